Source: an optimization exercise on an open RTL-to-GDS flow (aim: small area). Production flows keep margins and buffers that such runs may drop. Function was checked by simulation only, so behaviour that the tests miss may differ from the original. Runs are listed by start time; runs that overlapped did not see each other's results, and the first one shown may already differ from the original design. Not every run is shown, and edits may drop behaviour that the tests do not exercise. Power is estimated from default activity; no workload was simulated.

File: flow/config.mk
export PLATFORM = sky130hd
export DESIGN_NAME = stats_top
export DESIGN_NICKNAME = stats_top
export VERILOG_FILES = /design/flow/design.v
export SDC_FILE = /design/flow/constraint.sdc
export NUM_CORES = 4
export LEC_CHECK = 0
export CAP_MARGIN = 20
export CORE_MARGIN = 2
export CORE_UTILIZATION = 40
export SLEW_MARGIN = 20
File: flow/constraint.sdc
create_clock -name core_clock -period 5.0 [get_ports {clk}]
set_input_delay 1.0000 -clock core_clock [delete_from_list [all_inputs] [get_ports {clk}]]
set_output_delay 1.0000 -clock core_clock [all_outputs]
set_load 0.01 [all_outputs]
File: flow/design.v
package pkt_meta_pkg;
    typedef struct packed {
        logic valid;
        logic sop;
        logic eop;
    } pkt_mark_t;
    typedef enum logic [3:0] {
        ACTION_NOMATCH = 4'd0,
        ACTION_MATCH   = 4'd1,
        ACTION_DROP    = 4'd2,
        ACTION_FORWARD = 4'd3
    } pdu_action_e;
    typedef struct packed {
        pdu_action_e action;
        logic [23:0] tag;
    } pdu_meta_t;
    typedef logic [4*16-1:0] fill_vec_t;
endpackage
package stats_reg_pkg;
    typedef enum logic [8-1:0] {
        REG_IN_PKT          = 8'd0,
        REG_OUT_PKT         = 8'd1,
        REG_DMA_PKT         = 8'd2,
        REG_CPU_NOMATCH_PKT = 8'd3,
        REG_CPU_MATCH_PKT   = 8'd4,
        REG_CTRL            = 8'd5,
        REG_MAX_DM2SM       = 8'd6,
        REG_MAX_SM2PG       = 8'd7,
        REG_MAX_PG2NF       = 8'd8,
        REG_MAX_NF2PDU      = 8'd9
    } stat_reg_e;
    typedef struct packed {
        logic [4-1:0]                          sel;
        logic [30-4-8-1:0] rsvd;
        logic [8-1:0]                          ofs;
    } status_addr_t;
    typedef struct packed {
        logic               read;
        logic               write;
        status_addr_t       addr;
        logic [32-1:0] writedata;
    } status_req_t;
    typedef struct packed {
        logic               valid;
        logic [32-1:0] readdata;
    } status_resp_t;
    typedef struct packed {
        logic [32-1:0] in_pkt;
        logic [32-1:0] out_pkt;
        logic [32-1:0] dma_pkt;
        logic [32-1:0] cpu_nomatch_pkt;
        logic [32-1:0] cpu_match_pkt;
    } evt_count_t;
    typedef logic [4*32-1:0] peak_vec_t;
    typedef struct packed {
        evt_count_t evt;
        peak_vec_t  peak;
    } stat_snapshot_t;
endpackage
`timescale 1ns/10ps
module pkt_event_counter (
    input  logic                      clk_pkt,
    input  logic                      rst_pkt,
    input  pkt_meta_pkg::pkt_mark_t   in_mark_i,
    input  pkt_meta_pkg::pkt_mark_t   out_mark_i,
    input  logic                      out_ready_i,
    input  logic                      rb_update_valid_i,
    input  logic                      disable_pcie_i,
    input  pkt_meta_pkg::pdu_meta_t   pdumeta_cpu_data_i,
    input  logic                      pdumeta_cpu_valid_i,
    input  logic                      pdumeta_cpu_ready_i,
    input  logic [4:0]                cnt_load_i,
    input  logic [32-1:0]        cnt_load_data_i,
    output logic                      pcie_rb_update_valid_o,
    output stats_reg_pkg::evt_count_t evt_count_o
);
    logic in_done;
    logic out_done;
    logic cpu_accept;
    assign in_done    = in_mark_i.valid & in_mark_i.eop;
    assign out_done   = out_mark_i.valid & out_mark_i.eop & out_ready_i;
    assign cpu_accept = pdumeta_cpu_valid_i & pdumeta_cpu_ready_i;
    assign pcie_rb_update_valid_o = rb_update_valid_i & ~disable_pcie_i;
    always_ff @(posedge clk_pkt) begin
        if (rst_pkt) begin
            evt_count_o <= '0;
        end else begin
            if (in_done) begin
                evt_count_o.in_pkt <= evt_count_o.in_pkt + 1'b1;
            end
            if (out_done) begin
                evt_count_o.out_pkt <= evt_count_o.out_pkt + 1'b1;
            end
            if (rb_update_valid_i) begin
                evt_count_o.dma_pkt <= evt_count_o.dma_pkt + 1'b1;
            end
            if (cpu_accept) begin
                case (pdumeta_cpu_data_i.action)
                    pkt_meta_pkg::ACTION_NOMATCH: begin
                        evt_count_o.cpu_nomatch_pkt <= evt_count_o.cpu_nomatch_pkt + 1'b1;
                    end
                    pkt_meta_pkg::ACTION_MATCH: begin
                        evt_count_o.cpu_match_pkt <= evt_count_o.cpu_match_pkt + 1'b1;
                    end
                    default: begin
                    end
                endcase
            end
            if (cnt_load_i[0]) evt_count_o.in_pkt          <= cnt_load_data_i;
            if (cnt_load_i[1]) evt_count_o.out_pkt         <= cnt_load_data_i;
            if (cnt_load_i[2]) evt_count_o.dma_pkt         <= cnt_load_data_i;
            if (cnt_load_i[3]) evt_count_o.cpu_nomatch_pkt <= cnt_load_data_i;
            if (cnt_load_i[4]) evt_count_o.cpu_match_pkt   <= cnt_load_data_i;
        end
    end
endmodule
`timescale 1ns/10ps
module fill_peak_tracker #(
    parameter int N_CH = 4
) (
    input  logic                     clk_pkt,
    input  logic                     rst_pkt,
    input  pkt_meta_pkg::fill_vec_t  fill_level_i,
    output stats_reg_pkg::peak_vec_t peak_o
);
    stats_reg_pkg::peak_vec_t fill_ext;
    always_comb begin
        fill_ext = '0;
        for (int ch = 0; ch < N_CH; ch++) begin
            fill_ext[ch*32 +: 32] = {{(32-16){1'b0}}, fill_level_i[ch*16 +: 16]};
        end
    end
    always_ff @(posedge clk_pkt) begin
        if (rst_pkt) begin
            peak_o <= '0;
        end else begin
            for (int ch = 0; ch < N_CH; ch++) begin
                if (fill_ext[ch*32 +: 32] > peak_o[ch*32 +: 32]) begin
                    peak_o[ch*32 +: 32] <= fill_ext[ch*32 +: 32];
                end
            end
        end
    end
endmodule
`timescale 1ns/10ps
module status_sync #(
    parameter int STAGES = 2
) (
    input  logic                          clk_status,
    input  stats_reg_pkg::evt_count_t     evt_count_i,
    input  stats_reg_pkg::peak_vec_t      peak_i,
    output stats_reg_pkg::stat_snapshot_t snapshot_o
);
    localparam int W = 5*32 + 4*32;
    stats_reg_pkg::stat_snapshot_t snap_in;
    logic [STAGES*W-1:0] stage_q;
    assign snap_in = {evt_count_i, peak_i};
    always_ff @(posedge clk_status) begin
        stage_q[0 +: W] <= snap_in;
        for (int s = 1; s < STAGES; s++) begin
            stage_q[s*W +: W] <= stage_q[(s-1)*W +: W];
        end
    end
    assign snapshot_o = stage_q[(STAGES-1)*W +: W];
endmodule
`timescale 1ns/10ps
module status_csr (
    input  logic                          clk_status,
    input  logic                          rst,
    input  stats_reg_pkg::status_req_t    status_req_i,
    input  stats_reg_pkg::stat_snapshot_t snapshot_i,
    output stats_reg_pkg::status_resp_t   status_resp_o,
    output logic [32-1:0]            ctrl_o,
    output logic [4:0]                    cnt_load_o,
    output logic [32-1:0]            cnt_load_data_o
);
    logic               rd_q;
    logic               wr_q;
    stats_reg_pkg::status_addr_t       addr_q;
    logic [32-1:0] wdata_q;
    logic               sel_hit;
    logic [32-1:0] rd_word;
    logic               resp_valid_q;
    logic [32-1:0] resp_data_q;
    logic [32-1:0] ctrl_q;
    always_ff @(posedge clk_status) begin
        if (rst) begin
            rd_q <= 1'b0;
            wr_q <= 1'b0;
        end else begin
            rd_q <= status_req_i.read;
            wr_q <= status_req_i.write;
        end
    end
    always_ff @(posedge clk_status) begin
        addr_q  <= status_req_i.addr;
        wdata_q <= status_req_i.writedata;
    end
    assign sel_hit = (addr_q.sel == 4'(0));
    always_comb begin
        case (addr_q.ofs)
            stats_reg_pkg::REG_IN_PKT:          rd_word = snapshot_i.evt.in_pkt;
            stats_reg_pkg::REG_OUT_PKT:         rd_word = snapshot_i.evt.out_pkt;
            stats_reg_pkg::REG_DMA_PKT:         rd_word = snapshot_i.evt.dma_pkt;
            stats_reg_pkg::REG_CPU_NOMATCH_PKT: rd_word = snapshot_i.evt.cpu_nomatch_pkt;
            stats_reg_pkg::REG_CPU_MATCH_PKT:   rd_word = snapshot_i.evt.cpu_match_pkt;
            stats_reg_pkg::REG_CTRL:            rd_word = ctrl_q;
            stats_reg_pkg::REG_MAX_DM2SM:       rd_word = snapshot_i.peak[0*32 +: 32];
            stats_reg_pkg::REG_MAX_SM2PG:       rd_word = snapshot_i.peak[1*32 +: 32];
            stats_reg_pkg::REG_MAX_PG2NF:       rd_word = snapshot_i.peak[2*32 +: 32];
            stats_reg_pkg::REG_MAX_NF2PDU:      rd_word = snapshot_i.peak[3*32 +: 32];
            default:             rd_word = 32'hDEADBEEF;
        endcase
    end
    always_ff @(posedge clk_status) begin
        if (rst) begin
            resp_valid_q <= 1'b0;
            ctrl_q       <= '0;
        end else begin
            resp_valid_q <= rd_q & sel_hit;
            if (wr_q && sel_hit) begin
                ctrl_q <= (addr_q.ofs == stats_reg_pkg::REG_CTRL) ? wdata_q : '0;
            end
        end
    end
    always_ff @(posedge clk_status) begin
        if (rd_q && sel_hit) begin
            resp_data_q <= rd_word;
        end
    end
    assign status_resp_o = {resp_valid_q, resp_data_q};
    assign ctrl_o        = ctrl_q;
    always_comb begin
        cnt_load_o = '0;
        if (wr_q && sel_hit && addr_q.ofs <= stats_reg_pkg::REG_CPU_MATCH_PKT) begin
            cnt_load_o[addr_q.ofs[2:0]] = 1'b1;
        end
    end
    assign cnt_load_data_o = wdata_q;
endmodule
`timescale 1ns/10ps
module stats_top (
    input  logic                 clk,
    input  logic                 rst_pkt,
    input  logic                 rst,
    input  logic [2:0]           in_mark_i,            
    input  logic [2:0]           out_mark_i,           
    input  logic                 out_ready_i,
    input  logic                 rb_update_valid_i,
    input  logic                 disable_pcie_i,
    output logic                 pcie_rb_update_valid_o,
    input  logic [27:0]          pdumeta_cpu_data_i,   
    input  logic                 pdumeta_cpu_valid_i,
    input  logic                 pdumeta_cpu_ready_i,
    input  logic [63:0]          fill_level_i,         
    input  logic [63:0]          status_req_i,         
    output logic [32:0]          status_resp_o,        
    output logic [32-1:0]   ctrl_o
);
    stats_reg_pkg::evt_count_t         evt_count;
    stats_reg_pkg::peak_vec_t          peak;
    stats_reg_pkg::stat_snapshot_t     snapshot;
    logic [4:0]         cnt_load;
    logic [32-1:0] cnt_load_data;
    pkt_event_counter evt_cnt_i (
        .clk_pkt                (clk),
        .rst_pkt                (rst_pkt),
        .in_mark_i              (in_mark_i),
        .out_mark_i             (out_mark_i),
        .out_ready_i            (out_ready_i),
        .rb_update_valid_i      (rb_update_valid_i),
        .disable_pcie_i         (disable_pcie_i),
        .pdumeta_cpu_data_i     (pdumeta_cpu_data_i),
        .pdumeta_cpu_valid_i    (pdumeta_cpu_valid_i),
        .pdumeta_cpu_ready_i    (pdumeta_cpu_ready_i),
        .cnt_load_i             (cnt_load),
        .cnt_load_data_i        (cnt_load_data),
        .pcie_rb_update_valid_o (pcie_rb_update_valid_o),
        .evt_count_o            (evt_count)
    );
    fill_peak_tracker #(.N_CH(4)) peak_i (
        .clk_pkt      (clk),
        .rst_pkt      (rst_pkt),
        .fill_level_i (fill_level_i),
        .peak_o       (peak)
    );
    status_sync #(.STAGES(2)) sync_i (
        .clk_status  (clk),
        .evt_count_i (evt_count),
        .peak_i      (peak),
        .snapshot_o  (snapshot)
    );
    status_csr csr_i (
        .clk_status      (clk),
        .rst             (rst),
        .status_req_i    (status_req_i),
        .snapshot_i      (snapshot),
        .status_resp_o   (status_resp_o),
        .ctrl_o          (ctrl_o),
        .cnt_load_o      (cnt_load),
        .cnt_load_data_o (cnt_load_data)
    );
endmodule
File: flow/run.sh
#!/bin/bash
# synth_recipe.tcl (not shown) runs the flow's synth.tcl, then flattens the netlist and writes it again
# the make line also repeats each setting of config.mk as NAME=value (left out here)
make -C /OpenROAD-flow-scripts/flow DESIGN_CONFIG=/design/flow/config.mk WORK_HOME=/design/flow/orfs CLKGATE_MAP_FILE= SYNTH_SCRIPT=/design/flow/synth_recipe.tcl finish
==> impl_metrics.py, run 1 <==
metrics = {
    "worst_setup_path": {
        "reg2regPathDepth": 6,
        "cp-end-kind": "flip-flop",
        "cp_num_buf_inv": 1,
        "cpPeakStageDelay_ps": 1010,
        "regToRegSetupSlack_ps": 1530,
        "r2r-start": "csr_i.addr_q[4]",
        "cp.required_ps": 5470,
        "worstPathArrival_ps": 3940,
        "crit_family": "simple AND/OR/NAND/NOR gates",
        "path_class": "reg2reg",
        "cp_max_fo": 20,
        "worstPathCellList": "or4_1 -> nor3_2 -> buf_4 -> a22oi_1 -> and3_1 -> nand4_1",
        "r2r-end": "csr_i.resp_data_q[0]",
        "cp_slowest_cell": "nor3_2",
        "start_kind": "flip-flop",
    },
    "synthesis": {
        "syn_area_per_cell_um2": 10.6,
        "synth-seq-area-share_pct": 60.1,
        "yosysWarnings": 4,
        "synth_edf_count": 32,
        "ys.flop_type": "dfxtp_1",
        "synth.distinct_cells": 71,
        "synth_nets": 2754,
        "syn_area_um2": 26600,
        "syn_inst": 2510,
        "ys_ff_latch": 783,
        "async_flop_share_pct": 0,
    },
    "routing": {
        "wl_met1_um": 36100,
        "drc": 0,
        "wl_um": 82800,
        "routed-wl-met3_um": 7230,
        "dr_total_vias": 19937,
        "dr.first_iter.drc_count": 2266,
        "viasPerCell": 5.51,
        "antenna_left": 0,
        "wl_per_cell_um": 22.9,
        "dr_wl_met2_um": 36900,
        "drtPass1Iterations": 9,
        "topRoutingLayerUsed": "met4",
    },
    "layout": {
        "fillCellCount": 5873,
        "fin_cells": 3617,
        "drive_gt1_share_pct": 7.48,
        "antenna_cells": 0,
        "area_growth_pct": 20.8,
        "nets": 2935,
    },
    "timing": {
        "post-route-period-util_pct": 69.4,
        "maxSlewViolCount": 0,
        "rsz0062_at_grt": "no",
        "hold_viol": 0,
        "fin_skew_ps": 35.0,
        "setup-tns-final_ps": 0,
        "finalSetupViolCount": 0,
        "worst_slew_pin_slew_ps": 1120,
        "whs_ps": 298,
        "slew_headroom_pct": 24.6,
        "period_needed_ps": 3470,
        "fmaxAchievable_mhz": 288,
    },
    "clock_tree": {
        "cts_setup_buffers": 0,
        "postCtsHoldBufs": 0,
        "clock_path_buffers": 3,
        "cts_tree": "done",
        "clkLatencyLatePin_ps": 640,
        "root_buffer": "clkbuf_16",
        "cts_num_sinks": 783,
        "cts-resized-gates": 0,
        "numCtsBuffers": 82,
        "cts_htree_levels": 3,
        "clk_pin_slew_ps": 60,
    },
    "job": {
        "maxCapViolations": 0,
    },
    "global_routing": {
        "grt_pass1_vias": 18802,
        "grt_util_all_layers_pct": 23.6,
        "gr-total-overflow": 0,
        "grt_max_degree": 81,
        "grt_pass1_wl_um": 120000,
        "antenna_found_initial": 2,
    },
    "hold_path": {
        "hold_class": "reg2reg",
        "holdPathStages": 0,
        "hold_end": "sync_i.stage_q[467]",
        "min_from": "sync_i.stage_q[179]",
    },
    "floorplanning": {
        "coreArea_um2": 65900,
        "die_x_um": 262,
        "die_y_um": 262,
        "io_pins": 236,
        "start_util_pct": 40.4,
        "die_area_um2": 68600,
        "rows": 94,
    },
    "placement": {
        "io_buffers": 191,
        "dpl.cell_count": 3470,
        "place_congestion": 0.907,
        "dpl.hpwl_um": 59400,
    },
    "power": {
        "power.leakage_nw": 11.8,
        "ir_drop_mv": 0.236,
        "power_density_nw_per_um2": 416,
    },
    "status": {
        "status": "no timing/DRC/antenna violations",
    },
}
[cells by family (layout without fill, tap and decap cells)]
logic type | Yosys count | after routing | share of synthesized area (%)
AND/OR/NAND/NOR | 803 | 803 | 14.5
flip-flops | 783 | 783 | 60.1
AO/OA/AOI/OAI | 425 | 425 | 11.7
buffers and inverters | 227 | 470 | 3.27
XOR/XNOR | 120 | 120 | 3.95
multiplexers | 78 | 78 | 2.96
adder cells (fa/ha/maj) | 74 | 74 | 3.48
[worst max path at each step]
stage                 startpoint                        end  depth (start not counted)
2_1_floorplan   fill_level_i[46]          peak_i.peak_o[69]                          8
3_3_place_gp    fill_level_i[27]          peak_i.peak_o[41]                          7
3_5_place_dp    fill_level_i[27]          peak_i.peak_o[37]                          7
4_1_cts        rb_update_valid_i     pcie_rb_update_valid_o                          3
5_1_grt          csr_i.addr_q[4]  evt_cnt_i.evt_count_o[23]                          5
6_report         csr_i.addr_q[4]       csr_i.resp_data_q[0]                          6
[placed cells by master, fill, tap and decap left out, types with 72 or more instances in the layout]
| cell type | instances |
|---|---|
| a211oi_1 | 128 |
| a22oi_1 | 89 |
| clkbuf_16 | 85 |
| clkdlybuf4s50_1 | 189 |
| dfxtp_1 | 751 |
| ha_1 | 74 |
| inv_1 | 97 |
| mux2i_1 | 72 |
| nand2_1 | 221 |
| nand3_1 | 84 |
| nor2_1 | 226 |
| xnor2_1 | 72 |
[cells in the mapped netlist, types with 7 or more instances]
cell type / instances / share of area [%]
nor2b_1: 11 / 0.26
a222oi_1: 12 / 0.45
nor4_1: 32 / 0.75
inv_1: 97 / 1.4
clkbuf_1: 112 / 1.6
a22o_1: 8 / 0.26
nand3_1: 86 / 1.6
and3_1: 18 / 0.42
or3_1: 35 / 0.82
xor2_1: 48 / 1.6
or4_1: 8 / 0.23
nor3_1: 38 / 0.71
and2_1: 12 / 0.28
a21boi_0: 7 / 0.20
a211oi_1: 128 / 3.6
buf_2: 11 / 0.21
nand2_1: 221 / 3.1
and4_1: 20 / 0.66
mux2i_1: 72 / 2.7
or2_2: 7 / 0.16
a22oi_1: 89 / 2.5
xnor2_1: 72 / 2.4
ha_1: 74 / 3.5
a221oi_1: 15 / 0.49
nor2_1: 228 / 3.2
a21oi_1: 37 / 0.70
o21ai_0: 45 / 0.85
nand4_1: 63 / 1.5
edfxtp_1: 32 / 3.6
a311oi_1: 28 / 0.92
dfxtp_1: 751 / 56
[registers in the layout, indices dropped and copies added (netlist names)]
register,flops
evt_cnt_i.evt_count_o,160
csr_i.wr_q,1
csr_i.ctrl_q,32
csr_i.resp_valid_q,1
sync_i.stage_q,448
csr_i.addr_q,12
csr_i.rd_q,1
csr_i.wdata_q,32
peak_i.peak_o,64
csr_i.resp_data_q,32
[area by class of cell]
cell class / count / area [um^2] / share of cell area [%]
Clock buffer: 115 / 2420 / 7.53
Clock inverter: 31 / 302 / 0.938
Tap cell: 864 / 1080 / 3.36
Sequential cell: 783 / 16000 / 49.7
Multi-Input combinational cell: 1500 / 9820 / 30.5
Timing Repair Buffer: 226 / 2170 / 6.74
Inverter: 98 / 370 / 1.15
[worst reg2reg max path, delay by kind of cell, from the launching register on]
kind                   cells  cell delay [ps]
AND/OR/NAND/NOR            4             2420
buffers and inverters      1              340
flip-flops                 1              310
AO/OA/AOI/OAI              1              240
[layer usage]
metal	up-vias	global-route usage [%]
met5	-	0
met4	0	7.97
met3	152	5.97
met2	807	36.4
met1	9701	32.4
li1	9277	-
[stage by stage]
stage | power [mW] | worst slack (ps) | cell area (um^2) | utilization (%)
floorplan | 7.10 | 2020 | 26600 | -
global placement | 7.44 | 1220 | 29400 | 44.7
detailed placement | 7.45 | 1160 | 29400 | 44.7
CTS | 13.5 | 1610 | 32100 | 48.8
global route | 13.8 | 1470 | 32200 | 48.8
finish | 13.4 | 1530 | 32200 | 48.8
[where the power goes]
| group | internal (mW) | switching, mW | total [mW] |
|---|---|---|---|
| combinational | 0.286 | 0.326 | 0.612 |
| sequential | 6.50 | 0.206 | 6.71 |
| clock | 3.55 | 2.51 | 6.05 |
==> inputs of run 2 (changes only) <==
==> flow/design.v (replaced) <==
package pkt_meta_pkg;
    typedef struct packed {
        logic valid;
        logic sop;
        logic eop;
    } pkt_mark_t;
    typedef enum logic [3:0] {
        ACTION_NOMATCH = 4'd0,
        ACTION_MATCH   = 4'd1,
        ACTION_DROP    = 4'd2,
        ACTION_FORWARD = 4'd3
    } pdu_action_e;
    typedef struct packed {
        pdu_action_e action;
        logic [23:0] tag;
    } pdu_meta_t;
    typedef logic [4*16-1:0] fill_vec_t;
endpackage
package stats_reg_pkg;
    typedef enum logic [8-1:0] {
        REG_IN_PKT          = 8'd0,
        REG_OUT_PKT         = 8'd1,
        REG_DMA_PKT         = 8'd2,
        REG_CPU_NOMATCH_PKT = 8'd3,
        REG_CPU_MATCH_PKT   = 8'd4,
        REG_CTRL            = 8'd5,
        REG_MAX_DM2SM       = 8'd6,
        REG_MAX_SM2PG       = 8'd7,
        REG_MAX_PG2NF       = 8'd8,
        REG_MAX_NF2PDU      = 8'd9
    } stat_reg_e;
    typedef struct packed {
        logic [4-1:0]                          sel;
        logic [30-4-8-1:0] rsvd;
        logic [8-1:0]                          ofs;
    } status_addr_t;
    typedef struct packed {
        logic               read;
        logic               write;
        status_addr_t       addr;
        logic [32-1:0] writedata;
    } status_req_t;
    typedef struct packed {
        logic               valid;
        logic [32-1:0] readdata;
    } status_resp_t;
    typedef struct packed {
        logic [32-1:0] in_pkt;
        logic [32-1:0] out_pkt;
        logic [32-1:0] dma_pkt;
        logic [32-1:0] cpu_nomatch_pkt;
        logic [32-1:0] cpu_match_pkt;
    } evt_count_t;
    typedef logic [4*32-1:0] peak_vec_t;
    typedef struct packed {
        evt_count_t evt;
        peak_vec_t  peak;
    } stat_snapshot_t;
endpackage
`timescale 1ns/10ps
module stats_top (
    input  logic                 clk,
    input  logic                 rst_pkt,
    input  logic                 rst,
    input  logic [2:0]           in_mark_i,            
    input  logic [2:0]           out_mark_i,           
    input  logic                 out_ready_i,
    input  logic                 rb_update_valid_i,
    input  logic                 disable_pcie_i,
    output logic                 pcie_rb_update_valid_o,
    input  logic [27:0]          pdumeta_cpu_data_i,   
    input  logic                 pdumeta_cpu_valid_i,
    input  logic                 pdumeta_cpu_ready_i,
    input  logic [63:0]          fill_level_i,         
    input  logic [63:0]          status_req_i,         
    output logic [32:0]          status_resp_o,        
    output logic [32-1:0]   ctrl_o
);
    localparam int W  = 32;
    localparam int FW = 16;
    localparam int NC = 4;
    assign pcie_rb_update_valid_o = rb_update_valid_i & ~disable_pcie_i;
    logic         req_rd, req_wr, hit;
    logic [7:0]   ofs;
    logic [W-1:0] wd;
    assign req_rd = status_req_i[63];
    assign req_wr = status_req_i[62];
    assign hit    = (status_req_i[61:58] == 4'(0));
    assign ofs    = status_req_i[39:32];
    assign wd     = status_req_i[31:0];
    logic [4:0] ev;
    assign ev[0] = in_mark_i[2] & in_mark_i[0];
    assign ev[1] = out_mark_i[2] & out_mark_i[0] & out_ready_i;
    assign ev[2] = rb_update_valid_i;
    assign ev[3] = pdumeta_cpu_valid_i & pdumeta_cpu_ready_i & (pdumeta_cpu_data_i[27:24] == 4'd0);
    assign ev[4] = pdumeta_cpu_valid_i & pdumeta_cpu_ready_i & (pdumeta_cpu_data_i[27:24] == 4'd1);
    logic         rd1, wr1, is5_1;
    logic [4:0]   ld1;
    logic [W-1:0] wdata1;
    logic [4:0]   ev1;
    logic         rp1;
    always_ff @(posedge clk) begin
        rd1    <= ~rst & req_rd & hit;
        wr1    <= ~rst & req_wr & hit;
        is5_1  <= (ofs == 8'd5);
        for (int i = 0; i < 5; i++) begin
            ld1[i] <= (ofs == 8'(i));
        end
        wdata1 <= wd;
        ev1    <= ev;
        rp1    <= rst_pkt;
    end
    logic [W-1:0] ctrl_q;
    logic         ctrl_zero_q;
    logic [W-1:0] ctrl_q_nxt;
    logic         ctrl_zero_nxt;
    logic [4:0]   ld2;
    assign ctrl_q_nxt    = wr1 ? wdata1 : ctrl_q;
    assign ctrl_zero_nxt = rst | (wr1 ? ~is5_1 : ctrl_zero_q);
    always_ff @(posedge clk) begin
        ctrl_q      <= ctrl_q_nxt;
        ctrl_zero_q <= ctrl_zero_nxt;
        ld2         <= wr1 ? ld1 : 5'd0;
    end
    assign ctrl_o = ctrl_zero_q ? '0 : ctrl_q;
    logic [W-1:0] cnt [5];
    logic [W-1:0] load_word;
    assign load_word = rp1 ? '0 : ctrl_q;
    logic [W:0]   cy  [5];
    logic [W-1:0] inc [5];
    always_comb begin
        for (int i = 0; i < 5; i++) begin
            cy[i][0] = ev1[i];
            for (int b = 0; b < W; b++) begin
                inc[i][b]  = cnt[i][b] ^ cy[i][b];
                cy[i][b+1] = cnt[i][b] & cy[i][b];
            end
        end
    end
    always_ff @(posedge clk) begin
        for (int i = 0; i < 5; i++) begin
            cnt[i] <= (rp1 | ld2[i]) ? load_word : inc[i];
        end
    end
    logic [FW-1:0] peak [NC];
    logic [FW-1:0] peak_d [NC];
    logic          peak_vld, peak_vld_d;
    logic [FW:0] gt [NC];
    always_comb begin
        for (int c = 0; c < NC; c++) begin
            gt[c][0] = 1'b0;
            for (int b = 0; b < FW; b++) begin
                gt[c][b+1] = (fill_level_i[c*FW+b] & ~peak[c][b])
                           | (gt[c][b] & (fill_level_i[c*FW+b] | ~peak[c][b]));
            end
        end
    end
    always_ff @(posedge clk) begin
        peak_vld   <= ~rst_pkt;
        peak_vld_d <= peak_vld;
        for (int c = 0; c < NC; c++) begin
            if (~peak_vld || gt[c][FW]) begin
                peak[c] <= fill_level_i[c*FW +: FW];
            end
            peak_d[c] <= peak[c];
        end
    end
    logic [W-1:0] rd_word;
    always_comb begin
        case (ofs)
            8'd0:    rd_word = cnt[0];
            8'd1:    rd_word = cnt[1];
            8'd2:    rd_word = cnt[2];
            8'd3:    rd_word = cnt[3];
            8'd4:    rd_word = cnt[4];
            8'd5:    rd_word = ctrl_zero_nxt ? '0 : ctrl_q_nxt;
            8'd6:    rd_word = peak_vld_d ? {{(W-FW){1'b0}}, peak_d[0]} : '0;
            8'd7:    rd_word = peak_vld_d ? {{(W-FW){1'b0}}, peak_d[1]} : '0;
            8'd8:    rd_word = peak_vld_d ? {{(W-FW){1'b0}}, peak_d[2]} : '0;
            8'd9:    rd_word = peak_vld_d ? {{(W-FW){1'b0}}, peak_d[3]} : '0;
            default: rd_word = 32'hDEADBEEF;
        endcase
    end
    logic [W-1:0] rword1;
    logic [W-1:0] resp_data_q;
    logic         resp_valid_q;
    always_ff @(posedge clk) begin
        rword1       <= rd_word;
        resp_data_q  <= rword1;
        resp_valid_q <= ~rst & rd1;
    end
    assign status_resp_o = {resp_valid_q, resp_data_q};
endmodule
==> run 2 against run 1 <==
The layout now fails its checks (negative setup slack). First-iteration DRC count is 74% lower. Combinational power fell by 18%. Sequential share of layout area is 10 points lower. Clock-buffer cell count fell by 53. Maximum frequency decreased by 39%. Flip-flop and latch count shrank 344. Die area is 34% lower. Critical path depth increased by 29. Critical path type unchanged. Clock power shrank 39%. Synthesized cell count shrank 41%. Hold slack better by 27 ps. Clock skew down 7.4 ps.
==> impl_metrics.py, run 2 <==
metrics = {
    "placement": {
        "io_buffers": 191,
        "place_area_um2": 22000,
        "dpl.hpwl_um": 30900,
        "place_ws_ps": -773,
        "place_congestion": 0.784,
    },
    "synthesis": {
        "synth_largest_area_cell": "dfxtp_1",
        "synth_edf_count": 64,
        "synth-seq-area-share_pct": 53.8,
        "yosysWarnings": 7,
        "synth_nets": 1797,
        "post-synth-top-count-cell": "dfxtp_1",
        "async_flop_share_pct": 0,
        "ys.flop_type": "dfxtp_1",
        "synthTopCellsByCount": "dfxtp_1, mux2i_1, nor2_1",
        "syn_area_per_cell_um2": 11.9,
        "synth.distinct_cells": 53,
        "syn_area_um2": 17500,
        "syn_inst": 1472,
        "ys_ff_latch": 439,
        "synth_top_area_share_pct": 42.8,
        "synthTopCellsByArea": "dfxtp_1, ha_1, edfxtp_1",
    },
    "layout": {
        "fillCellCount": 3691,
        "largest_register": "cnt",
        "antenna_cells": 0,
        "top_regs": "cnt x160, peak x64, peak_d x64",
        "multi_input_area_um2": 9550,
        "final_cell_mix": "dfxtp_1, mux2i_1, clkdlybuf4s50_1, nor2_1, ha_4",
        "nets": 1995,
        "seq_area_um2": 9460,
        "mostFrequentLayoutCell": "dfxtp_1",
        "largest_reg_flops": 160,
        "area_growth_pct": 35.8,
        "fin_area_um2": 23800,
        "finalCoreUtilization_pct": 55.1,
        "drive_gt1_share_pct": 20.6,
    },
    "timing": {
        "worst_slew_pin_slew_ps": 891,
        "rsz0062_at_grt": "yes",
        "worst_slack_ps": -703,
        "post-route-period-util_pct": 114,
        "whs_ps": 325,
        "fin_skew_ps": 27.5,
        "hold_viol": 0,
        "slew_headroom_pct": 40.4,
        "finalSetupViolCount": 25,
        "fmaxAchievable_mhz": 175,
        "maxSlewViolCount": 0,
        "period_needed_ps": 5700,
    },
    "worst_setup_path": {
        "cpPeakStageDelay_ps": 340,
        "crit_top_cell": "ha_4",
        "worstPathArrival_ps": 6160,
        "cp_slowest_cell": "dfxtp_2",
        "start_kind": "flip-flop",
        "cp-end-kind": "flip-flop",
        "path_class": "reg2reg",
        "cp.required_ps": 5460,
        "cp_max_fo": 2,
    },
    "clock_tree": {
        "clk_pin_slew_ps": 60,
        "clock_path_buffers": 3,
        "clkLatencyLatePin_ps": 600,
        "cts_tree": "done",
        "cts_num_sinks": 439,
        "numCtsBuffers": 49,
        "root_buffer": "clkbuf_16",
        "cts_htree_levels": 2,
        "postCtsHoldBufs": 0,
    },
    "power": {
        "power_density_nw_per_um2": 345,
        "finalPower_mw": 8.22,
        "power.leakage_nw": 8.63,
        "ir_drop_mv": 0.269,
    },
    "global_routing": {
        "gr-total-overflow": 0,
        "grt_pass1_wl_um": 68600,
        "grt_pass1_vias": 12251,
        "grt_max_degree": 94,
        "antenna_found_initial": 1,
        "grt_util_all_layers_pct": 19.9,
    },
    "routing": {
        "antenna_left": 0,
        "drc": 0,
        "wl_um": 44300,
        "dr_total_vias": 11720,
        "wl_per_cell_um": 19.3,
        "dr.first_iter.drc_count": 588,
        "drtPass1Iterations": 5,
        "viasPerCell": 5.11,
    },
    "floorplanning": {
        "die_y_um": 213,
        "io_pins": 236,
        "die_area_um2": 45500,
        "rows": 76,
        "die_x_um": 213,
        "start_util_pct": 40.6,
        "coreArea_um2": 43200,
    },
    "status": {
        "so_faults": "negative setup slack",
        "status": "finished with violations",
    },
    "job": {
        "maxCapViolations": 0,
    },
    "hold_path": {
        "hold_class": "reg2reg",
    },
}
run 2: path summary, 6_finish.rpt:
check | startpoint | to | slack [ps] | cells past startpoint
worst max-delay path | cnt[0][0] | cnt[0][31] | -700 | 35
worst min-delay path | rword1[9] | resp_data_q[9] | 330 | 0
worst max register to register | cnt[0][0] | cnt[0][31] | -700 | 35
worst min register to register | rword1[9] | resp_data_q[9] | 330 | 0
run 2: per-stage QoR:
stage | TNS, ps | std cells
2_1_floorplan | -4620 | 1472
3_3_place_gp | -9580 | 2202
3_5_place_dp | -10410 | 2202
4_1_cts | -10320 | 2293
5_1_grt | -13460 | 2294
6_report | -9610 | 2294
run 2: logic make-up (layout without fill, tap and decap cells):
family / Yosys count / count (layout) / share of synthesized area (%)
adder cells (fa/ha/maj): 173 / 173 / 12.1
AO/OA/AOI/OAI: 170 / 170 / 7.20
XOR/XNOR: 5 / 5 / 0.250
flip-flops: 439 / 439 / 53.8
AND/OR/NAND/NOR: 302 / 302 / 7.92
buffers and inverters: 137 / 374 / 3.10
multiplexers: 246 / 246 / 15.7
run 2: final cells by class:
type	instances	share of cell area, %
sequential	439	39.7
clock buffer	62	5.71
tap	585	3.08
clock inverter	28	1.32
timing repair buffer	224	9.13
multi-input combinational	896	40.1
inverter	60	0.946
run 2: report_power, final:
group	switching [mW]	internal (mW)	total (mW)
clock network	1.51	2.20	3.71
logic	0.232	0.269	0.501
registers	0.199	3.81	4.01
run 2: timing repair:
action / CTS / global route
setup endpoints to repair: 25 / 30
setup buffers: 1 / 0
pin swaps: 19 / 2
resized for setup: 14 / 2
run 2: metal layers:
| metal | global-route usage (%) | vias up | wire [um] |
|---|---|---|---|
| li1 | - | 5672 | - |
| met1 | 25.2 | 5709 | 19400 |
| met2 | 34.7 | 273 | 21700 |
| met3 | 3.54 | 64 | 2250 |
| met4 | 5.70 | 2 | 871 |
| met5 | 0 | - | 13 |
run 2: worst max-delay path: cells and delay by family, from the launching register on:
kind                       cells  cell delay (ps)
adders and majority gates     31             4810
DFF                            1              340
AOI/OAI and AO/OA              1              140
xor gates and xnor gates       1              130
and+or+nand+nor                2              110
==> inputs of run 3 (changes only) <==
--- a/flow/design.v
+++ b/flow/design.v
@@ -128,2 +128,3 @@
     assign load_word = rp1 ? '0 : ctrl_q;
+    localparam int SEG = 11;
     logic [W:0]   cy  [5];
@@ -134,4 +135,8 @@
             for (int b = 0; b < W; b++) begin
-                inc[i][b]  = cnt[i][b] ^ cy[i][b];
-                cy[i][b+1] = cnt[i][b] & cy[i][b];
+                inc[i][b] = cnt[i][b] ^ cy[i][b];
+                if ((b + 1) % SEG == 0) begin
+                    cy[i][b+1] = cy[i][b+1-SEG] & (&cnt[i][b -: SEG]);
+                end else begin
+                    cy[i][b+1] = cnt[i][b] & cy[i][b];
+                end
             end
@@ -168,16 +173,18 @@
     logic [W-1:0] rd_word;
+    logic [4:0]    sel_cnt;
+    logic [NC-1:0] sel_peak;
+    logic          sel_ctrl, sel_bad;
     always_comb begin
-        case (ofs)
-            8'd0:    rd_word = cnt[0];
-            8'd1:    rd_word = cnt[1];
-            8'd2:    rd_word = cnt[2];
-            8'd3:    rd_word = cnt[3];
-            8'd4:    rd_word = cnt[4];
-            8'd5:    rd_word = ctrl_zero_nxt ? '0 : ctrl_q_nxt;
-            8'd6:    rd_word = peak_vld_d ? {{(W-FW){1'b0}}, peak_d[0]} : '0;
-            8'd7:    rd_word = peak_vld_d ? {{(W-FW){1'b0}}, peak_d[1]} : '0;
-            8'd8:    rd_word = peak_vld_d ? {{(W-FW){1'b0}}, peak_d[2]} : '0;
-            8'd9:    rd_word = peak_vld_d ? {{(W-FW){1'b0}}, peak_d[3]} : '0;
-            default: rd_word = 32'hDEADBEEF;
-        endcase
+        for (int i = 0; i < 5; i++) sel_cnt[i] = (ofs == 8'(i));
+        for (int c = 0; c < NC; c++) sel_peak[c] = peak_vld_d & (ofs == 8'(6 + c));
+        sel_ctrl = ~ctrl_zero_nxt & (ofs == 8'd5);
+        sel_bad  = (ofs > 8'd9);
+        rd_word = sel_bad ? 32'hDEADBEEF : '0;
+        if (sel_ctrl) rd_word = rd_word | ctrl_q_nxt;
+        for (int i = 0; i < 5; i++) begin
+            if (sel_cnt[i]) rd_word = rd_word | cnt[i];
+        end
+        for (int c = 0; c < NC; c++) begin
+            if (sel_peak[c]) rd_word = rd_word | {{(W-FW){1'b0}}, peak_d[c]};
+        end
     end
==> run 3 against run 2 <==
Now clean on timing, DRC and antenna. Global-route usage grew 1.8 points. Clock power grew 1%. Sequential share of layout area grew 2.7 points. Via count grew 8.9%. Maximum frequency grew 70%. Cell count grew 5.9%. Clock skew grew 1.8 ps. Design area shrank 6.6%. Hold slack lost 1.0 ps. Critical path depth shrank 32. Worst setup slack gained 2400 ps. Critical path type is now reg2out. Highest routed layer is now met4.
==> impl_metrics.py, run 3 <==
metrics = {
    "job": {
        "maxCapViolations": 0,
    },
    "routing": {
        "antenna_left": 0,
        "drtPass1Iterations": 5,
        "wl_um": 50800,
        "drc": 0,
        "dr_total_vias": 12760,
        "wl_per_cell_um": 20.9,
        "viasPerCell": 5.25,
        "dr.first_iter.drc_count": 805,
    },
    "layout": {
        "finalCoreUtilization_pct": 50.1,
        "antenna_cells": 0,
        "top_regs": "cnt x160, peak x64, peak_d x64",
        "largest_reg_flops": 160,
        "final_cell_mix": "dfxtp_1, nor2_1, clkdlybuf4s50_1, mux2i_1, ha_1",
        "largest_register": "cnt",
        "fin_cells": 2430,
        "area_growth_pct": 23.2,
        "drive_gt1_share_pct": 8.87,
        "mostFrequentLayoutCell": "dfxtp_1",
        "nets": 2117,
    },
    "synthesis": {
        "synth_fa_ha_area_share_pct": 11.7,
        "post-synth-top-count-cell": "dfxtp_1",
        "synth_top_area_share_pct": 41.6,
        "synth_comb_area_leader": "multiplexers",
        "synthTopCellsByArea": "dfxtp_1, edfxtp_1, mux2i_1",
        "synthTopCellsByCount": "dfxtp_1, nor2_1, mux2i_1",
        "muxShareOfSynthArea_pct": 12.3,
        "synth_nets": 1931,
        "yosysWarnings": 7,
        "synth-seq-area-share_pct": 52.2,
        "ys.flop_type": "dfxtp_1",
        "synth-compound-area-share_pct": 8.64,
        "syn_area_um2": 18100,
        "syn_area_per_cell_um2": 11.2,
        "ys_ff_latch": 439,
        "syn_inst": 1616,
        "synth.distinct_cells": 64,
        "async_flop_share_pct": 0,
        "synth_xor_area_share_pct": 0.728,
        "synth_edf_count": 64,
        "synth_largest_area_cell": "dfxtp_1",
        "synth_simple_gate_area_share_pct": 11.2,
    },
    "worst_setup_path": {
        "start_kind": "flip-flop",
        "r2r-end": "cnt[0][31]",
        "cp_max_fo": 19,
        "cp-startpoint": "ctrl_zero_q",
        "regToRegSetupSlack_ps": 1670,
        "crit_path_end": "ctrl_o[15]",
        "path_class": "reg2out",
        "r2r-start": "cnt[0][10]",
        "cp.required_ps": 4000,
        "cp-end-kind": "primary output",
        "reg2regPathDepth": 16,
        "worstPathArrival_ps": 2350,
    },
    "power": {
        "ir_drop_mv": 0.258,
        "power_density_nw_per_um2": 374,
        "power.leakage_nw": 9.00,
    },
    "clock_tree": {
        "cts_htree_levels": 2,
        "numCtsBuffers": 47,
        "clkLatencyLatePin_ps": 590,
        "clk_pin_slew_ps": 60,
        "clock_path_buffers": 3,
        "cts-resized-gates": 0,
        "cts_tree": "done",
        "cts_setup_buffers": 0,
        "cts_num_sinks": 439,
        "postCtsHoldBufs": 0,
        "root_buffer": "clkbuf_16",
    },
    "timing": {
        "rsz0062_at_grt": "no",
        "hold_viol": 0,
        "fmaxAchievable_mhz": 299,
        "period_needed_ps": 3350,
        "setup-tns-final_ps": 0,
        "slew_headroom_pct": 25.9,
        "maxSlewViolCount": 0,
        "post-route-period-util_pct": 67.0,
        "worst_slew_pin_slew_ps": 1110,
        "finalSetupViolCount": 0,
        "whs_ps": 324,
        "fin_skew_ps": 29.3,
    },
    "floorplanning": {
        "io_pins": 236,
        "die_x_um": 216,
        "die_y_um": 216,
        "start_util_pct": 40.6,
        "coreArea_um2": 44400,
        "rows": 77,
        "die_area_um2": 46800,
    },
    "global_routing": {
        "gr-total-overflow": 0,
        "grt_max_degree": 85,
        "antenna_found_initial": 1,
        "grt_pass1_vias": 13048,
        "grt_util_all_layers_pct": 21.7,
        "grt_pass1_wl_um": 77600,
    },
    "placement": {
        "dpl.cell_count": 2345,
        "io_buffers": 191,
        "place_congestion": 0.961,
        "dpl.hpwl_um": 36800,
    },
    "status": {
        "status": "no timing/DRC/antenna violations",
    },
    "hold_path": {
        "hold_class": "reg2reg",
    },
}
==> run 3: changes by cell type in the layout (fill, tap and decap cells not counted), sizes merged, moves of 17 or more <==
cell   change
a21oi     +20
nand4     +24
nor2      +27
nand3     +21
mux4      -19
nand2     +17
==> run 3: final cells by class <==
type	count	area, um^2
clock inverter	19	275
timing repair buffer	215	2090
multi-input combinational	1043	8060
fill	4012	22200
clock buffer	66	1420
sequential	439	9450
tap	592	741
inverter	56	210
==> run 3: kinds of logic after synthesis <==
family / count (synthesis)
buf+inv: 134
xor+xnor: 15
simple gates: 426
mux: 218
flops: 439
fa+ha+maj: 174
compound gates: 210
==> run 3: how the worst min path moves through the flow <==
stage / startpoint / endpoint / slack, ps / cells past startpoint
2_1_floorplan: rword1[0] / resp_data_q[0] / 310 / 0
3_3_place_gp: rword1[21] / resp_data_q[21] / 310 / 0
3_5_place_dp: rword1[26] / resp_data_q[26] / 310 / 0
4_1_cts: rword1[26] / resp_data_q[26] / 330 / 0
5_1_grt: rword1[18] / resp_data_q[18] / 330 / 0
6_report: rword1[18] / resp_data_q[18] / 320 / 0
==> run 3: per-layer routing <==
layer	global-route usage (%)	part of all wire [%]	vias to the layer above
met4	9.43	4.3	0
met5	0	0	-
met3	3.49	5.0	113
met2	36.1	47	372
met1	28.0	44	6124
li1	-	-	6151
==> run 3: power breakdown <==
| group | total, mW | switching (mW) | internal (mW) |
|---|---|---|---|
| Combinational | 0.535 | 0.265 | 0.270 |
| Sequential | 4.04 | 0.237 | 3.81 |
| Clock | 3.75 | 1.45 | 2.30 |
| Total | 8.32 | 1.95 | 6.37 |
==> run 3: stage by stage <==
step,power (mW),setup WS (ps),cell area [um^2]
6_report,8.32,1650,22200
5_1_grt,8.61,1460,22200
4_1_cts,8.41,1560,22200
3_5_place_dp,4.66,1150,20500
3_3_place_gp,4.64,1170,20500
2_1_floorplan,4.28,1300,18100
==> run 3: critical path: stages, from the launching register on <==
cell and delay (ps):
dfxtp_1 820, buf_4 360, nor2b_1 90, clkdlybuf4s50_1 480
==> inputs of run 4 (changes only) <==
--- a/flow/config.mk
+++ b/flow/config.mk
@@ -9,3 +9,3 @@
 export CORE_MARGIN = 2
-export CORE_UTILIZATION = 40
+export CORE_UTILIZATION = 60
 export SLEW_MARGIN = 20
==> run 4 against run 3 <==
Combinational power fell by 3%. Highest routed layer unchanged. Sequential power barely moved. Critical endpoint is now cnt[0][31]. Die area fell by 33%. Still clean on timing, DRC and antenna.
==> impl_metrics.py, run 4 <==
metrics = {
    "layout": {
        "fillCellCount": 2136,
        "drive_gt1_share_pct": 8.72,
        "largest_register": "cnt",
        "nets": 2116,
        "area_growth_pct": 20.8,
        "antenna_cells": 0,
        "final_cell_mix": "dfxtp_1, nor2_1, clkdlybuf4s50_1, mux2i_1, ha_1",
        "fin_area_um2": 21800,
        "mostFrequentLayoutCell": "dfxtp_1",
        "top_regs": "cnt x160, peak x64, peak_d x64",
        "fin_cells": 2225,
        "largest_reg_flops": 160,
    },
    "power": {
        "power_density_nw_per_um2": 363,
        "clockPowerShare_pct": 42.4,
        "pwr-share-seq_pct": 51.0,
        "finalPower_mw": 7.91,
        "swShare_pct": 23.3,
        "p_switching_mw": 1.84,
        "p_int_mw": 6.07,
        "pwr-share-comb_pct": 6.6,
        "power.leakage_nw": 8.93,
        "ir_drop_mv": 0.298,
    },
    "clock_tree": {
        "clock_path_buffers": 3,
        "clk_pin_slew_ps": 60,
        "cts_tree": "done",
        "cts-resized-gates": 0,
        "cts_htree_levels": 2,
        "numCtsBuffers": 45,
        "cts_num_sinks": 439,
        "postCtsHoldBufs": 0,
        "cts_setup_buffers": 0,
        "clkLatencyLatePin_ps": 550,
        "root_buffer": "clkbuf_16",
    },
    "worst_setup_path": {
        "start_kind": "flip-flop",
        "reg2regPathDepth": 16,
        "cp_num_buf_inv": 0,
        "worstPathArrival_ps": 3910,
        "cp_max_fo": 3,
        "cp-end-kind": "flip-flop",
        "cp.depth": 16,
        "r2r-end": "cnt[0][31]",
        "crit_top_cell": "ha_1",
        "cp.required_ps": 5400,
        "cpPeakStageDelay_ps": 760,
        "r2r-start": "cnt[0][10]",
        "cp-startpoint": "cnt[0][10]",
        "regToRegSetupSlack_ps": 1490,
        "crit_path_end": "cnt[0][31]",
        "worstPathCellList": "nand4_1 -> nor3_1 -> and2_1 -> ha_1 -> ha_1 -> ha_1 -> ha_1 -> ha_1 -> ha_1 -> ha_1 -> ha_1 -> ha_1 -> xnor2_1 -> nor2_1 -> a21oi_1 -> nor2_1",
        "cp_slowest_cell": "nor3_1",
        "crit_family": "adder cells",
        "path_class": "reg2reg",
    },
    "floorplanning": {
        "die_y_um": 177,
        "start_util_pct": 60.9,
        "die_x_um": 177,
        "die_area_um2": 31500,
        "rows": 63,
        "io_pins": 236,
        "coreArea_um2": 29600,
    },
    "synthesis": {
        "synth-seq-area-share_pct": 52.2,
        "post-synth-top-count-cell": "dfxtp_1",
        "synth_nets": 1931,
        "syn_area_um2": 18100,
        "synth_edf_count": 64,
        "syn_area_per_cell_um2": 11.2,
        "async_flop_share_pct": 0,
        "syn_inst": 1616,
        "yosysWarnings": 7,
        "ys.flop_type": "dfxtp_1",
        "synthTopCellsByArea": "dfxtp_1, edfxtp_1, mux2i_1",
        "synth_largest_area_cell": "dfxtp_1",
        "synthTopCellsByCount": "dfxtp_1, nor2_1, mux2i_1",
        "ys_ff_latch": 439,
        "synth.distinct_cells": 64,
        "synth_top_area_share_pct": 41.6,
    },
    "timing": {
        "setup-tns-final_ps": 0,
        "fin_skew_ps": 19.8,
        "slew_headroom_pct": 26.0,
        "maxSlewViolCount": 0,
        "period_needed_ps": 3510,
        "post-route-period-util_pct": 70.2,
        "rsz0062_at_grt": "no",
        "fmaxAchievable_mhz": 285,
        "hold_viol": 0,
        "worst_slew_pin_slew_ps": 1110,
        "finalSetupViolCount": 0,
    },
    "routing": {
        "viasPerCell": 5.81,
        "wl_um": 47000,
        "dr.first_iter.drc_count": 1005,
        "drc": 0,
        "antenna_left": 0,
        "wl_per_cell_um": 21.1,
        "dr_total_vias": 12928,
        "drtPass1Iterations": 5,
    },
    "global_routing": {
        "grt_pass1_wl_um": 72200,
        "grt_pass1_vias": 12855,
        "grt_max_degree": 90,
        "antenna_found_initial": 0,
        "gr-total-overflow": 0,
        "grt_util_all_layers_pct": 30.0,
    },
    "placement": {
        "place_area_um2": 20300,
        "dpl.hpwl_um": 33500,
        "dpl.cell_count": 2144,
        "place_congestion": 0.961,
        "io_buffers": 191,
    },
    "status": {
        "status": "no timing/DRC/antenna violations",
    },
    "job": {
        "maxCapViolations": 0,
    },
    "hold_path": {
        "hold_class": "reg2reg",
    },
}
==> run 4: cell counts after synthesis <==
Identical to the previous run, type by type.
==> run 4: layout make-up <==
| cell class | count | area (um^2) | area share [%] |
|---|---|---|---|
| Clock inverter | 16 | 140 | 0.642 |
| Clock buffer | 65 | 1360 | 6.25 |
| Timing Repair Buffer | 216 | 2110 | 9.66 |
| Sequential cell | 439 | 9450 | 43.3 |
| Inverter | 56 | 210 | 0.964 |
| Tap cell | 390 | 488 | 2.24 |
| Multi-Input combinational cell | 1043 | 8060 | 36.9 |
==> run 4: power by group through the flow <==
stage	combinational, mW	clock, mW	sequential, mW
after floorplan	0.291	0	3.99
after global placement	0.503	0	4.11
after detailed placement	0.514	0	4.11
after CTS	0.518	3.40	4.04
after global routing	0.559	3.54	4.06
final	0.521	3.35	4.04
==> run 4: logic make-up after synthesis <==
family | after synthesis | share of synthesized area [%]
simple gates | 426 | 11.2
flops | 439 | 52.2
buf+inv | 134 | 3.22
xor+xnor | 15 | 0.728
mux | 218 | 12.3
fa+ha+maj | 174 | 11.7
compound gates | 210 | 8.64
==> run 4: through the flow <==
step	setup WS (ps)	utilization, %	hold WS (ps)
after detailed placement	1070	68.5	312
after CTS	1530	73.6	325
after global routing	1400	73.6	325
after global placement	1130	68.5	310
after floorplan	1300	-	310
final	1490	73.6	326
==> run 4: worst min-delay path by stage <==
stage	startpoint	end	depth (start not counted)
floorplan	rword1[0]	resp_data_q[0]	0
global placement	rword1[18]	resp_data_q[18]	0
detailed placement	rword1[22]	resp_data_q[22]	0
CTS	rword1[22]	resp_data_q[22]	0
global route	rword1[22]	resp_data_q[22]	0
finish	rword1[25]	resp_data_q[25]	0
==> run 4: per-layer routing <==
| metal | track usage [%] | routed length [um] |
|---|---|---|
| met3 | 3.79 | 2420 |
| met1 | 38.5 | 20500 |
| met4 | 12.6 | 2000 |
| met2 | 50.9 | 22100 |
| met5 | 0 | 0 |
==> inputs of run 5 (changes only) <==
==> flow/flow/run.sh (new file) <==
#!/bin/bash
# The standard layout, with the port buffers made from the smallest buffer
# and no dummy loads in the clock tree. The make output goes to standard.log.
set -euo pipefail
bash standard.sh \
  "BUFFER_PORTS_ARGS=-buffer_cell sky130_fd_sc_hd__buf_1" \
  "CTS_ARGS=-sink_clustering_enable -repair_clock_nets -dont_use_dummy_load" \
  finish > standard.log 2>&1
==> flow/standard.sh (new file) <==
#!/bin/bash
# synth_recipe.tcl (not shown) runs the flow's synth.tcl, then flattens the netlist and writes it again
# the make line also repeats each setting of config.mk as NAME=value (left out here)
make -C /OpenROAD-flow-scripts/flow DESIGN_CONFIG=/design/flow/config.mk WORK_HOME=/design/flow/orfs CLKGATE_MAP_FILE= SYNTH_SCRIPT=/design/flow/synth_recipe.tcl "${@:-finish}"
removed: flow/run.sh
==> run 5 against run 4 <==
Utilization is 5.4 points lower. Critical endpoint unchanged. Critical path depth stayed put. Highest routed layer unchanged. Synthesized area stayed put. Wire length is 1.3% lower. Synthesized cell count stayed put. Clock skew is 17 ps higher. First-iteration DRC count is 13% lower. Hold slack hardly changed.
==> impl_metrics.py, run 5 <==
metrics = {
    "layout": {
        "largest_reg_flops": 160,
        "top_regs": "cnt x160, peak x64, peak_d x64",
        "final_cell_mix": "dfxtp_1, nor2_1, buf_1, mux2i_1, ha_1",
        "largest_register": "cnt",
        "seq_area_um2": 9450,
        "drive_gt1_share_pct": 7.24,
        "mostFrequentLayoutCell": "dfxtp_1",
        "fillCellCount": 2411,
        "nets": 2113,
        "antenna_cells": 0,
        "area_growth_pct": 11.9,
        "fin_cells": 2186,
        "multi_input_area_um2": 8060,
    },
    "worst_setup_path": {
        "worstPathArrival_ps": 3780,
        "cp_max_fo": 3,
        "path_class": "reg2reg",
        "start_kind": "flip-flop",
        "cp-end-kind": "flip-flop",
        "cp.required_ps": 5360,
    },
    "placement": {
        "dpl.hpwl_um": 32800,
        "place_congestion": 0.979,
        "io_buffers": 191,
        "place_ws_ps": 1380,
        "dpl.cell_count": 2141,
    },
    "synthesis": {
        "syn_area_um2": 18100,
        "synth_nets": 1931,
        "async_flop_share_pct": 0,
        "ys.flop_type": "dfxtp_1",
        "synth.distinct_cells": 64,
        "syn_inst": 1616,
        "synth_top_area_share_pct": 41.6,
        "synth_edf_count": 64,
        "synth-seq-area-share_pct": 52.2,
        "synth_largest_area_cell": "dfxtp_1",
        "post-synth-top-count-cell": "dfxtp_1",
        "syn_area_per_cell_um2": 11.2,
        "ys_ff_latch": 439,
        "synthTopCellsByArea": "dfxtp_1, edfxtp_1, mux2i_1",
        "yosysWarnings": 7,
        "synthTopCellsByCount": "dfxtp_1, nor2_1, mux2i_1",
    },
    "clock_tree": {
        "cts_htree_levels": 2,
        "cts_num_sinks": 439,
        "numCtsBuffers": 44,
        "postCtsHoldBufs": 0,
        "clk_pin_slew_ps": 60,
        "clock_path_buffers": 3,
        "cts-resized-gates": 0,
        "root_buffer": "clkbuf_16",
        "cts_setup_buffers": 0,
        "clkLatencyLatePin_ps": 550,
        "cts_tree": "done",
    },
    "timing": {
        "post-route-period-util_pct": 68.3,
        "hold_viol": 0,
        "rsz0062_at_grt": "no",
        "setup-tns-final_ps": 0,
        "period_needed_ps": 3420,
        "worst_slack_ps": 1580,
        "fin_skew_ps": 36.4,
        "finalSetupViolCount": 0,
        "maxSlewViolCount": 0,
        "fmaxAchievable_mhz": 293,
        "slew_headroom_pct": 26.0,
        "worst_slew_pin_slew_ps": 1110,
    },
    "global_routing": {
        "gr-total-overflow": 0,
        "grt_pass1_wl_um": 71000,
        "grt_max_degree": 82,
        "antenna_found_initial": 0,
        "grt_pass1_vias": 12785,
        "grt_util_all_layers_pct": 29.6,
    },
    "job": {
        "maxCapViolations": 0,
    },
    "routing": {
        "viasPerCell": 5.85,
        "dr.first_iter.drc_count": 874,
        "drtPass1Iterations": 5,
        "antenna_left": 0,
        "drc": 0,
        "dr_total_vias": 12785,
        "wl_um": 46300,
        "wl_per_cell_um": 21.2,
    },
    "hold_path": {
        "hold_class": "reg2reg",
    },
    "floorplanning": {
        "io_pins": 236,
        "coreArea_um2": 29600,
        "rows": 63,
        "die_x_um": 177,
        "die_y_um": 177,
        "die_area_um2": 31500,
        "start_util_pct": 60.9,
    },
    "status": {
        "status": "no timing/DRC/antenna violations",
    },
    "power": {
        "power.leakage_nw": 8.20,
        "finalPower_mw": 7.25,
        "power_density_nw_per_um2": 359,
        "ir_drop_mv": 0.325,
    },
}
run 5: cell count changes in the layout (fill, tap and decap cells not counted), sizes merged:
cell,delta
clkbuf,-19
clkdlybuf4s50,-190
bufinv,-2
buf,+186
clkinv,-11
inv,-2
clkinvlp,-1
run 5: cell type report:
cell class	instances	area share, %
clock buffers	44	5.45
inverters	56	1.04
multi-input cells	1043	39.9
flip-flops and latches	439	46.7
well taps	390	2.41
repair buffers	214	4.48
run 5: per-stage QoR:
stage / utilization, % / hold WS (ps) / instance area (um^2)
3_5_place_dp: 64.4 / 312 / 19100
5_1_grt: 68.2 / 329 / 20200
6_report: 68.2 / 326 / 20200
3_3_place_gp: 64.4 / 310 / 19100
4_1_cts: 68.1 / 326 / 20200
2_1_floorplan: - / 310 / 18100
run 5: critical path, stage by stage, from the launching register on:
cell and delay, ps:
dfxtp_1 410, nand4_1 110, nor3_1 660, and2_1 260, ha_1 160, ha_1 160, ha_1 150, ha_1 150
ha_1 160, ha_1 160, ha_1 160, ha_1 150, ha_1 160, xnor2_1 130, nor2_1 60, a21oi_1 150
nor2_1 50
run 5: power breakdown:
group          leakage [nW]  internal, mW  total, mW  switching [mW]
combinational          3.93         0.197      0.449           0.253
sequential             3.73          3.81       4.04           0.232
clock                 0.542          1.54       2.76            1.22
run 5: cells by family (layout without fill, tap and decap cells):
| logic type | after synthesis | in the layout | share of synthesized area (%) |
|---|---|---|---|
| flip-flops | 439 | 439 | 52.2 |
| buffers and inverters | 134 | 314 | 3.22 |
| AO/OA/AOI/OAI | 210 | 210 | 8.64 |
| multiplexers | 218 | 218 | 12.3 |
| XOR/XNOR | 15 | 15 | 0.728 |
| AND/OR/NAND/NOR | 426 | 426 | 11.2 |
| adder cells (fa/ha/maj) | 174 | 174 | 11.7 |
run 5: worst paths after layout:
path                                  from               to  slack, ps  cells past startpoint
worst max-delay path             cnt[0][4]       cnt[0][31]       1580                     16
worst max register to register   cnt[0][4]       cnt[0][31]       1580                     16
worst min register to register  rword1[24]  resp_data_q[24]        330                      0
worst min-delay path            rword1[24]  resp_data_q[24]        330                      0
run 5: per-layer routing:
layer	wire length (um)	global-route usage, %
met4	1820	11.3
met1	20400	38.4
met2	21900	50.5
met3	2260	3.62
met5	0	0
==> inputs of run 6 (changes only) <==
==> flow/flow/run.sh (replaced) <==
#!/bin/bash
set -euo pipefail
bash standard.sh \
  "BUFFER_PORTS_ARGS=-buffer_cell sky130_fd_sc_hd__buf_1" \
  "CTS_ARGS=-sink_clustering_enable -repair_clock_nets -dont_use_dummy_load -buf_list sky130_fd_sc_hd__clkbuf_4 -root_buf sky130_fd_sc_hd__clkbuf_8 -sink_clustering_size 25" \
  finish > standard.log 2>&1
==> run 6 against run 5 <==
Still clean. Register-to-register slack better by 40 ps. Cell count increased by 3.0%. Sequential share of layout area up 0.51 points. First-iteration DRC count rose by 4.0%. Via count up 2.5%. Utilization fell by 0.74 points. Critical path depth unchanged. Largest cell class unchanged. Largest power group unchanged.
==> impl_metrics.py, run 6 <==
metrics = {
    "hold_path": {
        "hold_class": "reg2reg",
        "holdPathStages": 0,
    },
    "timing": {
        "post-route-period-util_pct": 67.5,
        "setup-tns-final_ps": 0,
        "worst_slew_pin_slew_ps": 1130,
        "hold_viol": 0,
        "finalSetupViolCount": 0,
        "rsz0062_at_grt": "no",
        "maxSlewViolCount": 0,
        "fin_skew_ps": 50.5,
        "fmaxAchievable_mhz": 296,
        "slew_headroom_pct": 24.9,
        "period_needed_ps": 3370,
    },
    "clock_tree": {
        "cts_tree": "done",
        "numCtsBuffers": 110,
        "cts_num_sinks": 439,
        "cts_setup_buffers": 0,
        "clk_pin_slew_ps": 60,
        "cts_htree_levels": 3,
        "postCtsHoldBufs": 0,
        "cts-resized-gates": 0,
        "root_buffer": "clkbuf_8",
        "clock_path_buffers": 3,
        "clkLatencyLatePin_ps": 620,
    },
    "layout": {
        "fin_cells": 2252,
        "multi_input_area_um2": 8060,
        "mostFrequentLayoutCell": "dfxtp_1",
        "fillCellCount": 2449,
        "top_regs": "cnt x160, peak x64, peak_d x64",
        "seq_area_um2": 9450,
        "largest_reg_flops": 160,
        "final_cell_mix": "dfxtp_1, nor2_1, buf_1, mux2i_1, ha_1",
        "drive_gt1_share_pct": 10.5,
        "nets": 2179,
        "largest_register": "cnt",
        "finalCoreUtilization_pct": 67.4,
        "area_growth_pct": 10.7,
        "fin_area_um2": 20000,
        "antenna_cells": 0,
    },
    "worst_setup_path": {
        "worstPathArrival_ps": 3820,
        "cp.depth": 16,
        "path_class": "reg2reg",
        "worstPathCellList": "nand4_1 -> nor3_1 -> and2_1 -> ha_1 -> ha_1 -> ha_1 -> ha_1 -> ha_1 -> ha_1 -> ha_1 -> ha_1 -> ha_1 -> xnor2_1 -> nor2_1 -> a21oi_1 -> nor2_1",
        "reg2regPathDepth": 16,
        "cp_num_buf_inv": 0,
        "cp_slowest_cell": "nor3_1",
        "crit_family": "adder cells",
        "cp.required_ps": 5450,
        "cp_max_fo": 3,
        "cpPeakStageDelay_ps": 680,
        "crit_top_cell": "ha_1",
        "cp-end-kind": "flip-flop",
        "start_kind": "flip-flop",
    },
    "synthesis": {
        "async_flop_share_pct": 0,
        "post-synth-top-count-cell": "dfxtp_1",
        "synthTopCellsByCount": "dfxtp_1, nor2_1, mux2i_1",
        "synth_top_area_share_pct": 41.6,
        "synth_nets": 1931,
        "synth.distinct_cells": 64,
        "syn_inst": 1616,
        "syn_area_per_cell_um2": 11.2,
        "syn_area_um2": 18100,
        "synth_largest_area_cell": "dfxtp_1",
        "synthTopCellsByArea": "dfxtp_1, edfxtp_1, mux2i_1",
        "yosysWarnings": 7,
        "ys.flop_type": "dfxtp_1",
        "synth_edf_count": 64,
        "ys_ff_latch": 439,
        "synth-seq-area-share_pct": 52.2,
    },
    "routing": {
        "dr.first_iter.drc_count": 909,
        "dr_total_vias": 13100,
        "drc": 0,
        "viasPerCell": 5.82,
        "wl_um": 46600,
        "antenna_left": 0,
        "drtPass1Iterations": 6,
        "wl_per_cell_um": 20.7,
    },
    "power": {
        "power.leakage_nw": 8.19,
        "power_density_nw_per_um2": 340,
        "ir_drop_mv": 0.246,
        "finalPower_mw": 6.80,
    },
    "job": {
        "maxCapViolations": 0,
    },
    "floorplanning": {
        "coreArea_um2": 29600,
        "die_y_um": 177,
        "die_area_um2": 31500,
        "io_pins": 236,
        "start_util_pct": 60.9,
        "die_x_um": 177,
        "rows": 63,
    },
    "placement": {
        "place_area_um2": 19100,
        "io_buffers": 191,
        "dpl.cell_count": 2141,
        "place_congestion": 0.979,
        "dpl.hpwl_um": 32800,
    },
    "global_routing": {
        "grt_pass1_vias": 13164,
        "gr-total-overflow": 0,
        "grt_pass1_wl_um": 71900,
        "antenna_found_initial": 0,
        "grt_max_degree": 82,
        "grt_util_all_layers_pct": 30.1,
    },
    "status": {
        "status": "no timing/DRC/antenna violations",
    },
}
[run 6: changes by cell type in the layout (fill, tap and decap cells not counted)]
cell	change
clkbuf_4	+101
clkbuf_16	-44
clkbuf_8	+9
[run 6: through the flow]
step	worst slack [ps]	hold slack, ps
floorplan	1300	310
global placement	1420	310
detailed placement	1380	312
CTS	1640	306
global route	1490	327
finish	1630	304
[run 6: cell type report]
type                       instances  area share, %
clock buffer                     110           4.41
inverter                          56           1.05
multi-input combinational       1043           40.3
sequential                       439           47.2
tap                              390           2.44
timing repair buffer             214           4.53
[run 6: power breakdown]
part	internal, mW	switching [mW]	total [mW]
Clock	1.08	1.23	2.31
Sequential	3.81	0.231	4.04
Combinational	0.197	0.251	0.448
Total	5.08	1.72	6.80
[run 6: worst paths after layout]
check	start	slack (ps)	to
max	cnt[0][9]	1630	cnt[0][31]
min reg2reg	rword1[5]	300	resp_data_q[5]
max reg2reg	cnt[0][9]	1630	cnt[0][31]
min	rword1[5]	300	resp_data_q[5]
[run 6: metal layers]
layer	up-vias	routed length [um]	track usage (%)
met4	0	1860	14.2
met2	485	21900	49.8
met5	-	0	0
met3	118	2520	5.33
met1	6238	20300	38.2
li1	6259	-	-
[run 6: logic make-up after synthesis]
group / synth area share, %
and+or+nand+nor: 11.2
DFF: 52.2
adders and majority gates: 11.7
buffers and inverters: 3.22
xor gates and xnor gates: 0.728
muxes: 12.3
AOI/OAI and AO/OA: 8.64
==> inputs of run 7 (changes only) <==
==> flow/flow/run.sh (replaced) <==
#!/bin/bash
set -euo pipefail
bash standard.sh \
  "BUFFER_PORTS_ARGS=-buffer_cell sky130_fd_sc_hd__buf_1" \
  "CTS_ARGS=-sink_clustering_enable -repair_clock_nets -dont_use_dummy_load -buf_list sky130_fd_sc_hd__clkbuf_8 -root_buf sky130_fd_sc_hd__clkbuf_8 -sink_clustering_size 20 -sink_clustering_max_diameter 50" \
  finish > standard.log 2>&1
==> run 7 against run 6 <==
Still clean. Power shrank 7.1%. Clock power shrank about 20%. Cell count shrank 3.1%. Hold slack lost 2.8 ps. Design area shrank 1.6%. Global-route usage shrank 0.79 points. Synthesized area is the same. Clock-buffer cell count shrank 69. Combinational power is essentially flat. Clock skew grew 16 ps. Utilization shrank 1.1 points. Highest routed layer unchanged.
==> impl_metrics.py, run 7 <==
metrics = {
    "synthesis": {
        "syn_area_per_cell_um2": 11.2,
        "synthTopCellsByCount": "dfxtp_1, nor2_1, mux2i_1",
        "synthTopCellsByArea": "dfxtp_1, edfxtp_1, mux2i_1",
        "synth_fa_ha_area_share_pct": 11.7,
        "synth_simple_gate_area_share_pct": 11.2,
        "synth-seq-area-share_pct": 52.2,
        "syn_area_um2": 18100,
        "async_flop_share_pct": 0,
        "yosysWarnings": 7,
        "synth_xor_area_share_pct": 0.728,
        "synth_top_area_share_pct": 41.6,
        "synth_edf_count": 64,
        "muxShareOfSynthArea_pct": 12.3,
        "post-synth-top-count-cell": "dfxtp_1",
        "synth_largest_area_cell": "dfxtp_1",
        "syn_inst": 1616,
        "ys_ff_latch": 439,
        "synth.distinct_cells": 64,
        "ys.flop_type": "dfxtp_1",
        "synth-compound-area-share_pct": 8.64,
        "synth_comb_area_leader": "multiplexers",
        "synth_nets": 1931,
    },
    "power": {
        "pwr-share-seq_pct": 63.8,
        "power.leakage_nw": 7.96,
        "p_int_mw": 4.73,
        "pwr-share-comb_pct": 7.1,
        "swShare_pct": 25.1,
        "power_density_nw_per_um2": 321,
        "ir_drop_mv": 0.261,
        "p_switching_mw": 1.59,
        "clockPowerShare_pct": 29.1,
    },
    "clock_tree": {
        "clk_pin_slew_ps": 110,
        "root_buffer": "clkbuf_8",
        "numCtsBuffers": 41,
        "postCtsHoldBufs": 0,
        "cts-resized-gates": 0,
        "cts_tree": "done",
        "clock_path_buffers": 3,
        "cts_setup_buffers": 0,
        "cts_htree_levels": 2,
        "clkLatencyLatePin_ps": 570,
        "cts_num_sinks": 439,
    },
    "timing": {
        "post-route-period-util_pct": 67.6,
        "period_needed_ps": 3380,
        "fin_skew_ps": 66.0,
        "hold_viol": 0,
        "fmaxAchievable_mhz": 296,
        "rsz0062_at_grt": "no",
        "setup-tns-final_ps": 0,
        "finalSetupViolCount": 0,
        "worst_slew_pin_slew_ps": 1110,
        "maxSlewViolCount": 0,
        "slew_headroom_pct": 25.9,
    },
    "worst_setup_path": {
        "cp.required_ps": 5430,
        "start_kind": "flip-flop",
        "cpPeakStageDelay_ps": 670,
        "crit_top_cell": "ha_1",
        "cp_max_fo": 3,
        "cp-end-kind": "flip-flop",
        "worstPathArrival_ps": 3810,
        "cp_slowest_cell": "nor3_1",
        "cp_num_buf_inv": 0,
        "worstPathCellList": "nand4_1 -> nor3_1 -> and2_1 -> ha_1 -> ha_1 -> ha_1 -> ha_1 -> ha_1 -> ha_1 -> ha_1 -> ha_1 -> ha_1 -> xnor2_1 -> nor2_1 -> a21oi_1 -> nor2_1",
        "crit_family": "adder cells",
        "path_class": "reg2reg",
    },
    "placement": {
        "place_area_um2": 19100,
        "dpl.hpwl_um": 32800,
        "place_congestion": 0.979,
        "io_buffers": 191,
    },
    "layout": {
        "final_cell_mix": "dfxtp_1, nor2_1, buf_1, mux2i_1, ha_1",
        "drive_gt1_share_pct": 7.08,
        "largest_reg_flops": 160,
        "antenna_cells": 0,
        "mostFrequentLayoutCell": "dfxtp_1",
        "area_growth_pct": 8.98,
        "finalCoreUtilization_pct": 66.4,
        "nets": 2110,
        "largest_register": "cnt",
        "top_regs": "cnt x160, peak x64, peak_d x64",
        "fillCellCount": 2474,
        "fin_area_um2": 19700,
    },
    "job": {
        "maxCapViolations": 0,
    },
    "global_routing": {
        "gr-total-overflow": 0,
        "antenna_found_initial": 0,
        "grt_max_degree": 82,
        "grt_pass1_vias": 12565,
        "grt_pass1_wl_um": 70300,
        "grt_util_all_layers_pct": 29.3,
    },
    "routing": {
        "wl_um": 46100,
        "drc": 0,
        "antenna_left": 0,
        "viasPerCell": 5.81,
        "wl_per_cell_um": 21.1,
        "dr_total_vias": 12680,
        "drtPass1Iterations": 5,
        "dr.first_iter.drc_count": 850,
    },
    "status": {
        "status": "no timing/DRC/antenna violations",
    },
    "floorplanning": {
        "die_x_um": 177,
        "die_area_um2": 31500,
        "start_util_pct": 60.9,
        "io_pins": 236,
        "die_y_um": 177,
        "rows": 63,
        "coreArea_um2": 29600,
    },
    "hold_path": {
        "hold_class": "reg2reg",
    },
}
## run 7: cell counts after synthesis
No cell type changed its count.
## run 7: kinds of logic (layout without fill, tap and decap cells)
| family | after synthesis | in the layout |
|---|---|---|
| adders and majority gates | 174 | 174 |
| AOI/OAI and AO/OA | 210 | 210 |
| muxes | 218 | 218 |
| DFF | 439 | 439 |
| buffers and inverters | 134 | 311 |
| and+or+nand+nor | 426 | 426 |
| xor gates and xnor gates | 15 | 15 |
## run 7: path summary, 6_finish.rpt
check                                endpoint  slack [ps]        start  cells past startpoint
worst max-delay path               cnt[0][31]        1620    cnt[0][4]                     16
worst min-delay path            peak_d[3][12]         300  peak[3][12]                      0
worst max register to register     cnt[0][31]        1620    cnt[0][4]                     16
worst min register to register  peak_d[3][12]         300  peak[3][12]                      0
## run 7: routing by layer
| metal | up-vias | track usage (%) | part of all wire, % |
|---|---|---|---|
| li1 | 6085 | - | - |
| met1 | 6062 | 38.4 | 44 |
| met2 | 430 | 49.6 | 47 |
| met3 | 103 | 3.41 | 5.1 |
| met4 | 0 | 11.4 | 3.9 |
| met5 | - | 0 | 0 |
## run 7: power by group through the flow
stage	logic (mW)	clock network, mW	registers [mW]
global placement	0.434	0	4.11
detailed placement	0.444	0	4.11
global route	0.486	2.00	4.06
finish	0.448	1.84	4.03
floorplan	0.291	0	3.99
CTS	0.446	1.88	4.03
## run 7: through the flow
stage	total power [mW]	hold WS [ps]	cells	setup WS (ps)
6_report	6.32	302	2183	1620
5_1_grt	6.54	320	2183	1460
4_1_cts	6.35	305	2182	1640
3_5_place_dp	4.56	312	2141	1380
3_3_place_gp	4.54	310	2141	1420
2_1_floorplan	4.28	310	1616	1300
## run 7: final cells by class
class | instances | area [um^2] | share of cell area (%)
Sequential cell | 439 | 9450 | 48.0
Multi-Input combinational cell | 1043 | 8060 | 41.0
Timing Repair Buffer | 214 | 905 | 4.60
Clock buffer | 41 | 564 | 2.87
Tap cell | 390 | 488 | 2.48
Inverter | 56 | 210 | 1.07
==> inputs of run 8 (changes only) <==
==> flow/flow/run.sh (replaced) <==
#!/bin/bash
set -euo pipefail
bash standard.sh \
  "BUFFER_PORTS_ARGS=-buffer_cell sky130_fd_sc_hd__buf_1" \
  "CTS_ARGS=-sink_clustering_enable -repair_clock_nets -dont_use_dummy_load -buf_list sky130_fd_sc_hd__clkbuf_16 -root_buf sky130_fd_sc_hd__clkbuf_16 -sink_clustering_size 30 -sink_clustering_max_diameter 80" \
  finish > standard.log 2>&1
==> run 8 against run 7 <==
Still clean. Via count fell by 0.30%. Clock skew fell by 38 ps. Utilization fell by 0.24 points. Synthesized area did not move. First-iteration DRC count fell by 0.82%. Sequential power barely moved. Flip-flop and latch count did not move. Hold slack improved by 26 ps. Die area did not move. Sequential share of layout area rose by 0.16 points. Global-route usage fell by 0.18 points. Critical endpoint unchanged. Largest cell class unchanged.
==> impl_metrics.py, run 8 <==
metrics = {
    "clock_tree": {
        "root_buffer": "clkbuf_16",
        "cts_setup_buffers": 0,
        "cts_htree_levels": 1,
        "postCtsHoldBufs": 0,
        "clkLatencyLatePin_ps": 540,
        "cts-resized-gates": 0,
        "cts_tree": "done",
        "clock_path_buffers": 3,
        "numCtsBuffers": 19,
        "clk_pin_slew_ps": 110,
        "cts_num_sinks": 439,
    },
    "placement": {
        "place_ws_ps": 1380,
        "io_buffers": 191,
        "place_congestion": 0.979,
        "dpl.hpwl_um": 32800,
        "place_area_um2": 19100,
    },
    "timing": {
        "fin_skew_ps": 28.5,
        "fmaxAchievable_mhz": 293,
        "rsz0062_at_grt": "no",
        "finalSetupViolCount": 0,
        "worst_slack_ps": 1590,
        "hold_viol": 0,
        "worst_slew_pin_slew_ps": 1120,
        "maxSlewViolCount": 0,
        "setup-tns-final_ps": 0,
        "post-route-period-util_pct": 68.1,
        "slew_headroom_pct": 25.4,
        "period_needed_ps": 3410,
        "whs_ps": 328,
    },
    "global_routing": {
        "grt_util_all_layers_pct": 29.1,
        "antenna_found_initial": 0,
        "grt_pass1_wl_um": 69900,
        "grt_max_degree": 82,
        "gr-total-overflow": 0,
        "grt_pass1_vias": 12320,
    },
    "layout": {
        "finalCoreUtilization_pct": 66.1,
        "drive_gt1_share_pct": 5.98,
        "antenna_cells": 0,
        "fin_area_um2": 19600,
        "top_regs": "cnt x160, peak x64, peak_d x64",
        "nets": 2089,
        "final_cell_mix": "dfxtp_1, nor2_1, buf_1, mux2i_1, ha_1",
        "mostFrequentLayoutCell": "dfxtp_1",
        "largest_register": "cnt",
        "area_growth_pct": 8.58,
        "largest_reg_flops": 160,
    },
    "job": {
        "maxCapViolations": 0,
    },
    "floorplanning": {
        "start_util_pct": 60.9,
        "die_area_um2": 31500,
        "die_y_um": 177,
        "rows": 63,
        "coreArea_um2": 29600,
        "io_pins": 236,
        "die_x_um": 177,
    },
    "synthesis": {
        "syn_inst": 1616,
        "synth_top_area_share_pct": 41.6,
        "yosysWarnings": 7,
        "synth_nets": 1931,
        "ys.flop_type": "dfxtp_1",
        "syn_area_per_cell_um2": 11.2,
        "ys_ff_latch": 439,
        "post-synth-top-count-cell": "dfxtp_1",
        "synth_edf_count": 64,
        "synthTopCellsByCount": "dfxtp_1, nor2_1, mux2i_1",
        "synth_largest_area_cell": "dfxtp_1",
        "synth-seq-area-share_pct": 52.2,
        "synth.distinct_cells": 64,
        "async_flop_share_pct": 0,
        "syn_area_um2": 18100,
        "synthTopCellsByArea": "dfxtp_1, edfxtp_1, mux2i_1",
    },
    "routing": {
        "drc": 0,
        "routed-wl-met3_um": 2190,
        "drtPass1Iterations": 5,
        "wl_per_cell_um": 21.2,
        "dr_wl_met2_um": 21400,
        "wl_met1_um": 20400,
        "topRoutingLayerUsed": "met4",
        "viasPerCell": 5.85,
        "wl_um": 45800,
        "dr.first_iter.drc_count": 843,
        "dr_total_vias": 12642,
        "antenna_left": 0,
    },
    "worst_setup_path": {
        "cp_max_fo": 3,
        "path_class": "reg2reg",
        "cp-end-kind": "flip-flop",
        "reg2regPathDepth": 16,
        "worstPathArrival_ps": 3780,
        "cp.required_ps": 5380,
        "start_kind": "flip-flop",
    },
    "power": {
        "swShare_pct": 24.6,
        "pwr-share-seq_pct": 64.8,
        "p_switching_mw": 1.53,
        "p_int_mw": 4.68,
        "clockPowerShare_pct": 27.9,
        "power.leakage_nw": 7.90,
        "pwr-share-comb_pct": 7.2,
        "ir_drop_mv": 0.301,
        "power_density_nw_per_um2": 317,
    },
    "status": {
        "status": "no timing/DRC/antenna violations",
    },
    "hold_path": {
        "holdPathStages": 0,
        "hold_class": "reg2reg",
    },
}
## run 8: cell counts after synthesis
Identical to the previous run, type by type.
## run 8: kinds of logic after synthesis
family,count (synthesis),synth area share [%]
AOI/OAI and AO/OA,210,8.64
muxes,218,12.3
DFF,439,52.2
and+or+nand+nor,426,11.2
xor gates and xnor gates,15,0.728
buffers and inverters,134,3.22
adders and majority gates,174,11.7
## run 8: per-layer routing
metal	vias to the layer above	GRT usage [%]
met5	-	0
met3	91	2.68
li1	6056	-
met4	0	10.2
met1	6075	39.0
met2	420	49.3
## run 8: worst max-delay path, stage by stage, from the launching register on
cell     delay, ps
dfxtp_1        420
nand4_1        110
nor3_1         660
and2_1         260
ha_1           170
ha_1           160
ha_1           150
ha_1           150
ha_1           160
ha_1           160
ha_1           150
ha_1           150
ha_1           160
xnor2_1        120
nor2_1          60
a21oi_1        150
nor2_1          50
## run 8: layout make-up
type | count | area [um^2]
repair buffers | 215 | 925
well taps | 390 | 488
inverters | 56 | 210
clock buffers | 19 | 475
flip-flops and latches | 439 | 9440
fillers | 2460 | 10000
multi-input cells | 1043 | 8060
## run 8: metrics by stage
| step | cells | total power, mW |
|---|---|---|
| final | 2162 | 6.21 |
| after global placement | 2141 | 4.54 |
| after CTS | 2160 | 6.25 |
| after global routing | 2162 | 6.43 |
| after floorplan | 1616 | 4.28 |
| after detailed placement | 2141 | 4.56 |
## run 8: path summary, 6_finish.rpt
check	start	endpoint	slack (ps)
min reg2reg	rword1[27]	resp_data_q[27]	330
min	rword1[27]	resp_data_q[27]	330
max	cnt[0][4]	cnt[0][31]	1590
max reg2reg	cnt[0][4]	cnt[0][31]	1590
## run 8: power groups by stage
stage | clock network, mW | registers [mW] | logic (mW)
6_report | 1.74 | 4.03 | 0.448
5_1_grt | 1.89 | 4.06 | 0.487
4_1_cts | 1.77 | 4.03 | 0.447
3_5_place_dp | 0 | 4.11 | 0.444
3_3_place_gp | 0 | 4.11 | 0.434
2_1_floorplan | 0 | 3.99 | 0.291
==> inputs of run 9 (changes only) <==
--- a/flow/design.v
+++ b/flow/design.v
@@ -128,3 +128,3 @@
     assign load_word = rp1 ? '0 : ctrl_q;
-    localparam int SEG = 11;
+    localparam int SEG = 16;
     logic [W:0]   cy  [5];
==> flow/flow/run.sh (replaced) <==
#!/bin/bash
# The standard layout (standard.sh) with three changes:
#  - synthesis maps the combinational logic with an area-oriented ABC script
#    (flow/synth.tcl, flow/area.abc); registers are mapped as in the standard
#    synthesis, before ABC runs;
#  - the port buffers are the smallest buffer, sky130_fd_sc_hd__buf_1;
#  - the clock tree uses larger sink clusters and no dummy loads.
# make's output goes to standard.log; each ORFS step logs under orfs/logs/.
set -euo pipefail
W=$PWD
export MY_ABC_SCRIPT=$W/flow/area.abc
bash standard.sh \
  "SYNTH_SCRIPT=$W/flow/synth.tcl" \
  "BUFFER_PORTS_ARGS=-buffer_cell sky130_fd_sc_hd__buf_1" \
  "CTS_ARGS=-sink_clustering_enable -repair_clock_nets -dont_use_dummy_load -buf_list sky130_fd_sc_hd__clkbuf_16 -root_buf sky130_fd_sc_hd__clkbuf_16 -sink_clustering_size 25 -sink_clustering_max_diameter 60" \
  finish > standard.log 2>&1
==> flow/flow/area.abc (new file) <==
&get -n
&st
&syn2
&dch
&nf -a
&put
==> flow/flow/synth.tcl (new file) <==
# The standard synthesis script, with one change: the final ABC mapping
# of the combinational logic runs the area-oriented script named in
# MY_ABC_SCRIPT instead of ORFS's speed script. Registers are mapped before
# ABC runs, so they keep the standard synthesis's names and cells.
proc synth {args} { yosys synth -nofsm -noshare {*}$args }
proc abc {args} {
  set i [lsearch -exact $args -script]
  if { $i >= 0 && [info exists ::env(MY_ABC_SCRIPT)] } {
    lset args [expr {$i + 1}] $::env(MY_ABC_SCRIPT)
  }
  yosys abc {*}$args
}
source $::env(SCRIPTS_DIR)/synth.tcl
# left out here: clear keep_hierarchy, flatten, clean up, hide names made inside functions, write 1_2_yosys.v
==> run 9 against run 8 <==
Cell count shrank 7.8%. Synthesized area down 11%. Clock-buffer cell count rose by 16. Design area shrank 6.6%. Power up 13%. Combinational power grew 17%. Clock skew is 14 ps higher. First-iteration DRC count grew 34%. Flip-flop and latch count did not move. Highest routed layer unchanged.
==> impl_metrics.py, run 9 <==
metrics = {
    "status": {
        "status": "no timing/DRC/antenna violations",
    },
    "synthesis": {
        "async_flop_share_pct": 0,
        "syn_area_per_cell_um2": 11.4,
        "yosysWarnings": 7,
        "synthTopCellsByCount": "dfxtp_1, nand2_1, o21ai_0",
        "synth_nets": 1732,
        "synthTopCellsByArea": "dfxtp_1, edfxtp_1, ha_1",
        "synth-seq-area-share_pct": 58.8,
        "syn_area_um2": 16000,
        "synth_top_area_share_pct": 46.8,
        "synth_largest_area_cell": "dfxtp_1",
        "synth_edf_count": 64,
        "synth.distinct_cells": 31,
        "syn_inst": 1412,
        "post-synth-top-count-cell": "dfxtp_1",
        "ys_ff_latch": 439,
        "ys.flop_type": "dfxtp_1",
    },
    "timing": {
        "period_needed_ps": 4120,
        "fmaxAchievable_mhz": 243,
        "setup-tns-final_ps": 0,
        "slew_headroom_pct": 29.8,
        "rsz0062_at_grt": "no",
        "maxSlewViolCount": 0,
        "fin_skew_ps": 42.5,
        "post-route-period-util_pct": 82.4,
        "worst_slew_pin_slew_ps": 1050,
        "hold_viol": 0,
        "finalSetupViolCount": 0,
    },
    "layout": {
        "largest_register": "cnt",
        "top_regs": "cnt x160, peak x64, peak_d x64",
        "seq_area_um2": 9430,
        "largest_reg_flops": 160,
        "drive_gt1_share_pct": 4.22,
        "antenna_cells": 0,
        "fin_cells": 1993,
        "fin_area_um2": 18300,
        "mostFrequentLayoutCell": "dfxtp_1",
        "area_growth_pct": 14.1,
        "final_cell_mix": "dfxtp_1, nand2_1, buf_1, o21ai_0, ha_1",
        "nets": 1980,
        "multi_input_area_um2": 6470,
        "fillCellCount": 2033,
    },
    "placement": {
        "place_congestion": 0.906,
        "io_buffers": 191,
        "dpl.cell_count": 1958,
        "dpl.hpwl_um": 26500,
        "place_area_um2": 17400,
    },
    "floorplanning": {
        "rows": 59,
        "io_pins": 236,
        "coreArea_um2": 26100,
        "die_y_um": 168,
        "start_util_pct": 61.4,
        "die_x_um": 168,
        "die_area_um2": 28100,
    },
    "power": {
        "p_int_mw": 5.39,
        "pwr-share-comb_pct": 7.4,
        "ir_drop_mv": 0.293,
        "pwr-share-seq_pct": 59.0,
        "clockPowerShare_pct": 33.6,
        "swShare_pct": 23.5,
        "power_density_nw_per_um2": 385,
        "p_switching_mw": 1.66,
        "power.leakage_nw": 7.52,
    },
    "clock_tree": {
        "clk_pin_slew_ps": 70,
        "cts_num_sinks": 439,
        "cts_setup_buffers": 0,
        "clock_path_buffers": 3,
        "numCtsBuffers": 35,
        "cts-resized-gates": 0,
        "clkLatencyLatePin_ps": 520,
        "root_buffer": "clkbuf_16",
        "postCtsHoldBufs": 0,
        "cts_tree": "done",
        "cts_htree_levels": 2,
    },
    "worst_setup_path": {
        "cp-startpoint": "cnt[2][9]",
        "cp_num_buf_inv": 0,
        "worstPathCellList": "and4_1 -> nand3_1 -> nor4_1 -> ha_1 -> ha_1 -> ha_1 -> ha_1 -> ha_1 -> ha_1 -> ha_1 -> ha_1 -> ha_1 -> ha_1 -> ha_1 -> ha_1 -> ha_1 -> ha_1 -> ha_1 -> xor2_1 -> nand2_1 -> o21ai_0",
        "cp.required_ps": 5360,
        "cp-end-kind": "flip-flop",
        "cpPeakStageDelay_ps": 340,
        "path_class": "reg2reg",
        "worstPathArrival_ps": 4480,
        "r2r-start": "cnt[2][9]",
        "crit_top_cell": "ha_1",
        "cp_slowest_cell": "dfxtp_1",
        "cp_max_fo": 3,
        "start_kind": "flip-flop",
        "crit_family": "adder cells",
    },
    "routing": {
        "drc": 0,
        "drtPass1Iterations": 16,
        "dr.first_iter.drc_count": 1129,
        "wl_um": 37800,
        "dr_total_vias": 11479,
        "viasPerCell": 5.76,
        "wl_per_cell_um": 19.0,
        "antenna_left": 0,
    },
    "global_routing": {
        "grt_max_degree": 65,
        "gr-total-overflow": 0,
        "antenna_found_initial": 0,
        "grt_pass1_vias": 10767,
        "grt_pass1_wl_um": 58100,
        "grt_util_all_layers_pct": 26.6,
    },
    "hold_path": {
        "hold_class": "reg2reg",
        "min_from": "rword1[28]",
    },
    "job": {
        "maxCapViolations": 0,
    },
}
run 9: cell count changes after synthesis, sizes merged, moves of 58 or more:
cell	delta
o21ai	+128
mux2i	-185
nor2	-187
nand2	+172
clkinv	+58
run 9: worst register-to-register path: cells and delay by family, from the launching register on:
| kind | cells | cell delay (ps) |
|---|---|---|
| fa+ha+maj | 15 | 2860 |
| xor+xnor | 1 | 130 |
| flops | 1 | 340 |
| compound gates | 1 | 80 |
| simple gates | 4 | 560 |
run 9: cells by family after synthesis:
group / after synthesis / synth area share, %
muxes: 32 / 2.25
and+or+nand+nor: 411 / 12.2
xor gates and xnor gates: 10 / 0.546
buffers and inverters: 59 / 1.40
DFF: 439 / 58.8
adders and majority gates: 150 / 11.7
AOI/OAI and AO/OA: 311 / 13.1
run 9: area by class of cell:
| type | instances | area share, % |
|---|---|---|
| sequential | 439 | 51.5 |
| clock buffer | 35 | 4.79 |
| tap | 335 | 2.29 |
| inverter | 58 | 1.19 |
| multi-input combinational | 914 | 35.4 |
| timing repair buffer | 212 | 4.85 |
run 9: path summary, 6_finish.rpt:
| check | to | slack, ps | depth (start not counted) |
|---|---|---|---|
| max | cnt[2][31] | 880 | 21 |
| min | resp_data_q[28] | 320 | 0 |
| min reg2reg | resp_data_q[28] | 320 | 0 |
| max reg2reg | cnt[2][31] | 880 | 21 |
run 9: per-stage QoR:
stage / hold slack [ps] / total power, mW / setup WS [ps] / utilization [%]
after floorplan: 310 / 4.51 / 279 / -
after global placement: 310 / 4.72 / 938 / 66.7
after detailed placement: 312 / 4.76 / 915 / 66.7
after CTS: 326 / 7.10 / 866 / 70.0
after global routing: 332 / 7.34 / 711 / 70.0
final: 321 / 7.05 / 880 / 70.0
run 9: power groups by stage:
| stage | Sequential (mW) | Combinational, mW | Clock [mW] |
|---|---|---|---|
| 2_1_floorplan | 4.16 | 0.352 | 0 |
| 3_3_place_gp | 4.22 | 0.502 | 0 |
| 3_5_place_dp | 4.23 | 0.523 | 0 |
| 4_1_cts | 4.16 | 0.527 | 2.41 |
| 5_1_grt | 4.19 | 0.609 | 2.54 |
| 6_report | 4.16 | 0.523 | 2.37 |
run 9: metal layers:
metal	GRT usage, %	vias up	part of all wire [%]
met2	44.4	386	46
met4	9.04	0	3.1
li1	-	5688	-
met1	36.0	5332	45
met3	3.29	73	6.1
met5	0	-	0
==> inputs of run 10 (changes only) <==
--- a/flow/flow/run.sh
+++ b/flow/flow/run.sh
@@ -14,3 +14,3 @@
   "BUFFER_PORTS_ARGS=-buffer_cell sky130_fd_sc_hd__buf_1" \
-  "CTS_ARGS=-sink_clustering_enable -repair_clock_nets -dont_use_dummy_load -buf_list sky130_fd_sc_hd__clkbuf_16 -root_buf sky130_fd_sc_hd__clkbuf_16 -sink_clustering_size 25 -sink_clustering_max_diameter 60" \
+  "CTS_ARGS=-sink_clustering_enable -repair_clock_nets -dont_use_dummy_load -buf_list sky130_fd_sc_hd__clkbuf_16 -root_buf sky130_fd_sc_hd__clkbuf_16 -sink_clustering_size 35 -sink_clustering_max_diameter 70" \
   finish > standard.log 2>&1
==> run 10 against run 9 <==
Hold slack got worse by 15 ps. Power down 8.3%. Global-route usage shrank 0.51 points. Synthesized cell count unchanged. Cell count is 0.70% lower. Largest power group unchanged. Critical path depth unchanged. First-iteration DRC count decreased by 13%. Die area unchanged. Utilization fell by 1.3 points. Sequential power barely moved. Still clean. Clock power decreased by 24%. Synthesized area stayed put. Critical endpoint is now cnt[0][31].
==> impl_metrics.py, run 10 <==
metrics = {
    "synthesis": {
        "ys.flop_type": "dfxtp_1",
        "muxShareOfSynthArea_pct": 2.25,
        "synth_fa_ha_area_share_pct": 11.7,
        "synth_xor_area_share_pct": 0.546,
        "async_flop_share_pct": 0,
        "synthTopCellsByCount": "dfxtp_1, nand2_1, o21ai_0",
        "synth_top_area_share_pct": 46.8,
        "synth-compound-area-share_pct": 13.1,
        "synth_edf_count": 64,
        "post-synth-top-count-cell": "dfxtp_1",
        "yosysWarnings": 7,
        "synth_simple_gate_area_share_pct": 12.2,
        "synth_comb_area_leader": "compound AO/OA/AOI/OAI gates",
        "syn_inst": 1412,
        "synthTopCellsByArea": "dfxtp_1, edfxtp_1, ha_1",
        "syn_area_per_cell_um2": 11.4,
        "synth_nets": 1732,
        "synth.distinct_cells": 31,
        "synth_largest_area_cell": "dfxtp_1",
        "syn_area_um2": 16000,
        "synth-seq-area-share_pct": 58.8,
        "ys_ff_latch": 439,
    },
    "power": {
        "power_density_nw_per_um2": 360,
        "pwr-share-seq_pct": 64.3,
        "p_switching_mw": 1.56,
        "swShare_pct": 24.1,
        "pwr-share-comb_pct": 8.1,
        "ir_drop_mv": 0.315,
        "clockPowerShare_pct": 27.7,
        "power.leakage_nw": 7.35,
        "p_int_mw": 4.91,
    },
    "floorplanning": {
        "die_y_um": 168,
        "io_pins": 236,
        "rows": 59,
        "die_area_um2": 28100,
        "die_x_um": 168,
        "start_util_pct": 61.4,
        "coreArea_um2": 26100,
    },
    "worst_setup_path": {
        "cp-end-kind": "flip-flop",
        "crit_family": "adder cells",
        "start_kind": "flip-flop",
        "cpPeakStageDelay_ps": 360,
        "cp.required_ps": 5420,
        "worstPathArrival_ps": 4500,
        "worstPathCellList": "and4_1 -> nand3_1 -> nor4_1 -> ha_1 -> ha_1 -> ha_1 -> ha_1 -> ha_1 -> ha_1 -> ha_1 -> ha_1 -> ha_1 -> ha_1 -> ha_1 -> ha_1 -> ha_1 -> ha_1 -> ha_1 -> xor2_1 -> nand2_1 -> o21ai_0",
        "path_class": "reg2reg",
        "cp_max_fo": 3,
        "crit_top_cell": "ha_1",
        "cp_slowest_cell": "dfxtp_1",
        "cp_num_buf_inv": 0,
    },
    "clock_tree": {
        "root_buffer": "clkbuf_16",
        "numCtsBuffers": 21,
        "cts-resized-gates": 0,
        "postCtsHoldBufs": 0,
        "cts_tree": "done",
        "clkLatencyLatePin_ps": 550,
        "clk_pin_slew_ps": 120,
        "cts_num_sinks": 439,
        "cts_setup_buffers": 0,
        "clock_path_buffers": 3,
        "cts_htree_levels": 1,
    },
    "routing": {
        "antenna_left": 0,
        "dr_total_vias": 11263,
        "drc": 0,
        "drtPass1Iterations": 19,
        "dr.first_iter.drc_count": 983,
        "wl_per_cell_um": 18.8,
        "viasPerCell": 5.69,
        "wl_um": 37200,
    },
    "layout": {
        "final_cell_mix": "dfxtp_1, nand2_1, buf_1, o21ai_0, ha_1",
        "largest_reg_flops": 160,
        "nets": 1966,
        "fin_cells": 1979,
        "drive_gt1_share_pct": 3.41,
        "fin_area_um2": 17900,
        "finalCoreUtilization_pct": 68.7,
        "area_growth_pct": 11.9,
        "antenna_cells": 0,
        "top_regs": "cnt x160, peak x64, peak_d x64",
        "largest_register": "cnt",
        "mostFrequentLayoutCell": "dfxtp_1",
    },
    "global_routing": {
        "grt_max_degree": 65,
        "grt_util_all_layers_pct": 26.0,
        "grt_pass1_wl_um": 57100,
        "gr-total-overflow": 0,
        "grt_pass1_vias": 10508,
        "antenna_found_initial": 0,
    },
    "placement": {
        "io_buffers": 191,
        "place_area_um2": 17400,
        "place_congestion": 0.906,
        "dpl.hpwl_um": 26500,
        "dpl.cell_count": 1958,
    },
    "timing": {
        "finalSetupViolCount": 0,
        "period_needed_ps": 4080,
        "slew_headroom_pct": 27.8,
        "hold_viol": 0,
        "rsz0062_at_grt": "no",
        "fmaxAchievable_mhz": 245,
        "fin_skew_ps": 54.8,
        "maxSlewViolCount": 0,
        "setup-tns-final_ps": 0,
        "whs_ps": 306,
        "post-route-period-util_pct": 81.5,
        "worst_slew_pin_slew_ps": 1080,
    },
    "status": {
        "status": "no timing/DRC/antenna violations",
    },
    "job": {
        "maxCapViolations": 0,
    },
    "hold_path": {
        "hold_class": "reg2reg",
    },
}
run 10: cell counts after synthesis:
No cell type changed its count.
run 10: final timing paths:
kind / from / endpoint / slack (ps) / depth (start not counted)
setup / recovery: cnt[0][12] / cnt[0][31] / 920 / 21
hold / removal: rword1[28] / resp_data_q[28] / 310 / 0
setup reg to reg: cnt[0][12] / cnt[0][31] / 920 / 21
hold reg to reg: rword1[28] / resp_data_q[28] / 310 / 0
run 10: final cells by class:
cell class                      count  area [um^2]
Timing Repair Buffer              212          887
Inverter                           58          218
Sequential cell                   439         9430
Multi-Input combinational cell    914         6470
Fill cell                        2076         8180
Tap cell                          335          419
Clock buffer                       21          526
run 10: worst reg2reg max path: cells and delay by family, from the launching register on:
kind,cells,cell delay (ps)
and+or+nand+nor,4,520
adders and majority gates,15,2890
DFF,1,360
AOI/OAI and AO/OA,1,70
xor gates and xnor gates,1,140
run 10: layer usage:
metal | GRT usage [%] | wire length, um | part of all wire [%] | up-vias
li1 | - | - | - | 5654
met1 | 35.9 | 17000 | 46 | 5215
met2 | 43.7 | 17100 | 46 | 339
met3 | 2.79 | 1980 | 5.3 | 55
met4 | 7.75 | 1080 | 2.9 | 0
met5 | 0 | 0 | 0 | -
run 10: through the flow:
step	setup slack [ps]	power, mW
after detailed placement	915	4.76
final	923	6.47
after CTS	914	6.51
after global routing	749	6.74
after floorplan	279	4.51
after global placement	938	4.72
run 10: logic make-up after synthesis:
| group | Yosys count |
|---|---|
| and+or+nand+nor | 411 |
| AOI/OAI and AO/OA | 311 |
| xor gates and xnor gates | 10 |
| buffers and inverters | 59 |
| adders and majority gates | 150 |
| muxes | 32 |
| DFF | 439 |
run 10: power by group through the flow:
stage | clock network [mW] | logic, mW | registers, mW
after floorplan | 0 | 0.352 | 4.16
after global placement | 0 | 0.502 | 4.22
after detailed placement | 0 | 0.523 | 4.23
after CTS | 1.83 | 0.526 | 4.15
after global routing | 1.94 | 0.608 | 4.19
final | 1.79 | 0.521 | 4.16
==> inputs of run 11 (changes only) <==
--- a/flow/design.v
+++ b/flow/design.v
@@ -97,3 +97,3 @@
     logic         rd1, wr1, is5_1;
-    logic [4:0]   ld1;
+    logic [2:0]   ofs1;
     logic [W-1:0] wdata1;
@@ -104,6 +104,3 @@
         wr1    <= ~rst & req_wr & hit;
-        is5_1  <= (ofs == 8'd5);
-        for (int i = 0; i < 5; i++) begin
-            ld1[i] <= (ofs == 8'(i));
-        end
+        ofs1   <= (ofs < 8'd8) ? ofs[2:0] : 3'd7;
         wdata1 <= wd;
@@ -117,2 +114,3 @@
     logic [4:0]   ld2;
+    assign is5_1 = (ofs1 == 3'd5);
     assign ctrl_q_nxt    = wr1 ? wdata1 : ctrl_q;
@@ -122,3 +120,5 @@
         ctrl_zero_q <= ctrl_zero_nxt;
-        ld2         <= wr1 ? ld1 : 5'd0;
+        for (int i = 0; i < 5; i++) begin
+            ld2[i] <= wr1 & (ofs1 == 3'(i));
+        end
     end
@@ -152,2 +152,3 @@
     logic          peak_vld, peak_vld_d;
+    assign peak_vld = ~rp1;
     logic [FW:0] gt [NC];
@@ -163,3 +164,2 @@
     always_ff @(posedge clk) begin
-        peak_vld   <= ~rst_pkt;
         peak_vld_d <= peak_vld;
--- a/flow/flow/run.sh
+++ b/flow/flow/run.sh
@@ -14,3 +14,3 @@
   "BUFFER_PORTS_ARGS=-buffer_cell sky130_fd_sc_hd__buf_1" \
-  "CTS_ARGS=-sink_clustering_enable -repair_clock_nets -dont_use_dummy_load -buf_list sky130_fd_sc_hd__clkbuf_16 -root_buf sky130_fd_sc_hd__clkbuf_16 -sink_clustering_size 35 -sink_clustering_max_diameter 70" \
+  "CTS_ARGS=-sink_clustering_enable -repair_clock_nets -dont_use_dummy_load -buf_list sky130_fd_sc_hd__clkbuf_16 -root_buf sky130_fd_sc_hd__clkbuf_16 -sink_clustering_size 30 -sink_clustering_max_diameter 50" \
   finish > standard.log 2>&1
==> run 11 against run 10 <==
Still clean on timing, DRC and antenna. Global-route usage up 0.21 points. Utilization up 1.3 points. Sequential share of layout area down 1.3 points. Clock power up 36%. Hold slack better by 18 ps. Non-clock buffer count up 1. Synthesized cell count up 0.57%. Worst setup slack worse by 85 ps. Via count up 1.5%. Maximum frequency down 2.0%. Cell count up 1.3%. Die area down 0.61%. Critical endpoint is now cnt[1][31].
==> impl_metrics.py, run 11 <==
metrics = {
    "clock_tree": {
        "root_buffer": "clkbuf_16",
        "clkLatencyLatePin_ps": 530,
        "cts_num_sinks": 435,
        "cts_setup_buffers": 0,
        "clock_path_buffers": 3,
        "numCtsBuffers": 37,
        "cts-resized-gates": 0,
        "postCtsHoldBufs": 0,
        "cts_tree": "done",
        "clk_pin_slew_ps": 80,
        "cts_htree_levels": 2,
    },
    "synthesis": {
        "synth_edf_count": 64,
        "ys_ff_latch": 435,
        "async_flop_share_pct": 0,
        "synth.distinct_cells": 34,
        "synth_largest_area_cell": "dfxtp_1",
        "synth_nets": 1740,
        "syn_inst": 1420,
        "syn_area_per_cell_um2": 11.2,
        "ys.flop_type": "dfxtp_1",
        "yosysWarnings": 7,
        "post-synth-top-count-cell": "dfxtp_1",
        "synth_top_area_share_pct": 46.6,
        "synthTopCellsByCount": "dfxtp_1, nand2_1, o21ai_0",
        "syn_area_um2": 15900,
        "synth-seq-area-share_pct": 58.6,
        "synthTopCellsByArea": "dfxtp_1, edfxtp_1, ha_1",
    },
    "worst_setup_path": {
        "path_class": "reg2reg",
        "worstPathCellList": "and4_1 -> nand3_1 -> nor4_1 -> ha_1 -> ha_1 -> ha_1 -> ha_1 -> ha_1 -> ha_1 -> ha_1 -> ha_1 -> ha_1 -> ha_1 -> ha_1 -> ha_1 -> ha_1 -> ha_1 -> ha_1 -> xor2_1 -> nand2_1 -> o21ai_0",
        "cpPeakStageDelay_ps": 610,
        "cp-startpoint": "cnt[1][9]",
        "crit_top_cell": "ha_1",
        "r2r-start": "cnt[1][9]",
        "cp_slowest_cell": "nor4_1",
        "cp_max_fo": 3,
        "cp-end-kind": "flip-flop",
        "start_kind": "flip-flop",
        "cp.required_ps": 5440,
        "worstPathArrival_ps": 4600,
    },
    "timing": {
        "maxSlewViolCount": 0,
        "fmaxAchievable_mhz": 240,
        "setup-tns-final_ps": 0,
        "hold_viol": 0,
        "finalSetupViolCount": 0,
        "period_needed_ps": 4160,
        "rsz0062_at_grt": "no",
        "post-route-period-util_pct": 83.2,
        "slew_headroom_pct": 28.7,
        "fin_skew_ps": 32.5,
        "worst_slack_ps": 838,
        "worst_slew_pin_slew_ps": 1070,
    },
    "floorplanning": {
        "die_area_um2": 27900,
        "coreArea_um2": 26100,
        "io_pins": 236,
        "rows": 59,
        "die_y_um": 167,
        "start_util_pct": 61.2,
        "die_x_um": 167,
    },
    "placement": {
        "place_ws_ps": 917,
        "place_congestion": 0.832,
        "dpl.hpwl_um": 25400,
        "io_buffers": 191,
    },
    "power": {
        "finalPower_mw": 7.08,
        "power_density_nw_per_um2": 388,
        "ir_drop_mv": 0.324,
        "power.leakage_nw": 7.53,
    },
    "global_routing": {
        "grt_max_degree": 65,
        "gr-total-overflow": 0,
        "grt_pass1_vias": 11209,
        "grt_util_all_layers_pct": 26.3,
        "grt_pass1_wl_um": 58200,
        "antenna_found_initial": 0,
    },
    "layout": {
        "drive_gt1_share_pct": 4.31,
        "final_cell_mix": "dfxtp_1, nand2_1, buf_1, o21ai_0, ha_1",
        "seq_area_um2": 9350,
        "mostFrequentLayoutCell": "dfxtp_1",
        "nets": 1991,
        "antenna_cells": 0,
        "largest_reg_flops": 160,
        "area_growth_pct": 14.4,
        "largest_register": "cnt",
        "top_regs": "cnt x160, peak x64, peak_d x64",
        "fillCellCount": 2073,
        "multi_input_area_um2": 6460,
    },
    "routing": {
        "wl_um": 36500,
        "dr.first_iter.drc_count": 904,
        "viasPerCell": 5.71,
        "dr_total_vias": 11434,
        "drtPass1Iterations": 6,
        "drc": 0,
        "wl_per_cell_um": 18.2,
        "antenna_left": 0,
    },
    "hold_path": {
        "min_from": "rword1[29]",
        "hold_class": "reg2reg",
    },
    "job": {
        "maxCapViolations": 0,
    },
    "status": {
        "status": "no timing/DRC/antenna violations",
    },
}
## run 11: cell count changes in the layout (fill, tap and decap cells not counted), moves of 6 or more
cell	delta
a21oi_1	+20
clkbuf_16	+16
nand2b_1	-27
and2_0	-6
nand2_1	+26
a221oi_1	-11
clkinv_1	-6
a22oi_1	+17
## run 11: layer usage
layer / up-vias / routed length, um / global-route usage [%]
li1: 5728 / - / -
met1: 5303 / 15700 / 33.5
met2: 339 / 17600 / 45.8
met3: 64 / 2310 / 4.25
met4: 0 / 924 / 8.13
met5: - / 0 / 0
## run 11: per-stage QoR
stage / std cells / hold slack [ps] / util, % / cell area [um^2]
finish: 2004 / 324 / 70.0 / 18200
global route: 2004 / 333 / 70.0 / 18200
CTS: 2004 / 324 / 70.0 / 18200
detailed placement: 1967 / 312 / 66.4 / 17300
global placement: 1967 / 310 / 66.4 / 17300
floorplan: 1420 / 310 / - / 15900
## run 11: where the power goes
part           internal, mW  switching [mW]  leakage [nW]
combinational         0.216           0.301          3.35
sequential             3.90           0.216          3.72
clock                  1.30            1.13         0.456
## run 11: final cells by class
cell class	count	area share, %
timing repair buffer	213	4.84
multi-input combinational	932	35.4
tap	335	2.30
clock buffer	37	5.08
sequential	435	51.3
inverter	52	1.07
## run 11: cell families (layout without fill, tap and decap cells)
group | Yosys count | count (layout) | synth area share (%)
muxes | 32 | 32 | 2.26
AOI/OAI and AO/OA | 327 | 327 | 13.5
buffers and inverters | 53 | 302 | 1.27
adders and majority gates | 150 | 150 | 11.8
and+or+nand+nor | 413 | 413 | 12.0
xor gates and xnor gates | 10 | 10 | 0.549
DFF | 435 | 435 | 58.6
## run 11: path summary, 6_finish.rpt
path	endpoint	slack [ps]	depth (start not counted)
worst min register to register	resp_data_q[29]	320	0
worst max register to register	cnt[1][31]	840	21
worst max-delay path	cnt[1][31]	840	21
worst min-delay path	resp_data_q[29]	320	0
## run 11: worst max-delay path, delay by kind of cell, from the launching register on
family	cells	cell delay, ps
flip-flops	1	380
AND/OR/NAND/NOR	4	1010
adder cells (fa/ha/maj)	15	2460
XOR/XNOR	1	140
AO/OA/AOI/OAI	1	90
==> inputs of run 12 (changes only) <==
--- a/flow/flow/run.sh
+++ b/flow/flow/run.sh
@@ -14,3 +14,3 @@
   "BUFFER_PORTS_ARGS=-buffer_cell sky130_fd_sc_hd__buf_1" \
-  "CTS_ARGS=-sink_clustering_enable -repair_clock_nets -dont_use_dummy_load -buf_list sky130_fd_sc_hd__clkbuf_16 -root_buf sky130_fd_sc_hd__clkbuf_16 -sink_clustering_size 30 -sink_clustering_max_diameter 50" \
+  "CTS_ARGS=-sink_clustering_enable -repair_clock_nets -dont_use_dummy_load -buf_list sky130_fd_sc_hd__clkbuf_8 -root_buf sky130_fd_sc_hd__clkbuf_16 -sink_clustering_size 18 -sink_clustering_max_diameter 40" \
   finish > standard.log 2>&1
==> run 12 against run 11 <==
Sequential power barely moved. Maximum frequency rose by 1.2%. Clock power shrank 18%. Via count fell by 0.54%. Sequential share of layout area rose by 0.67 points. Flip-flop and latch count unchanged. Non-clock buffer count is the same.
==> impl_metrics.py, run 12 <==
metrics = {
    "job": {
        "maxCapViolations": 0,
    },
    "worst_setup_path": {
        "regToRegSetupSlack_ps": 890,
        "r2r-end": "cnt[1][31]",
        "cp.required_ps": 5420,
        "start_kind": "flip-flop",
        "cp_max_fo": 3,
        "r2r-start": "cnt[1][9]",
        "reg2regPathDepth": 21,
        "path_class": "reg2reg",
        "worstPathArrival_ps": 4540,
        "cp-end-kind": "flip-flop",
    },
    "placement": {
        "place_congestion": 0.832,
        "io_buffers": 191,
        "dpl.hpwl_um": 25400,
        "place_ws_ps": 917,
    },
    "clock_tree": {
        "clkLatencyLatePin_ps": 530,
        "numCtsBuffers": 46,
        "cts_htree_levels": 2,
        "postCtsHoldBufs": 0,
        "cts-resized-gates": 0,
        "cts_setup_buffers": 0,
        "root_buffer": "clkbuf_16",
        "cts_num_sinks": 435,
        "clock_path_buffers": 3,
        "cts_tree": "done",
        "clk_pin_slew_ps": 100,
    },
    "timing": {
        "period_needed_ps": 4110,
        "fmaxAchievable_mhz": 243,
        "post-route-period-util_pct": 82.3,
        "hold_viol": 0,
        "setup-tns-final_ps": 0,
        "finalSetupViolCount": 0,
        "worst_slack_ps": 885,
        "worst_slew_pin_slew_ps": 1130,
        "fin_skew_ps": 48.2,
        "maxSlewViolCount": 0,
        "rsz0062_at_grt": "no",
        "slew_headroom_pct": 24.7,
    },
    "floorplanning": {
        "die_area_um2": 27900,
        "die_y_um": 167,
        "start_util_pct": 61.2,
        "die_x_um": 167,
        "coreArea_um2": 26100,
        "io_pins": 236,
        "rows": 59,
    },
    "synthesis": {
        "synthTopCellsByArea": "dfxtp_1, edfxtp_1, ha_1",
        "syn_inst": 1420,
        "synth_largest_area_cell": "dfxtp_1",
        "synth_comb_area_leader": "compound AO/OA/AOI/OAI gates",
        "syn_area_per_cell_um2": 11.2,
        "yosysWarnings": 7,
        "async_flop_share_pct": 0,
        "ys_ff_latch": 435,
        "synth-compound-area-share_pct": 13.5,
        "post-synth-top-count-cell": "dfxtp_1",
        "synth.distinct_cells": 34,
        "synth-seq-area-share_pct": 58.6,
        "synth_xor_area_share_pct": 0.549,
        "synthTopCellsByCount": "dfxtp_1, nand2_1, o21ai_0",
        "synth_simple_gate_area_share_pct": 12.0,
        "synth_top_area_share_pct": 46.6,
        "synth_edf_count": 64,
        "synth_nets": 1740,
        "ys.flop_type": "dfxtp_1",
        "synth_fa_ha_area_share_pct": 11.8,
        "syn_area_um2": 15900,
        "muxShareOfSynthArea_pct": 2.26,
    },
    "hold_path": {
        "hold_end": "resp_data_q[2]",
        "min_from": "rword1[2]",
        "hold_class": "reg2reg",
        "holdPathStages": 0,
    },
    "global_routing": {
        "grt_pass1_wl_um": 57800,
        "grt_util_all_layers_pct": 26.1,
        "grt_pass1_vias": 11176,
        "antenna_found_initial": 0,
        "grt_max_degree": 65,
        "gr-total-overflow": 0,
    },
    "layout": {
        "final_cell_mix": "dfxtp_1, nand2_1, buf_1, o21ai_0, ha_1",
        "drive_gt1_share_pct": 4.83,
        "area_growth_pct": 12.9,
        "largest_register": "cnt",
        "largest_reg_flops": 160,
        "antenna_cells": 0,
        "top_regs": "cnt x160, peak x64, peak_d x64",
        "mostFrequentLayoutCell": "dfxtp_1",
        "nets": 2000,
        "fillCellCount": 2087,
    },
    "power": {
        "clockPowerShare_pct": 30.2,
        "ir_drop_mv": 0.297,
        "p_int_mw": 5.03,
        "power_density_nw_per_um2": 369,
        "p_switching_mw": 1.61,
        "pwr-share-comb_pct": 7.8,
        "power.leakage_nw": 7.43,
        "swShare_pct": 24.2,
        "pwr-share-seq_pct": 62.0,
    },
    "routing": {
        "wl_per_cell_um": 18.1,
        "antenna_left": 0,
        "drc": 0,
        "dr.first_iter.drc_count": 772,
        "viasPerCell": 5.65,
        "wl_um": 36500,
        "dr_total_vias": 11372,
        "drtPass1Iterations": 6,
    },
    "status": {
        "status": "no timing/DRC/antenna violations",
    },
}
run 12: per-stage QoR:
stage	cell area (um^2)	power, mW	utilization [%]	hold WS [ps]	std cells
finish	18000	6.64	69.1	289	2013
global route	18000	6.95	69.1	289	2013
floorplan	15900	4.47	-	310	1420
global placement	17300	4.68	66.4	310	1967
detailed placement	17300	4.71	66.4	312	1967
CTS	18000	6.69	69.1	289	2013
run 12: layout make-up:
| type | count | area [um^2] | area share, % |
|---|---|---|---|
| multi-input cells | 932 | 6460 | 35.9 |
| clock buffers | 46 | 689 | 3.83 |
| inverters | 52 | 195 | 1.08 |
| flip-flops and latches | 435 | 9350 | 51.9 |
| well taps | 335 | 419 | 2.33 |
| repair buffers | 213 | 882 | 4.90 |
run 12: critical path, cell delays in order, from the launching register on:
cell	delay, ps
dfxtp_1	390
and4_1	210
nand3_1	120
nor4_1	580
ha_1	280
ha_1	150
ha_1	160
ha_1	150
ha_1	160
ha_1	160
ha_1	160
ha_1	150
ha_1	150
ha_1	160
ha_1	140
ha_1	150
ha_1	150
ha_1	140
ha_1	150
xor2_1	140
nand2_1	60
o21ai_0	90
run 12: kinds of logic after synthesis:
family,count (synthesis)
simple gates,413
compound gates,327
flops,435
buf+inv,53
xor+xnor,10
mux,32
fa+ha+maj,150
run 12: power by group through the flow:
stage | logic (mW) | clock network, mW | registers [mW]
2_1_floorplan | 0.350 | 0 | 4.12
3_3_place_gp | 0.498 | 0 | 4.18
3_5_place_dp | 0.518 | 0 | 4.19
4_1_cts | 0.520 | 2.05 | 4.12
5_1_grt | 0.604 | 2.19 | 4.16
6_report | 0.514 | 2.00 | 4.12
run 12: metal layers:
metal / track usage (%) / up-vias / share of wire [%] / wire [um]
li1: - / 5742 / - / -
met1: 33.5 / 5261 / 43 / 15800
met2: 45.2 / 313 / 48 / 17500
met3: 4.94 / 56 / 6.6 / 2390
met4: 7.12 / 0 / 2.3 / 853
met5: 0 / - / 0 / 0
run 12: worst max-delay path by stage:
stage	startpoint	end	slack, ps	cells after the start
floorplan	status_req_i[37]	rword1[0]	590	7
global placement	cnt[2][9]	cnt[2][31]	960	21
detailed placement	cnt[1][9]	cnt[1][31]	920	21
CTS	cnt[1][9]	cnt[1][31]	870	21
global route	cnt[2][9]	cnt[2][31]	650	21
finish	cnt[1][9]	cnt[1][31]	890	21
==> inputs of run 13 (changes only) <==
--- a/flow/flow/run.sh
+++ b/flow/flow/run.sh
@@ -14,3 +14,3 @@
   "BUFFER_PORTS_ARGS=-buffer_cell sky130_fd_sc_hd__buf_1" \
-  "CTS_ARGS=-sink_clustering_enable -repair_clock_nets -dont_use_dummy_load -buf_list sky130_fd_sc_hd__clkbuf_8 -root_buf sky130_fd_sc_hd__clkbuf_16 -sink_clustering_size 18 -sink_clustering_max_diameter 40" \
+  "CTS_ARGS=-sink_clustering_enable -repair_clock_nets -dont_use_dummy_load -buf_list sky130_fd_sc_hd__clkbuf_16 -root_buf sky130_fd_sc_hd__clkbuf_16 -sink_clustering_size 35 -sink_clustering_max_diameter 55" \
   finish > standard.log 2>&1
==> run 13 against run 12 <==
Still clean on timing, DRC and antenna. Global-route usage about the same. Wire length fell by 0.18%. Cell count is 0.55% lower. Clock-buffer cell count shrank 11. Critical endpoint unchanged.
==> impl_metrics.py, run 13 <==
metrics = {
    "layout": {
        "mostFrequentLayoutCell": "dfxtp_1",
        "top_regs": "cnt x160, peak x64, peak_d x64",
        "antenna_cells": 0,
        "drive_gt1_share_pct": 4.20,
        "largest_register": "cnt",
        "area_growth_pct": 14.1,
        "nets": 1989,
        "final_cell_mix": "dfxtp_1, nand2_1, buf_1, o21ai_0, ha_1",
        "finalCoreUtilization_pct": 69.8,
        "largest_reg_flops": 160,
    },
    "worst_setup_path": {
        "cp_num_buf_inv": 0,
        "cp-end-kind": "flip-flop",
        "crit_top_cell": "ha_1",
        "cp_slowest_cell": "nor4_1",
        "regToRegSetupSlack_ps": 900,
        "start_kind": "flip-flop",
        "crit_family": "adder cells",
        "cpPeakStageDelay_ps": 580,
        "cp_max_fo": 3,
        "path_class": "reg2reg",
        "worstPathArrival_ps": 4530,
        "worstPathCellList": "and4_1 -> nand3_1 -> nor4_1 -> ha_1 -> ha_1 -> ha_1 -> ha_1 -> ha_1 -> ha_1 -> ha_1 -> ha_1 -> ha_1 -> ha_1 -> ha_1 -> ha_1 -> ha_1 -> ha_1 -> ha_1 -> xor2_1 -> nand2_1 -> o21ai_0",
        "cp.required_ps": 5430,
    },
    "routing": {
        "dr_total_vias": 11458,
        "drc": 0,
        "viasPerCell": 5.72,
        "antenna_left": 0,
        "wl_per_cell_um": 18.2,
        "dr.first_iter.drc_count": 878,
        "wl_um": 36400,
        "drtPass1Iterations": 7,
    },
    "clock_tree": {
        "clk_pin_slew_ps": 80,
        "clkLatencyLatePin_ps": 520,
        "root_buffer": "clkbuf_16",
        "postCtsHoldBufs": 0,
        "cts_tree": "done",
        "cts_htree_levels": 2,
        "numCtsBuffers": 35,
        "clock_path_buffers": 3,
        "cts_setup_buffers": 0,
        "cts_num_sinks": 435,
        "cts-resized-gates": 0,
    },
    "floorplanning": {
        "die_area_um2": 27900,
        "die_y_um": 167,
        "rows": 59,
        "coreArea_um2": 26100,
        "io_pins": 236,
        "die_x_um": 167,
        "start_util_pct": 61.2,
    },
    "placement": {
        "dpl.hpwl_um": 25400,
        "place_congestion": 0.832,
        "io_buffers": 191,
    },
    "global_routing": {
        "gr-total-overflow": 0,
        "grt_pass1_vias": 11146,
        "grt_max_degree": 65,
        "antenna_found_initial": 0,
        "grt_pass1_wl_um": 57800,
        "grt_util_all_layers_pct": 26.1,
    },
    "synthesis": {
        "synth_nets": 1740,
        "ys.flop_type": "dfxtp_1",
        "synth.distinct_cells": 34,
        "ys_ff_latch": 435,
        "synthTopCellsByArea": "dfxtp_1, edfxtp_1, ha_1",
        "synth_edf_count": 64,
        "synth_top_area_share_pct": 46.6,
        "yosysWarnings": 7,
        "synthTopCellsByCount": "dfxtp_1, nand2_1, o21ai_0",
        "async_flop_share_pct": 0,
        "syn_area_per_cell_um2": 11.2,
        "syn_area_um2": 15900,
        "synth-seq-area-share_pct": 58.6,
        "syn_inst": 1420,
        "post-synth-top-count-cell": "dfxtp_1",
        "synth_largest_area_cell": "dfxtp_1",
    },
    "timing": {
        "worst_slew_pin_slew_ps": 1090,
        "maxSlewViolCount": 0,
        "post-route-period-util_pct": 82.0,
        "rsz0062_at_grt": "no",
        "fmaxAchievable_mhz": 244,
        "fin_skew_ps": 31.0,
        "slew_headroom_pct": 27.2,
        "finalSetupViolCount": 0,
        "hold_viol": 0,
        "period_needed_ps": 4100,
        "setup-tns-final_ps": 0,
    },
    "hold_path": {
        "hold_class": "reg2reg",
    },
    "job": {
        "maxCapViolations": 0,
    },
    "power": {
        "pwr-share-comb_pct": 7.4,
        "finalPower_mw": 6.98,
        "power.leakage_nw": 7.51,
        "power_density_nw_per_um2": 384,
        "clockPowerShare_pct": 33.6,
        "p_switching_mw": 1.62,
        "pwr-share-seq_pct": 59.0,
        "swShare_pct": 23.3,
        "ir_drop_mv": 0.363,
        "p_int_mw": 5.36,
    },
    "status": {
        "status": "no timing/DRC/antenna violations",
    },
}
-- run 13: cell counts after synthesis --
No cell type changed its count.
-- run 13: cell type report --
type | instances | area (um^2)
fillers | 2072 | 7870
inverters | 52 | 195
repair buffers | 213 | 882
flip-flops and latches | 435 | 9350
multi-input cells | 932 | 6460
well taps | 335 | 419
clock buffers | 35 | 876
-- run 13: path summary, 6_finish.rpt --
kind,from,end,cells past startpoint
worst min-delay path,rword1[14],resp_data_q[14],0
worst min register to register,rword1[14],resp_data_q[14],0
worst max register to register,cnt[1][14],cnt[1][31],21
worst max-delay path,cnt[1][14],cnt[1][31],21
-- run 13: metrics by stage --
stage	cell area, um^2	hold WS (ps)	setup slack [ps]	instances
2_1_floorplan	15900	310	586	1420
3_3_place_gp	17300	310	957	1967
3_5_place_dp	17300	312	917	1967
4_1_cts	18200	308	898	2002
5_1_grt	18200	317	644	2002
6_report	18200	307	898	2002
-- run 13: cells by family (layout without fill, tap and decap cells) --
kind of cell	count (synthesis)	in the layout	synth area share [%]
flops	435	435	58.6
simple gates	413	413	12.0
compound gates	327	327	13.5
fa+ha+maj	150	150	11.8
buf+inv	53	300	1.27
mux	32	32	2.26
xor+xnor	10	10	0.549
-- run 13: power groups by stage --
stage | Combinational, mW | Clock (mW) | Sequential [mW]
6_report | 0.515 | 2.35 | 4.12
5_1_grt | 0.605 | 2.53 | 4.16
3_5_place_dp | 0.518 | 0 | 4.19
3_3_place_gp | 0.498 | 0 | 4.18
2_1_floorplan | 0.350 | 0 | 4.12
4_1_cts | 0.521 | 2.40 | 4.12
-- run 13: per-layer routing --
layer  global-route usage [%]  vias up  wire length [um]
met5                        0        -                 0
li1                         -     5726                 -
met4                     7.98        0               915
met2                     45.3      334             17600
met1                     33.7     5337             15700
met3                     4.02       61              2210
==> inputs of run 14 (changes only) <==
--- a/flow/flow/run.sh
+++ b/flow/flow/run.sh
@@ -14,3 +14,3 @@
   "BUFFER_PORTS_ARGS=-buffer_cell sky130_fd_sc_hd__buf_1" \
-  "CTS_ARGS=-sink_clustering_enable -repair_clock_nets -dont_use_dummy_load -buf_list sky130_fd_sc_hd__clkbuf_16 -root_buf sky130_fd_sc_hd__clkbuf_16 -sink_clustering_size 35 -sink_clustering_max_diameter 55" \
+  "CTS_ARGS=-sink_clustering_enable -repair_clock_nets -dont_use_dummy_load -buf_list sky130_fd_sc_hd__clkbuf_16 -root_buf sky130_fd_sc_hd__clkbuf_16 -sink_clustering_size 45 -sink_clustering_max_diameter 60" \
   finish > standard.log 2>&1
==> run 14 against run 13 <==
Cell count hardly changed. Sequential share of layout area grew 0.071 points. Non-clock buffer count did not move. Maximum frequency down 1.5%. Power decreased by 0.39%. Register-to-register slack got worse by 60 ps. Sequential power hardly changed.
==> impl_metrics.py, run 14 <==
metrics = {
    "routing": {
        "drc": 0,
        "wl_per_cell_um": 18.2,
        "topRoutingLayerUsed": "met4",
        "viasPerCell": 5.71,
        "wl_met1_um": 15900,
        "dr_total_vias": 11424,
        "antenna_left": 0,
        "dr.first_iter.drc_count": 911,
        "dr_wl_met2_um": 17800,
        "drtPass1Iterations": 7,
        "wl_um": 36400,
        "routed-wl-met3_um": 1890,
    },
    "job": {
        "maxCapViolations": 0,
    },
    "synthesis": {
        "ys.flop_type": "dfxtp_1",
        "syn_area_per_cell_um2": 11.2,
        "yosysWarnings": 7,
        "async_flop_share_pct": 0,
        "synth_largest_area_cell": "dfxtp_1",
        "synth_nets": 1740,
        "synthTopCellsByCount": "dfxtp_1, nand2_1, o21ai_0",
        "ys_ff_latch": 435,
        "synth.distinct_cells": 34,
        "post-synth-top-count-cell": "dfxtp_1",
        "synth_top_area_share_pct": 46.6,
        "synthTopCellsByArea": "dfxtp_1, edfxtp_1, ha_1",
        "synth-seq-area-share_pct": 58.6,
        "syn_area_um2": 15900,
        "synth_edf_count": 64,
        "syn_inst": 1420,
    },
    "global_routing": {
        "grt_max_degree": 65,
        "grt_pass1_wl_um": 58000,
        "gr-total-overflow": 0,
        "antenna_found_initial": 0,
        "grt_pass1_vias": 11216,
        "grt_util_all_layers_pct": 26.1,
    },
    "clock_tree": {
        "clkLatencyLatePin_ps": 530,
        "postCtsHoldBufs": 0,
        "cts-resized-gates": 0,
        "clk_pin_slew_ps": 80,
        "cts_num_sinks": 435,
        "numCtsBuffers": 34,
        "cts_setup_buffers": 0,
        "cts_htree_levels": 2,
        "cts_tree": "done",
        "clock_path_buffers": 3,
        "root_buffer": "clkbuf_16",
    },
    "worst_setup_path": {
        "start_kind": "flip-flop",
        "crit_top_cell": "ha_1",
        "cp_slowest_cell": "nor4_1",
        "path_class": "reg2reg",
        "cp-startpoint": "cnt[1][9]",
        "cp-end-kind": "flip-flop",
        "worstPathCellList": "and4_1 -> nand3_1 -> nor4_1 -> ha_1 -> ha_1 -> ha_1 -> ha_1 -> ha_1 -> ha_1 -> ha_1 -> ha_1 -> ha_1 -> ha_1 -> ha_1 -> ha_1 -> ha_1 -> ha_1 -> ha_1 -> xor2_1 -> nand2_1 -> o21ai_0",
        "regToRegSetupSlack_ps": 840,
        "cp_num_buf_inv": 0,
        "r2r-start": "cnt[1][9]",
        "cpPeakStageDelay_ps": 620,
        "r2r-end": "cnt[1][31]",
        "worstPathArrival_ps": 4580,
        "cp_max_fo": 3,
        "reg2regPathDepth": 21,
        "cp.required_ps": 5410,
        "crit_family": "adder cells",
    },
    "floorplanning": {
        "die_area_um2": 27900,
        "start_util_pct": 61.2,
        "coreArea_um2": 26100,
        "io_pins": 236,
        "die_x_um": 167,
        "rows": 59,
        "die_y_um": 167,
    },
    "placement": {
        "place_congestion": 0.832,
        "place_area_um2": 17300,
        "io_buffers": 191,
        "dpl.hpwl_um": 25400,
        "dpl.cell_count": 1967,
    },
    "power": {
        "power.leakage_nw": 7.49,
        "ir_drop_mv": 0.365,
        "finalPower_mw": 6.95,
        "power_density_nw_per_um2": 383,
    },
    "layout": {
        "largest_register": "cnt",
        "area_growth_pct": 13.9,
        "fin_area_um2": 18200,
        "mostFrequentLayoutCell": "dfxtp_1",
        "top_regs": "cnt x160, peak x64, peak_d x64",
        "fillCellCount": 2058,
        "drive_gt1_share_pct": 4.14,
        "fin_cells": 2001,
        "largest_reg_flops": 160,
        "nets": 1988,
        "final_cell_mix": "dfxtp_1, nand2_1, buf_1, o21ai_0, ha_1",
        "antenna_cells": 0,
    },
    "hold_path": {
        "min_from": "rword1[14]",
        "hold_class": "reg2reg",
        "hold_end": "resp_data_q[14]",
        "holdPathStages": 0,
    },
    "timing": {
        "fin_skew_ps": 46.8,
        "worst_slew_pin_slew_ps": 1090,
        "maxSlewViolCount": 0,
        "setup-tns-final_ps": 0,
        "finalSetupViolCount": 0,
        "post-route-period-util_pct": 83.3,
        "slew_headroom_pct": 27.0,
        "hold_viol": 0,
        "rsz0062_at_grt": "no",
        "fmaxAchievable_mhz": 240,
        "period_needed_ps": 4160,
    },
    "status": {
        "status": "no timing/DRC/antenna violations",
    },
}
run 14: worst max-delay path by stage:
stage                             to  slack [ps]  depth (start not counted)
final                     cnt[1][31]         840                         21
after global routing      cnt[3][31]         650                         21
after CTS                 cnt[1][31]         850                         21
after detailed placement  cnt[1][31]         920                         21
after global placement    cnt[2][31]         960                         21
after floorplan            rword1[0]         590                          7
run 14: area by class of cell:
cell class	instances	area (um^2)	area share (%)
clock buffers	34	851	4.68
well taps	335	419	2.31
repair buffers	213	882	4.86
flip-flops and latches	435	9350	51.5
multi-input cells	932	6460	35.6
inverters	52	195	1.07
run 14: stage by stage:
stage | hold slack [ps] | utilization, % | setup slack [ps]
after floorplan | 310 | - | 586
after global placement | 310 | 66.4 | 957
after detailed placement | 312 | 66.4 | 917
after CTS | 313 | 69.7 | 853
after global routing | 319 | 69.7 | 646
final | 311 | 69.7 | 836
run 14: kinds of logic after synthesis:
kind of cell | share of synthesized area, %
DFF | 58.6
and+or+nand+nor | 12.0
AOI/OAI and AO/OA | 13.5
adders and majority gates | 11.8
buffers and inverters | 1.27
muxes | 2.26
xor gates and xnor gates | 0.549
run 14: per-layer routing:
metal / up-vias / track usage [%]
met4: 0 / 7.53
met1: 5337 / 33.3
met2: 303 / 46.0
met3: 65 / 4.06
li1: 5719 / -
met5: - / 0
run 14: power by group:
group	internal (mW)	switching [mW]	leakage (nW)	total, mW
Sequential	3.90	0.217	3.72	4.12
Combinational	0.216	0.300	3.35	0.516
Clock	1.20	1.12	0.419	2.32
==> inputs of run 15 (changes only) <==
--- a/flow/flow/run.sh
+++ b/flow/flow/run.sh
@@ -14,3 +14,3 @@
   "BUFFER_PORTS_ARGS=-buffer_cell sky130_fd_sc_hd__buf_1" \
-  "CTS_ARGS=-sink_clustering_enable -repair_clock_nets -dont_use_dummy_load -buf_list sky130_fd_sc_hd__clkbuf_16 -root_buf sky130_fd_sc_hd__clkbuf_16 -sink_clustering_size 45 -sink_clustering_max_diameter 60" \
+  "CTS_ARGS=-sink_clustering_enable -repair_clock_nets -dont_use_dummy_load -buf_list sky130_fd_sc_hd__clkbuf_16 -root_buf sky130_fd_sc_hd__clkbuf_16 -sink_clustering_size 35 -sink_clustering_max_diameter 60" \
   finish > standard.log 2>&1
--- a/flow/config.mk
+++ b/flow/config.mk
@@ -9,3 +9,3 @@
 export CORE_MARGIN = 2
-export CORE_UTILIZATION = 60
+export CORE_UTILIZATION = 72
 export SLEW_MARGIN = 20
==> run 15 against run 14 <==
Still clean. Power shrank 2.9%. Utilization up 13 points. Via count is 3.4% higher. Critical path depth is the same. Clock skew is 5.8 ps lower.
==> impl_metrics.py, run 15 <==
metrics = {
    "worst_setup_path": {
        "cp_max_fo": 3,
        "crit_top_cell": "ha_1",
        "r2r-end": "cnt[1][31]",
        "cp-end-kind": "flip-flop",
        "worstPathCellList": "and4_1 -> nand3_1 -> nor4_1 -> ha_1 -> ha_1 -> ha_1 -> ha_1 -> ha_1 -> ha_1 -> ha_1 -> ha_1 -> ha_1 -> ha_1 -> ha_1 -> ha_1 -> ha_1 -> ha_1 -> ha_1 -> xor2_1 -> nand2_1 -> o21ai_0",
        "cpPeakStageDelay_ps": 630,
        "cp.required_ps": 5470,
        "start_kind": "flip-flop",
        "worstPathArrival_ps": 4610,
        "cp_slowest_cell": "nor4_1",
        "path_class": "reg2reg",
        "reg2regPathDepth": 21,
        "regToRegSetupSlack_ps": 860,
        "r2r-start": "cnt[1][9]",
    },
    "synthesis": {
        "synth_nets": 1740,
        "synth_fa_ha_area_share_pct": 11.8,
        "syn_inst": 1420,
        "synth_comb_area_leader": "compound AO/OA/AOI/OAI gates",
        "syn_area_um2": 15900,
        "synthTopCellsByCount": "dfxtp_1, nand2_1, o21ai_0",
        "synth_xor_area_share_pct": 0.549,
        "async_flop_share_pct": 0,
        "muxShareOfSynthArea_pct": 2.26,
        "synth_edf_count": 64,
        "synth_simple_gate_area_share_pct": 12.0,
        "post-synth-top-count-cell": "dfxtp_1",
        "synth_top_area_share_pct": 46.6,
        "ys_ff_latch": 435,
        "synth-compound-area-share_pct": 13.5,
        "synth_largest_area_cell": "dfxtp_1",
        "ys.flop_type": "dfxtp_1",
        "synth-seq-area-share_pct": 58.6,
        "synthTopCellsByArea": "dfxtp_1, edfxtp_1, ha_1",
        "synth.distinct_cells": 34,
        "syn_area_per_cell_um2": 11.2,
        "yosysWarnings": 7,
    },
    "floorplanning": {
        "die_area_um2": 23300,
        "io_pins": 236,
        "coreArea_um2": 21800,
        "die_y_um": 153,
        "die_x_um": 153,
        "start_util_pct": 73.3,
        "rows": 54,
    },
    "clock_tree": {
        "clock_path_buffers": 3,
        "numCtsBuffers": 29,
        "cts_num_sinks": 435,
        "cts_setup_buffers": 0,
        "cts_htree_levels": 1,
        "postCtsHoldBufs": 0,
        "clkLatencyLatePin_ps": 570,
        "cts_tree": "done",
        "root_buffer": "clkbuf_16",
        "cts-resized-gates": 0,
        "clk_pin_slew_ps": 80,
    },
    "layout": {
        "final_cell_mix": "dfxtp_1, nand2_1, buf_1, o21ai_0, ha_1",
        "fin_area_um2": 18000,
        "largest_reg_flops": 160,
        "drive_gt1_share_pct": 3.91,
        "nets": 1984,
        "mostFrequentLayoutCell": "dfxtp_1",
        "largest_register": "cnt",
        "finalCoreUtilization_pct": 82.8,
        "antenna_cells": 0,
        "fin_cells": 1942,
        "top_regs": "cnt x160, peak x64, peak_d x64",
        "fillCellCount": 1343,
        "area_growth_pct": 13.0,
    },
    "hold_path": {
        "hold_end": "resp_data_q[24]",
        "hold_class": "reg2reg",
        "min_from": "rword1[24]",
        "holdPathStages": 0,
    },
    "timing": {
        "finalSetupViolCount": 0,
        "hold_viol": 0,
        "setup-tns-final_ps": 0,
        "fin_skew_ps": 40.9,
        "post-route-period-util_pct": 82.8,
        "worst_slew_pin_slew_ps": 1050,
        "fmaxAchievable_mhz": 241,
        "rsz0062_at_grt": "no",
        "slew_headroom_pct": 29.7,
        "maxSlewViolCount": 0,
        "period_needed_ps": 4140,
    },
    "routing": {
        "wl_um": 37300,
        "viasPerCell": 6.08,
        "wl_per_cell_um": 19.2,
        "antenna_left": 0,
        "drc": 0,
        "drtPass1Iterations": 7,
        "dr_total_vias": 11810,
        "dr.first_iter.drc_count": 890,
    },
    "placement": {
        "dpl.cell_count": 1912,
        "io_buffers": 191,
        "place_congestion": 0.807,
        "dpl.hpwl_um": 25800,
        "place_area_um2": 17300,
    },
    "job": {
        "maxCapViolations": 0,
    },
    "global_routing": {
        "antenna_found_initial": 0,
        "grt_util_all_layers_pct": 31.7,
        "grt_pass1_vias": 11834,
        "gr-total-overflow": 0,
        "grt_pass1_wl_um": 59300,
        "grt_max_degree": 65,
    },
    "power": {
        "ir_drop_mv": 0.315,
        "power_density_nw_per_um2": 375,
        "power.leakage_nw": 7.45,
        "finalPower_mw": 6.75,
    },
    "status": {
        "status": "no timing/DRC/antenna violations",
    },
}
run 15: cell counts after synthesis:
Identical to the previous run, type by type.
run 15: worst max path at each step:
stage / cells past startpoint / endpoint / slack (ps) / start
2_1_floorplan: 7 / rword1[0] / 590 / status_req_i[37]
3_3_place_gp: 21 / cnt[2][31] / 980 / cnt[2][9]
3_5_place_dp: 21 / cnt[1][31] / 910 / cnt[1][9]
4_1_cts: 21 / cnt[2][31] / 900 / cnt[2][9]
5_1_grt: 21 / cnt[2][31] / 690 / cnt[2][9]
6_report: 21 / cnt[1][31] / 860 / cnt[1][9]
run 15: power by group:
part / internal [mW] / switching [mW]
clock network: 1.02 / 1.07
logic: 0.222 / 0.313
registers: 3.90 / 0.220
run 15: worst max-delay path: cells and delay by family (launching register included):
kind | cells | cell delay, ps
simple gates | 4 | 1030
xor+xnor | 1 | 160
fa+ha+maj | 15 | 2400
compound gates | 1 | 90
flops | 1 | 380
run 15: per-stage QoR:
stage | hold WS [ps] | setup slack (ps)
floorplan | 310 | 586
global placement | 310 | 984
detailed placement | 312 | 911
CTS | 319 | 898
global route | 328 | 687
finish | 321 | 858
run 15: logic make-up after synthesis:
family                   Yosys count
flip-flops                       435
XOR/XNOR                          10
AO/OA/AOI/OAI                    327
multiplexers                      32
AND/OR/NAND/NOR                  413
adder cells (fa/ha/maj)          150
buffers and inverters             53
run 15: final cells by class:
cell class	count	area [um^2]	area share (%)
clock buffers	29	726	4.03
inverters	52	195	1.08
multi-input cells	932	6470	35.9
flip-flops and latches	435	9350	51.9
well taps	280	350	1.94
repair buffers	214	922	5.12
run 15: metal layers:
| metal | share of wire [%] | GRT usage (%) | vias to the layer above |
|---|---|---|---|
| met2 | 50 | 56.3 | 451 |
| met1 | 40 | 39.4 | 5554 |
| met4 | 2.9 | 10.8 | 0 |
| li1 | - | - | 5727 |
| met5 | 0 | 0 | - |
| met3 | 7.4 | 5.38 | 78 |
==> inputs of run 16 (changes only) <==
--- a/flow/flow/run.sh
+++ b/flow/flow/run.sh
@@ -14,3 +14,3 @@
   "BUFFER_PORTS_ARGS=-buffer_cell sky130_fd_sc_hd__buf_1" \
-  "CTS_ARGS=-sink_clustering_enable -repair_clock_nets -dont_use_dummy_load -buf_list sky130_fd_sc_hd__clkbuf_16 -root_buf sky130_fd_sc_hd__clkbuf_16 -sink_clustering_size 35 -sink_clustering_max_diameter 60" \
+  "CTS_ARGS=-sink_clustering_enable -repair_clock_nets -dont_use_dummy_load -buf_list sky130_fd_sc_hd__clkbuf_16 -root_buf sky130_fd_sc_hd__clkbuf_16 -sink_clustering_size 28 -sink_clustering_max_diameter 80" \
   finish > standard.log 2>&1
==> run 16 against run 15 <==
Clock skew is essentially flat. Maximum frequency fell by 1.5%. Cell count down 0.51%. Wire length fell by 0.66%. Global-route usage down 0.25 points. Utilization shrank 1.2 points. Hold slack gained 14 ps. Sequential power about the same. Register-to-register slack lost 60 ps. Sequential share of layout area is 0.73 points higher. Combinational power barely moved. Critical path type unchanged. Largest power group unchanged. Highest routed layer unchanged.
==> impl_metrics.py, run 16 <==
metrics = {
    "status": {
        "status": "no timing/DRC/antenna violations",
    },
    "routing": {
        "dr.first_iter.drc_count": 944,
        "drtPass1Iterations": 9,
        "antenna_left": 0,
        "wl_um": 37100,
        "drc": 0,
        "dr_total_vias": 11702,
        "wl_per_cell_um": 19.2,
        "viasPerCell": 6.06,
    },
    "floorplanning": {
        "die_area_um2": 23300,
        "io_pins": 236,
        "die_x_um": 153,
        "rows": 54,
        "start_util_pct": 73.3,
        "die_y_um": 153,
        "coreArea_um2": 21800,
    },
    "synthesis": {
        "async_flop_share_pct": 0,
        "synth_edf_count": 64,
        "post-synth-top-count-cell": "dfxtp_1",
        "syn_area_per_cell_um2": 11.2,
        "synth_nets": 1740,
        "ys.flop_type": "dfxtp_1",
        "ys_ff_latch": 435,
        "synth-seq-area-share_pct": 58.6,
        "synthTopCellsByCount": "dfxtp_1, nand2_1, o21ai_0",
        "yosysWarnings": 7,
        "synthTopCellsByArea": "dfxtp_1, edfxtp_1, ha_1",
        "syn_area_um2": 15900,
        "synth_largest_area_cell": "dfxtp_1",
        "synth.distinct_cells": 34,
        "syn_inst": 1420,
        "synth_top_area_share_pct": 46.6,
    },
    "job": {
        "maxCapViolations": 0,
    },
    "worst_setup_path": {
        "r2r-end": "cnt[1][31]",
        "cp.required_ps": 5420,
        "path_class": "reg2reg",
        "regToRegSetupSlack_ps": 790,
        "r2r-start": "cnt[1][9]",
        "worstPathArrival_ps": 4630,
        "reg2regPathDepth": 21,
        "crit_path_end": "cnt[1][31]",
        "cp-startpoint": "cnt[1][9]",
        "start_kind": "flip-flop",
        "cp_max_fo": 3,
        "cp-end-kind": "flip-flop",
    },
    "power": {
        "p_int_mw": 4.81,
        "ir_drop_mv": 0.314,
        "power.leakage_nw": 7.33,
        "pwr-share-comb_pct": 8.4,
        "swShare_pct": 24.1,
        "p_switching_mw": 1.53,
        "clockPowerShare_pct": 26.6,
        "finalPower_mw": 6.34,
        "power_density_nw_per_um2": 357,
        "pwr-share-seq_pct": 65.0,
    },
    "layout": {
        "fillCellCount": 1394,
        "antenna_cells": 0,
        "fin_area_um2": 17800,
        "seq_area_um2": 9350,
        "multi_input_area_um2": 6470,
        "mostFrequentLayoutCell": "dfxtp_1",
        "final_cell_mix": "dfxtp_1, nand2_1, buf_1, o21ai_0, ha_1",
        "largest_register": "cnt",
        "largest_reg_flops": 160,
        "finalCoreUtilization_pct": 81.7,
        "drive_gt1_share_pct": 3.33,
        "top_regs": "cnt x160, peak x64, peak_d x64",
        "area_growth_pct": 11.5,
        "nets": 1974,
    },
    "hold_path": {
        "hold_class": "reg2reg",
    },
    "placement": {
        "place_congestion": 0.807,
        "place_area_um2": 17300,
        "io_buffers": 191,
        "dpl.hpwl_um": 25800,
    },
    "timing": {
        "fin_skew_ps": 41.3,
        "fmaxAchievable_mhz": 238,
        "finalSetupViolCount": 0,
        "period_needed_ps": 4210,
        "rsz0062_at_grt": "no",
        "setup-tns-final_ps": 0,
        "post-route-period-util_pct": 84.1,
        "maxSlewViolCount": 0,
        "worst_slew_pin_slew_ps": 1050,
        "hold_viol": 0,
        "slew_headroom_pct": 29.8,
    },
    "global_routing": {
        "grt_max_degree": 65,
        "grt_pass1_wl_um": 59000,
        "grt_pass1_vias": 11569,
        "grt_util_all_layers_pct": 31.5,
        "gr-total-overflow": 0,
        "antenna_found_initial": 0,
    },
    "clock_tree": {
        "postCtsHoldBufs": 0,
        "root_buffer": "clkbuf_16",
        "cts_tree": "done",
        "numCtsBuffers": 19,
        "cts-resized-gates": 0,
        "cts_num_sinks": 435,
        "cts_setup_buffers": 0,
        "clock_path_buffers": 3,
        "clk_pin_slew_ps": 100,
        "clkLatencyLatePin_ps": 540,
        "cts_htree_levels": 1,
    },
}
## run 16: cell counts after synthesis
No cell type changed its count.
## run 16: logic make-up after synthesis
kind of cell,Yosys count,synth area share (%)
fa+ha+maj,150,11.8
flops,435,58.6
xor+xnor,10,0.549
simple gates,413,12.0
buf+inv,53,1.27
compound gates,327,13.5
mux,32,2.26
## run 16: worst max-delay path, stage by stage (launching register included)
cell and delay (ps):
dfxtp_1 400, and4_1 210, nand3_1 120, nor4_1 600
ha_1 270, ha_1 140, ha_1 150, ha_1 150
ha_1 140, ha_1 170, ha_1 160, ha_1 160
ha_1 150, ha_1 150, ha_1 140, ha_1 140
ha_1 150, ha_1 190, ha_1 170, xor2_1 160
nand2_1 70, o21ai_0 90
## run 16: per-layer routing
layer | part of all wire [%] | track usage, % | vias up
met5 | 0 | 0 | -
met4 | 2.5 | 9.52 | 0
met3 | 6.6 | 4.21 | 57
met2 | 50 | 56.3 | 407
met1 | 41 | 39.9 | 5531
li1 | - | - | 5707
## run 16: metrics by stage
stage                     instances  hold slack (ps)  worst slack [ps]
final                          1932              334               794
after CTS                      1931              335               822
after floorplan                1420              310               586
after global placement         1911              310               984
after global routing           1932              340               585
after detailed placement       1912              312               911
## run 16: cell type report
class	count	area share, %
clock buffers	19	2.68
inverters	52	1.10
multi-input cells	932	36.4
flip-flops and latches	435	52.6
well taps	280	1.97
repair buffers	214	5.19
## run 16: how the worst min path moves through the flow
stage	start	endpoint	cells after the start
6_report	rword1[25]	resp_data_q[25]	0
5_1_grt	rword1[15]	resp_data_q[15]	0
4_1_cts	rword1[26]	resp_data_q[26]	0
3_5_place_dp	rword1[15]	resp_data_q[15]	0
3_3_place_gp	rword1[31]	resp_data_q[31]	0
2_1_floorplan	rword1[0]	resp_data_q[0]	0
## run 16: power groups by stage
stage          Sequential [mW]  Clock, mW  Combinational (mW)
2_1_floorplan             4.12          0               0.350
3_3_place_gp              4.17          0               0.489
3_5_place_dp              4.19          0               0.524
4_1_cts                   4.12       1.71               0.532
5_1_grt                   4.16       1.81               0.615
6_report                  4.12       1.69               0.533
==> inputs of run 17 (changes only) <==
--- a/flow/flow/run.sh
+++ b/flow/flow/run.sh
@@ -14,3 +14,3 @@
   "BUFFER_PORTS_ARGS=-buffer_cell sky130_fd_sc_hd__buf_1" \
-  "CTS_ARGS=-sink_clustering_enable -repair_clock_nets -dont_use_dummy_load -buf_list sky130_fd_sc_hd__clkbuf_16 -root_buf sky130_fd_sc_hd__clkbuf_16 -sink_clustering_size 28 -sink_clustering_max_diameter 80" \
+  "CTS_ARGS=-sink_clustering_enable -repair_clock_nets -dont_use_dummy_load -buf_list sky130_fd_sc_hd__clkbuf_16 -root_buf sky130_fd_sc_hd__clkbuf_16 -sink_clustering_size 24 -sink_clustering_max_diameter 80" \
   finish > standard.log 2>&1
==> run 17 against run 16 <==
Clock skew rose by 4.0 ps. Clock-buffer cell count rose by 3. Largest power group unchanged. Die area did not move. Sequential share of layout area fell by 0.22 points. Worst setup slack improved by 76 ps. Combinational power barely moved. Critical path type unchanged.
==> impl_metrics.py, run 17 <==
metrics = {
    "power": {
        "power_density_nw_per_um2": 363,
        "power.leakage_nw": 7.36,
        "ir_drop_mv": 0.323,
    },
    "timing": {
        "slew_headroom_pct": 30.7,
        "worst_slack_ps": 870,
        "fmaxAchievable_mhz": 242,
        "hold_viol": 0,
        "post-route-period-util_pct": 82.6,
        "fin_skew_ps": 45.3,
        "rsz0062_at_grt": "no",
        "worst_slew_pin_slew_ps": 1040,
        "period_needed_ps": 4130,
        "maxSlewViolCount": 0,
        "whs_ps": 320,
        "setup-tns-final_ps": 0,
        "finalSetupViolCount": 0,
    },
    "synthesis": {
        "ys.flop_type": "dfxtp_1",
        "synth_nets": 1740,
        "synthTopCellsByCount": "dfxtp_1, nand2_1, o21ai_0",
        "synth-seq-area-share_pct": 58.6,
        "syn_area_per_cell_um2": 11.2,
        "synth_largest_area_cell": "dfxtp_1",
        "syn_inst": 1420,
        "post-synth-top-count-cell": "dfxtp_1",
        "synth.distinct_cells": 34,
        "async_flop_share_pct": 0,
        "synthTopCellsByArea": "dfxtp_1, edfxtp_1, ha_1",
        "synth_top_area_share_pct": 46.6,
        "syn_area_um2": 15900,
        "synth_edf_count": 64,
        "ys_ff_latch": 435,
        "yosysWarnings": 7,
    },
    "clock_tree": {
        "clock_path_buffers": 3,
        "cts_num_sinks": 435,
        "clk_pin_slew_ps": 90,
        "cts_setup_buffers": 0,
        "numCtsBuffers": 22,
        "cts_htree_levels": 1,
        "cts-resized-gates": 0,
        "root_buffer": "clkbuf_16",
        "postCtsHoldBufs": 0,
        "clkLatencyLatePin_ps": 540,
        "cts_tree": "done",
    },
    "placement": {
        "io_buffers": 191,
        "place_congestion": 0.807,
        "place_ws_ps": 911,
        "dpl.hpwl_um": 25800,
    },
    "layout": {
        "largest_register": "cnt",
        "finalCoreUtilization_pct": 82.0,
        "mostFrequentLayoutCell": "dfxtp_1",
        "top_regs": "cnt x160, peak x64, peak_d x64",
        "final_cell_mix": "dfxtp_1, nand2_1, buf_1, o21ai_0, ha_1",
        "area_growth_pct": 11.9,
        "nets": 1977,
        "antenna_cells": 0,
        "largest_reg_flops": 160,
        "drive_gt1_share_pct": 3.50,
    },
    "routing": {
        "topRoutingLayerUsed": "met4",
        "drc": 0,
        "wl_um": 37400,
        "drtPass1Iterations": 7,
        "dr.first_iter.drc_count": 971,
        "wl_met1_um": 15200,
        "routed-wl-met3_um": 2530,
        "wl_per_cell_um": 19.3,
        "dr_total_vias": 11743,
        "dr_wl_met2_um": 18700,
        "antenna_left": 0,
        "viasPerCell": 6.07,
    },
    "floorplanning": {
        "die_x_um": 153,
        "start_util_pct": 73.3,
        "die_area_um2": 23300,
        "coreArea_um2": 21800,
        "rows": 54,
        "die_y_um": 153,
        "io_pins": 236,
    },
    "global_routing": {
        "grt_pass1_wl_um": 59300,
        "antenna_found_initial": 0,
        "grt_max_degree": 65,
        "gr-total-overflow": 0,
        "grt_pass1_vias": 11690,
        "grt_util_all_layers_pct": 31.7,
    },
    "worst_setup_path": {
        "path_class": "reg2reg",
        "cp-end-kind": "flip-flop",
        "cp_max_fo": 3,
        "start_kind": "flip-flop",
        "cp.required_ps": 5450,
        "worstPathArrival_ps": 4580,
    },
    "job": {
        "maxCapViolations": 0,
    },
    "hold_path": {
        "hold_class": "reg2reg",
    },
    "status": {
        "status": "no timing/DRC/antenna violations",
    },
}
run 17: cell counts after synthesis:
No cell type changed its count.
run 17: routing by layer:
| layer | up-vias | track usage [%] |
|---|---|---|
| met5 | - | 0 |
| met4 | 0 | 9.22 |
| met3 | 61 | 3.98 |
| met2 | 443 | 56.8 |
| met1 | 5534 | 40.4 |
| li1 | 5705 | - |
run 17: final cells by class:
type,instances,area [um^2]
repair buffers,214,922
multi-input cells,932,6470
flip-flops and latches,435,9350
fillers,1379,3910
well taps,280,350
clock buffers,22,551
inverters,52,195
run 17: critical path, stage by stage (launching register included):
cell,delay (ps)
dfxtp_1,390
and4_1,210
nand3_1,130
nor4_1,610
ha_1,280
ha_1,140
ha_1,150
ha_1,150
ha_1,140
ha_1,160
ha_1,150
ha_1,160
ha_1,150
ha_1,150
ha_1,140
ha_1,140
ha_1,160
ha_1,160
ha_1,150
xor2_1,160
nand2_1,70
o21ai_0,90
run 17: path summary, 6_finish.rpt:
path              startpoint             end  slack (ps)  cells past startpoint
setup / recovery   cnt[1][9]      cnt[1][31]         870                     21
hold / removal     rword1[8]  resp_data_q[8]         320                      0
setup reg to reg   cnt[1][9]      cnt[1][31]         870                     21
hold reg to reg    rword1[8]  resp_data_q[8]         320                      0
run 17: through the flow:
step	cells	power, mW	area [um^2]
after floorplan	1420	4.47	15900
after global routing	1935	6.72	17800
after CTS	1934	6.49	17800
after global placement	1911	4.66	17200
final	1935	6.47	17800
after detailed placement	1912	4.72	17300
run 17: cells by family (layout without fill, tap and decap cells):
logic type | after synthesis | in the layout | share of synthesized area, %
multiplexers | 32 | 32 | 2.26
AO/OA/AOI/OAI | 327 | 327 | 13.5
XOR/XNOR | 10 | 10 | 0.549
buffers and inverters | 53 | 288 | 1.27
flip-flops | 435 | 435 | 58.6
AND/OR/NAND/NOR | 413 | 413 | 12.0
adder cells (fa/ha/maj) | 150 | 150 | 11.8
run 17: where the power goes:
part	total, mW	switching, mW	internal [mW]
clock	1.81	1.03	0.787
sequential	4.12	0.222	3.90
combinational	0.534	0.312	0.221
==> inputs of run 18 (changes only) <==
--- a/flow/config.mk
+++ b/flow/config.mk
@@ -7,5 +7,6 @@
 export LEC_CHECK = 0
-export CAP_MARGIN = 20
+export CAP_MARGIN = 0
 export CORE_MARGIN = 2
 export CORE_UTILIZATION = 72
-export SLEW_MARGIN = 20
+export GPL_TIMING_DRIVEN = 0
+export SLEW_MARGIN = 0
==> run 18 against run 17 <==
Hold slack worse by 3.2 ps. Synthesized cell count did not move. Critical path type unchanged. Clock-buffer cell count stayed put. Still clean. Power is essentially flat. Highest routed layer unchanged.
==> impl_metrics.py, run 18 <==
metrics = {
    "status": {
        "status": "no timing/DRC/antenna violations",
    },
    "layout": {
        "top_regs": "cnt x160, peak x64, peak_d x64",
        "antenna_cells": 0,
        "fin_area_um2": 18000,
        "finalCoreUtilization_pct": 82.7,
        "fillCellCount": 1338,
        "largest_reg_flops": 160,
        "area_growth_pct": 12.9,
        "largest_register": "cnt",
        "drive_gt1_share_pct": 3.80,
        "fin_cells": 1936,
        "mostFrequentLayoutCell": "dfxtp_1",
        "final_cell_mix": "dfxtp_1, nand2_1, buf_1, o21ai_0, ha_1",
        "nets": 1978,
    },
    "routing": {
        "wl_um": 37600,
        "viasPerCell": 6.09,
        "drtPass1Iterations": 8,
        "dr_total_vias": 11789,
        "drc": 0,
        "dr.first_iter.drc_count": 1158,
        "antenna_left": 0,
        "wl_per_cell_um": 19.4,
    },
    "floorplanning": {
        "io_pins": 236,
        "die_area_um2": 23300,
        "die_y_um": 153,
        "start_util_pct": 73.3,
        "rows": 54,
        "die_x_um": 153,
        "coreArea_um2": 21800,
    },
    "synthesis": {
        "async_flop_share_pct": 0,
        "synth_nets": 1740,
        "ys.flop_type": "dfxtp_1",
        "synth_edf_count": 64,
        "post-synth-top-count-cell": "dfxtp_1",
        "synth_largest_area_cell": "dfxtp_1",
        "yosysWarnings": 7,
        "syn_area_um2": 15900,
        "synth_top_area_share_pct": 46.6,
        "synth-seq-area-share_pct": 58.6,
        "ys_ff_latch": 435,
        "syn_area_per_cell_um2": 11.2,
        "synthTopCellsByArea": "dfxtp_1, edfxtp_1, ha_1",
        "syn_inst": 1420,
        "synthTopCellsByCount": "dfxtp_1, nand2_1, o21ai_0",
        "synth.distinct_cells": 34,
    },
    "timing": {
        "whs_ps": 316,
        "fmaxAchievable_mhz": 238,
        "worst_slack_ps": 804,
        "post-route-period-util_pct": 83.9,
        "maxSlewViolCount": 0,
        "slew_headroom_pct": 5.25,
        "setup-tns-final_ps": 0,
        "fin_skew_ps": 53.2,
        "finalSetupViolCount": 0,
        "rsz0062_at_grt": "no",
        "period_needed_ps": 4200,
        "hold_viol": 0,
        "worst_slew_pin_slew_ps": 1420,
    },
    "hold_path": {
        "hold_class": "reg2reg",
        "holdPathStages": 0,
    },
    "worst_setup_path": {
        "cp_max_fo": 3,
        "reg2regPathDepth": 21,
        "path_class": "reg2reg",
        "cp-end-kind": "flip-flop",
        "start_kind": "flip-flop",
        "cp.required_ps": 5430,
        "worstPathArrival_ps": 4630,
    },
    "placement": {
        "place_congestion": 0.828,
        "dpl.hpwl_um": 27300,
        "place_area_um2": 17400,
        "io_buffers": 191,
        "place_ws_ps": 910,
        "dpl.cell_count": 1914,
    },
    "power": {
        "power_density_nw_per_um2": 360,
        "finalPower_mw": 6.47,
        "ir_drop_mv": 0.314,
        "power.leakage_nw": 7.42,
    },
    "global_routing": {
        "grt_pass1_vias": 11651,
        "antenna_found_initial": 0,
        "grt_pass1_wl_um": 59900,
        "grt_util_all_layers_pct": 32.0,
        "grt_max_degree": 43,
        "gr-total-overflow": 0,
    },
    "clock_tree": {
        "cts_num_sinks": 435,
        "clk_pin_slew_ps": 90,
        "cts_htree_levels": 1,
        "cts-resized-gates": 0,
        "root_buffer": "clkbuf_16",
        "cts_tree": "done",
        "clock_path_buffers": 3,
        "postCtsHoldBufs": 0,
        "cts_setup_buffers": 0,
        "clkLatencyLatePin_ps": 540,
        "numCtsBuffers": 22,
    },
    "job": {
        "maxCapViolations": 0,
    },
}
## run 18: cell count changes in the layout (fill, tap and decap cells not counted), sizes merged
cell	delta
inv	+1
clkinv	-1
buf	+1
## run 18: power breakdown
part           internal [mW]  switching, mW
registers               3.90          0.223
clock network          0.787           1.02
logic                  0.225          0.316
## run 18: cell type report
class | count | area, um^2 | area share (%)
sequential | 435 | 9350 | 52.0
multi-input combinational | 932 | 6490 | 36.1
timing repair buffer | 214 | 1050 | 5.85
clock buffer | 22 | 551 | 3.06
tap | 280 | 350 | 1.95
inverter | 52 | 195 | 1.08
buffer | 1 | 7.51 | 0.0417
## run 18: cells by family (layout without fill, tap and decap cells)
logic type	Yosys count	after routing	share of synthesized area, %
fa+ha+maj	150	150	11.8
xor+xnor	10	10	0.549
mux	32	32	2.26
buf+inv	53	289	1.27
flops	435	435	58.6
simple gates	413	413	12.0
compound gates	327	327	13.5
## run 18: final timing paths
path | slack [ps] | endpoint | startpoint
worst max register to register | 800 | cnt[1][31] | cnt[1][9]
worst min-delay path | 320 | peak_d[3][11] | peak[3][11]
worst max-delay path | 800 | cnt[1][31] | cnt[1][9]
worst min register to register | 320 | peak_d[3][11] | peak[3][11]
## run 18: layer usage
layer	GRT usage [%]	wire [um]
met1	40.5	15200
met2	58.3	18800
met4	7.85	843
met5	0	0
met3	4.12	2750
## run 18: worst max-delay path: stages (launching register included)
cell and delay, ps:
dfxtp_1 410, and4_1 220, nand3_1 110, nor4_1 610
ha_1 290, ha_1 160, ha_1 150, ha_1 150
ha_1 150, ha_1 180, ha_1 170, ha_1 160
ha_1 150, ha_1 150, ha_1 150, ha_1 150
ha_1 150, ha_1 140, ha_1 160, xor2_1 150
nand2_1 60, o21ai_0 70
==> inputs of run 19 (changes only) <==
--- a/flow/flow/run.sh
+++ b/flow/flow/run.sh
@@ -14,3 +14,3 @@
   "BUFFER_PORTS_ARGS=-buffer_cell sky130_fd_sc_hd__buf_1" \
-  "CTS_ARGS=-sink_clustering_enable -repair_clock_nets -dont_use_dummy_load -buf_list sky130_fd_sc_hd__clkbuf_16 -root_buf sky130_fd_sc_hd__clkbuf_16 -sink_clustering_size 24 -sink_clustering_max_diameter 80" \
+  "CTS_ARGS=-sink_clustering_enable -repair_clock_nets -dont_use_dummy_load -buf_list sky130_fd_sc_hd__clkbuf_8 -root_buf sky130_fd_sc_hd__clkbuf_16 -sink_clustering_size 16 -sink_clustering_max_diameter 80" \
   finish > standard.log 2>&1
--- a/flow/config.mk
+++ b/flow/config.mk
@@ -7,6 +7,5 @@
 export LEC_CHECK = 0
-export CAP_MARGIN = 0
+export CAP_MARGIN = 20
 export CORE_MARGIN = 2
 export CORE_UTILIZATION = 72
-export GPL_TIMING_DRIVEN = 0
-export SLEW_MARGIN = 0
+export SLEW_MARGIN = 20
==> run 19 against run 18 <==
Still clean on timing, DRC and antenna. Combinational power shrank 2%. Maximum frequency increased by 2.1%. Hold slack got worse by 4.6 ps. Register-to-register slack gained 90 ps. Sequential share of layout area is 0.70 points higher. Worst setup slack better by 88 ps. Critical path depth unchanged. Synthesized cell count stayed put. Highest routed layer unchanged.
==> impl_metrics.py, run 19 <==
metrics = {
    "floorplanning": {
        "rows": 54,
        "die_x_um": 153,
        "die_area_um2": 23300,
        "start_util_pct": 73.3,
        "die_y_um": 153,
        "coreArea_um2": 21800,
        "io_pins": 236,
    },
    "placement": {
        "place_congestion": 0.807,
        "place_area_um2": 17300,
        "dpl.hpwl_um": 25800,
        "io_buffers": 191,
    },
    "layout": {
        "final_cell_mix": "dfxtp_1, nand2_1, buf_1, o21ai_0, ha_1",
        "mostFrequentLayoutCell": "dfxtp_1",
        "largest_reg_flops": 160,
        "antenna_cells": 0,
        "largest_register": "cnt",
        "top_regs": "cnt x160, peak x64, peak_d x64",
        "drive_gt1_share_pct": 4.03,
        "area_growth_pct": 11.4,
        "nets": 1986,
        "fin_area_um2": 17800,
    },
    "global_routing": {
        "grt_util_all_layers_pct": 31.1,
        "grt_pass1_wl_um": 58400,
        "antenna_found_initial": 0,
        "grt_pass1_vias": 11587,
        "grt_max_degree": 65,
        "gr-total-overflow": 0,
    },
    "job": {
        "maxCapViolations": 0,
    },
    "worst_setup_path": {
        "crit_family": "adder cells",
        "path_class": "reg2reg",
        "cp_max_fo": 3,
        "worstPathCellList": "and4_1 -> nand3_1 -> nor4_1 -> ha_1 -> ha_1 -> ha_1 -> ha_1 -> ha_1 -> ha_1 -> ha_1 -> ha_1 -> ha_1 -> ha_1 -> ha_1 -> ha_1 -> ha_1 -> ha_1 -> ha_1 -> xor2_1 -> nand2_1 -> o21ai_0",
        "worstPathArrival_ps": 4540,
        "cpPeakStageDelay_ps": 580,
        "crit_top_cell": "ha_1",
        "cp-end-kind": "flip-flop",
        "start_kind": "flip-flop",
        "cp_num_buf_inv": 0,
        "cp_slowest_cell": "nor4_1",
        "cp.required_ps": 5430,
    },
    "routing": {
        "topRoutingLayerUsed": "met4",
        "wl_um": 36700,
        "dr_total_vias": 11733,
        "viasPerCell": 6.04,
        "antenna_left": 0,
        "wl_per_cell_um": 18.9,
        "drc": 0,
        "drtPass1Iterations": 6,
        "dr.first_iter.drc_count": 887,
        "routed-wl-met3_um": 2710,
        "dr_wl_met2_um": 18200,
        "wl_met1_um": 14800,
    },
    "power": {
        "pwr-share-seq_pct": 65.7,
        "swShare_pct": 24.5,
        "ir_drop_mv": 0.277,
        "power_density_nw_per_um2": 353,
        "p_int_mw": 4.73,
        "clockPowerShare_pct": 25.9,
        "p_switching_mw": 1.54,
        "pwr-share-comb_pct": 8.4,
        "power.leakage_nw": 7.33,
    },
    "timing": {
        "setup-tns-final_ps": 0,
        "finalSetupViolCount": 0,
        "rsz0062_at_grt": "no",
        "hold_viol": 0,
        "maxSlewViolCount": 0,
        "fmaxAchievable_mhz": 243,
        "worst_slew_pin_slew_ps": 1060,
        "post-route-period-util_pct": 82.2,
        "slew_headroom_pct": 29.3,
        "period_needed_ps": 4110,
        "fin_skew_ps": 53.1,
    },
    "clock_tree": {
        "cts-resized-gates": 0,
        "cts_htree_levels": 1,
        "clk_pin_slew_ps": 100,
        "root_buffer": "clkbuf_16",
        "cts_setup_buffers": 0,
        "clock_path_buffers": 3,
        "postCtsHoldBufs": 0,
        "clkLatencyLatePin_ps": 530,
        "numCtsBuffers": 31,
        "cts_tree": "done",
        "cts_num_sinks": 435,
    },
    "synthesis": {
        "synth-seq-area-share_pct": 58.6,
        "synthTopCellsByCount": "dfxtp_1, nand2_1, o21ai_0",
        "synthTopCellsByArea": "dfxtp_1, edfxtp_1, ha_1",
        "syn_inst": 1420,
        "synth_edf_count": 64,
        "ys.flop_type": "dfxtp_1",
        "synth_top_area_share_pct": 46.6,
        "ys_ff_latch": 435,
        "yosysWarnings": 7,
        "synth_largest_area_cell": "dfxtp_1",
        "syn_area_per_cell_um2": 11.2,
        "async_flop_share_pct": 0,
        "syn_area_um2": 15900,
        "synth_nets": 1740,
        "synth.distinct_cells": 34,
        "post-synth-top-count-cell": "dfxtp_1",
    },
    "hold_path": {
        "hold_class": "reg2reg",
    },
    "status": {
        "status": "no timing/DRC/antenna violations",
    },
}
==> run 19: logic make-up after synthesis <==
kind of cell | count (synthesis) | share of synthesized area (%)
flops | 435 | 58.6
simple gates | 413 | 12.0
compound gates | 327 | 13.5
fa+ha+maj | 150 | 11.8
buf+inv | 53 | 1.27
mux | 32 | 2.26
xor+xnor | 10 | 0.549
==> run 19: path summary, 6_finish.rpt <==
kind	end	depth (start not counted)	slack [ps]	startpoint
setup reg to reg	cnt[1][31]	21	890	cnt[1][9]
hold reg to reg	peak_d[0][11]	0	310	peak[0][11]
hold / removal	peak_d[0][11]	0	310	peak[0][11]
setup / recovery	cnt[1][31]	21	890	cnt[1][9]
==> run 19: layout make-up <==
| class | instances | area [um^2] |
|---|---|---|
| clock buffer | 31 | 460 |
| fill | 1396 | 4000 |
| inverter | 52 | 195 |
| multi-input combinational | 932 | 6470 |
| sequential | 435 | 9350 |
| tap | 280 | 350 |
| timing repair buffer | 214 | 922 |
==> run 19: layer usage <==
layer,GRT usage (%),up-vias
li1,-,5719
met1,39.4,5509
met2,55.6,436
met3,4.49,69
met4,9.22,0
met5,0,-
==> run 19: worst reg2reg max path: cells and delay by family, from the launching register on <==
kind | cells | cell delay (ps)
AO/OA/AOI/OAI | 1 | 90
flip-flops | 1 | 390
adder cells (fa/ha/maj) | 15 | 2380
AND/OR/NAND/NOR | 4 | 990
XOR/XNOR | 1 | 170
==> run 19: stage by stage <==
step	power (mW)	setup WS (ps)	util (%)	hold slack (ps)	cells
2_1_floorplan	4.47	586	-	310	1420
3_3_place_gp	4.66	984	79.3	310	1911
3_5_place_dp	4.72	911	79.4	312	1912
4_1_cts	6.29	878	81.5	314	1943
5_1_grt	6.52	671	81.6	321	1944
6_report	6.27	892	81.6	312	1944
==> run 19: power groups by stage <==
stage          Sequential (mW)  Clock (mW)  Combinational, mW
6_report                  4.12        1.62              0.530
4_1_cts                   4.11        1.65              0.529
3_3_place_gp              4.17           0              0.489
2_1_floorplan             4.12           0              0.350
3_5_place_dp              4.19           0              0.524
5_1_grt                   4.16        1.76              0.611
==> inputs of run 20 (changes only) <==
--- a/flow/flow/run.sh
+++ b/flow/flow/run.sh
@@ -14,3 +14,3 @@
   "BUFFER_PORTS_ARGS=-buffer_cell sky130_fd_sc_hd__buf_1" \
-  "CTS_ARGS=-sink_clustering_enable -repair_clock_nets -dont_use_dummy_load -buf_list sky130_fd_sc_hd__clkbuf_8 -root_buf sky130_fd_sc_hd__clkbuf_16 -sink_clustering_size 16 -sink_clustering_max_diameter 80" \
+  "CTS_ARGS=-sink_clustering_enable -repair_clock_nets -dont_use_dummy_load -buf_list sky130_fd_sc_hd__clkbuf_16 -root_buf sky130_fd_sc_hd__clkbuf_16 -sink_clustering_size 26 -sink_clustering_max_diameter 100" \
   finish > standard.log 2>&1
==> run 20 against run 19 <==
Critical path depth unchanged. Utilization up 0.18 points. Via count up 0.21%. Largest cell class unchanged. Clock power up 7%. Synthesized cell count unchanged. Global-route usage up 0.21 points. Combinational power about the same. Register-to-register slack about the same.
==> impl_metrics.py, run 20 <==
metrics = {
    "status": {
        "status": "no timing/DRC/antenna violations",
    },
    "global_routing": {
        "gr-total-overflow": 0,
        "antenna_found_initial": 0,
        "grt_util_all_layers_pct": 31.3,
        "grt_pass1_wl_um": 58800,
        "grt_pass1_vias": 11635,
        "grt_max_degree": 65,
    },
    "synthesis": {
        "muxShareOfSynthArea_pct": 2.26,
        "synth_fa_ha_area_share_pct": 11.8,
        "synthTopCellsByArea": "dfxtp_1, edfxtp_1, ha_1",
        "post-synth-top-count-cell": "dfxtp_1",
        "synth_xor_area_share_pct": 0.549,
        "syn_area_per_cell_um2": 11.2,
        "async_flop_share_pct": 0,
        "synth_simple_gate_area_share_pct": 12.0,
        "synth_largest_area_cell": "dfxtp_1",
        "synth_comb_area_leader": "compound AO/OA/AOI/OAI gates",
        "ys_ff_latch": 435,
        "synthTopCellsByCount": "dfxtp_1, nand2_1, o21ai_0",
        "synth_nets": 1740,
        "synth.distinct_cells": 34,
        "synth-compound-area-share_pct": 13.5,
        "synth-seq-area-share_pct": 58.6,
        "synth_top_area_share_pct": 46.6,
        "ys.flop_type": "dfxtp_1",
        "syn_inst": 1420,
        "synth_edf_count": 64,
        "yosysWarnings": 7,
        "syn_area_um2": 15900,
    },
    "placement": {
        "io_buffers": 191,
        "place_congestion": 0.807,
        "dpl.hpwl_um": 25800,
    },
    "timing": {
        "fmaxAchievable_mhz": 244,
        "whs_ps": 334,
        "maxSlewViolCount": 0,
        "setup-tns-final_ps": 0,
        "period_needed_ps": 4110,
        "fin_skew_ps": 33.4,
        "hold_viol": 0,
        "worst_slew_pin_slew_ps": 1080,
        "post-route-period-util_pct": 82.1,
        "rsz0062_at_grt": "no",
        "finalSetupViolCount": 0,
        "slew_headroom_pct": 28.3,
    },
    "floorplanning": {
        "die_x_um": 153,
        "start_util_pct": 73.3,
        "die_y_um": 153,
        "die_area_um2": 23300,
        "io_pins": 236,
        "rows": 54,
        "coreArea_um2": 21800,
    },
    "clock_tree": {
        "root_buffer": "clkbuf_16",
        "cts_htree_levels": 1,
        "clk_pin_slew_ps": 90,
        "clock_path_buffers": 3,
        "cts_setup_buffers": 0,
        "postCtsHoldBufs": 0,
        "clkLatencyLatePin_ps": 530,
        "cts_num_sinks": 435,
        "cts_tree": "done",
        "numCtsBuffers": 20,
        "cts-resized-gates": 0,
    },
    "power": {
        "finalPower_mw": 6.39,
        "p_int_mw": 4.84,
        "pwr-share-comb_pct": 8.3,
        "pwr-share-seq_pct": 64.5,
        "power.leakage_nw": 7.34,
        "p_switching_mw": 1.54,
        "power_density_nw_per_um2": 359,
        "clockPowerShare_pct": 27.2,
        "swShare_pct": 24.2,
        "ir_drop_mv": 0.315,
    },
    "job": {
        "maxCapViolations": 0,
    },
    "routing": {
        "wl_per_cell_um": 19.1,
        "wl_um": 37000,
        "viasPerCell": 6.08,
        "drtPass1Iterations": 7,
        "drc": 0,
        "antenna_left": 0,
        "dr.first_iter.drc_count": 959,
        "dr_total_vias": 11758,
    },
    "worst_setup_path": {
        "crit_top_cell": "ha_1",
        "cp_max_fo": 3,
        "cp-end-kind": "flip-flop",
        "reg2regPathDepth": 21,
        "crit_family": "adder cells",
        "path_class": "reg2reg",
        "cpPeakStageDelay_ps": 360,
        "r2r-end": "cnt[2][31]",
        "cp_slowest_cell": "dfxtp_1",
        "cp.required_ps": 5400,
        "start_kind": "flip-flop",
        "worstPathArrival_ps": 4500,
        "regToRegSetupSlack_ps": 890,
        "cp_num_buf_inv": 0,
        "worstPathCellList": "and4_1 -> nand3_1 -> nor4_1 -> ha_1 -> ha_1 -> ha_1 -> ha_1 -> ha_1 -> ha_1 -> ha_1 -> ha_1 -> ha_1 -> ha_1 -> ha_1 -> ha_1 -> ha_1 -> ha_1 -> ha_1 -> xor2_1 -> nand2_1 -> o21ai_0",
        "r2r-start": "cnt[2][9]",
    },
    "layout": {
        "largest_register": "cnt",
        "mostFrequentLayoutCell": "dfxtp_1",
        "largest_reg_flops": 160,
        "multi_input_area_um2": 6470,
        "final_cell_mix": "dfxtp_1, nand2_1, buf_1, o21ai_0, ha_1",
        "fillCellCount": 1392,
        "seq_area_um2": 9350,
        "drive_gt1_share_pct": 3.39,
        "area_growth_pct": 11.6,
        "nets": 1975,
        "top_regs": "cnt x160, peak x64, peak_d x64",
        "finalCoreUtilization_pct": 81.8,
        "antenna_cells": 0,
    },
    "hold_path": {
        "holdPathStages": 0,
        "min_from": "rword1[21]",
        "hold_end": "resp_data_q[21]",
        "hold_class": "reg2reg",
    },
}
## run 20: worst max-delay path by stage
stage / slack, ps / end / from / depth (start not counted)
after global placement: 980 / cnt[2][31] / cnt[2][9] / 21
final: 890 / cnt[2][31] / cnt[2][9] / 21
after global routing: 670 / cnt[2][31] / cnt[2][9] / 21
after detailed placement: 910 / cnt[1][31] / cnt[1][9] / 21
after floorplan: 590 / rword1[0] / status_req_i[37] / 7
after CTS: 880 / cnt[2][31] / cnt[2][9] / 21
## run 20: power by group through the flow
| stage | clock network [mW] | logic [mW] | registers [mW] |
|---|---|---|---|
| after detailed placement | 0 | 0.524 | 4.19 |
| after floorplan | 0 | 0.350 | 4.12 |
| after CTS | 1.75 | 0.531 | 4.11 |
| final | 1.73 | 0.532 | 4.12 |
| after global routing | 1.86 | 0.613 | 4.16 |
| after global placement | 0 | 0.489 | 4.17 |
## run 20: area by class of cell
cell class	instances	area share, %
Clock buffer	20	2.81
Inverter	52	1.10
Multi-Input combinational cell	932	36.4
Sequential cell	435	52.5
Tap cell	280	1.97
Timing Repair Buffer	214	5.18
## run 20: logic make-up after synthesis
group                    after synthesis
AO/OA/AOI/OAI                        327
flip-flops                           435
XOR/XNOR                              10
multiplexers                          32
buffers and inverters                 53
adder cells (fa/ha/maj)              150
AND/OR/NAND/NOR                      413
## run 20: metrics by stage
stage	area, um^2	instances	setup slack (ps)
after floorplan	15900	1420	586
after global placement	17200	1911	984
after detailed placement	17300	1912	911
after CTS	17800	1932	875
after global routing	17800	1933	666
final	17800	1933	894
## run 20: routing by layer
layer	up-vias	part of all wire [%]	track usage [%]	wire length [um]
li1	5705	-	-	-
met1	5539	40	39.2	14900
met2	438	49	55.4	18200
met3	76	7.3	5.06	2710
met4	0	3.3	10.7	1210
met5	-	0	0	0
==> inputs of run 21 (changes only) <==
--- a/flow/flow/run.sh
+++ b/flow/flow/run.sh
@@ -14,3 +14,3 @@
   "BUFFER_PORTS_ARGS=-buffer_cell sky130_fd_sc_hd__buf_1" \
-  "CTS_ARGS=-sink_clustering_enable -repair_clock_nets -dont_use_dummy_load -buf_list sky130_fd_sc_hd__clkbuf_16 -root_buf sky130_fd_sc_hd__clkbuf_16 -sink_clustering_size 26 -sink_clustering_max_diameter 100" \
+  "CTS_ARGS=-sink_clustering_enable -repair_clock_nets -dont_use_dummy_load -buf_list sky130_fd_sc_hd__clkbuf_16 -root_buf sky130_fd_sc_hd__clkbuf_16 -sink_clustering_size 24 -sink_clustering_max_diameter 80" \
   finish > standard.log 2>&1
--- a/flow/config.mk
+++ b/flow/config.mk
@@ -9,3 +9,3 @@
 export CORE_MARGIN = 2
-export CORE_UTILIZATION = 72
+export CORE_UTILIZATION = 80
 export SLEW_MARGIN = 20
==> run 21 against run 20 <==
Sequential power about the same. Die area decreased by 9.7%. Largest power group unchanged. Combinational power increased by 12%. Power increased by 3.2%. Via count increased by 10%. Non-clock buffer count decreased by 1. Synthesized area unchanged. Largest cell class unchanged. Worst setup slack got worse by 150 ps. Maximum frequency decreased by 3.5%. Cell count decreased by 0.67%. Clock power increased by 6%. First-iteration DRC count increased by 63%.
==> impl_metrics.py, run 21 <==
metrics = {
    "worst_setup_path": {
        "crit_path_end": "cnt[2][31]",
        "path_class": "reg2reg",
        "regToRegSetupSlack_ps": 750,
        "worstPathArrival_ps": 4630,
        "cp-startpoint": "cnt[2][9]",
        "crit_top_cell": "ha_1",
        "cp-end-kind": "flip-flop",
        "r2r-end": "cnt[2][31]",
        "r2r-start": "cnt[2][9]",
        "cp_max_fo": 3,
        "cpPeakStageDelay_ps": 350,
        "cp.required_ps": 5380,
        "cp_slowest_cell": "dfxtp_1",
        "reg2regPathDepth": 21,
        "start_kind": "flip-flop",
        "worstPathCellList": "and4_1 -> nand3_1 -> nor4_1 -> ha_1 -> ha_1 -> ha_1 -> ha_1 -> ha_1 -> ha_1 -> ha_1 -> ha_1 -> ha_1 -> ha_1 -> ha_1 -> ha_1 -> ha_1 -> ha_1 -> ha_1 -> xor2_1 -> nand2_1 -> o21ai_0",
    },
    "placement": {
        "place_area_um2": 17200,
        "io_buffers": 191,
        "dpl.hpwl_um": 28900,
        "place_congestion": 0.882,
    },
    "floorplanning": {
        "die_area_um2": 21100,
        "rows": 51,
        "coreArea_um2": 19500,
        "die_y_um": 145,
        "start_util_pct": 81.6,
        "io_pins": 236,
        "die_x_um": 145,
    },
    "synthesis": {
        "syn_inst": 1420,
        "synthTopCellsByArea": "dfxtp_1, edfxtp_1, ha_1",
        "yosysWarnings": 7,
        "ys_ff_latch": 435,
        "async_flop_share_pct": 0,
        "synth_nets": 1740,
        "synthTopCellsByCount": "dfxtp_1, nand2_1, o21ai_0",
        "synth.distinct_cells": 34,
        "synth_top_area_share_pct": 46.6,
        "syn_area_um2": 15900,
        "synth_edf_count": 64,
        "syn_area_per_cell_um2": 11.2,
        "synth_largest_area_cell": "dfxtp_1",
        "ys.flop_type": "dfxtp_1",
        "post-synth-top-count-cell": "dfxtp_1",
        "synth-seq-area-share_pct": 58.6,
    },
    "timing": {
        "hold_viol": 0,
        "fin_skew_ps": 52.6,
        "whs_ps": 333,
        "post-route-period-util_pct": 85.1,
        "worst_slew_pin_slew_ps": 1160,
        "period_needed_ps": 4250,
        "finalSetupViolCount": 0,
        "fmaxAchievable_mhz": 235,
        "setup-tns-final_ps": 0,
        "maxSlewViolCount": 0,
        "slew_headroom_pct": 22.6,
        "rsz0062_at_grt": "no",
    },
    "global_routing": {
        "gr-total-overflow": 0,
        "grt_pass1_wl_um": 68100,
        "antenna_found_initial": 1,
        "grt_max_degree": 65,
        "grt_pass1_vias": 13072,
        "grt_util_all_layers_pct": 40.7,
    },
    "layout": {
        "largest_register": "cnt",
        "largest_reg_flops": 160,
        "finalCoreUtilization_pct": 91.5,
        "final_cell_mix": "dfxtp_1, nand2_1, buf_1, o21ai_0, ha_1",
        "fin_area_um2": 17900,
        "nets": 1976,
        "drive_gt1_share_pct": 3.45,
        "area_growth_pct": 12.0,
        "top_regs": "cnt x160, peak x64, peak_d x64",
        "mostFrequentLayoutCell": "dfxtp_1",
    },
    "job": {
        "maxCapViolations": 0,
    },
    "power": {
        "ir_drop_mv": 0.354,
        "clockPowerShare_pct": 28.0,
        "p_switching_mw": 1.67,
        "swShare_pct": 25.3,
        "power_density_nw_per_um2": 369,
        "p_int_mw": 4.92,
        "pwr-share-seq_pct": 63.0,
        "power.leakage_nw": 7.37,
        "pwr-share-comb_pct": 9.0,
    },
    "clock_tree": {
        "root_buffer": "clkbuf_16",
        "cts_tree": "done",
        "clk_pin_slew_ps": 90,
        "numCtsBuffers": 22,
        "clkLatencyLatePin_ps": 540,
        "cts_setup_buffers": 0,
        "clock_path_buffers": 3,
        "cts-resized-gates": 0,
        "cts_htree_levels": 1,
        "cts_num_sinks": 435,
        "postCtsHoldBufs": 0,
    },
    "status": {
        "status": "no timing/DRC/antenna violations",
    },
    "routing": {
        "drc": 0,
        "wl_um": 44200,
        "drtPass1Iterations": 10,
        "dr_total_vias": 12963,
        "viasPerCell": 6.75,
        "dr.first_iter.drc_count": 1565,
        "antenna_left": 0,
        "wl_per_cell_um": 23.0,
    },
    "hold_path": {
        "hold_class": "reg2reg",
    },
}
run 21: cell counts after synthesis:
Identical to the previous run, type by type.
run 21: power by group through the flow:
stage	Combinational, mW	Sequential, mW	Clock, mW
floorplan	0.350	4.12	0
global placement	0.482	4.17	0
detailed placement	0.545	4.20	0
CTS	0.569	4.14	1.82
global route	0.657	4.17	1.94
finish	0.594	4.15	1.84
run 21: final cells by class:
| cell class | instances | area [um^2] |
|---|---|---|
| Timing Repair Buffer | 213 | 955 |
| Antenna cell | 1 | 2.50 |
| Tap cell | 265 | 332 |
| Clock buffer | 22 | 551 |
| Sequential cell | 435 | 9350 |
| Fill cell | 775 | 1670 |
| Multi-Input combinational cell | 932 | 6470 |
| Inverter | 52 | 195 |
run 21: critical path, delay by kind of cell, from the launching register on:
kind | cells | cell delay [ps]
simple gates | 4 | 550
xor+xnor | 1 | 150
compound gates | 1 | 90
fa+ha+maj | 15 | 2930
flops | 1 | 350
run 21: per-stage QoR:
stage	total power, mW	setup WS, ps	std cells
after floorplan	4.47	586	1420
after detailed placement	4.75	833	1894
after CTS	6.53	799	1916
after global routing	6.77	620	1919
final	6.59	746	1920
after global placement	4.65	995	1893
run 21: worst min path at each step:
stage                    start               to  slack (ps)  depth (start not counted)
floorplan            rword1[0]   resp_data_q[0]         310                          0
global placement    rword1[30]  resp_data_q[30]         310                          0
detailed placement  rword1[11]  resp_data_q[11]         310                          0
CTS                 rword1[21]  resp_data_q[21]         330                          0
global route        rword1[19]  resp_data_q[19]         340                          0
finish              rword1[24]  resp_data_q[24]         330                          0
run 21: routing by layer:
metal	global-route usage, %	wire, um	vias to the layer above
met4	23.9	2750	0
met5	0	0	-
met3	7.89	4350	234
li1	-	-	5723
met2	70.7	21700	947
met1	46.8	15400	6059
run 21: cell families (layout without fill, tap and decap cells):
kind of cell / Yosys count / count (layout) / share of synthesized area (%)
compound gates: 327 / 327 / 13.5
other cells: 0 / 1 / 0
xor+xnor: 10 / 10 / 0.549
buf+inv: 53 / 287 / 1.27
mux: 32 / 32 / 2.26
simple gates: 413 / 413 / 12.0
flops: 435 / 435 / 58.6
fa+ha+maj: 150 / 150 / 11.8
==> inputs of run 22 (changes only) <==
--- a/flow/design.v
+++ b/flow/design.v
@@ -113,3 +113,3 @@
     logic         ctrl_zero_nxt;
-    logic [4:0]   ld2;
+    logic [2:0]   ld2;
     assign is5_1 = (ofs1 == 3'd5);
@@ -120,5 +120,3 @@
         ctrl_zero_q <= ctrl_zero_nxt;
-        for (int i = 0; i < 5; i++) begin
-            ld2[i] <= wr1 & (ofs1 == 3'(i));
-        end
+        ld2         <= wr1 ? ofs1 : 3'd7;
     end
@@ -146,3 +144,3 @@
         for (int i = 0; i < 5; i++) begin
-            cnt[i] <= (rp1 | ld2[i]) ? load_word : inc[i];
+            cnt[i] <= (rp1 | (ld2 == 3'(i))) ? load_word : inc[i];
         end
--- a/flow/flow/run.sh
+++ b/flow/flow/run.sh
@@ -6,3 +6,4 @@
 #  - the port buffers are the smallest buffer, sky130_fd_sc_hd__buf_1;
-#  - the clock tree uses larger sink clusters and no dummy loads.
+#  - the clock tree uses clkbuf_8 leaf buffers on larger sink clusters and
+#    no dummy loads.
 # make's output goes to standard.log; each ORFS step logs under orfs/logs/.
@@ -14,3 +15,3 @@
   "BUFFER_PORTS_ARGS=-buffer_cell sky130_fd_sc_hd__buf_1" \
-  "CTS_ARGS=-sink_clustering_enable -repair_clock_nets -dont_use_dummy_load -buf_list sky130_fd_sc_hd__clkbuf_16 -root_buf sky130_fd_sc_hd__clkbuf_16 -sink_clustering_size 24 -sink_clustering_max_diameter 80" \
+  "CTS_ARGS=-sink_clustering_enable -repair_clock_nets -dont_use_dummy_load -buf_list sky130_fd_sc_hd__clkbuf_8 -root_buf sky130_fd_sc_hd__clkbuf_16 -sink_clustering_size 16 -sink_clustering_max_diameter 80" \
   finish > standard.log 2>&1
--- a/flow/config.mk
+++ b/flow/config.mk
@@ -9,3 +9,3 @@
 export CORE_MARGIN = 2
-export CORE_UTILIZATION = 80
+export CORE_UTILIZATION = 72
 export SLEW_MARGIN = 20
==> run 22 against run 21 <==
Hold slack got worse by 20 ps. First-iteration DRC count fell by 41%. Via count fell by 10%. Design area is 1.0% lower. Cell count unchanged. Global-route usage decreased by 10 points. Critical path depth is 1 lower. Critical endpoint is now cnt[3][31]. Largest cell class unchanged. Highest routed layer unchanged.
==> impl_metrics.py, run 22 <==
metrics = {
    "layout": {
        "top_regs": "cnt x160, peak x64, peak_d x64",
        "largest_reg_flops": 160,
        "nets": 1962,
        "fin_area_um2": 17700,
        "final_cell_mix": "dfxtp_1, nand2_1, buf_1, o21ai_0, ha_1",
        "fin_cells": 1920,
        "finalCoreUtilization_pct": 81.3,
        "largest_register": "cnt",
        "area_growth_pct": 10.9,
        "antenna_cells": 0,
        "mostFrequentLayoutCell": "dfxtp_1",
        "drive_gt1_share_pct": 3.72,
    },
    "global_routing": {
        "gr-total-overflow": 0,
        "grt_pass1_vias": 11309,
        "grt_util_all_layers_pct": 30.6,
        "grt_pass1_wl_um": 57300,
        "grt_max_degree": 65,
        "antenna_found_initial": 0,
    },
    "power": {
        "power_density_nw_per_um2": 354,
        "pwr-share-seq_pct": 65.6,
        "power.leakage_nw": 7.24,
        "p_int_mw": 4.72,
        "swShare_pct": 24.6,
        "ir_drop_mv": 0.413,
        "clockPowerShare_pct": 25.9,
        "pwr-share-comb_pct": 8.5,
        "p_switching_mw": 1.54,
    },
    "synthesis": {
        "synthTopCellsByCount": "dfxtp_1, nand2_1, o21ai_0",
        "synth_largest_area_cell": "dfxtp_1",
        "ys_ff_latch": 433,
        "yosysWarnings": 7,
        "post-synth-top-count-cell": "dfxtp_1",
        "synth-seq-area-share_pct": 58.4,
        "synth.distinct_cells": 38,
        "async_flop_share_pct": 0,
        "synth_edf_count": 64,
        "synthTopCellsByArea": "dfxtp_1, edfxtp_1, ha_1",
        "syn_area_um2": 15900,
        "synth_nets": 1721,
        "ys.flop_type": "dfxtp_1",
        "syn_inst": 1401,
        "synth_top_area_share_pct": 46.4,
        "syn_area_per_cell_um2": 11.4,
    },
    "worst_setup_path": {
        "crit_path_end": "cnt[3][31]",
        "regToRegSetupSlack_ps": 930,
        "path_class": "reg2reg",
        "start_kind": "flip-flop",
        "cp-startpoint": "cnt[3][9]",
        "r2r-start": "cnt[3][9]",
        "cp.required_ps": 5420,
        "r2r-end": "cnt[3][31]",
        "reg2regPathDepth": 20,
        "cp-end-kind": "flip-flop",
        "cp_max_fo": 3,
        "worstPathArrival_ps": 4490,
    },
    "timing": {
        "worst_slew_pin_slew_ps": 1070,
        "maxSlewViolCount": 0,
        "fmaxAchievable_mhz": 246,
        "slew_headroom_pct": 28.3,
        "whs_ps": 313,
        "post-route-period-util_pct": 81.3,
        "finalSetupViolCount": 0,
        "rsz0062_at_grt": "no",
        "setup-tns-final_ps": 0,
        "hold_viol": 0,
        "period_needed_ps": 4070,
        "fin_skew_ps": 67.5,
    },
    "floorplanning": {
        "io_pins": 236,
        "rows": 54,
        "die_area_um2": 23300,
        "die_x_um": 153,
        "start_util_pct": 73.2,
        "die_y_um": 153,
        "coreArea_um2": 21800,
    },
    "routing": {
        "wl_per_cell_um": 18.9,
        "viasPerCell": 6.07,
        "antenna_left": 0,
        "dr_total_vias": 11647,
        "wl_um": 36300,
        "dr.first_iter.drc_count": 916,
        "drtPass1Iterations": 8,
        "drc": 0,
    },
    "clock_tree": {
        "numCtsBuffers": 31,
        "postCtsHoldBufs": 0,
        "clk_pin_slew_ps": 100,
        "root_buffer": "clkbuf_16",
        "clkLatencyLatePin_ps": 530,
        "clock_path_buffers": 3,
        "cts_num_sinks": 433,
        "cts_setup_buffers": 0,
        "cts_htree_levels": 1,
        "cts_tree": "done",
        "cts-resized-gates": 0,
    },
    "hold_path": {
        "hold_class": "reg2reg",
    },
    "placement": {
        "place_area_um2": 17200,
        "place_congestion": 0.874,
        "dpl.hpwl_um": 25800,
        "io_buffers": 191,
        "dpl.cell_count": 1889,
    },
    "job": {
        "maxCapViolations": 0,
    },
    "status": {
        "status": "no timing/DRC/antenna violations",
    },
}
## run 22: cell count changes after synthesis, sizes merged, moves of 11 or more
cell	delta
a221oi	+17
a222oi	-11
a22o	+19
and3	+11
nand2	-47
nand3	+23
nand4	-23
## run 22: worst max-delay path, cell delays in order (launching register included)
cell     delay, ps
dfxtp_1        390
and4_1         220
nand3_1        110
nor4_1         510
ha_1           260
ha_1           160
ha_1           150
ha_1           160
ha_1           160
ha_1           160
ha_1           150
ha_1           150
ha_1           150
ha_1           160
ha_1           150
ha_1           180
ha_1           160
ha_1           170
ha_1           180
xnor2_1        120
a21oi_1         80
## run 22: cell families (layout without fill, tap and decap cells)
kind of cell,after synthesis,count (layout),share of synthesized area [%]
XOR/XNOR,10,10,0.550
adder cells (fa/ha/maj),150,150,11.8
multiplexers,32,32,2.26
flip-flops,433,433,58.4
AO/OA/AOI/OAI,343,343,14.5
buffers and inverters,52,291,1.25
AND/OR/NAND/NOR,381,381,11.3
## run 22: worst min-delay path by stage
stage / startpoint / endpoint / slack, ps / cells after the start
after floorplan: rword1[0] / resp_data_q[0] / 310 / 0
after global placement: rword1[5] / resp_data_q[5] / 310 / 0
after detailed placement: rword1[25] / resp_data_q[25] / 310 / 0
after CTS: peak[0][3] / peak_d[0][3] / 310 / 0
after global routing: peak[0][3] / peak_d[0][3] / 330 / 0
final: peak[0][3] / peak_d[0][3] / 310 / 0
## run 22: power by group through the flow
| stage | sequential, mW | combinational (mW) | clock (mW) |
|---|---|---|---|
| floorplan | 4.10 | 0.358 | 0 |
| CTS | 4.10 | 0.530 | 1.65 |
| detailed placement | 4.18 | 0.527 | 0 |
| global placement | 4.16 | 0.494 | 0 |
| finish | 4.10 | 0.531 | 1.62 |
| global route | 4.14 | 0.613 | 1.75 |
## run 22: final cells by class
class | instances | area [um^2]
clock buffers | 31 | 460
fillers | 1376 | 4080
inverters | 51 | 191
multi-input cells | 916 | 6510
flip-flops and latches | 433 | 9310
well taps | 280 | 350
repair buffers | 209 | 852
## run 22: through the flow
step / worst slack, ps / power, mW
2_1_floorplan: 828 / 4.46
3_5_place_dp: 907 / 4.70
3_3_place_gp: 973 / 4.65
5_1_grt: 646 / 6.51
4_1_cts: 870 / 6.28
6_report: 933 / 6.25
## run 22: routing by layer
metal	global-route usage, %	part of all wire (%)	vias up
met5	0	0	-
met4	11.7	4.0	0
met3	4.75	6.5	88
met2	54.1	50	424
met1	37.9	40	5471
li1	-	-	5664
==> inputs of run 23 (changes only) <==
--- a/flow/config.mk
+++ b/flow/config.mk
@@ -7,5 +7,5 @@
 export LEC_CHECK = 0
-export CAP_MARGIN = 20
+export CAP_MARGIN = 0
 export CORE_MARGIN = 2
 export CORE_UTILIZATION = 72
-export SLEW_MARGIN = 20
+export SLEW_MARGIN = 0
==> run 23 against run 22 <==
Design area hardly changed. Sequential power barely moved. Non-clock buffer count did not move. Maximum frequency fell by 0.29%. Cell count unchanged. Critical path type unchanged. Global-route usage did not move. Worst setup slack got worse by 12 ps. Register-to-register slack is essentially flat. Hold slack about the same. Utilization about the same. Die area is the same. Largest power group unchanged. Sequential share of layout area is essentially flat.
==> impl_metrics.py, run 23 <==
metrics = {
    "routing": {
        "antenna_left": 0,
        "drc": 0,
        "dr.first_iter.drc_count": 964,
        "dr_total_vias": 11646,
        "wl_per_cell_um": 18.8,
        "drtPass1Iterations": 8,
        "wl_um": 36200,
        "viasPerCell": 6.07,
    },
    "synthesis": {
        "synth.distinct_cells": 38,
        "syn_area_um2": 15900,
        "yosysWarnings": 7,
        "synth-seq-area-share_pct": 58.4,
        "post-synth-top-count-cell": "dfxtp_1",
        "synth_nets": 1721,
        "synth_largest_area_cell": "dfxtp_1",
        "synthTopCellsByArea": "dfxtp_1, edfxtp_1, ha_1",
        "synth_edf_count": 64,
        "async_flop_share_pct": 0,
        "syn_area_per_cell_um2": 11.4,
        "syn_inst": 1401,
        "synthTopCellsByCount": "dfxtp_1, nand2_1, o21ai_0",
        "ys.flop_type": "dfxtp_1",
        "ys_ff_latch": 433,
        "synth_top_area_share_pct": 46.4,
    },
    "worst_setup_path": {
        "reg2regPathDepth": 20,
        "path_class": "reg2reg",
        "r2r-end": "cnt[3][30]",
        "cp.required_ps": 5410,
        "start_kind": "flip-flop",
        "regToRegSetupSlack_ps": 920,
        "cp-end-kind": "flip-flop",
        "worstPathArrival_ps": 4490,
        "r2r-start": "cnt[3][9]",
        "cp_max_fo": 3,
    },
    "layout": {
        "largest_register": "cnt",
        "top_regs": "cnt x160, peak x64, peak_d x64",
        "mostFrequentLayoutCell": "dfxtp_1",
        "nets": 1962,
        "finalCoreUtilization_pct": 81.2,
        "antenna_cells": 0,
        "area_growth_pct": 10.9,
        "final_cell_mix": "dfxtp_1, nand2_1, buf_1, o21ai_0, ha_1",
        "drive_gt1_share_pct": 3.72,
        "largest_reg_flops": 160,
    },
    "clock_tree": {
        "cts_setup_buffers": 0,
        "root_buffer": "clkbuf_16",
        "clk_pin_slew_ps": 100,
        "cts_htree_levels": 1,
        "cts_tree": "done",
        "clkLatencyLatePin_ps": 530,
        "cts_num_sinks": 433,
        "postCtsHoldBufs": 0,
        "numCtsBuffers": 31,
        "clock_path_buffers": 3,
        "cts-resized-gates": 0,
    },
    "power": {
        "pwr-share-seq_pct": 65.6,
        "swShare_pct": 24.5,
        "pwr-share-comb_pct": 8.5,
        "p_switching_mw": 1.53,
        "power_density_nw_per_um2": 354,
        "clockPowerShare_pct": 25.9,
        "power.leakage_nw": 7.24,
        "finalPower_mw": 6.25,
        "ir_drop_mv": 0.412,
        "p_int_mw": 4.72,
    },
    "job": {
        "maxCapViolations": 0,
    },
    "floorplanning": {
        "die_area_um2": 23300,
        "die_y_um": 153,
        "rows": 54,
        "coreArea_um2": 21800,
        "die_x_um": 153,
        "io_pins": 236,
        "start_util_pct": 73.2,
    },
    "hold_path": {
        "holdPathStages": 0,
        "min_from": "peak[0][3]",
        "hold_end": "peak_d[0][3]",
        "hold_class": "reg2reg",
    },
    "global_routing": {
        "antenna_found_initial": 0,
        "gr-total-overflow": 0,
        "grt_max_degree": 65,
        "grt_pass1_vias": 11309,
        "grt_util_all_layers_pct": 30.6,
        "grt_pass1_wl_um": 57300,
    },
    "placement": {
        "io_buffers": 191,
        "dpl.hpwl_um": 25800,
        "place_ws_ps": 907,
        "place_congestion": 0.874,
    },
    "timing": {
        "hold_viol": 0,
        "maxSlewViolCount": 0,
        "slew_headroom_pct": 25.5,
        "setup-tns-final_ps": 0,
        "worst_slack_ps": 921,
        "whs_ps": 313,
        "period_needed_ps": 4080,
        "finalSetupViolCount": 0,
        "fin_skew_ps": 65.7,
        "post-route-period-util_pct": 81.6,
        "fmaxAchievable_mhz": 245,
        "rsz0062_at_grt": "no",
        "worst_slew_pin_slew_ps": 1120,
    },
    "status": {
        "status": "no timing/DRC/antenna violations",
    },
}
==> run 23: critical path, cell delays in order, from the launching register on <==
cell and delay (ps):
dfxtp_1 390, and4_1 220, nand3_1 110, nor4_1 510, ha_1 260, ha_1 160
ha_1 150, ha_1 160, ha_1 160, ha_1 160, ha_1 150, ha_1 150
ha_1 160, ha_1 160, ha_1 150, ha_1 180, ha_1 160, ha_1 170
ha_1 230, nand2_1 60, o21ai_0 80
==> run 23: cells by family after synthesis <==
logic type	Yosys count	share of synthesized area [%]
xor gates and xnor gates	10	0.550
muxes	32	2.26
DFF	433	58.4
AOI/OAI and AO/OA	343	14.5
adders and majority gates	150	11.8
and+or+nand+nor	381	11.3
buffers and inverters	52	1.25
==> run 23: per-layer routing <==
metal  up-vias  track usage, %  wire length [um]
met5         -               0                 0
met4         0            11.7              1370
met3        84            4.75              2290
met2       414            54.1             18200
met1      5498            37.9             14400
li1       5650               -                 -
==> run 23: cell type report <==
type / instances / area (um^2)
inverter: 51 / 191
timing repair buffer: 209 / 852
clock buffer: 31 / 460
multi-input combinational: 916 / 6500
fill: 1378 / 4090
tap: 280 / 350
sequential: 433 / 9310
==> run 23: power groups by stage <==
stage	Combinational, mW	Sequential [mW]	Clock (mW)
floorplan	0.358	4.10	0
global placement	0.494	4.16	0
detailed placement	0.527	4.18	0
global route	0.612	4.14	1.75
CTS	0.530	4.10	1.65
finish	0.531	4.10	1.62
==> run 23: stage by stage <==
stage | area [um^2] | std cells
final | 17700 | 1920
after global placement | 17200 | 1889
after CTS | 17700 | 1920
after floorplan | 15900 | 1401
after global routing | 17700 | 1920
after detailed placement | 17200 | 1889
==> run 23: worst max-delay path by stage <==
stage | startpoint | to | slack (ps) | cells after the start
global route | cnt[3][9] | cnt[3][31] | 650 | 20
floorplan | status_req_i[37] | rword1[11] | 830 | 6
detailed placement | cnt[3][9] | cnt[3][31] | 910 | 20
CTS | cnt[3][9] | cnt[3][31] | 870 | 20
global placement | cnt[3][9] | cnt[3][31] | 970 | 20
finish | cnt[3][9] | cnt[3][30] | 920 | 20
==> inputs of run 24 (changes only) <==
--- a/flow/config.mk
+++ b/flow/config.mk
@@ -7,5 +7,6 @@
 export LEC_CHECK = 0
-export CAP_MARGIN = 0
+export CAP_MARGIN = 20
 export CORE_MARGIN = 2
 export CORE_UTILIZATION = 72
-export SLEW_MARGIN = 0
+export GPL_TIMING_DRIVEN = 0
+export SLEW_MARGIN = 20
==> run 24 against run 23 <==
Register-to-register slack got worse by 270 ps. Clock-buffer cell count is the same. Combinational power up 4.0%. Power increased by 0.58%. Flip-flop and latch count did not move. Largest cell class unchanged. Synthesized area unchanged. Worst setup slack worse by 270 ps. Still clean on timing, DRC and antenna. Die area is the same. Synthesized cell count unchanged. Clock power barely moved. Critical endpoint unchanged. Global-route usage is 1.1 points higher.
==> impl_metrics.py, run 24 <==
metrics = {
    "floorplanning": {
        "start_util_pct": 73.2,
        "die_y_um": 153,
        "die_area_um2": 23300,
        "io_pins": 236,
        "coreArea_um2": 21800,
        "rows": 54,
        "die_x_um": 153,
    },
    "clock_tree": {
        "cts_tree": "done",
        "clk_pin_slew_ps": 100,
        "cts_setup_buffers": 0,
        "root_buffer": "clkbuf_16",
        "postCtsHoldBufs": 0,
        "clock_path_buffers": 3,
        "cts_htree_levels": 1,
        "cts-resized-gates": 0,
        "cts_num_sinks": 433,
        "numCtsBuffers": 31,
        "clkLatencyLatePin_ps": 530,
    },
    "worst_setup_path": {
        "cp.required_ps": 5400,
        "cpPeakStageDelay_ps": 630,
        "path_class": "reg2reg",
        "cp_slowest_cell": "nor4_1",
        "worstPathArrival_ps": 4740,
        "cp_max_fo": 3,
        "worstPathCellList": "and4_1 -> nand3_1 -> nor4_1 -> ha_1 -> ha_1 -> ha_1 -> ha_1 -> ha_1 -> ha_1 -> ha_1 -> ha_1 -> ha_1 -> ha_1 -> ha_1 -> ha_1 -> ha_1 -> ha_1 -> ha_1 -> nand2_1 -> o21ai_0",
        "start_kind": "flip-flop",
        "cp-end-kind": "flip-flop",
        "crit_top_cell": "ha_1",
        "regToRegSetupSlack_ps": 650,
    },
    "placement": {
        "place_congestion": 0.875,
        "dpl.cell_count": 1898,
        "place_ws_ps": 780,
        "dpl.hpwl_um": 28300,
        "io_buffers": 191,
        "place_area_um2": 17500,
    },
    "synthesis": {
        "synth-seq-area-share_pct": 58.4,
        "synthTopCellsByCount": "dfxtp_1, nand2_1, o21ai_0",
        "post-synth-top-count-cell": "dfxtp_1",
        "ys.flop_type": "dfxtp_1",
        "synth_top_area_share_pct": 46.4,
        "syn_area_per_cell_um2": 11.4,
        "synth_edf_count": 64,
        "synth_nets": 1721,
        "syn_inst": 1401,
        "syn_area_um2": 15900,
        "synth.distinct_cells": 38,
        "yosysWarnings": 7,
        "synthTopCellsByArea": "dfxtp_1, edfxtp_1, ha_1",
        "ys_ff_latch": 433,
        "async_flop_share_pct": 0,
        "synth_largest_area_cell": "dfxtp_1",
    },
    "layout": {
        "largest_reg_flops": 160,
        "fin_cells": 1929,
        "final_cell_mix": "dfxtp_1, nand2_1, buf_1, o21ai_0, ha_1",
        "drive_gt1_share_pct": 4.67,
        "top_regs": "cnt x160, peak x64, peak_d x64",
        "mostFrequentLayoutCell": "dfxtp_1",
        "fin_area_um2": 18000,
        "largest_register": "cnt",
        "nets": 1971,
        "area_growth_pct": 12.9,
        "antenna_cells": 0,
    },
    "routing": {
        "routed-wl-met3_um": 2550,
        "dr.first_iter.drc_count": 1141,
        "dr_total_vias": 11829,
        "antenna_left": 0,
        "wl_met1_um": 14400,
        "wl_um": 37600,
        "drtPass1Iterations": 10,
        "viasPerCell": 6.13,
        "drc": 0,
        "topRoutingLayerUsed": "met4",
        "dr_wl_met2_um": 18800,
        "wl_per_cell_um": 19.5,
    },
    "timing": {
        "rsz0062_at_grt": "no",
        "post-route-period-util_pct": 86.9,
        "hold_viol": 0,
        "worst_slack_ps": 655,
        "slew_headroom_pct": 28.3,
        "worst_slew_pin_slew_ps": 1070,
        "period_needed_ps": 4350,
        "setup-tns-final_ps": 0,
        "fmaxAchievable_mhz": 230,
        "finalSetupViolCount": 0,
        "maxSlewViolCount": 0,
        "fin_skew_ps": 56.9,
    },
    "power": {
        "power.leakage_nw": 7.37,
        "ir_drop_mv": 0.286,
        "power_density_nw_per_um2": 350,
    },
    "hold_path": {
        "hold_class": "reg2reg",
    },
    "global_routing": {
        "grt_pass1_wl_um": 59100,
        "grt_util_all_layers_pct": 31.7,
        "grt_max_degree": 41,
        "grt_pass1_vias": 11674,
        "gr-total-overflow": 0,
        "antenna_found_initial": 0,
    },
    "status": {
        "status": "no timing/DRC/antenna violations",
    },
    "job": {
        "maxCapViolations": 0,
    },
}
[run 24: cells by family (layout without fill, tap and decap cells)]
| kind of cell | Yosys count | count (layout) | share of synthesized area, % |
|---|---|---|---|
| AO/OA/AOI/OAI | 343 | 343 | 14.5 |
| XOR/XNOR | 10 | 10 | 0.550 |
| adder cells (fa/ha/maj) | 150 | 150 | 11.8 |
| buffers and inverters | 52 | 300 | 1.25 |
| flip-flops | 433 | 433 | 58.4 |
| multiplexers | 32 | 32 | 2.26 |
| AND/OR/NAND/NOR | 381 | 381 | 11.3 |
[run 24: worst paths after layout]
check,start,end,cells after the start
min,peak[0][6],peak_d[0][6],0
max,cnt[3][9],cnt[3][30],20
max reg2reg,cnt[3][9],cnt[3][30],20
min reg2reg,peak[0][6],peak_d[0][6],0
[run 24: worst max-delay path: cells and delay by family, from the launching register on]
kind / cells / cell delay (ps)
AND/OR/NAND/NOR: 4 / 1090
flip-flops: 1 / 400
AO/OA/AOI/OAI: 1 / 110
adder cells (fa/ha/maj): 15 / 2620
[run 24: per-layer routing]
metal | up-vias | track usage, %
met5 | - | 0
met4 | 0 | 15.4
met3 | 124 | 4.55
met2 | 500 | 56.1
met1 | 5524 | 38.0
li1 | 5681 | -
[run 24: stage by stage]
stage	power (mW)	utilization, %	hold slack (ps)
final	6.29	82.7	324
after global routing	6.52	82.7	327
after CTS	6.30	82.7	322
after detailed placement	4.73	80.5	312
after global placement	4.64	78.2	310
after floorplan	4.46	-	310
[run 24: report_power, final]
part           internal (mW)  switching (mW)  total (mW)
sequential              3.88           0.224        4.11
combinational          0.237           0.315       0.552
clock                  0.612            1.02        1.63
total                   4.73            1.55        6.29
[run 24: cell type report]
cell class	count	area, um^2
inverter	51	193
clock buffer	31	460
multi-input combinational	916	6530
buffer	1	7.51
sequential	433	9310
fill	1298	3770
tap	280	350
timing repair buffer	217	1140

[static timing again, ports no longer ideal]
No port has a modelled driver above. Below, the same layouts with a new extraction and two added sets of constraints. Step 1, drivers: a clkbuf_16 drives clk and a buf_2 each remaining input, both assumed. Step 2 also shifts input and output timing later by t, the mid clock arrival at the registers, as if the neighbouring blocks saw the same clock. a / b / c = no drivers / after step 1 / after step 2; a / b = the first two.
run	shift t [ns]	setup slack, ns	hold WS [ns]	worst setup path at the end
run 1	0.689	1.528 / 1.528 / 1.154	0.298 / 0.298 / 0.298	input to register
run 2	0.641	-0.703 / -0.703 / -0.703	0.325 / 0.325 / 0.325	register to register
run 3	0.634	1.651 / 1.589 / 1.128	0.324 / 0.324 / 0.324	input to register
run 4	0.593	1.489 / 1.489 / 1.076	0.326 / 0.326 / 0.326	input to register
run 5	0.581	1.584 / 1.584 / 1.279	0.326 / 0.326 / 0.326	input to register
run 6	0.641	1.626 / 1.626 / 1.293	0.304 / 0.304 / 0.304	input to register
run 7	0.591	1.619 / 1.619 / 1.249	0.302 / 0.302 / 0.302	input to register
run 8	0.586	1.593 / 1.593 / 1.336	0.328 / 0.328 / 0.328	input to register
run 9	0.553	0.880 / 0.880 / 0.880	0.321 / 0.321 / 0.321	register to register
run 10	0.578	0.923 / 0.923 / 0.923	0.306 / 0.306 / 0.306	register to register
run 11	0.564	0.838 / 0.838 / 0.838	0.324 / 0.324 / 0.324	register to register
run 12	0.552	0.885 / 0.885 / 0.885	0.289 / 0.289 / 0.289	register to register
run 13	0.554	0.898 / 0.898 / 0.898	0.307 / 0.307 / 0.307	register to register
run 14	0.553	0.836 / 0.836 / 0.836	0.311 / 0.311 / 0.311	register to register
run 15	0.595	0.858 / 0.858 / 0.858	0.321 / 0.321 / 0.321	register to register
run 16	0.569	0.794 / 0.794 / 0.794	0.334 / 0.334 / 0.334	register to register
run 17	0.570	0.870 / 0.870 / 0.870	0.320 / 0.320 / 0.320	register to register
run 18	0.562	0.804 / 0.804 / 0.804	0.316 / 0.316 / 0.316	register to register
run 19	0.552	0.892 / 0.892 / 0.892	0.312 / 0.312 / 0.312	register to register
run 20	0.565	0.894 / 0.894 / 0.894	0.334 / 0.334 / 0.334	register to register
run 21	0.558	0.746 / 0.746 / 0.746	0.333 / 0.333 / 0.333	register to register
run 22	0.546	0.933 / 0.933 / 0.933	0.313 / 0.313 / 0.313	register to register
run 23	0.546	0.921 / 0.921 / 0.921	0.313 / 0.313 / 0.313	register to register
run 24	0.551	0.655 / 0.655 / 0.655	0.324 / 0.324 / 0.324	register to register
For run 3, which loses most, drivers alone change the setup slack by -0.062 ns; drivers and shift together by -0.523 ns.
